Context: an optimization exercise on an open-source flow, tuned for small area, a short achievable clock period and few clock cycles per item. The choices shown serve that exercise and are no tape-out recipe. Where RTL was checked, it was by simulation tests only, not by an equivalence proof against the original. Order is by start time. A run may have started before the one above it ended, and the first run may already hold edits. Some runs may be left out. An edit can pass the tests and still lose a function that they never use. Only the layout flow was run in runs 2, 4 and 5; the RTL was not checked for function there. Power and IR drop assume default switching activity.

### flow/config.mk
export PLATFORM = sky130hd
export DESIGN_NAME = hammersley_point_generator
export DESIGN_NICKNAME = hammersley_point_generator
export VERILOG_FILES = /design/flow/design.v
export SDC_FILE = /design/flow/constraint.sdc
export NUM_CORES = 4
export LEC_CHECK = 0
export CAP_MARGIN = 20
export CORE_MARGIN = 2
export CORE_UTILIZATION = 40
export SLEW_MARGIN = 20
### flow/constraint.sdc
create_clock -name core_clock -period 8.0 [get_ports {clk}]
set_input_delay 1.6000 -clock core_clock [delete_from_list [all_inputs] [get_ports {clk}]]
set_output_delay 1.6000 -clock core_clock [all_outputs]
set_load 0.01 [all_outputs]
### flow/design.v
package hpg_pkg;
  localparam int LENGTH_BITS = 21;
  localparam int COORD_BITS  = 32;
  localparam int DIGIT_BITS  = 3;
  localparam int NUM_RADICES = 3;
  localparam logic [NUM_RADICES*8-1:0] RADIX = {8'd5, 8'd3, 8'd2};
  typedef logic [COORD_BITS-1:0] coord_t;
endpackage
import hpg_pkg::*;
module hammersley_point_generator #(
  parameter int INDEX_BITS    = 20,
  parameter int FRACTION_BITS = 32
) (
  input  logic                             clk,
  input  logic                             rst_n,
  input  logic                             cfg_valid,
  output logic                             cfg_ready,
  input  logic [hpg_pkg::LENGTH_BITS-1:0]  cfg_sequence_length,
  input  logic                             in_valid,
  output logic                             in_ready,
  input  logic [INDEX_BITS-1:0]            in_sample_index,
  output logic                             out_valid,
  input  logic                             out_ready,
  output logic [hpg_pkg::COORD_BITS-1:0]   out_regular_coord,
  output logic [hpg_pkg::COORD_BITS-1:0]   out_radix2_coord,
  output logic [hpg_pkg::COORD_BITS-1:0]   out_radix3_coord,
  output logic [hpg_pkg::COORD_BITS-1:0]   out_radix5_coord,
  output logic                             out_index_out_of_range
);
  localparam int DIG_N   = INDEX_BITS + 1;
  localparam int SCL_W   = INDEX_BITS + 3;
  localparam int REG_W   = LENGTH_BITS + 1;
  localparam int CMP_W   = (INDEX_BITS > LENGTH_BITS) ? INDEX_BITS : LENGTH_BITS;
  localparam int CNT_MAX = (2 * DIG_N > FRACTION_BITS) ? 2 * DIG_N : FRACTION_BITS;
  localparam int CNT_W   = $clog2(CNT_MAX);
  localparam int IDX_W   = $clog2(DIG_N);
  localparam int DSUM_W  = DIGIT_BITS + 1;
  localparam logic [1:0] ST_IDLE    = 2'd0;
  localparam logic [1:0] ST_EXTRACT = 2'd1;
  localparam logic [1:0] ST_DIVIDE  = 2'd2;
  localparam logic [1:0] ST_DONE    = 2'd3;
  logic [1:0]             state_r;
  logic [CNT_W-1:0]       cnt_r;
  logic [LENGTH_BITS-1:0] len_r;
  logic [DIG_N-1:0]       m_r;
  logic                   oor_r;
  logic                   out_valid_r;
  logic [COORD_BITS-1:0]  out_regular_r;
  logic [COORD_BITS-1:0]  out_radix_r [NUM_RADICES];
  logic                   out_oor_r;
  logic                   in_acc;
  logic                   oor;
  logic                   feed_v;
  logic                   horner_phase;
  logic                   load_out;
  logic [CNT_W-1:0]       hsub;
  logic [IDX_W-1:0]       hidx;
  logic [REG_W-1:0]       reg_rem_r;
  logic [COORD_BITS-1:0]  reg_quo_r;
  logic [REG_W:0]         reg_sh;
  logic [REG_W:0]         reg_den;
  logic [COORD_BITS-1:0]  rad_quo [NUM_RADICES];
  assign cfg_ready    = 1'b1;
  assign in_ready     = (state_r == ST_IDLE);
  assign in_acc       = in_valid && in_ready;
  assign oor          = CMP_W'(in_sample_index) >= CMP_W'(len_r);
  assign feed_v       = (state_r == ST_EXTRACT) && (cnt_r < CNT_W'(DIG_N));
  assign horner_phase = (state_r == ST_EXTRACT) && (cnt_r >= CNT_W'(DIG_N));
  assign hsub         = cnt_r - CNT_W'(DIG_N);
  assign hidx         = hsub[IDX_W-1:0];
  assign load_out     = (state_r == ST_DONE) && (!out_valid_r || out_ready);
  always_ff @(posedge clk) begin
    if (!rst_n) begin
      state_r     <= ST_IDLE;
      cnt_r       <= '0;
      len_r       <= LENGTH_BITS'(1);
      out_valid_r <= 1'b0;
    end else begin
      if (cfg_valid) begin
        len_r <= cfg_sequence_length;
      end
      if (out_valid_r && out_ready && !load_out) begin
        out_valid_r <= 1'b0;
      end
      unique case (state_r)
        ST_IDLE: begin
          if (in_valid) begin
            cnt_r   <= '0;
            state_r <= oor ? ST_DONE : ST_EXTRACT;
          end
        end
        ST_EXTRACT: begin
          if (cnt_r == CNT_W'(2 * DIG_N - 1)) begin
            cnt_r   <= '0;
            state_r <= ST_DIVIDE;
          end else begin
            cnt_r <= cnt_r + CNT_W'(1);
          end
        end
        ST_DIVIDE: begin
          if (cnt_r == CNT_W'(FRACTION_BITS - 1)) begin
            cnt_r   <= '0;
            state_r <= ST_DONE;
          end else begin
            cnt_r <= cnt_r + CNT_W'(1);
          end
        end
        ST_DONE: begin
          if (load_out) begin
            out_valid_r <= 1'b1;
            state_r     <= ST_IDLE;
          end
        end
      endcase
    end
  end
  always_ff @(posedge clk) begin
    if (in_acc) begin
      m_r   <= DIG_N'(in_sample_index) + DIG_N'(1);
      oor_r <= oor;
    end else if (state_r == ST_EXTRACT) begin
      m_r <= {m_r[DIG_N-2:0], 1'b0};
    end
  end
  assign reg_sh  = {reg_rem_r, 1'b0};
  assign reg_den = {1'b0, len_r, 1'b0};
  always_ff @(posedge clk) begin
    if (in_acc) begin
      reg_rem_r <= REG_W'({in_sample_index, 1'b1});
      reg_quo_r <= '0;
    end else if (state_r == ST_DIVIDE) begin
      if (reg_sh >= reg_den) begin
        reg_rem_r <= REG_W'(reg_sh - reg_den);
        reg_quo_r <= {reg_quo_r[COORD_BITS-2:0], 1'b1};
      end else begin
        reg_rem_r <= reg_sh[REG_W-1:0];
        reg_quo_r <= {reg_quo_r[COORD_BITS-2:0], 1'b0};
      end
    end
  end
  for (genvar g = 0; g < NUM_RADICES; g++) begin : g_radix
    localparam int BASE = int'(RADIX[g*8 +: 8]);
    localparam logic [DSUM_W-1:0] BASE_D = DSUM_W'(BASE);
    localparam logic [SCL_W-1:0]  BASE_S = SCL_W'(BASE);
    logic [DIGIT_BITS-1:0] cell_rem_r [DIG_N];
    logic [DIG_N-1:0]      cell_q_r;
    logic [DIG_N-1:0]      cell_v_r;
    logic [DIG_N-1:0]      cell_nz_r;
    logic [DIG_N-1:0]      bit_in;
    logic [DIG_N-1:0]      v_in;
    logic [DIG_N-1:0]      q_nxt;
    logic [DIGIT_BITS-1:0] rem_nxt [DIG_N];
    logic [DSUM_W-1:0]     part [DIG_N];
    logic [SCL_W-1:0]      mir_r;
    logic [SCL_W-1:0]      scl_r;
    logic [SCL_W-1:0]      rem_r;
    logic [COORD_BITS-1:0]  quo_r;
    logic [SCL_W-1:0]      mir_nxt;
    logic [SCL_W-1:0]      scl_nxt;
    logic [SCL_W:0]        div_sh;
    logic [SCL_W:0]        div_den;
    logic                  take_digit;
    assign bit_in = {cell_q_r[DIG_N-2:0], m_r[DIG_N-1]};
    assign v_in   = {cell_v_r[DIG_N-2:0], feed_v};
    always_comb begin
      for (int k = 0; k < DIG_N; k++) begin
        part[k] = {cell_rem_r[k], bit_in[k]};
        if (part[k] >= BASE_D) begin
          q_nxt[k]   = 1'b1;
          rem_nxt[k] = DIGIT_BITS'(part[k] - BASE_D);
        end else begin
          q_nxt[k]   = 1'b0;
          rem_nxt[k] = part[k][DIGIT_BITS-1:0];
        end
      end
    end
    always_ff @(posedge clk) begin
      if (!rst_n) begin
        cell_q_r  <= '0;
        cell_v_r  <= '0;
        cell_nz_r <= '0;
      end else if (in_acc) begin
        cell_q_r  <= '0;
        cell_v_r  <= '0;
        cell_nz_r <= '0;
        for (int k = 0; k < DIG_N; k++) begin
          cell_rem_r[k] <= '0;
        end
      end else begin
        for (int k = 0; k < DIG_N; k++) begin
          if (v_in[k]) begin
            cell_rem_r[k] <= rem_nxt[k];
            cell_nz_r[k]  <= cell_nz_r[k] | bit_in[k];
          end
        end
        cell_q_r <= q_nxt & v_in;
        cell_v_r <= v_in;
      end
    end
    assign take_digit = horner_phase && cell_nz_r[hidx];
    assign mir_nxt    = take_digit ? (mir_r * BASE_S) + SCL_W'(cell_rem_r[hidx]) : mir_r;
    assign scl_nxt    = take_digit ? (scl_r * BASE_S) : scl_r;
    assign div_sh     = {rem_r, 1'b0};
    assign div_den    = {1'b0, scl_r};
    always_ff @(posedge clk) begin
      if (in_acc) begin
        mir_r <= '0;
        scl_r <= SCL_W'(1);
        quo_r <= '0;
      end else if (state_r == ST_EXTRACT) begin
        mir_r <= mir_nxt;
        scl_r <= scl_nxt;
        rem_r <= mir_nxt;
      end else if (state_r == ST_DIVIDE) begin
        if (div_sh >= div_den) begin
          rem_r <= SCL_W'(div_sh - div_den);
          quo_r <= {quo_r[COORD_BITS-2:0], 1'b1};
        end else begin
          rem_r <= div_sh[SCL_W-1:0];
          quo_r <= {quo_r[COORD_BITS-2:0], 1'b0};
        end
      end
    end
    assign rad_quo[g] = quo_r;
  end
  always_ff @(posedge clk) begin
    if (load_out) begin
      out_regular_r <= oor_r ? '0 : reg_quo_r;
      for (int g = 0; g < NUM_RADICES; g++) begin
        out_radix_r[g] <= oor_r ? '0 : rad_quo[g];
      end
      out_oor_r <= oor_r;
    end
  end
  assign out_valid              = out_valid_r;
  assign out_regular_coord      = out_regular_r;
  assign out_radix2_coord       = out_radix_r[0];
  assign out_radix3_coord       = out_radix_r[1];
  assign out_radix5_coord       = out_radix_r[2];
  assign out_index_out_of_range = out_oor_r;
endmodule
### flow/run.sh
#!/bin/bash
# synth_recipe.tcl (not shown) runs the flow's synth.tcl, then flattens the netlist and writes it again
# the make line also repeats each setting of config.mk as NAME=value (left out here)
make -C /OpenROAD-flow-scripts/flow DESIGN_CONFIG=/design/flow/config.mk WORK_HOME=/design/flow/orfs CLKGATE_MAP_FILE= SYNTH_SCRIPT=/design/flow/synth_recipe.tcl finish
==> flow_summary.toml, run 1 <==
[cells_and_area]
top_register = "g_radix.cell_rem_r"
layout.nets = 5293
regArea_um2 = 21700
largest_reg_flops = 189
diodes = 0
drive_above_1_share_pct = 4.71
area_delta_synth_final_pct = 13.4
final_util_pct = 45.6
multiInputGateArea_um2 = 23400
reg_top3 = "g_radix.cell_rem_r: 189 flops, g_radix.quo_r: 96 flops, out_radix_r: 96 flops"
num-fill-cells = 11100

[clock_tree]
htree_num_levels = 3
cts_tree = "done"
cts_resized = 0
clkTransAtPathRegs_ns = 0.06
ctsHoldBuffers = 0
clock_sinks = 867
clockBufferDepth = 3
post-cts-setup-buffers = 0
clock_latency_ns = 0.67
clock-root-buffer = "clkbuf_16"
cts_buffers = 93

[placed_design]
portBuffers = 176
dp_hpwl_um = 82700
pre_cts_slack_ns = 0.882
place.gp.congestion = 0.896

[grt]
grt_pass1_vias = 33300
grt_pass1_wl_um = 184000
antenna_found_initial = 3
grt_usage_pct = 19.0
overflow = 0
grt_max_degree = 138

[hold_path]
min_path_type = "flip-flop to flip-flop"
whs_endpoint = "g_radix[2].scl_r[22]$_SDFFE_PP0P_"
hold_path_depth = 2
worstHoldStart = "g_radix[2].scl_r[22]$_SDFFE_PP0P_"

[timing]
drv_slew = 0
setup_viol = 0
tightest_slew_ns = 1.03
relSlewSlack_pct = 31.1
fin_crit_ns = 7.19
setup_tns_ns = 0
fin_crit_sh_pct = 89.8
hold_violations = 0
fmax_mhz = 139
fin_ws_ns = 0.815
grt_setup_unrepaired = "no"
finClkSkew_ns = 0.0262

[floorplan]
die_area_um2 = 119000
fp.dieH_um = 345
initial_core_util_pct = 40.2
rows = 125
die_width_um = 345
ios = 178
coreArea_um2 = 116000

[run]
maxCapViolCount = 0

[worst_setup_path]
cp-start-kind = "flip-flop"
r2r-start = "cnt_r[1]$_SDFFE_PN0P_"
r2r_end = "g_radix[1].rem_r[21]$_DFFE_PP_"
r2r_setup_slack_ns = 0.81
cp-end-kind = "flip-flop"
criticalPathCategory = "flip-flop to flip-flop"
worst-r2r-cell-count = 24
critPathRequiredTime_ns = 8.37
arrival_ns = 7.56
crit_fanout = 24

[logic_synthesis]
syn_area_um2 = 46600
synth_edf_count = 429
synth_cells = 4785
ys_warn_count = 12
synthArstFlopShare_pct = 0
synth_seq_cells = 867
ys_types = 87
ys_seq_area_share_pct = 46.4
synth-main-ff-cell = "dfxtp_1"
syn_area_per_cell_um2 = 9.74

[routing]
drt_iter0_markers = 2327
num_vias = 34600
routed_wl_um = 116000
wire_per_inst_um = 17.9
vias_per_cell = 5.33
drt_first_pass_iters = 7
drcViolationCount = 0
detail-route-antenna-nets = 0

[power_and_ir_drop]
p_leak_nw = 21.3
ir_worst_vdd_uv = 237
power.density_nw_per_um2 = 313

[status]
status = "finished clean"
-- cell type report --
class                      instances  area share [%]
clock inverter                    47           0.928
sequential                       867            40.9
tap                             1524            3.61
clock buffer                     129            4.90
multi-input combinational       3506            44.2
timing repair buffer             214            3.95
inverter                         208            1.49
-- cell usage after synthesis (43+ instances only) --
master	count	area share (%)
dfxtp_1	438	19
mux2i_1	298	6.4
clkbuf_1	138	1.1
nand3_1	59	0.63
edfxtp_1	429	28
nand2_1	348	2.8
a21o_1	64	1.0
nor2b_1	171	2.3
a21oi_1	423	4.5
nor2_1	756	6.1
xor2_1	88	1.7
o21a_1	45	0.72
o21ai_0	114	1.2
inv_1	206	1.7
a211oi_1	43	0.69
nor3_1	107	1.1
ha_1	348	9.3
xnor2_1	134	2.5
-- worst max path at each step --
stage / cells past startpoint / to / start
5_1_grt: 24 / g_radix[1].rem_r[21]$_DFFE_PP_ / cnt_r[1]$_SDFFE_PN0P_
4_1_cts: 24 / g_radix[1].rem_r[21]$_DFFE_PP_ / cnt_r[1]$_SDFFE_PN0P_
3_5_place_dp: 24 / g_radix[1].rem_r[21]$_DFFE_PP_ / cnt_r[1]$_SDFFE_PN0P_
6_report: 24 / g_radix[1].rem_r[21]$_DFFE_PP_ / cnt_r[1]$_SDFFE_PN0P_
3_3_place_gp: 24 / g_radix[1].rem_r[21]$_DFFE_PP_ / cnt_r[1]$_SDFFE_PN0P_
2_1_floorplan: 24 / g_radix[1].rem_r[21]$_DFFE_PP_ / cnt_r[0]$_SDFFE_PN0P_
-- layout by cell type (no fill, tap or decap), drive strengths merged, types with 16 or more instances in the layout --
cell type      synthesis  routed
o211ai                16      16
nor2b                171     171
ha                   348     348
mux2i                298     298
a22oi                 30      30
clkinv                 1      28
and2                  37      37
nand2                348     348
a21oi                423     423
nand4                 32      32
nand3                 60      60
nor2                 757     757
and3                  34      34
nor3                 107     107
edfxtp               429     429
inv                  207     214
a22o                  18      18
clkdlybuf4s50          0     175
o21a                  45      45
a211oi                43      43
xnor2                134     134
dfxtp                438     438
a31oi                 24      24
o21ai                133     133
a21o                  64      64
xor2                  89      89
clkbuf               138     129
nand2b                35      35
buf                   66      39
-- stage by stage --
stage | area, µm² | total power [mW] | hold slack, ns | instances
global placement | 49800 | 12.2 | 0.443 | 6318
global route | 52900 | 17.6 | 0.473 | 6495
finish | 52900 | 16.6 | 0.463 | 6495
detailed placement | 49800 | 12.3 | 0.451 | 6318
CTS | 52900 | 16.7 | 0.468 | 6494
floorplan | 46600 | 10.7 | 0.431 | 4785
-- report_power, final --
group          switching (mW)  total [mW]  internal, mW
Clock                    1.86        4.37          2.51
Combinational            3.55        6.00          2.45
Sequential              0.522        6.21          5.69
-- worst max-delay path, cell delays in order, from the launching register on --
cell	delay (ns)
dfxtp_1	0.41
inv_1	0.15
ha_1	0.16
buf_4	0.25
nor2b_1	0.11
o21ai_0	0.31
nand2_1	0.41
and3_1	0.50
a21oi_1	0.17
and3_1	0.19
and4_1	0.63
o31ai_1	0.31
fa_1	0.54
inv_1	0.04
ha_1	0.23
fa_1	0.43
a211oi_1	0.34
o21bai_1	0.12
a21oi_1	0.40
o211ai_1	0.19
a221oi_1	0.39
o21ai_0	0.17
xor2_1	0.16
mux2i_1	0.17
a21boi_0	0.11
-- kinds of logic after synthesis --
kind of cell	share of synthesized area [%]
other cells	0.00804
buf+inv	3.55
compound gates	12.9
simple gates	15.9
fa+ha+maj	9.73
mux	7.24
flops	46.4
xor+xnor	4.21
-- per-layer routing --
metal	share of wire, %	GRT usage (%)	vias to the layer above
li1	-	-	17200
met1	47	26.2	16500
met2	46	31.4	779
met3	4.7	2.36	147
met4	2.5	5.17	0
met5	0	0	-
Testbench counts, summed over its fixed seeds: cycles 155,656, items 2,048.
==> run 2: too many edits to list; what changed since run 1 <==
flow/design.v: 241 -> 7590 lines; modules unchanged: 0
  hammersley_point_generator: edited, 232 -> 7581 lines, shown in part
==> module hammersley_point_generator as of run 2, first 50 of 7581 lines <==
module hammersley_point_generator #(
  parameter int INDEX_BITS    = 20,
  parameter int FRACTION_BITS = 32
) (
  input  logic                             clk,
  input  logic                             rst_n,
  input  logic                             cfg_valid,
  output logic                             cfg_ready,
  input  logic [hpg_pkg::LENGTH_BITS-1:0]  cfg_sequence_length,
  input  logic                             in_valid,
  output logic                             in_ready,
  input  logic [INDEX_BITS-1:0]            in_sample_index,
  output logic                             out_valid,
  input  logic                             out_ready,
  output logic [hpg_pkg::COORD_BITS-1:0]   out_regular_coord,
  output logic [hpg_pkg::COORD_BITS-1:0]   out_radix2_coord,
  output logic [hpg_pkg::COORD_BITS-1:0]   out_radix3_coord,
  output logic [hpg_pkg::COORD_BITS-1:0]   out_radix5_coord,
  output logic                             out_index_out_of_range
);
  localparam int KS       = 9;
  localparam int PH_ALLOW = 17;
  logic [20:0] len_r;
  logic [4:0]  s_r;
  logic [21:0] nn_r;
  logic [23:0] n3_r;
  logic [21:0] k_r;
  logic [31:0] rp_r;
  logic [34:0] r3_r;
  logic [21:0] rem_r;
  logic [4:0]  ph_r;
  logic [20:0] nm1;
  logic [4:0]  lz;
  logic [20:0] len_eff;
  logic [23:0] r4;
  logic [24:0] t1, t2, t3;
  logic [32:0] rp33;
  assign nm1     = (len_r == 21'd0) ? 21'd0 : len_r - 21'd1;
  assign len_eff = (len_r == 21'd0) ? 21'd1 : len_r;
  always_comb begin
    lz = 5'd21;
    for (int k = 0; k < 21; k++) begin
      if (nm1[k]) lz = 5'(20 - k);
    end
  end
  assign r4   = {rem_r, 2'b00};
  assign t1   = {1'b0, r4} - {3'b0, nn_r};
  assign t2   = {1'b0, r4} - {2'b0, nn_r, 1'b0};
  assign t3   = {1'b0, r4} - {1'b0, n3_r};
  assign rp33 = {1'b1, rp_r};
--- a/flow/config.mk
+++ b/flow/config.mk
@@ -6,6 +6,8 @@
 export NUM_CORES = 4
 export LEC_CHECK = 0
+export ABC_CLOCK_PERIOD_IN_PS = 2500
 export CAP_MARGIN = 20
 export CORE_MARGIN = 2
-export CORE_UTILIZATION = 40
+export CORE_UTILIZATION = 55
+export SETUP_SLACK_MARGIN = 5
 export SLEW_MARGIN = 20
==> flow_summary.toml, run 2 <==
[timing]
drv_slew = 0
fin_crit_sh_pct = 45.9
tightest_slew_ns = 1.03
hold_violations = 0
relSlewSlack_pct = 30.8
setup_tns_ns = 0
fmax_mhz = 273
fin_crit_ns = 3.67
setup_viol = 0
grt_setup_unrepaired = "yes"
finClkSkew_ns = 0.0650
holdWs_ns = 0.281

[logic_synthesis]
synth_top_cell_by_area = "dfxtp_1"
synthTopCellsByCount = "1632 x dfxtp_1, 1397 x inv_1, 962 x nand2_1"
ys_warn_count = 1
synth_cells = 11600
synthArstFlopShare_pct = 0
synth_seq_cells = 1790
synth_top_area_share_pct = 30.1
ys_seq_area_share_pct = 34.4
syn_area_per_cell_um2 = 9.38
syn_area_um2 = 109000
synth-main-ff-cell = "dfxtp_1"
synth_edf_count = 158
netlist_top_cells_area = "dfxtp_1 30%, fa_1 18%, inv_1 4.8%"
ys_types = 115
synth.most_common_cell = "dfxtp_1"

[routing]
top_layer = "met5"
wire_per_inst_um = 22.4
vias_per_cell = 5.92
dr_wl_met3_um = 34800
drt_first_pass_iters = 8
drt_iter0_markers = 9315
num_vias = 87700
routed_wl_um = 332000
detail-route-antenna-nets = 0
drcViolationCount = 0
wl_met1_um = 140000
met2WireLength_um = 143000

[worst_setup_path]
worstPathCellList = "inv_4 > ha_4 > nor3_2 > nand2_1 > a21oi_4 > nor2_4 > buf_6"
timing.critical_path.slowest_stage_cell = "dfxtp_4"
r2r_end = "rem_r[17]$_SDFFE_PN0P_"
cp-end-kind = "output port"
cp_top_family = "flip-flops"
cp_num_buf_inv = 2
r2r-start = "n3_r[3]$_SDFFE_PN0P_"
critPathRequiredTime_ns = 6.40
r2r_setup_slack_ns = 4.72
arrival_ns = 2.07
crit_fanout = 3
worst-r2r-cell-count = 13
slowest_delay_ns = 0.36
criticalPathCategory = "flip-flop to output port"
cp-start-kind = "flip-flop"

[grt]
grt_pass1_vias = 84600
grt_max_degree = 96
antenna_found_initial = 7
grt_pass1_wl_um = 499000
overflow = 0
grt_usage_pct = 31.6

[cells_and_area]
top_register = "r3_r"
final_util_pct = 66.0
layout_commonest_cell = "dfxtp_1"
final_cells = 14800
layout_common_cells = "1421 x dfxtp_1, 1298 x inv_1, 939 x nand2_1"
layout.nets = 13300
num-fill-cells = 15800
drive_above_1_share_pct = 20.9
largest_reg_flops = 35
area_delta_synth_final_pct = 19.5

[clock_tree]
cts_tree = "done"
cts_buffers = 188
clock-root-buffer = "clkbuf_16"
clkTransAtPathRegs_ns = 0.06
htree_num_levels = 4
ctsHoldBuffers = 0
clock_sinks = 1790
clock_latency_ns = 0.89
clockBufferDepth = 3

[placed_design]
place_inst = 13800
place.gp.congestion = 0.948
portBuffers = 165
dp_hpwl_um = 221000

[floorplan]
initial_core_util_pct = 55.2
ios = 178
coreArea_um2 = 197000
rows = 163
fp.dieH_um = 449
die_width_um = 449
die_area_um2 = 201000

[hold_path]
worstHoldStart = "p2527_8$_DFF_P_"
min_path_type = "flip-flop to flip-flop"
whs_endpoint = "p2527_9$_DFF_P_"
hold_path_depth = 0

[status]
status = "finished clean"

[run]
maxCapViolCount = 0
==> run 2: changes by cell type after synthesis, moves of 198 or more <==
cell      before   now
dfxtp_1      438  1632
o21ai_0      114   671
inv_1        206  1397
edfxtp_1     429   158
fa_1           9   956
mux2_2         4   315
nand2_1      348   962
a22o_1        18   221
clkbuf_1     138   623
a22oi_1       30   228
==> run 2: what timing repair did <==
item,CTS,global route
cloned,45,11
endpoints found under the setup margin,790,467
setup buffers,328,240
pin swaps,193,341
gates resized for setup,1346,617
endpoints found under the hold margin,0,0
==> run 2: metal layers <==
metal / global-route usage [%] / vias up
li1: - / 40100
met1: 43.8 / 42500
met2: 47.1 / 4176
met3: 9.00 / 871
met4: 11.4 / 10
met5: 0 / -
==> run 2: how the worst max path moves through the flow <==
stage               cells past startpoint                      to            startpoint
CTS                                     7                in_ready  ph_r[1]$_SDFFE_PP0P_
floorplan                               2         o_oor$_DFFE_PP_             out_ready
global placement                        8  rem_r[15]$_SDFFE_PN0P_             cfg_valid
finish                                  7                in_ready  ph_r[1]$_SDFFE_PP0P_
detailed placement                     11   rem_r[8]$_SDFFE_PN0P_  nn_r[5]$_SDFFE_PN0P_
global route                            7                in_ready  ph_r[1]$_SDFFE_PP0P_
==> run 2: kinds of logic (layout without fill, tap and decap cells) <==
family                   count (synthesis)  in the layout  synth area share, %
AO/OA/AOI/OAI                         2779           2785                 17.0
AND/OR/NAND/NOR                       2708           2713                 11.4
buffers and inverters                 2117           2670                 7.42
flip-flops                            1790           1790                 34.4
adder cells (fa/ha/maj)               1286           1286                 21.3
multiplexers                           523            523                 5.35
XOR/XNOR                               389            389                 3.13
other                                    2             19              0.00691
==> run 2: final cells by class <==
type	count	area, µm²	share of cell area [%]
clock buffers	258	5300	4.08
flip-flops and latches	1790	38000	29.2
repair inverters	2	15.0	0.0116
inverters	1412	5530	4.26
diodes	7	17.5	0.0135
clock inverters	99	1280	0.986
well taps	2640	3300	2.54
repair buffers	899	8950	6.90
multi-input cells	7708	67500	52.0
==> run 2: stage by stage <==
stage / instance area [µm²] / setup slack, ns
floorplan: 109000 / 4.09
global placement: 112000 / 3.54
detailed placement: 112000 / 3.48
CTS: 125000 / 4.28
global route: 130000 / 4.24
finish: 130000 / 4.33
Power of run 2 is not shown: the default activity estimate is doubtful for this run.
==> run 3, diff against run 2 <==
--- a/flow/design.v
+++ b/flow/design.v
@@ -29,5 +29,5 @@
 );
   localparam int KS       = 9;
-  localparam int PH_ALLOW = 17;
+  localparam int PH_ALLOW = 18;
   logic [20:0] len_r;
   logic [4:0]  s_r;
@@ -39,26 +39,26 @@
   logic [21:0] rem_r;
   logic [4:0]  ph_r;
-  logic [20:0] nm1;
+  logic [20:0] nm1_r, leff_r;
+  logic [21:0] dn_r;
+  logic [23:0] dn3_r;
   logic [4:0]  lz;
-  logic [20:0] len_eff;
   logic [23:0] r4;
   logic [24:0] t1, t2, t3;
   logic [32:0] rp33;
-  assign nm1     = (len_r == 21'd0) ? 21'd0 : len_r - 21'd1;
-  assign len_eff = (len_r == 21'd0) ? 21'd1 : len_r;
   always_comb begin
     lz = 5'd21;
     for (int k = 0; k < 21; k++) begin
-      if (nm1[k]) lz = 5'(20 - k);
+      if (nm1_r[k]) lz = 5'(20 - k);
     end
   end
   assign r4   = {rem_r, 2'b00};
-  assign t1   = {1'b0, r4} - {3'b0, nn_r};
-  assign t2   = {1'b0, r4} - {2'b0, nn_r, 1'b0};
-  assign t3   = {1'b0, r4} - {1'b0, n3_r};
+  assign t1   = {1'b0, r4} - {3'b0, dn_r};
+  assign t2   = {1'b0, r4} - {2'b0, dn_r, 1'b0};
+  assign t3   = {1'b0, r4} - {1'b0, dn3_r};
   assign rp33 = {1'b1, rp_r};
   always_ff @(posedge clk) begin
     if (!rst_n) begin
       len_r <= 21'd1;
+      ph_r  <= 5'd0;
       s_r   <= 5'd21;
       nn_r  <= 22'h200000;
@@ -67,34 +67,41 @@
       rp_r  <= 32'd0;
       r3_r  <= 35'h300000000;
-      rem_r <= 22'd0;
-      ph_r  <= 5'd0;
-    end else if (cfg_valid) begin
-      len_r <= cfg_sequence_length;
-      ph_r  <= 5'd1;
     end else begin
-      if (ph_r != 5'd0) ph_r <= (ph_r == 5'd20) ? 5'd0 : ph_r + 5'd1;
-      if (ph_r == 5'd1) s_r <= lz;
-      if (ph_r == 5'd2) nn_r <= 22'({1'b0, len_eff} << s_r);
-      if (ph_r == 5'd3) begin
-        n3_r  <= {2'b0, nn_r} + {1'b0, nn_r, 1'b0};
-        k_r   <= 22'(23'h400000 - {1'b0, nn_r});
-        rem_r <= 22'h200000 - nn_r;
+      if (cfg_valid) begin
+        len_r <= cfg_sequence_length;
+        ph_r  <= 5'd1;
+      end else if (ph_r != 5'd0) begin
+        ph_r <= (ph_r == 5'd21) ? 5'd0 : ph_r + 5'd1;
+      end
+      if (ph_r == 5'd2) s_r <= lz;
+      if (ph_r >= 5'd5 && ph_r <= 5'd20) begin
+        if (!t3[24])      rp_r <= {rp_r[29:0], 2'd3};
+        else if (!t2[24]) rp_r <= {rp_r[29:0], 2'd2};
+        else if (!t1[24]) rp_r <= {rp_r[29:0], 2'd1};
+        else              rp_r <= {rp_r[29:0], 2'd0};
       end
-      if (ph_r >= 5'd4 && ph_r <= 5'd19) begin
-        if (!t3[24]) begin
-          rem_r <= t3[21:0];
-          rp_r  <= {rp_r[29:0], 2'd3};
-        end else if (!t2[24]) begin
-          rem_r <= t2[21:0];
-          rp_r  <= {rp_r[29:0], 2'd2};
-        end else if (!t1[24]) begin
-          rem_r <= t1[21:0];
-          rp_r  <= {rp_r[29:0], 2'd1};
-        end else begin
-          rem_r <= r4[21:0];
-          rp_r  <= {rp_r[29:0], 2'd0};
-        end
+      if (ph_r == 5'd21) begin
+        r3_r <= {2'b0, rp33} + {1'b0, rp33, 1'b0};
+        nn_r <= dn_r;
+        n3_r <= dn3_r;
+        k_r  <= 22'(23'h400000 - {1'b0, dn_r});
       end
-      if (ph_r == 5'd20) r3_r <= {2'b0, rp33} + {1'b0, rp33, 1'b0};
+    end
+  end
+  always_ff @(posedge clk) begin
+    if (ph_r == 5'd1) begin
+      nm1_r  <= (len_r == 21'd0) ? 21'd0 : len_r - 21'd1;
+      leff_r <= (len_r == 21'd0) ? 21'd1 : len_r;
+    end
+    if (ph_r == 5'd3) dn_r <= 22'({1'b0, leff_r} << s_r);
+    if (ph_r == 5'd4) begin
+      dn3_r <= {2'b0, dn_r} + {1'b0, dn_r, 1'b0};
+      rem_r <= 22'h200000 - dn_r;
+    end
+    if (ph_r >= 5'd5 && ph_r <= 5'd20) begin
+      if (!t3[24])      rem_r <= t3[21:0];
+      else if (!t2[24]) rem_r <= t2[21:0];
+      else if (!t1[24]) rem_r <= t1[21:0];
+      else              rem_r <= r4[21:0];
     end
   end
@@ -111,5 +118,5 @@
   logic [20:0] q_m;
   logic        q_oor;
-  logic forced, blocked, trig, recirc, cfg_ok, in_acc, o_free;
+  logic forced, blocked, trig, recirc, in_acc, o_free, in_ready_r;
   logic ir_oor;
   logic [20:0] ir_m;
@@ -119,30 +126,42 @@
   assign recirc  = forced | trig;
   assign o_free  = ~o_v | out_ready;
-  assign cfg_ok  = (ph_r == 5'd0) || (ph_r >= 5'(PH_ALLOW));
-  assign in_ready  = ~ib_v & cfg_ok;
+  assign in_ready  = in_ready_r;
   assign cfg_ready = 1'b1;
-  assign in_acc    = in_valid & in_ready;
+  assign in_acc    = in_valid & in_ready_r;
   assign ir_oor = {1'b0, ir_i} >= len_r;
   assign ir_m   = ir_oor ? 21'd0 : ({1'b0, ir_i} + 21'd1);
+  logic ir_v_n, ib_v_n;
+  logic [4:0] ph_n;
+  always_comb begin
+    ir_v_n = ir_v;
+    ib_v_n = ib_v;
+    if (!recirc) begin
+      if (ib_v) begin
+        ir_v_n = 1'b1;
+        ib_v_n = 1'b0;
+      end else begin
+        ir_v_n = in_acc;
+      end
+    end else begin
+      if (!ir_v) ir_v_n = in_acc;
+      else if (in_acc) ib_v_n = 1'b1;
+    end
+    if (cfg_valid) ph_n = 5'd1;
+    else if (ph_r == 5'd0 || ph_r == 5'd21) ph_n = 5'd0;
+    else ph_n = ph_r + 5'd1;
+  end
   always_ff @(posedge clk) begin
     if (!rst_n) begin
-      ir_v  <= 1'b0;
-      ib_v  <= 1'b0;
-      v_r   <= '0;
-      rnd_r <= 4'd0;
-      o_v   <= 1'b0;
+      ir_v       <= 1'b0;
+      ib_v       <= 1'b0;
+      v_r        <= '0;
+      rnd_r      <= 4'd0;
+      o_v        <= 1'b0;
+      in_ready_r <= 1'b1;
     end else begin
       v_r <= {v_r[KS-1:0], recirc ? v_r[KS] : ir_v};
-      if (!recirc) begin
-        if (ib_v) begin
-          ir_v <= 1'b1;
-          ib_v <= 1'b0;
-        end else begin
-          ir_v <= in_acc;
-        end
-      end else begin
-        if (!ir_v) ir_v <= in_acc;
-        else if (in_acc) ib_v <= 1'b1;
-      end
+      ir_v <= ir_v_n;
+      ib_v <= ib_v_n;
+      in_ready_r <= ~ib_v_n & ((ph_n == 5'd0) || (ph_n >= 5'(PH_ALLOW)));
       rnd_r <= trig ? 4'(KS) : (forced ? rnd_r - 4'd1 : 4'd0);
       if (o_free) o_v <= v_r[KS] & ~recirc;
@@ -384,6 +403,4 @@
   logic p217_6;
   logic p219_7;
-  logic p219_8;
-  logic p219_9;
   logic p220_7;
   logic p220_8;
@@ -399,4 +416,5 @@
   logic p270_7;
   logic p271_6;
+  logic p271_7;
   logic p272_4;
   logic p275_4;
@@ -485,5 +503,4 @@
   logic p598_7;
   logic p599_7;
-  logic p600_7;
   logic p606_8;
   logic p607_8;
@@ -491,6 +508,8 @@
   logic p613_7;
   logic p614_7;
+  logic p615_7;
+  logic p617_7;
+  logic p618_7;
   logic p623_8;
-  logic p624_8;
   logic p631_7;
   logic p632_7;
@@ -498,7 +517,7 @@
   logic p635_7;
   logic p636_7;
-  logic p639_8;
-  logic p641_8;
   logic p642_8;
+  logic p643_8;
+  logic p644_8;
   logic p649_7;
   logic p650_7;
@@ -527,4 +546,5 @@
   logic p720_8;
   logic p725_7;
+  logic p726_7;
   logic p729_7;
   logic p730_7;
@@ -541,6 +561,6 @@
   logic p773_8;
   logic p774_8;
+  logic p783_8;
   logic p785_8;
-  logic p786_8;
   logic p793_7;
   logic p801_8;
@@ -657,12 +677,7 @@
   logic p1198_8;
   logic p1198_9;
-  logic p1199_7;
   logic p1199_8;
   logic p1199_9;
-  logic p1200_7;
-  logic p1200_8;
-  logic p1200_9;
   logic p1201_9;
-  logic p1209_9;
   logic p1215_9;
   logic p1219_9;
@@ -700,6 +715,8 @@
   logic p1249_9;
   logic p1250_9;
-  logic p1260_9;
-  logic p1261_9;
+  logic p1253_8;
+  logic p1253_9;
+  logic p1254_8;
+  logic p1254_9;
   logic p1262_9;
   logic p1263_9;
@@ -707,4 +724,6 @@
   logic p1296_9;
   logic p1297_9;
+  logic p1300_9;
+  logic p1301_9;
   logic p1542_1;
   logic p1546_1;
@@ -890,14 +909,14 @@
   logic p2049_7;
   logic p2055_8;
+  logic p2062_7;
   logic p2063_7;
   logic p2064_7;
   logic p2069_8;
-  logic p2075_7;
+  logic p2073_7;
   logic p2080_8;
   logic p2081_8;
   logic p2082_8;
+  logic p2087_7;
   logic p2088_7;
-  logic p2089_7;
-  logic p2090_7;
   logic p2091_8;
   logic p2092_8;
@@ -1019,6 +1038,8 @@
   logic p2415_7;
   logic p2416_7;
+  logic p2416_8;
   logic p2422_7;
   logic p2423_7;
+  logic p2423_8;
   logic p2424_7;
   logic p2429_7;
@@ -1064,7 +1085,5 @@
   logic p2478_8;
   logic p2478_9;
-  logic p2479_8;
   logic p2479_9;
-  logic p2480_8;
   logic p2480_9;
   logic p2481_8;
@@ -1107,5 +1126,4 @@
   logic p2580_9;
   logic p2774_1;
-  logic p2778_1;
   logic p2782_1;
   logic p2785_1;
@@ -1114,9 +1132,9 @@
   logic p2799_1;
   logic p2800_1;
+  logic p2804_1;
   logic p2805_1;
   logic p2806_1;
   logic p2807_1;
   logic p2810_1;
-  logic p2813_1;
   logic p2816_2;
   logic p2816_3;
@@ -1127,4 +1145,5 @@
   logic p2816_8;
   logic p2831_1;
+  logic p2855_1;
   logic p2857_1;
   logic p2947_2;
@@ -1151,4 +1170,6 @@
   logic p2968_2;
   logic p3370_3;
+  logic p3371_3;
+  logic p3376_3;
   logic p3384_3;
   logic p3385_3;
@@ -1203,8 +1224,10 @@
   logic p3600_3;
   logic p3601_3;
+  logic p3605_4;
   logic p3616_3;
   logic p3617_3;
   logic p3618_3;
   logic p3619_3;
+  logic p3622_4;
   logic p3623_4;
   logic p3634_3;
@@ -1304,14 +1327,9 @@
   logic p3946_3;
   logic p3946_4;
-  logic p3956_3;
-  logic p3957_3;
   logic p3971_4;
   logic p3973_4;
   logic p3974_4;
   logic p3975_4;
-  logic p3976_4;
   logic p3977_4;
-  logic p3978_4;
-  logic p3979_4;
   logic p3982_4;
   logic p3983_4;
@@ -1334,4 +1352,5 @@
   logic p4013_4;
   logic p4015_3;
+  logic p4028_4;
   logic p4032_4;
   logic p4053_3;
@@ -2029,10 +2048,10 @@
   wire n613 = (n219 ^ n530 ^ n531);
   wire n614 = ((n219 & n530) | (n219 & n531) | (n530 & n531));
-  wire n615 = (p360_7 ^ p598_7 ^ p613_7);
+  wire n615 = (n360 ^ n598 ^ n613);
   wire n616 = ((n360 & n598) | (n360 & n613) | (n598 & n613));
-  wire n617 = (p399_7 ^ p432_7 ^ p600_7);
-  wire n618 = ((p399_7 & p432_7) | (p399_7 & p600_7) | (p432_7 & p600_7));
-  wire n619 = (n535 ^ n615 ^ n617);
-  wire n620 = ((n535 & n615) | (n535 & n617) | (n615 & n617));
+  wire n617 = (n399 ^ n432 ^ n600);
+  wire n618 = ((n399 & n432) | (n399 & n600) | (n432 & n600));
+  wire n619 = (n535 ^ p615_7 ^ p617_7);
+  wire n620 = ((n535 & p615_7) | (n535 & p617_7) | (p615_7 & p617_7));
   wire n621 = (p484_7 ^ n602 ^ n619);
   wire n622 = ((p484_7 & n602) | (p484_7 & n619) | (n602 & n619));
@@ -2051,14 +2070,14 @@
   wire n635 = (n400 ^ n616 ^ n633);
   wire n636 = ((n400 & n616) | (n400 & n633) | (n616 & n633));
-  wire n637 = (n534 ^ n535 ^ n618);
-  wire n638 = ((n534 & n535) | (n534 & n618) | (n535 & n618));
+  wire n637 = (n534 ^ n535 ^ p618_7);
+  wire n638 = ((n534 & n535) | (n534 & p618_7) | (n535 & p618_7));
   wire n639 = (p483_7 ^ n620 ^ p635_7);
   wire n640 = ((p483_7 & n620) | (p483_7 & p635_7) | (n620 & p635_7));
   wire n641 = (n517 ^ n622 ^ n637);
   wire n642 = ((n517 & n622) | (n517 & n637) | (n622 & n637));
-  wire n643 = (p624_8 ^ p639_8 ^ p641_8);
-  wire n644 = ((p624_8 & p639_8) | (p624_8 & p641_8) | (p639_8 & p641_8));
-  wire n645 = (p528_8 ^ n626 ^ n643);
-  wire n646 = ((p528_8 & n626) | (p528_8 & n643) | (n626 & n643));
+  wire n643 = (n624 ^ n639 ^ n641);
+  wire n644 = ((n624 & n639) | (n624 & n641) | (n639 & n641));
+  wire n645 = (p528_8 ^ n626 ^ p643_8);
+  wire n646 = ((p528_8 & n626) | (p528_8 & p643_8) | (n626 & p643_8));
   wire n647 = (n628 ^ n630 ^ n645);
   wire n648 = ((n628 & n630) | (n628 & n645) | (n630 & n645));
@@ -2077,6 +2096,6 @@
   wire n661 = (p525_8 ^ p527_8 ^ p642_8);
   wire n662 = ((n525 & n527) | (n525 & n642) | (n527 & n642));
-  wire n663 = (n540 ^ n644 ^ p659_8);
-  wire n664 = ((n540 & n644) | (n540 & p659_8) | (n644 & p659_8));
+  wire n663 = (n540 ^ p644_8 ^ p659_8);
+  wire n664 = ((n540 & p644_8) | (n540 & p659_8) | (p644_8 & p659_8));
   wire n665 = (n646 ^ n661 ^ n663);
   wire n666 = ((n646 & n661) | (n646 & n663) | (n661 & n663));
@@ -2200,5 +2219,5 @@
   wire n784 = ((p484_7 & n770) | (p484_7 & n781) | (n770 & n781));
   wire n785 = (n517 ^ n526 ^ n783);
-  wire n786 = ((n517 & n526) | (n517 & n783) | (n526 & n783));
+  wire n786 = ((p517_8 & p526_8) | (p517_8 & p783_8) | (p526_8 & p783_8));
   wire n787 = (p527_8 ^ p772_8 ^ p785_8);
   wire n788 = ((p527_8 & p772_8) | (p527_8 & p785_8) | (p772_8 & p785_8));
@@ -2217,6 +2236,6 @@
   wire n801 = (n525 ^ n784 ^ n799);
   wire n802 = ((n525 & n784) | (n525 & n799) | (n784 & n799));
-  wire n803 = (n540 ^ p786_8 ^ p801_8);
-  wire n804 = ((n540 & p786_8) | (n540 & p801_8) | (p786_8 & p801_8));
+  wire n803 = (n540 ^ n786 ^ p801_8);
+  wire n804 = ((n540 & n786) | (n540 & p801_8) | (n786 & p801_8));
   wire n805 = (n788 ^ n790 ^ n803);
   wire n806 = ((n788 & n790) | (n788 & n803) | (n790 & n803));
@@ -2613,6 +2632,6 @@
   wire n1197 = (p706_7 ^ p725_7 ^ n1196);
   wire n1198 = ((p706_7 & p725_7) | (p706_7 & n1196) | (p725_7 & n1196));
-  wire n1199 = (n220 ^ p271_6 ^ n726);
-  wire n1200 = ((n220 & p271_6) | (n220 & n726) | (p271_6 & n726));
+  wire n1199 = (p220_7 ^ p271_7 ^ p726_7);
+  wire n1200 = ((p220_7 & p271_7) | (p220_7 & p726_7) | (p271_7 & p726_7));
   wire n1201 = ((n582 & n595));
   wire n1203 = ((n596 & n611));
@@ -2666,6 +2685,6 @@
   wire n1251 = ((p1198_9 & p1199_9));
   wire n1252 = (p1198_9 ^ p1199_9);
-  wire n1253 = ((p219_9 & p1200_9));
-  wire n1254 = (p219_9 ^ p1200_9);
+  wire n1253 = ((p219_7 & n1200));
+  wire n1254 = (p219_7 ^ n1200);
   wire n1257 = ((n1205) | (n1203 & n1206));
   wire n1258 = ((n1204 & n1206));
@@ -2701,10 +2720,10 @@
   wire n1288 = ((p1189_9 & p1250_9));
   wire n1289 = ((p1195_9 & p1197_9));
-  wire n1290 = ((n1253) | (n1251 & n1254));
-  wire n1291 = ((n1252 & n1254));
+  wire n1290 = ((p1253_9) | (n1251 & p1254_9));
+  wire n1291 = ((n1252 & p1254_9));
   wire n1296 = ((n1207) | (n1257 & n1259));
   wire n1297 = ((n1258 & n1259));
-  wire n1300 = ((p1209_9 & p1261_9));
-  wire n1301 = ((p1260_9 & p1261_9));
+  wire n1300 = ((n1209 & n1261));
+  wire n1301 = ((n1260 & n1261));
   wire n1304 = ((p1215_9) | (p1262_9 & p1264_9));
   wire n1305 = ((p1263_9 & p1264_9));
@@ -2740,6 +2759,6 @@
   wire n1335 = ((n1288 & n1289));
   wire n1344 = ((p1296_9) | (p1201_9 & p1297_9));
-  wire n1352 = ((n1304) | (n1300 & n1305));
-  wire n1353 = ((n1301 & n1305));
+  wire n1352 = ((n1304) | (p1300_9 & n1305));
+  wire n1353 = ((p1301_9 & n1305));
   wire n1354 = ((p1219_9) | (p1220_9 & n1266));
   wire n1355 = ((p1220_9 & n1307));
@@ -2873,5 +2892,5 @@
   wire n1538 = (p1197_9 ^ n1500);
   wire n1539 = (n1252 ^ n1502);
-  wire n1540 = (n1254 ^ n1504);
+  wire n1540 = (p1254_9 ^ n1504);
   wire n1541 = (p220_9 ^ n1506);
   wire n1542 = ((m_s[20]) | (m_s[18] & m_s[19]) | (m_s[17] & m_s[19]));
@@ -3408,8 +3427,8 @@
   wire n2073 = (n1898 ^ n2060 ^ n2071);
   wire n2074 = ((n1898 & n2060) | (n1898 & n2071) | (n2060 & n2071));
-  wire n2075 = (n1858 ^ n2062 ^ n2073);
-  wire n2076 = ((n1858 & n2062) | (n1858 & n2073) | (n2062 & n2073));
-  wire n2077 = (p1915_7 ^ p2064_7 ^ p2075_7);
-  wire n2078 = ((p1915_7 & p2064_7) | (p1915_7 & p2075_7) | (p2064_7 & p2075_7));
+  wire n2075 = (p1858_7 ^ p2062_7 ^ p2073_7);
+  wire n2076 = ((p1858_7 & p2062_7) | (p1858_7 & p2073_7) | (p2062_7 & p2073_7));
+  wire n2077 = (p1915_7 ^ p2064_7 ^ n2075);
+  wire n2078 = ((p1915_7 & p2064_7) | (p1915_7 & n2075) | (p2064_7 & n2075));
   wire n2079 = (p1918_7 ^ n2066 ^ n2077);
   wire n2080 = ((p1918_7 & n2066) | (p1918_7 & n2077) | (n2066 & n2077));
@@ -3422,8 +3441,8 @@
   wire n2087 = (p1855_6 ^ n2074 ^ n2085);
   wire n2088 = ((p1855_6 & n2074) | (p1855_6 & n2085) | (n2074 & n2085));
-  wire n2089 = (n1862 ^ n2076 ^ n2087);
-  wire n2090 = ((n1862 & n2076) | (n1862 & n2087) | (n2076 & n2087));
-  wire n2091 = (p1921_7 ^ n2078 ^ p2089_7);
-  wire n2092 = ((p1921_7 & n2078) | (p1921_7 & p2089_7) | (n2078 & p2089_7));
+  wire n2089 = (p1862_7 ^ n2076 ^ p2087_7);
+  wire n2090 = ((p1862_7 & n2076) | (p1862_7 & p2087_7) | (n2076 & p2087_7));
+  wire n2091 = (p1921_7 ^ n2078 ^ n2089);
+  wire n2092 = ((p1921_7 & n2078) | (p1921_7 & n2089) | (n2078 & n2089));
   wire n2093 = (p2080_8 ^ p2082_8 ^ p2091_8);
   wire n2094 = ((p2080_8 & p2082_8) | (p2080_8 & p2091_8) | (p2082_8 & p2091_8));
@@ -3438,6 +3457,6 @@
   wire n2103 = (p1856_7 ^ p2088_7 ^ p2101_7);
   wire n2104 = ((p1856_7 & p2088_7) | (p1856_7 & p2101_7) | (p2088_7 & p2101_7));
-  wire n2105 = (n1922 ^ p2090_7 ^ n2103);
-  wire n2106 = ((n1922 & p2090_7) | (n1922 & n2103) | (p2090_7 & n2103));
+  wire n2105 = (n1922 ^ n2090 ^ n2103);
+  wire n2106 = ((n1922 & n2090) | (n1922 & n2103) | (n2090 & n2103));
   wire n2107 = (p2092_8 ^ n2094 ^ p2105_8);
   wire n2108 = ((p2092_8 & n2094) | (p2092_8 & p2105_8) | (n2094 & p2105_8));
@@ -3811,6 +3830,6 @@
   wire n2477 = ((n2408 & p2415_7));
   wire n2478 = (n2408 ^ p2415_7);
-  wire n2479 = ((p2416_7 & p2423_7));
-  wire n2480 = (p2416_7 ^ p2423_7);
+  wire n2479 = ((p2416_8 & p2423_8));
+  wire n2480 = (p2416_8 ^ p2423_8);
   wire n2481 = ((n2432 & p2437_7));
   wire n2482 = (n2432 ^ p2437_7);
@@ -4056,5 +4075,5 @@
   wire n2801 = ((n2791) | (n2789));
   wire n2803 = ((p2797_1) | (p10_1));
-  wire n2804 = ((p2797_1) | (p2778_1));
+  wire n2804 = ((n2797) | (n2778));
   wire n2805 = ((n2797) | (n2788));
   wire n2806 = ((n2797) | (n2789));
@@ -4088,5 +4107,5 @@
   wire n2835 = ~(p11_1 ^ n2803);
   wire n2836 = ((n2816 & n2835));
-  wire n2837 = ~(p12_1 ^ n2804);
+  wire n2837 = ~(p12_1 ^ p2804_1);
   wire n2838 = ((n2816 & n2837));
   wire n2839 = ~(p13_1 ^ p2805_1);
@@ -4106,6 +4125,6 @@
   wire n2853 = ~(p20_1 ^ n2812);
   wire n2854 = ((n2816 & n2853));
-  wire n2855 = ~(p21_1 ^ p2813_1);
-  wire n2856 = ((n2816 & n2855));
+  wire n2855 = ~(m_s[19] ^ n2813);
+  wire n2856 = ((n2816 & p2855_1));
   wire n2857 = ~(m_s[20] ^ n2814);
   wire n2858 = ((n2816 & p2857_1));
@@ -5203,6 +5222,6 @@
   wire n3954 = ((n3361 & n3364));
   wire n3955 = (n3361 ^ n3364);
-  wire n3956 = ((n3371 & n3376));
-  wire n3957 = (n3371 ^ n3376);
+  wire n3956 = ((p3371_3 & p3376_3));
+  wire n3957 = (p3371_3 ^ p3376_3);
   wire n3958 = ((p3385_3 & p3392_3));
   wire n3959 = (p3385_3 ^ p3392_3);
@@ -5225,6 +5244,6 @@
   wire n3976 = ((n3587 & n3604));
   wire n3977 = (n3587 ^ n3604);
-  wire n3978 = ((n3605 & n3622));
-  wire n3979 = (n3605 ^ n3622);
+  wire n3978 = ((p3605_4 & p3622_4));
+  wire n3979 = (p3605_4 ^ p3622_4);
   wire n3980 = ((p3623_4 & p3640_4));
   wire n3981 = (p3623_4 ^ p3640_4);
@@ -5263,5 +5282,5 @@
   wire n4017 = ((n3354 & n3953));
   wire n4018 = ((n3360 & n3955));
-  wire n4019 = ((p3370_3 & p3957_3));
+  wire n4019 = ((p3370_3 & n3957));
   wire n4020 = ((p3384_3 & n3959));
   wire n4021 = ((n3402 & n3961));
@@ -5272,8 +5291,8 @@
   wire n4026 = ((n3972) | (n3970 & n3973));
   wire n4027 = ((n3971 & n3973));
-  wire n4028 = ((p3976_4) | (p3974_4 & p3977_4));
+  wire n4028 = ((n3976) | (n3974 & n3977));
   wire n4029 = ((p3975_4 & p3977_4));
-  wire n4030 = ((n3980) | (p3978_4 & n3981));
-  wire n4031 = ((p3979_4 & n3981));
+  wire n4030 = ((n3980) | (n3978 & n3981));
+  wire n4031 = ((n3979 & n3981));
   wire n4032 = ((n3984) | (n3982 & n3985));
   wire n4033 = ((p3983_4 & p3985_4));
@@ -5294,5 +5313,5 @@
   wire n4053 = ((n3954) | (n3952 & n4018));
   wire n4054 = ((n4017 & n4018));
-  wire n4057 = ((n3958) | (p3956_3 & n4020));
+  wire n4057 = ((n3958) | (n3956 & n4020));
   wire n4058 = ((n4019 & n4020));
   wire n4061 = ((n3962) | (n3960 & n4022));
@@ -5304,7 +5323,7 @@
   wire n4069 = ((n4026) | (n3968 & n4027));
   wire n4070 = ((n4025 & n4027));
-  wire n4071 = ((p3978_4) | (p3979_4 & n4028));
-  wire n4072 = ((p3979_4 & n4029));
-  wire n4073 = ((n4030) | (n4028 & n4031));
+  wire n4071 = ((n3978) | (n3979 & p4028_4));
+  wire n4072 = ((n3979 & n4029));
+  wire n4073 = ((n4030) | (p4028_4 & n4031));
   wire n4074 = ((n4029 & n4031));
   wire n4075 = ((p3986_4) | (p3987_4 & p4032_4));
@@ -5370,5 +5389,5 @@
   wire n4171 = ((p3974_4) | (p3975_4 & p4123_4));
   wire n4172 = ((p3975_4 & p4124_4));
-  wire n4173 = ((n4028) | (n4029 & p4123_4));
+  wire n4173 = ((p4028_4) | (n4029 & p4123_4));
   wire n4174 = ((n4029 & p4124_4));
   wire n4175 = ((n4071) | (n4072 & p4123_4));
@@ -5446,5 +5465,5 @@
   wire n4297 = (p3975_4 ^ n4217);
   wire n4298 = (p3977_4 ^ n4219);
-  wire n4299 = (p3979_4 ^ n4221);
+  wire n4299 = (n3979 ^ n4221);
   wire n4300 = (n3981 ^ n4223);
   wire n4301 = (p3983_4 ^ n4225);
@@ -6390,6 +6409,4 @@
     p217_6 <= n217;
     p219_7 <= n219;
-    p219_8 <= p219_7;
-    p219_9 <= p219_8;
     p220_7 <= n220;
     p220_8 <= p220_7;
@@ -6405,4 +6422,5 @@
     p270_7 <= p270_6;
     p271_6 <= n271;
+    p271_7 <= p271_6;
     p272_4 <= n272;
     p275_4 <= n275;
@@ -6491,5 +6509,4 @@
     p598_7 <= n598;
     p599_7 <= n599;
-    p600_7 <= n600;
     p606_8 <= n606;
     p607_8 <= n607;
@@ -6497,6 +6514,8 @@
     p613_7 <= n613;
     p614_7 <= n614;
+    p615_7 <= n615;
+    p617_7 <= n617;
+    p618_7 <= n618;
     p623_8 <= n623;
-    p624_8 <= n624;
     p631_7 <= n631;
     p632_7 <= n632;
@@ -6504,7 +6523,7 @@
     p635_7 <= n635;
     p636_7 <= n636;
-    p639_8 <= n639;
-    p641_8 <= n641;
     p642_8 <= n642;
+    p643_8 <= n643;
+    p644_8 <= n644;
     p649_7 <= n649;
     p650_7 <= n650;
@@ -6533,4 +6552,5 @@
     p720_8 <= n720;
     p725_7 <= n725;
+    p726_7 <= n726;
     p729_7 <= n729;
     p730_7 <= n730;
@@ -6547,6 +6567,6 @@
     p773_8 <= n773;
     p774_8 <= n774;
+    p783_8 <= n783;
     p785_8 <= n785;
-    p786_8 <= n786;
     p793_7 <= n793;
     p801_8 <= n801;
@@ -6663,12 +6683,7 @@
     p1198_8 <= n1198;
     p1198_9 <= p1198_8;
-    p1199_7 <= n1199;
-    p1199_8 <= p1199_7;
+    p1199_8 <= n1199;
     p1199_9 <= p1199_8;
-    p1200_7 <= n1200;
-    p1200_8 <= p1200_7;
-    p1200_9 <= p1200_8;
     p1201_9 <= n1201;
-    p1209_9 <= n1209;
     p1215_9 <= n1215;
     p1219_9 <= n1219;
@@ -6706,6 +6721,8 @@
     p1249_9 <= n1249;
     p1250_9 <= n1250;
-    p1260_9 <= n1260;
-    p1261_9 <= n1261;
+    p1253_8 <= n1253;
+    p1253_9 <= p1253_8;
+    p1254_8 <= n1254;
+    p1254_9 <= p1254_8;
     p1262_9 <= n1262;
     p1263_9 <= n1263;
@@ -6713,4 +6730,6 @@
     p1296_9 <= n1296;
     p1297_9 <= n1297;
+    p1300_9 <= n1300;
+    p1301_9 <= n1301;
     p1542_1 <= n1542;
     p1546_1 <= n1546;
@@ -6896,14 +6915,14 @@
     p2049_7 <= n2049;
     p2055_8 <= n2055;
+    p2062_7 <= n2062;
     p2063_7 <= n2063;
     p2064_7 <= n2064;
     p2069_8 <= n2069;
-    p2075_7 <= n2075;
+    p2073_7 <= n2073;
     p2080_8 <= n2080;
     p2081_8 <= n2081;
     p2082_8 <= n2082;
+    p2087_7 <= n2087;
     p2088_7 <= n2088;
-    p2089_7 <= n2089;
-    p2090_7 <= n2090;
     p2091_8 <= n2091;
     p2092_8 <= n2092;
@@ -7025,6 +7044,8 @@
     p2415_7 <= n2415;
     p2416_7 <= n2416;
+    p2416_8 <= p2416_7;
     p2422_7 <= n2422;
     p2423_7 <= n2423;
+    p2423_8 <= p2423_7;
     p2424_7 <= n2424;
     p2429_7 <= n2429;
@@ -7070,8 +7091,6 @@
     p2478_8 <= n2478;
     p2478_9 <= p2478_8;
-    p2479_8 <= n2479;
-    p2479_9 <= p2479_8;
-    p2480_8 <= n2480;
-    p2480_9 <= p2480_8;
+    p2479_9 <= n2479;
+    p2480_9 <= n2480;
     p2481_8 <= n2481;
     p2481_9 <= p2481_8;
@@ -7113,5 +7132,4 @@
     p2580_9 <= n2580;
     p2774_1 <= n2774;
-    p2778_1 <= n2778;
     p2782_1 <= n2782;
     p2785_1 <= n2785;
@@ -7120,9 +7138,9 @@
     p2799_1 <= n2799;
     p2800_1 <= n2800;
+    p2804_1 <= n2804;
     p2805_1 <= n2805;
     p2806_1 <= n2806;
     p2807_1 <= n2807;
     p2810_1 <= n2810;
-    p2813_1 <= n2813;
     p2816_2 <= n2816;
     p2816_3 <= p2816_2;
@@ -7133,4 +7151,5 @@
     p2816_8 <= p2816_7;
     p2831_1 <= n2831;
+    p2855_1 <= n2855;
     p2857_1 <= n2857;
     p2947_2 <= n2947;
@@ -7157,4 +7176,6 @@
     p2968_2 <= n2968;
     p3370_3 <= n3370;
+    p3371_3 <= n3371;
+    p3376_3 <= n3376;
     p3384_3 <= n3384;
     p3385_3 <= n3385;
@@ -7209,8 +7230,10 @@
     p3600_3 <= n3600;
     p3601_3 <= n3601;
+    p3605_4 <= n3605;
     p3616_3 <= n3616;
     p3617_3 <= n3617;
     p3618_3 <= n3618;
     p3619_3 <= n3619;
+    p3622_4 <= n3622;
     p3623_4 <= n3623;
     p3634_3 <= n3634;
@@ -7310,14 +7333,9 @@
     p3946_3 <= n3946;
     p3946_4 <= p3946_3;
-    p3956_3 <= n3956;
-    p3957_3 <= n3957;
     p3971_4 <= n3971;
     p3973_4 <= n3973;
     p3974_4 <= n3974;
     p3975_4 <= n3975;
-    p3976_4 <= n3976;
     p3977_4 <= n3977;
-    p3978_4 <= n3978;
-    p3979_4 <= n3979;
     p3982_4 <= n3982;
     p3983_4 <= n3983;
@@ -7340,4 +7358,5 @@
     p4013_4 <= p4013_3;
     p4015_3 <= n4015;
+    p4028_4 <= n4028;
     p4032_4 <= n4032;
     p4053_3 <= n4053;
--- a/flow/config.mk
+++ b/flow/config.mk
@@ -10,4 +10,4 @@
 export CORE_MARGIN = 2
 export CORE_UTILIZATION = 55
-export SETUP_SLACK_MARGIN = 5
+export SETUP_SLACK_MARGIN = 4.6
 export SLEW_MARGIN = 20
==> flow_summary.toml, run 3 <==
[worst_setup_path]
crit_fanout = 4
arrival_ns = 4.02
criticalPathCategory = "flip-flop to flip-flop"
worst-r2r-cell-count = 10
r2r_end = "rem_r[18]$_DFFE_PP_"
r2r_setup_slack_ns = 4.52
cp-start-kind = "flip-flop"
critPathRequiredTime_ns = 8.55
r2r-start = "dn_r[2]$_SDFFCE_PP0N_"
cp-end-kind = "flip-flop"

[cells_and_area]
largest_reg_flops = 35
num-fill-cells = 17000
layout_commonest_cell = "dfxtp_1"
regArea_um2 = 40400
area_delta_synth_final_pct = 11.3
final_cells = 14400
layout_common_cells = "1543 x dfxtp_1, 1383 x inv_1, 955 x fa_1"
drive_above_1_share_pct = 11.8
multiInputGateArea_um2 = 64800
layout.nets = 12800
top_register = "r3_r"

[floorplan]
die_area_um2 = 207000
die_width_um = 455
coreArea_um2 = 202000
rows = 165
ios = 178
initial_core_util_pct = 55.3
fp.dieH_um = 455

[routing]
detail-route-antenna-nets = 0
routed_wl_um = 301000
dr_wl_met3_um = 25500
top_layer = "met5"
wire_per_inst_um = 21.0
drt_first_pass_iters = 8
vias_per_cell = 5.81
met2WireLength_um = 130000
drt_iter0_markers = 7695
drcViolationCount = 0
num_vias = 83500
wl_met1_um = 138000

[logic_synthesis]
synth_compound_area_share_pct = 15.9
synthTopCellsByCount = "1610 x dfxtp_1, 1403 x inv_1, 956 x fa_1"
ys_warn_count = 1
synth.most_common_cell = "dfxtp_1"
muxShareOfSynthArea_pct = 6.18
synth_xor_area_share_pct = 3.11
synth_top_area_share_pct = 28.8
ys_types = 107
synth_top_cell_by_area = "dfxtp_1"
syn_area_per_cell_um2 = 9.63
synth_seq_cells = 1878
synth-simple-area-share_pct = 10.9
synth_cells = 11600
synth-main-ff-cell = "dfxtp_1"
yosys.area_share.adder_pct = 20.7
synthArstFlopShare_pct = 0
netlist_top_cells_area = "dfxtp_1 29%, fa_1 17%, edfxtp_1 7.2%"
ys_seq_area_share_pct = 36.0
syn_area_um2 = 112000
synth_edf_count = 268
synth_comb_area_leader = "adder cells"

[clock_tree]
clock_latency_ns = 0.87
clock_sinks = 1878
clock-root-buffer = "clkbuf_16"
htree_num_levels = 4
ctsHoldBuffers = 0
clkTransAtPathRegs_ns = 0.07
cts_buffers = 195
cts_tree = "done"
clockBufferDepth = 3

[hold_path]
hold_path_depth = 0
min_path_type = "flip-flop to flip-flop"
whs_endpoint = "p1199_9$_DFF_P_"
worstHoldStart = "p1199_8$_DFF_P_"

[timing]
hold_violations = 0
tightest_slew_ns = 1.22
fmax_mhz = 288
finClkSkew_ns = 0.0492
setup_viol = 0
drv_slew = 0
fin_crit_ns = 3.48
relSlewSlack_pct = 18.2
grt_setup_unrepaired = "yes"
setup_tns_ns = 0
fin_crit_sh_pct = 43.5
holdWs_ns = 0.297

[placed_design]
dp_hpwl_um = 218000
portBuffers = 165
place_inst = 13900
place.gp.congestion = 0.929

[run]
maxCapViolCount = 0

[status]
status = "finished clean"

[grt]
overflow = 0
grt_max_degree = 92
grt_usage_pct = 28.7
antenna_found_initial = 5
grt_pass1_wl_um = 467000
grt_pass1_vias = 80700
==> run 3: worst max-delay path by stage <==
| stage | startpoint | end | slack [ns] | cells after the start |
|---|---|---|---|---|
| floorplan | out_ready | o_oor$_DFFE_PP_ | 4.09 | 2 |
| global placement | out_ready | ib_i[6]$_DFFE_PP_ | 3.36 | 7 |
| detailed placement | out_ready | ib_i[5]$_DFFE_PP_ | 3.32 | 7 |
| CTS | rem_r[0]$_DFFE_PP_ | rem_r[18]$_DFFE_PP_ | 4.59 | 12 |
| global route | rem_r[1]$_DFFE_PP_ | rem_r[21]$_DFFE_PP_ | 4.47 | 13 |
| finish | dn_r[2]$_SDFFCE_PP0N_ | rem_r[18]$_DFFE_PP_ | 4.52 | 10 |
==> run 3: kinds of logic after synthesis <==
family          count (synthesis)
other cells                     2
mux                           631
xor+xnor                      397
flops                        1878
simple gates                 2651
compound gates               2662
buf+inv                      2111
fa+ha+maj                    1276
==> run 3: routing by layer <==
layer | vias to the layer above | GRT usage, %
met5 | - | 0
met4 | 2 | 7.80
met1 | 40600 | 42.1
met3 | 483 | 6.56
met2 | 3186 | 42.4
li1 | 39200 | -
==> run 3: critical path, cell delays in order, from the launching register on <==
cell and delay, ns:
edfxtp_1 0.42, inv_2 0.11, buf_4 0.15, ha_1 0.23
nand4_1 0.22, nor2_1 0.38, nand3_1 0.22, nor2_1 0.28
nand2_1 0.11, xnor2_1 0.84, a22oi_1 0.20
==> run 3: area by class of cell <==
class | count | share of cell area (%)
well taps | 2672 | 2.69
clock inverters | 102 | 0.988
clock buffers | 265 | 4.51
diodes | 2 | 0.00402
multi-input cells | 7635 | 52.1
flip-flops and latches | 1878 | 32.5
repair buffers | 414 | 2.97
inverters | 1411 | 4.29
==> run 3: repair_timing <==
action / in CTS / in global routing
pin swaps: 18 / 35
setup buffers: 52 / 71
gates resized for setup: 218 / 219
cloned: 6 / 2
endpoints found under the setup margin: 307 / 186
==> run 3: stage by stage <==
step           util [%]  worst slack (ns)  area, µm²
4_1_cts            60.8              4.59     123000
6_report           61.6              4.52     124000
5_1_grt            61.5              4.47     124000
3_3_place_gp       57.0              3.36     115000
3_5_place_dp       57.0              3.32     115000
2_1_floorplan         -              4.09     112000
Testbench counts for the RTL of run 3, summed over its fixed seeds: cycles 2,264, items 2,048.
Power of run 3 is not shown: the default activity estimate is doubtful for this run.
--- run 4: outline of the changes from run 3 ---
flow/design.v: 7609 -> 6905 lines; modules unchanged: 0
  hammersley_point_generator: edited, 7600 -> 6896 lines, shown in part
==> module hammersley_point_generator, changes in run 4, first 56 of 14163 lines <==
@@ -19,6 +19,6 @@
   output logic                             out_index_out_of_range
 );
-  localparam int KS       = 9;
-  localparam int PH_ALLOW = 18;
+  localparam int KS       = 7;
+  localparam int PH_ALLOW = 19;
   logic [20:0] len_r;
   logic [4:0]  s_r;
@@ -30,15 +30,16 @@
   logic [21:0] rem_r;
   logic [4:0]  ph_r;
-  logic [20:0] nm1_r, leff_r;
   logic [21:0] dn_r;
   logic [23:0] dn3_r;
+  logic [20:0] len_eff;
   logic [4:0]  lz;
   logic [23:0] r4;
   logic [24:0] t1, t2, t3;
   logic [32:0] rp33;
+  assign len_eff = (len_r == 21'd0) ? 21'd1 : len_r;
   always_comb begin
-    lz = 5'd21;
+    lz = 5'd20;
     for (int k = 0; k < 21; k++) begin
-      if (nm1_r[k]) lz = 5'(20 - k);
+      if (len_eff[k]) lz = 5'(20 - k);
     end
   end
@@ -63,8 +64,9 @@
         ph_r  <= 5'd1;
       end else if (ph_r != 5'd0) begin
-        ph_r <= (ph_r == 5'd21) ? 5'd0 : ph_r + 5'd1;
+        ph_r <= (ph_r == 5'd20) ? 5'd0 : ph_r + 5'd1;
       end
-      if (ph_r == 5'd2) s_r <= lz;
-      if (ph_r >= 5'd5 && ph_r <= 5'd20) begin
+      if (ph_r == 5'd1) s_r <= lz;
+      if (ph_r == 5'd2 && dn_r == 22'h100000) s_r <= s_r + 5'd1;
+      if (ph_r >= 5'd4 && ph_r <= 5'd19) begin
         if (!t3[24])      rp_r <= {rp_r[29:0], 2'd3};
         else if (!t2[24]) rp_r <= {rp_r[29:0], 2'd2};
@@ -72,5 +74,5 @@
         else              rp_r <= {rp_r[29:0], 2'd0};
       end
-      if (ph_r == 5'd21) begin
+      if (ph_r == 5'd20) begin
         r3_r <= {2'b0, rp33} + {1'b0, rp33, 1'b0};
         nn_r <= dn_r;
@@ -81,14 +83,11 @@
   end
   always_ff @(posedge clk) begin
-    if (ph_r == 5'd1) begin
-      nm1_r  <= (len_r == 21'd0) ? 21'd0 : len_r - 21'd1;
-      leff_r <= (len_r == 21'd0) ? 21'd1 : len_r;
-    end
--- a/flow/config.mk
+++ b/flow/config.mk
@@ -10,4 +10,4 @@
 export CORE_MARGIN = 2
 export CORE_UTILIZATION = 55
-export SETUP_SLACK_MARGIN = 4.6
+export SETUP_SLACK_MARGIN = 5
 export SLEW_MARGIN = 20
==> flow_summary.toml, run 4 <==
[worst_setup_path]
cp_num_buf_inv = 2
cp.depth = 14
critPathRequiredTime_ns = 8.59
worst-r2r-cell-count = 14
slowest_delay_ns = 0.51
cp-start-kind = "flip-flop"
r2r_end = "rem_r[21]$_DFFE_PP_"
criticalPathCategory = "flip-flop to flip-flop"
crit_fanout = 7
worstPathCellList = "inv_2 > ha_4 > a21oi_4 > o211ai_1 > o311ai_2 > a21boi_1 > o21a_2 > a211o_1 > a21oi_4 > a21oi_4 > or3_4 > buf_6 > nand3_2 > o311ai_2"
r2r-start = "dn3_r[2]$_DFFE_PN_"
cp_top_family = "compound AO/OA/AOI/OAI gates"
arrival_ns = 4.07
r2r_setup_slack_ns = 4.52
crit_top_cell = "a21oi_4"
timing.critical_path.slowest_stage_cell = "or3_4"
cp-end-kind = "flip-flop"

[floorplan]
die_area_um2 = 203000
die_width_um = 450
initial_core_util_pct = 55.4
fp.dieH_um = 450
coreArea_um2 = 198000
rows = 163
ios = 178

[logic_synthesis]
synthTopCellsByCount = "1551 x dfxtp_1, 1385 x inv_1, 961 x fa_1"
synth-main-ff-cell = "dfxtp_1"
synth_seq_cells = 1755
ys_types = 106
syn_area_um2 = 110000
synth_top_cell_by_area = "dfxtp_1"
synthArstFlopShare_pct = 0
synth.most_common_cell = "dfxtp_1"
synth_top_area_share_pct = 28.4
netlist_top_cells_area = "dfxtp_1 28%, fa_1 18%, edfxtp_1 5.6%"
ys_warn_count = 1
ys_seq_area_share_pct = 33.9
syn_area_per_cell_um2 = 9.63
synth_cells = 11400
synth_edf_count = 204

[grt]
grt_pass1_vias = 85400
grt_max_degree = 119
met1_usage_pct = 43.7
use_met2_pct = 45.4
gr-usage-met3_pct = 9.30
grt_usage_pct = 31.1
grt-busiest-layer = "met2"
grt_pass1_wl_um = 497000
antenna_found_initial = 18
overflow = 0

[cells_and_area]
drive_above_1_share_pct = 28.1
layout_commonest_cell = "inv_1"
largest_reg_flops = 35
final_util_pct = 68.3
regArea_um2 = 37900
multiInputGateArea_um2 = 71000
layout.nets = 13300
final_cell_area_um2 = 135000
top_register = "r3_r"
layout_common_cells = "1305 x inv_1, 1286 x dfxtp_1, 895 x fa_1"
num-fill-cells = 15200
area_delta_synth_final_pct = 23.2

[clock_tree]
clock_sinks = 1755
clock-root-buffer = "clkbuf_16"
cts_tree = "done"
clock_latency_ns = 0.88
ctsHoldBuffers = 0
htree_num_levels = 4
cts_buffers = 186
clkTransAtPathRegs_ns = 0.06
clockBufferDepth = 3

[timing]
fmax_mhz = 288
holdWs_ns = 0.302
setup_tns_ns = 0
fin_crit_ns = 3.48
fin_crit_sh_pct = 43.5
grt_setup_unrepaired = "yes"
tightest_slew_ns = 1.06
relSlewSlack_pct = 29.5
drv_slew = 0
finClkSkew_ns = 0.0667
hold_violations = 0
setup_viol = 0

[hold_path]
hold_path_depth = 0
worstHoldStart = "p1128_6$_DFF_P_"
min_path_type = "flip-flop to flip-flop"
whs_endpoint = "p1128_7$_DFF_P_"

[routing]
drt_iter0_markers = 9006
drt_first_pass_iters = 10
num_vias = 88700
routed_wl_um = 333000
wire_per_inst_um = 22.5
drcViolationCount = 0
vias_per_cell = 5.98
detail-route-antenna-nets = 0

[placed_design]
placedInstanceArea_um2 = 113000
portBuffers = 165
dp_hpwl_um = 211000
place.gp.congestion = 0.945

[run]
maxCapViolCount = 0

[status]
status = "finished clean"
## run 4: layout make-up
cell class                 count  area share [%]
sequential                  1755            28.1
clock inverter                88           0.805
tap                         2640            2.45
inverter                    1393            3.97
timing repair inverter         1         0.00556
timing repair buffer        1162            8.18
clock buffer                 255            3.95
antenna                        7          0.0130
multi-input combinational   7538            52.6
## run 4: cell families after synthesis
logic type | Yosys count | synth area share (%)
compound gates | 2713 | 17.0
xor+xnor | 346 | 2.77
fa+ha+maj | 1306 | 21.4
buf+inv | 2100 | 7.31
flops | 1755 | 33.9
mux | 665 | 6.80
other cells | 2 | 0.00686
simple gates | 2483 | 10.8
## run 4: worst max-delay path by stage
| stage | start | end | slack [ns] |
|---|---|---|---|
| finish | dn3_r[2]$_DFFE_PN_ | rem_r[21]$_DFFE_PP_ | 4.52 |
| global route | dn3_r[1]$_DFFE_PN_ | rem_r[2]$_DFFE_PP_ | 4.44 |
| CTS | dn3_r[2]$_DFFE_PN_ | rem_r[20]$_DFFE_PP_ | 4.54 |
| detailed placement | p152_1$_DFF_P_ | p1455_2$_DFF_P_ | 3.35 |
| global placement | p152_1$_DFF_P_ | p1455_2$_DFF_P_ | 3.40 |
| floorplan | out_ready | o_oor$_DFFE_PP_ | 4.14 |
## run 4: metal layers
layer | wire (µm) | part of all wire [%]
met2 | 142000 | 43
met1 | 143000 | 43
met3 | 34600 | 10
met4 | 13600 | 4.1
met5 | 520 | 0.16
## run 4: metrics by stage
step	cells	setup WS, ns
after floorplan	11400	4.14
after global placement	13600	3.40
after detailed placement	13600	3.35
after CTS	14500	4.54
after global routing	14800	4.44
final	14800	4.52
## run 4: what timing repair did
action | CTS | global route
setup buffers | 485 | 340
cloned | 51 | 14
setup endpoints to repair | 743 | 509
resized for setup | 1643 | 974
pin swaps | 320 | 447
Power of run 4 is not shown: the default activity estimate is doubtful for this run.
==> run 5, diff against run 4 <==
--- a/flow/design.v
+++ b/flow/design.v
@@ -29,5 +29,5 @@
 );
   localparam int KS       = 7;
-  localparam int PH_ALLOW = 19;
+  localparam int PH_ALLOW = 18;
   logic [20:0] len_r;
   logic [4:0]  s_r;
@@ -46,5 +46,7 @@
   logic [24:0] t1, t2, t3;
   logic [32:0] rp33;
+  logic [21:0] dn_p2;
   assign len_eff = (len_r == 21'd0) ? 21'd1 : len_r;
+  assign dn_p2   = (dn_r == 22'h100000) ? 22'h200000 : dn_r;
   always_comb begin
     lz = 5'd20;
@@ -73,9 +75,9 @@
         ph_r  <= 5'd1;
       end else if (ph_r != 5'd0) begin
-        ph_r <= (ph_r == 5'd20) ? 5'd0 : ph_r + 5'd1;
+        ph_r <= (ph_r == 5'd19) ? 5'd0 : ph_r + 5'd1;
       end
       if (ph_r == 5'd1) s_r <= lz;
       if (ph_r == 5'd2 && dn_r == 22'h100000) s_r <= s_r + 5'd1;
-      if (ph_r >= 5'd4 && ph_r <= 5'd19) begin
+      if (ph_r >= 5'd3 && ph_r <= 5'd18) begin
         if (!t3[24])      rp_r <= {rp_r[29:0], 2'd3};
         else if (!t2[24]) rp_r <= {rp_r[29:0], 2'd2};
@@ -83,5 +85,5 @@
         else              rp_r <= {rp_r[29:0], 2'd0};
       end
-      if (ph_r == 5'd20) begin
+      if (ph_r == 5'd19) begin
         r3_r <= {2'b0, rp33} + {1'b0, rp33, 1'b0};
         nn_r <= dn_r;
@@ -93,10 +95,10 @@
   always_ff @(posedge clk) begin
     if (ph_r == 5'd1) dn_r <= 22'({1'b0, len_eff} << lz);
-    if (ph_r == 5'd2 && dn_r == 22'h100000) dn_r <= 22'h200000;
-    if (ph_r == 5'd3) begin
-      dn3_r <= {2'b0, dn_r} + {1'b0, dn_r, 1'b0};
-      rem_r <= 22'h200000 - dn_r;
+    if (ph_r == 5'd2) begin
+      dn_r  <= dn_p2;
+      dn3_r <= {2'b0, dn_p2} + {1'b0, dn_p2, 1'b0};
+      rem_r <= 22'h200000 - dn_p2;
     end
-    if (ph_r >= 5'd4 && ph_r <= 5'd19) begin
+    if (ph_r >= 5'd3 && ph_r <= 5'd18) begin
       if (!t3[24])      rem_r <= t3[21:0];
       else if (!t2[24]) rem_r <= t2[21:0];
@@ -155,5 +157,5 @@
     end
     if (cfg_valid) ph_n = 5'd1;
-    else if (ph_r == 5'd0 || ph_r == 5'd20) ph_n = 5'd0;
+    else if (ph_r == 5'd0 || ph_r == 5'd19) ph_n = 5'd0;
     else ph_n = ph_r + 5'd1;
   end
@@ -372,6 +374,4 @@
   logic p203_4;
   logic p203_5;
-  logic p203_6;
-  logic p203_7;
   logic p204_4;
   logic p204_5;
@@ -457,5 +457,5 @@
   logic p432_6;
   logic p436_5;
-  logic p443_6;
+  logic p440_6;
   logic p447_5;
   logic p448_5;
@@ -505,6 +505,4 @@
   logic p640_5;
   logic p641_5;
-  logic p641_6;
-  logic p641_7;
   logic p644_5;
   logic p645_5;
@@ -543,10 +541,10 @@
   logic p768_7;
   logic p774_5;
-  logic p779_6;
   logic p780_6;
   logic p781_6;
   logic p792_5;
   logic p793_5;
-  logic p796_6;
+  logic p798_6;
+  logic p799_6;
   logic p804_7;
   logic p810_5;
@@ -618,8 +616,8 @@
   logic p1038_7;
   logic p1042_5;
+  logic p1043_5;
   logic p1048_6;
+  logic p1052_5;
   logic p1053_5;
-  logic p1054_5;
-  logic p1055_5;
   logic p1060_5;
   logic p1065_5;
@@ -657,4 +655,5 @@
   logic p1116_7;
   logic p1117_7;
+  logic p1118_7;
   logic p1119_7;
   logic p1120_7;
@@ -682,10 +681,13 @@
   logic p1137_6;
   logic p1137_7;
+  logic p1139_6;
+  logic p1139_7;
   logic p1147_7;
   logic p1148_7;
   logic p1149_7;
-  logic p1161_7;
   logic p1169_6;
   logic p1169_7;
+  logic p1175_6;
+  logic p1175_7;
   logic p1181_7;
   logic p1182_7;
@@ -1051,5 +1053,4 @@
   logic p2233_6;
   logic p2237_7;
-  logic p2238_7;
   logic p2239_7;
   logic p2241_7;
@@ -1058,4 +1059,5 @@
   logic p2270_6;
   logic p2275_7;
+  logic p2279_7;
   logic p2281_7;
   logic p2314_7;
@@ -1120,10 +1122,8 @@
   logic p3179_1;
   logic p3180_1;
-  logic p3184_2;
   logic p3195_1;
   logic p3196_1;
   logic p3197_1;
   logic p3198_1;
-  logic p3201_2;
   logic p3213_1;
   logic p3214_1;
@@ -1220,4 +1220,6 @@
   logic p3539_2;
   logic p3540_2;
+  logic p3541_2;
+  logic p3542_2;
   logic p3543_2;
   logic p3544_2;
@@ -1464,4 +1466,5 @@
   logic p4314_4;
   logic p4315_4;
+  logic p4319_5;
   logic p4323_6;
   logic p4324_6;
@@ -1480,5 +1483,4 @@
   logic p4338_7;
   logic p4349_5;
-  logic p4350_5;
   logic p4359_7;
   logic p4360_7;
@@ -1759,5 +1761,5 @@
   wire n440 = (p398_5 ^ n409 ^ n438);
   wire n441 = ((p398_5 & n409) | (p398_5 & n438) | (n409 & n438));
-  wire n443 = ((n417 & n421) | (n417 & n440) | (n421 & n440));
+  wire n443 = ((p417_6 & p421_6) | (p417_6 & p440_6) | (p421_6 & p440_6));
   wire n444 = (p203_4 ^ p272_4 ^ p300_4);
   wire n445 = ((p203_4 & p272_4) | (p203_4 & p300_4) | (p272_4 & p300_4));
@@ -1774,5 +1776,5 @@
   wire n456 = (p418_6 ^ p419_6 ^ p454_6);
   wire n457 = ((p418_6 & p419_6) | (p418_6 & p454_6) | (p419_6 & p454_6));
-  wire n459 = ((n433 & p443_6) | (n433 & n456) | (p443_6 & n456));
+  wire n459 = ((n433 & n443) | (n433 & n456) | (n443 & n456));
   wire n460 = ~(p204_4 ^ p271_4);
   wire n461 = ((p271_4) | (p204_4));
@@ -2112,8 +2114,8 @@
   wire n796 = (n430 ^ p792_5 ^ n794);
   wire n797 = ((n430 & p792_5) | (n430 & n794) | (p792_5 & n794));
-  wire n798 = (p431_6 ^ p779_6 ^ p796_6);
-  wire n799 = ((p431_6 & p779_6) | (p431_6 & p796_6) | (p779_6 & p796_6));
-  wire n800 = (p417_6 ^ p781_6 ^ n798);
-  wire n801 = ((p417_6 & p781_6) | (p417_6 & n798) | (p781_6 & n798));
+  wire n798 = (n431 ^ n779 ^ n796);
+  wire n799 = ((n431 & n779) | (n431 & n796) | (n779 & n796));
+  wire n800 = (p417_6 ^ p781_6 ^ p798_6);
+  wire n801 = ((p417_6 & p781_6) | (p417_6 & p798_6) | (p781_6 & p798_6));
   wire n802 = (p419_6 ^ n783 ^ n800);
   wire n803 = ((p419_6 & n783) | (p419_6 & n800) | (n783 & n800));
@@ -2132,6 +2134,6 @@
   wire n816 = (n431 ^ n797 ^ n814);
   wire n817 = ((n431 & n797) | (n431 & n814) | (n797 & n814));
-  wire n818 = (p418_6 ^ n799 ^ p816_6);
-  wire n819 = ((p418_6 & n799) | (p418_6 & p816_6) | (n799 & p816_6));
+  wire n818 = (p418_6 ^ p799_6 ^ p816_6);
+  wire n819 = ((p418_6 & p799_6) | (p418_6 & p816_6) | (p799_6 & p816_6));
   wire n820 = (n801 ^ n803 ^ n818);
   wire n821 = ((n801 & n803) | (n801 & n818) | (n803 & n818));
@@ -2368,14 +2370,14 @@
   wire n1052 = (n351 ^ n1041 ^ n1050);
   wire n1053 = ((n351 & n1041) | (n351 & n1050) | (n1041 & n1050));
-  wire n1054 = (n371 ^ n1043 ^ n1052);
-  wire n1055 = ((n371 & n1043) | (n371 & n1052) | (n1043 & n1052));
-  wire n1056 = (n1045 ^ n1047 ^ p1054_5);
-  wire n1057 = ((n1045 & n1047) | (n1045 & p1054_5) | (n1047 & p1054_5));
+  wire n1054 = (p371_5 ^ p1043_5 ^ p1052_5);
+  wire n1055 = ((p371_5 & p1043_5) | (p371_5 & p1052_5) | (p1043_5 & p1052_5));
+  wire n1056 = (n1045 ^ n1047 ^ n1054);
+  wire n1057 = ((n1045 & n1047) | (n1045 & n1054) | (n1047 & n1054));
   wire n1058 = (p300_4 ^ n491 ^ n506);
   wire n1059 = ((p300_4 & n491) | (p300_4 & n506) | (n491 & n506));
   wire n1060 = (n350 ^ n1051 ^ n1058);
   wire n1061 = ((n350 & n1051) | (n350 & n1058) | (n1051 & n1058));
-  wire n1062 = (p1053_5 ^ p1055_5 ^ p1060_5);
-  wire n1063 = ((p1053_5 & p1055_5) | (p1053_5 & p1060_5) | (p1055_5 & p1060_5));
+  wire n1062 = (p1053_5 ^ n1055 ^ p1060_5);
+  wire n1063 = ((p1053_5 & n1055) | (p1053_5 & p1060_5) | (n1055 & p1060_5));
   wire n1064 = (n507 ^ n524 ^ n1059);
   wire n1065 = ((n507 & n524) | (n507 & n1059) | (n524 & n1059));
@@ -2451,6 +2453,6 @@
   wire n1136 = ((p640_5 & p1085_5));
   wire n1137 = (p640_5 ^ p1085_5);
-  wire n1138 = ((p203_7 & p641_7));
-  wire n1139 = (p203_7 ^ p641_7);
+  wire n1138 = ((p203_5 & p641_5));
+  wire n1139 = (p203_5 ^ p641_5);
   wire n1142 = ((n1090) | (n1088 & n1091));
   wire n1143 = ((n1089 & n1091));
@@ -2472,5 +2474,5 @@
   wire n1159 = ((p912_7 & p1114_7));
   wire n1160 = ((p912_7 & p1115_7));
-  wire n1161 = ((n1118) | (n1116 & n1119));
+  wire n1161 = ((p1118_7) | (p1116_7 & p1119_7));
   wire n1162 = ((p1117_7 & p1119_7));
   wire n1163 = ((p974_7 & p1120_7));
@@ -2486,6 +2488,6 @@
   wire n1173 = ((p1076_7 & p1135_7));
   wire n1174 = ((p1082_7 & p1084_7));
-  wire n1175 = ((n1138) | (p1136_7 & n1139));
-  wire n1176 = ((p1137_7 & n1139));
+  wire n1175 = ((n1138) | (n1136 & n1139));
+  wire n1176 = ((p1137_7 & p1139_7));
   wire n1181 = ((n1092) | (n1142 & n1144));
   wire n1182 = ((n1143 & n1144));
@@ -2506,5 +2508,5 @@
   wire n1201 = ((p1116_7) | (p1117_7 & n1159));
   wire n1202 = ((p1117_7 & n1160));
-  wire n1203 = ((p1161_7) | (n1159 & n1162));
+  wire n1203 = ((n1161) | (n1159 & n1162));
   wire n1204 = ((n1160 & n1162));
   wire n1205 = ((p988_7 & n1163));
@@ -2608,5 +2610,5 @@
   wire n1351 = ((p1136_7) | (p1137_7 & n1317));
   wire n1352 = ((p1137_7 & n1318));
-  wire n1353 = ((n1175) | (n1176 & n1317));
+  wire n1353 = ((p1175_7) | (n1176 & n1317));
   wire n1354 = ((n1176 & n1318));
   wire n1357 = ((p1120_7) | (p1121_7 & n1349));
@@ -2658,5 +2660,5 @@
   wire n1423 = (p1084_7 ^ n1385);
   wire n1424 = (p1137_7 ^ n1387);
-  wire n1425 = (n1139 ^ n1389);
+  wire n1425 = (p1139_7 ^ n1389);
   wire n1426 = (p204_7 ^ n1391);
   wire n1427 = ((m_s[17] & m_s[20]) | (m_s[15] & ~m_s[17] & m_s[19]) | (~m_s[17] & ~m_s[18] & m_s[19]) | (m_s[16] & m_s[17] & ~m_s[18] & ~m_s[19]) | (~m_s[16] & m_s[17] & m_s[18] & m_s[19]) | (~m_s[16] & ~m_s[17] & m_s[18] & ~m_s[19]) | (m_s[16] & ~m_s[17] & m_s[19]) | (m_s[15] & m_s[16] & m_s[20]) | (m_s[15] & m_s[16] & m_s[17] & ~m_s[19]) | (m_s[15] & m_s[17] & ~m_s[18] & ~m_s[19]));
@@ -3499,5 +3501,5 @@
   wire n2275 = ((n2235 & n2236));
   wire n2278 = ((p2237_7 & p2239_7));
-  wire n2279 = ((p2238_7 & p2239_7));
+  wire n2279 = ((n2238 & n2239));
   wire n2281 = ((n2240 & n2242));
   wire n2282 = ((p2199_7) | (p2197_7 & p2200_7));
@@ -3527,5 +3529,5 @@
   wire n2306 = ((n2228 & n2265));
   wire n2314 = ((p2270_6 & n2273));
-  wire n2319 = ((p2275_7 & n2279));
+  wire n2319 = ((p2275_7 & p2279_7));
   wire n2320 = ((p1907_7 & p2241_7));
   wire n2321 = ((p1907_7 & p2281_7));
@@ -4666,6 +4668,6 @@
   wire n3539 = ((n3166 & n3183));
   wire n3540 = (n3166 ^ n3183);
-  wire n3541 = ((p3184_2 & p3201_2));
-  wire n3542 = (p3184_2 ^ p3201_2);
+  wire n3541 = ((n3184 & n3201));
+  wire n3542 = (n3184 ^ n3201);
   wire n3543 = ((n3202 & n3219));
   wire n3544 = (n3202 ^ n3219);
@@ -4713,6 +4715,6 @@
   wire n3589 = ((n3537) | (n3535 & n3538));
   wire n3590 = ((n3536 & n3538));
-  wire n3591 = ((n3541) | (p3539_2 & n3542));
-  wire n3592 = ((p3540_2 & n3542));
+  wire n3591 = ((p3541_2) | (p3539_2 & p3542_2));
+  wire n3592 = ((p3540_2 & p3542_2));
   wire n3593 = ((n3545) | (p3543_2 & n3546));
   wire n3594 = ((p3544_2 & n3546));
@@ -4886,5 +4888,5 @@
   wire n3859 = (n3538 ^ n3780);
   wire n3860 = (p3540_2 ^ n3782);
-  wire n3861 = (n3542 ^ n3784);
+  wire n3861 = (p3542_2 ^ n3784);
   wire n3862 = (p3544_2 ^ n3786);
   wire n3863 = (n3546 ^ n3788);
@@ -5328,5 +5330,5 @@
   wire n4348 = ~n4317;
   wire n4349 = ~n4318;
-  wire n4350 = ~n4319;
+  wire n4350 = ~p4319_5;
   wire n4351 = ~n4320;
   wire n4352 = ~n4321;
@@ -5350,5 +5352,5 @@
   wire n4380 = ((k_r[9] & n4348) | (k_r[9] & n4378) | (n4348 & n4378));
   wire n4382 = ((k_r[10] & p4349_5) | (k_r[10] & p4380_5) | (p4349_5 & p4380_5));
-  wire n4384 = ((k_r[11] & p4350_5) | (k_r[11] & n4382) | (p4350_5 & n4382));
+  wire n4384 = ((k_r[11] & n4350) | (k_r[11] & n4382) | (n4350 & n4382));
   wire n4386 = ((k_r[12] & n4351) | (k_r[12] & n4384) | (n4351 & n4384));
   wire n4388 = ((k_r[13] & n4352) | (k_r[13] & n4386) | (n4352 & n4386));
@@ -5787,6 +5789,4 @@
     p203_4 <= n203;
     p203_5 <= p203_4;
-    p203_6 <= p203_5;
-    p203_7 <= p203_6;
     p204_4 <= n204;
     p204_5 <= p204_4;
@@ -5872,5 +5872,5 @@
     p432_6 <= n432;
     p436_5 <= n436;
-    p443_6 <= n443;
+    p440_6 <= n440;
     p447_5 <= n447;
     p448_5 <= n448;
@@ -5920,6 +5920,4 @@
     p640_5 <= n640;
     p641_5 <= n641;
-    p641_6 <= p641_5;
-    p641_7 <= p641_6;
     p644_5 <= n644;
     p645_5 <= n645;
@@ -5958,10 +5956,10 @@
     p768_7 <= n768;
     p774_5 <= n774;
-    p779_6 <= n779;
     p780_6 <= n780;
     p781_6 <= n781;
     p792_5 <= n792;
     p793_5 <= n793;
-    p796_6 <= n796;
+    p798_6 <= n798;
+    p799_6 <= n799;
     p804_7 <= n804;
     p810_5 <= n810;
@@ -6033,8 +6031,8 @@
     p1038_7 <= n1038;
     p1042_5 <= n1042;
+    p1043_5 <= n1043;
     p1048_6 <= n1048;
+    p1052_5 <= n1052;
     p1053_5 <= n1053;
-    p1054_5 <= n1054;
-    p1055_5 <= n1055;
     p1060_5 <= n1060;
     p1065_5 <= n1065;
@@ -6072,4 +6070,5 @@
     p1116_7 <= n1116;
     p1117_7 <= n1117;
+    p1118_7 <= n1118;
     p1119_7 <= n1119;
     p1120_7 <= n1120;
@@ -6097,10 +6096,13 @@
     p1137_6 <= n1137;
     p1137_7 <= p1137_6;
+    p1139_6 <= n1139;
+    p1139_7 <= p1139_6;
     p1147_7 <= n1147;
     p1148_7 <= n1148;
     p1149_7 <= n1149;
-    p1161_7 <= n1161;
     p1169_6 <= n1169;
     p1169_7 <= p1169_6;
+    p1175_6 <= n1175;
+    p1175_7 <= p1175_6;
     p1181_7 <= n1181;
     p1182_7 <= n1182;
@@ -6466,5 +6468,4 @@
     p2233_6 <= n2233;
     p2237_7 <= n2237;
-    p2238_7 <= n2238;
     p2239_7 <= n2239;
     p2241_7 <= n2241;
@@ -6473,4 +6474,5 @@
     p2270_6 <= n2270;
     p2275_7 <= n2275;
+    p2279_7 <= n2279;
     p2281_7 <= n2281;
     p2314_7 <= n2314;
@@ -6535,10 +6537,8 @@
     p3179_1 <= n3179;
     p3180_1 <= n3180;
-    p3184_2 <= n3184;
     p3195_1 <= n3195;
     p3196_1 <= n3196;
     p3197_1 <= n3197;
     p3198_1 <= n3198;
-    p3201_2 <= n3201;
     p3213_1 <= n3213;
     p3214_1 <= n3214;
@@ -6635,4 +6635,6 @@
     p3539_2 <= n3539;
     p3540_2 <= n3540;
+    p3541_2 <= n3541;
+    p3542_2 <= n3542;
     p3543_2 <= n3543;
     p3544_2 <= n3544;
@@ -6879,4 +6881,5 @@
     p4314_4 <= n4314;
     p4315_4 <= n4315;
+    p4319_5 <= n4319;
     p4323_6 <= n4323;
     p4324_6 <= n4324;
@@ -6895,5 +6898,4 @@
     p4338_7 <= n4338;
     p4349_5 <= n4349;
-    p4350_5 <= n4350;
     p4359_7 <= n4359;
     p4360_7 <= n4360;
--- a/flow/config.mk
+++ b/flow/config.mk
@@ -10,4 +10,5 @@
 export CORE_MARGIN = 2
 export CORE_UTILIZATION = 55
-export SETUP_SLACK_MARGIN = 5
+export CTS_BUF_LIST = sky130_fd_sc_hd__clkbuf_4 sky130_fd_sc_hd__clkbuf_8
+export SETUP_SLACK_MARGIN = 4.7
 export SLEW_MARGIN = 20
==> flow_summary.toml, run 5 <==
[status]
status = "finished clean"

[routing]
detail-route-antenna-nets = 0
wire_per_inst_um = 21.6
num_vias = 86300
drt_iter0_markers = 8125
drt_first_pass_iters = 7
routed_wl_um = 317000
drcViolationCount = 0
vias_per_cell = 5.89

[timing]
finClkSkew_ns = 0.0896
drv_slew = 0
fin_crit_ns = 4.30
fin_crit_sh_pct = 53.8
relSlewSlack_pct = 26.8
tightest_slew_ns = 1.09
grt_setup_unrepaired = "yes"
setup_tns_ns = 0
fmax_mhz = 232
setup_viol = 0
hold_violations = 0
holdWs_ns = 0.270

[logic_synthesis]
synthTopCellsByCount = "1529 x dfxtp_1, 1390 x inv_1, 961 x fa_1"
synth_seq_cells = 1755
synth_edf_count = 226
ys_warn_count = 1
synth_cells = 11400
synthArstFlopShare_pct = 0
synth.most_common_cell = "dfxtp_1"
syn_area_um2 = 110000
ys_seq_area_share_pct = 34.0
netlist_top_cells_area = "dfxtp_1 28%, fa_1 17%, edfxtp_1 6.2%"
synth_top_cell_by_area = "dfxtp_1"
ys_types = 100
synth_top_area_share_pct = 27.8
syn_area_per_cell_um2 = 9.63
synth-main-ff-cell = "dfxtp_1"

[grt]
grt_pass1_vias = 83300
met1_usage_pct = 43.4
grt_max_degree = 112
antenna_found_initial = 9
grt_usage_pct = 29.6
overflow = 0
grt-busiest-layer = "met1"
use_met2_pct = 42.7
gr-usage-met3_pct = 6.54
grt_pass1_wl_um = 477000

[hold_path]
min_path_type = "flip-flop to flip-flop"
hold_path_depth = 0
worstHoldStart = "p148_3$_DFF_P_"
whs_endpoint = "p148_4$_DFF_P_"

[worst_setup_path]
cp-start-kind = "flip-flop"
r2r-start = "dn_r[2]$_DFFE_PP_"
criticalPathCategory = "flip-flop to flip-flop"
worst-r2r-cell-count = 22
r2r_end = "dn3_r[23]$_DFFE_PP_"
r2r_setup_slack_ns = 3.70
critPathRequiredTime_ns = 8.80
arrival_ns = 5.10
crit_fanout = 3
cp-end-kind = "flip-flop"

[floorplan]
rows = 164
die_area_um2 = 203000
die_width_um = 451
fp.dieH_um = 451
coreArea_um2 = 199000
ios = 178
initial_core_util_pct = 55.2

[cells_and_area]
drive_above_1_share_pct = 21.1
num-fill-cells = 16400
layout.nets = 13100
layout_common_cells = "1389 x dfxtp_1, 1359 x inv_1, 958 x fa_1"
top_register = "r3_r"
layout_commonest_cell = "dfxtp_1"
area_delta_synth_final_pct = 16.1
largest_reg_flops = 35

[clock_tree]
clock-root-buffer = "clkbuf_8"
clockBufferDepth = 4
cts_buffers = 313
clock_sinks = 1755
cts_tree = "done"
clkTransAtPathRegs_ns = 0.06
htree_num_levels = 5
ctsHoldBuffers = 0
clock_latency_ns = 1.08

[run]
maxCapViolCount = 0

[placed_design]
place.gp.congestion = 0.916
dp_hpwl_um = 215000
portBuffers = 165
run 5: cell count changes after synthesis, sizes merged, moves of 17 or more:
cell / change
xnor2: +22
dfxtp: -22
edfxtp: +22
nor2b: -18
nand2: +28
clkbuf: +64
buf: -24
nand3: -17
run 5: cells by family after synthesis:
group	share of synthesized area, %
compound gates	16.7
simple gates	10.7
buf+inv	7.40
flops	34.0
fa+ha+maj	21.3
mux	6.92
xor+xnor	2.97
other cells	0.00683
run 5: area by class of cell:
cell class,count,area [µm²],area share (%)
multi-input combinational,7554,67800,53.1
sequential,1755,37700,29.6
timing repair buffer,743,6740,5.28
clock buffer,471,6010,4.71
inverter,1391,5280,4.13
tap,2656,3320,2.60
clock inverter,77,752,0.589
antenna,6,15.0,0.0118
run 5: repair_timing:
action,CTS,global route
resized for setup,948,539
setup endpoints to repair,508,250
pin swaps,114,184
gates cloned,16,33
setup buffers,180,237
run 5: worst max-delay path by stage:
stage / start / end / slack (ns)
6_report: dn_r[2]$_DFFE_PP_ / dn3_r[23]$_DFFE_PP_ / 3.70
5_1_grt: dn_r[2]$_DFFE_PP_ / dn3_r[23]$_DFFE_PP_ / 3.56
4_1_cts: dn_r[2]$_DFFE_PP_ / dn3_r[23]$_DFFE_PP_ / 3.78
3_5_place_dp: dn_r[5]$_DFFE_PP_ / dn3_r[23]$_DFFE_PP_ / 3.15
3_3_place_gp: dn_r[5]$_DFFE_PP_ / dn3_r[23]$_DFFE_PP_ / 3.19
2_1_floorplan: dn_r[5]$_DFFE_PP_ / dn3_r[23]$_DFFE_PP_ / 3.79
run 5: per-layer routing:
| metal | wire length, µm | up-vias | part of all wire, % |
|---|---|---|---|
| li1 | - | 39700 | - |
| met5 | 11 | - | 0.0035 |
| met3 | 28500 | 824 | 9.0 |
| met2 | 132000 | 3824 | 42 |
| met4 | 12300 | 2 | 3.9 |
| met1 | 144000 | 42000 | 45 |
run 5: stage by stage:
| step | util, % | worst slack, ns | std cells | area, µm² |
|---|---|---|---|---|
| detailed placement | 56.8 | 3.15 | 13600 | 113000 |
| finish | 64.0 | 3.70 | 14700 | 128000 |
| global placement | 56.8 | 3.19 | 13600 | 113000 |
| floorplan | - | 3.79 | 11400 | 110000 |
| global route | 64.0 | 3.56 | 14600 | 128000 |
| CTS | 61.8 | 3.78 | 14400 | 123000 |
run 5: critical path, cell delays in order, from the launching register on:
cell and delay [ns]:
edfxtp_1 0.39, or4_4 0.57, nor4_4 0.21, nand3_2 0.15
nor2_4 0.14, nand3_4 0.12, nand2_8 0.12, inv_4 0.04
ha_4 0.15, inv_2 0.05, fa_2 0.20, nor2b_1 0.05
o21ai_1 0.16, a21boi_1 0.13, o21ai_2 0.19, a21boi_2 0.09
o21bai_1 0.20, a21boi_1 0.11, o21ai_2 0.23, a211oi_2 0.13
o31ai_1 0.30, nand2_1 0.12, a21o_1 0.17
Power of run 5 is not shown: the default activity estimate is doubtful for this run.
## Run 6: large edit since run 5, in outline
flow/design.v: 6907 -> 7418 lines; modules unchanged: 0
  hammersley_point_generator: edited, 6898 -> 7409 lines, shown in part
==> module hammersley_point_generator, changes in run 6, first 62 of 11245 lines <==
@@ -19,6 +19,6 @@
   output logic                             out_index_out_of_range
 );
-  localparam int KS       = 7;
-  localparam int PH_ALLOW = 18;
+  localparam int KS       = 9;
+  localparam int PH_ALLOW = 16;
   logic [20:0] len_r;
   logic [4:0]  s_r;
@@ -26,5 +26,5 @@
   logic [23:0] n3_r;
   logic [21:0] k_r;
-  logic [31:0] rp_r;
+  logic [31:0] rp_r, qs_r;
   logic [34:0] r3_r;
   logic [21:0] rem_r;
@@ -32,4 +32,6 @@
   logic [21:0] dn_r;
   logic [23:0] dn3_r;
+  logic [21:0] pk_r;
+  logic        last_r;
   logic [20:0] len_eff;
   logic [4:0]  lz;
@@ -37,7 +39,12 @@
   logic [24:0] t1, t2, t3;
   logic [32:0] rp33;
-  logic [21:0] dn_p2;
+  logic        pow2;
+  logic [21:0] dd_r, pk_x, rin_x;
+  logic [23:0] dn3_x;
   assign len_eff = (len_r == 21'd0) ? 21'd1 : len_r;
-  assign dn_p2   = (dn_r == 22'h100000) ? 22'h200000 : dn_r;
+  assign pow2    = (dn_r == 22'h100000);
+  assign dn3_x   = {2'b0, dn_r} + {1'b0, dn_r, 1'b0};
+  assign pk_x    = 22'(23'h400000 - {1'b0, dn_r});
+  assign rin_x   = 22'h200000 - dn_r;
   always_comb begin
     lz = 5'd20;
@@ -47,18 +54,13 @@
   end
   assign r4   = {rem_r, 2'b00};
-  assign t1   = {1'b0, r4} - {3'b0, dn_r};
-  assign t2   = {1'b0, r4} - {2'b0, dn_r, 1'b0};
+  assign t1   = {1'b0, r4} - {3'b0, dd_r};
+  assign t2   = {1'b0, r4} - {2'b0, dd_r, 1'b0};
   assign t3   = {1'b0, r4} - {1'b0, dn3_r};
-  assign rp33 = {1'b1, rp_r};
+  assign rp33 = {1'b1, qs_r};
   always_ff @(posedge clk) begin
     if (!rst_n) begin
-      len_r <= 21'd1;
-      ph_r  <= 5'd0;
-      s_r   <= 5'd21;
-      nn_r  <= 22'h200000;
-      n3_r  <= 24'h600000;
-      k_r   <= 22'h200000;
-      rp_r  <= 32'd0;
-      r3_r  <= 35'h300000000;
+      len_r  <= 21'd1;
+      ph_r   <= 5'd1;
+      last_r <= 1'b0;
     end else begin
--- a/flow/config.mk
+++ b/flow/config.mk
@@ -6,9 +6,8 @@
 export NUM_CORES = 4
 export LEC_CHECK = 0
-export ABC_CLOCK_PERIOD_IN_PS = 2500
+export ABC_CLOCK_PERIOD_IN_PS = 2000
 export CAP_MARGIN = 20
 export CORE_MARGIN = 2
 export CORE_UTILIZATION = 55
-export CTS_BUF_LIST = sky130_fd_sc_hd__clkbuf_4 sky130_fd_sc_hd__clkbuf_8
-export SETUP_SLACK_MARGIN = 4.7
+export SETUP_SLACK_MARGIN = 4.9
 export SLEW_MARGIN = 20
==> flow_summary.toml, run 6 <==
[logic_synthesis]
synth_top_cell_by_area = "dfxtp_1"
netlist_top_cells_area = "dfxtp_1 29%, fa_1 17%, edfxtp_1 10%"
synth-simple-area-share_pct = 10.1
syn_area_um2 = 115000
synth_compound_area_share_pct = 14.7
synth_seq_cells = 2082
synth_comb_area_leader = "adder cells"
ys_types = 114
synth-main-ff-cell = "dfxtp_1"
synth_edf_count = 385
synth_top_area_share_pct = 29.5
synth_cells = 11300
syn_area_per_cell_um2 = 10.2
ys_warn_count = 1
synthTopCellsByCount = "1697 x dfxtp_1, 1269 x inv_1, 960 x fa_1"
ys_seq_area_share_pct = 39.5
yosys.area_share.adder_pct = 20.2
muxShareOfSynthArea_pct = 6.46
synth.most_common_cell = "dfxtp_1"
synth_xor_area_share_pct = 2.66
synthArstFlopShare_pct = 0

[run]
maxCapViolCount = 0

[cells_and_area]
final_cell_area_um2 = 132000
layout.nets = 12700
layout_commonest_cell = "dfxtp_1"
num-fill-cells = 17000
drive_above_1_share_pct = 16.4
largest_reg_flops = 35
layout_common_cells = "1579 x dfxtp_1, 1239 x inv_1, 956 x fa_1"
area_delta_synth_final_pct = 14.2
final_cells = 14400
top_register = "r3_r"

[clock_tree]
clock-root-buffer = "clkbuf_16"
clkTransAtPathRegs_ns = 0.06
cts_tree = "done"
clock_sinks = 2082
htree_num_levels = 4
clockBufferDepth = 3
cts_buffers = 214
clock_latency_ns = 0.89

[routing]
routed_wl_um = 298000
num_vias = 83200
vias_per_cell = 5.76
detail-route-antenna-nets = 0
drcViolationCount = 0
drt_iter0_markers = 7094
wire_per_inst_um = 20.7
drt_first_pass_iters = 8

[grt]
grt_max_degree = 93
grt_usage_pct = 27.2
overflow = 0
grt_pass1_wl_um = 460000
antenna_found_initial = 7
grt_pass1_vias = 81500

[timing]
setup_tns_ns = 0
drv_slew = 0
hold_violations = 0
grt_setup_unrepaired = "yes"
relSlewSlack_pct = 27.7
tightest_slew_ns = 1.08
fin_crit_ns = 3.23
fin_crit_sh_pct = 40.3
fmax_mhz = 310
finClkSkew_ns = 0.0725
setup_viol = 0

[placed_design]
dp_hpwl_um = 205000
place.gp.congestion = 0.900
portBuffers = 165
place_inst = 13700
placedInstanceArea_um2 = 119000

[hold_path]
min_path_type = "flip-flop to flip-flop"

[floorplan]
coreArea_um2 = 209000
die_width_um = 462
ios = 178
fp.dieH_um = 462
die_area_um2 = 213000
rows = 168
initial_core_util_pct = 55.2

[worst_setup_path]
critPathRequiredTime_ns = 8.75
arrival_ns = 3.98
cp-end-kind = "flip-flop"
crit_fanout = 4
cp-start-kind = "flip-flop"
criticalPathCategory = "flip-flop to flip-flop"

[status]
status = "finished clean"
-- run 6: cell types whose count changed in the layout (fill, tap and decap cells not counted), sizes merged, moves of 130 or more --
cell	change
nand2	-193
dfxtp	+168
edfxtp	+159
nor2	+203
clkbuf	-215
mux2	-130
buf	-162
-- run 6: critical path, cell delays in order, from the launching register on --
cell and delay, ns:
edfxtp_1 0.40, inv_2 0.11, ha_4 0.18, a21o_1 0.17, a21o_1 0.19, a2111o_1 0.48
a41oi_4 0.28, a21oi_4 0.10, a211o_4 0.37, o21ai_4 0.23, buf_6 0.16, buf_16 0.13
o221ai_2 0.09, mux2_4 0.27
-- run 6: cells by family (layout without fill, tap and decap cells) --
logic type / Yosys count / in the layout
muxes: 675 / 675
DFF: 2082 / 2082
AOI/OAI and AO/OA: 2516 / 2522
buffers and inverters: 1937 / 2232
other: 2 / 16
xor gates and xnor gates: 350 / 350
adders and majority gates: 1289 / 1289
and+or+nand+nor: 2460 / 2470
-- run 6: what timing repair did --
action,in CTS,in global routing
hold buffers,0,0
gates resized for setup,838,433
gates cloned,18,8
setup buffers,116,179
setup endpoints to repair,654,337
pin swaps,61,153
-- run 6: through the flow --
| stage | setup WS (ns) | hold WS, ns | utilization (%) |
|---|---|---|---|
| final | 4.77 | 0.288 | 63.0 |
| after detailed placement | 3.81 | 0.312 | 56.8 |
| after floorplan | 4.14 | 0.310 | - |
| after global placement | 3.87 | 0.310 | 56.8 |
| after global routing | 4.69 | 0.295 | 63.0 |
| after CTS | 4.75 | 0.286 | 61.5 |
-- run 6: metal layers --
metal  part of all wire (%)  global-route usage (%)  vias up
li1                       -                       -    39000
met1                     44                    38.4    40700
met2                     46                    43.1     2940
met3                    6.9                    4.71      685
met4                    3.1                    7.63        0
met5                      0                       0        -
-- run 6: cell type report --
class	count	area, µm²	area share (%)
Tap cell	2805	3510	2.66
Timing Repair inverter	2	10.0	0.00760
Multi-Input combinational cell	7318	65200	49.5
Timing Repair Buffer	550	4610	3.50
Clock inverter	135	1800	1.37
Inverter	1272	4830	3.67
Clock buffer	273	5920	4.50
Antenna cell	4	10.0	0.00760
Sequential cell	2082	45800	34.8
-- run 6: final timing paths --
path                          from                end  slack, ns  cells after the start
max          dd_r[0]$_SDFFCE_PP0N_  rem_r[10]$_DFF_P_       4.77                     13
max reg2reg  dd_r[0]$_SDFFCE_PP0N_  rem_r[10]$_DFF_P_       4.77                     13
min reg2reg         p152_3$_DFF_P_     p152_4$_DFF_P_       0.29                      0
min                 p152_3$_DFF_P_     p152_4$_DFF_P_       0.29                      0
Testbench counts for the RTL of run 6, summed over its fixed seeds: cycles 2,248, items 2,048.
Power of run 6 is not shown: the default activity estimate is doubtful for this run.
==> run 7, diff against run 6 <==
--- a/flow/config.mk
+++ b/flow/config.mk
@@ -6,8 +6,8 @@
 export NUM_CORES = 4
 export LEC_CHECK = 0
-export ABC_CLOCK_PERIOD_IN_PS = 2000
+export ABC_CLOCK_PERIOD_IN_PS = 2500
 export CAP_MARGIN = 20
 export CORE_MARGIN = 2
-export CORE_UTILIZATION = 55
-export SETUP_SLACK_MARGIN = 4.9
+export CORE_UTILIZATION = 60
+export SETUP_SLACK_MARGIN = 4.7
 export SLEW_MARGIN = 20
==> flow_summary.toml, run 7 <==
[grt]
overflow = 0
antenna_found_initial = 2
grt_pass1_wl_um = 453000
grt_usage_pct = 28.8
grt_pass1_vias = 81600
grt_max_degree = 94

[logic_synthesis]
synth_edf_count = 385
synth.most_common_cell = "dfxtp_1"
netlist_top_cells_area = "dfxtp_1 29%, fa_1 17%, edfxtp_1 10%"
ys_types = 114
ys_warn_count = 1
synthArstFlopShare_pct = 0
synth_seq_cells = 2082
synthTopCellsByCount = "1697 x dfxtp_1, 1269 x inv_1, 960 x fa_1"
ys_seq_area_share_pct = 39.5
syn_area_um2 = 115000
synth_cells = 11300
synth-main-ff-cell = "dfxtp_1"
syn_area_per_cell_um2 = 10.2
synth_top_cell_by_area = "dfxtp_1"
synth_top_area_share_pct = 29.5

[clock_tree]
cts_buffers = 208
cts_tree = "done"
clock_latency_ns = 0.90
clock-root-buffer = "clkbuf_16"
ctsHoldBuffers = 0
clockBufferDepth = 3
clkTransAtPathRegs_ns = 0.07
htree_num_levels = 4
clock_sinks = 2082

[hold_path]
min_path_type = "flip-flop to flip-flop"
hold_path_depth = 0
worstHoldStart = "p155_7$_DFF_P_"

[status]
status = "finished clean"

[worst_setup_path]
criticalPathCategory = "flip-flop to flip-flop"
critPathRequiredTime_ns = 8.75
critical_path.startpoint = "dn3_r[2]$_SDFFCE_PP0N_"
r2r-start = "dn3_r[2]$_SDFFCE_PP0N_"
cp-end-kind = "flip-flop"
crit_fanout = 5
cp-start-kind = "flip-flop"
arrival_ns = 4.08
worst-r2r-cell-count = 13

[routing]
vias_per_cell = 5.91
drt_first_pass_iters = 12
routed_wl_um = 288000
drt_iter0_markers = 7665
drcViolationCount = 0
detail-route-antenna-nets = 0
num_vias = 82600
wire_per_inst_um = 20.6

[timing]
relSlewSlack_pct = 20.3
setup_viol = 0
tightest_slew_ns = 1.19
grt_setup_unrepaired = "yes"
fin_crit_sh_pct = 41.7
fmax_mhz = 300
hold_violations = 0
setup_tns_ns = 0
finClkSkew_ns = 0.0491
drv_slew = 0
fin_crit_ns = 3.34

[floorplan]
die_area_um2 = 196000
coreArea_um2 = 191000
initial_core_util_pct = 60.5
fp.dieH_um = 442
ios = 178
rows = 160
die_width_um = 442

[run]
maxCapViolCount = 0

[cells_and_area]
layout_common_cells = "1624 x dfxtp_1, 1253 x inv_1, 958 x fa_1"
top_register = "r3_r"
num-fill-cells = 14600
largest_reg_flops = 35
area_delta_synth_final_pct = 11.5
layout_commonest_cell = "dfxtp_1"
drive_above_1_share_pct = 12.2
layout.nets = 12600

[placed_design]
portBuffers = 165
dp_hpwl_um = 200000
place.gp.congestion = 0.903
-- run 7: cell count changes in the layout (fill, tap and decap cells not counted), sizes merged, moves of 3 or more --
cell | previous run | this run
buf | 497 | 238
clkdlybuf4s15 | 0 | 4
clkinvlp | 33 | 24
dlygate4sd2 | 0 | 116
bufinv | 28 | 21
inv | 1269 | 1273
clkbuf | 281 | 292
o21a | 63 | 60
clkinv | 79 | 59
-- run 7: kinds of logic after synthesis --
group	count (synthesis)	synth area share (%)
compound gates	2516	14.7
xor+xnor	350	2.66
fa+ha+maj	1289	20.2
buf+inv	1937	6.39
flops	2082	39.5
mux	675	6.46
other cells	2	0.00651
simple gates	2460	10.1
-- run 7: what timing repair did --
| item | in CTS | in global routing |
|---|---|---|
| setup buffers | 70 | 87 |
| setup endpoints to repair | 457 | 278 |
| gates resized for setup | 275 | 274 |
| gates cloned | 11 | 3 |
| pin swaps | 21 | 70 |
-- run 7: final timing paths --
path,to,slack [ns]
setup reg to reg,rem_r[8]$_DFF_P_,4.66
hold / removal,p155_8$_DFF_P_,0.32
hold reg to reg,p155_8$_DFF_P_,0.32
setup / recovery,rem_r[8]$_DFF_P_,4.66
-- run 7: metrics by stage --
stage / utilization, % / hold slack (ns) / area (µm²) / cells / setup WS, ns
3_3_place_gp: 62.1 / 0.310 / 118000 / 13400 / 3.42
2_1_floorplan: - / 0.310 / 115000 / 11300 / 4.14
6_report: 67.5 / 0.315 / 129000 / 14000 / 4.66
4_1_cts: 66.5 / 0.310 / 127000 / 13900 / 4.53
3_5_place_dp: 62.1 / 0.312 / 118000 / 13400 / 3.40
5_1_grt: 67.5 / 0.320 / 129000 / 14000 / 4.60
-- run 7: layer usage --
metal | track usage [%] | wire, µm
met5 | 0 | 46
met1 | 39.8 | 125000
met4 | 9.63 | 10100
met3 | 4.88 | 20700
met2 | 46.1 | 132000
-- run 7: worst max-delay path, stage by stage (launching register included) --
cell and delay [ns]:
edfxtp_1 0.46, inv_2 0.10, ha_4 0.21, a21o_1 0.16, a21o_1 0.18, a2111o_1 0.48
a41oi_2 0.30, a21oi_4 0.12, a211o_1 0.32, o21a_4 0.25, buf_12 0.15, nand2_1 0.16
nor2_1 0.07, a221o_1 0.26
-- run 7: cell type report --
type | count | area (µm²) | area share, %
Clock inverter | 105 | 1420 | 1.11
Clock buffer | 286 | 5920 | 4.60
Tap cell | 2511 | 3140 | 2.44
Multi-Input combinational cell | 7311 | 63900 | 49.7
Sequential cell | 2082 | 45700 | 35.5
Antenna cell | 4 | 10.0 | 0.00778
Timing Repair Buffer | 409 | 3690 | 2.87
Inverter | 1272 | 4810 | 3.74
Power of run 7 is not shown: the default activity estimate is doubtful for this run.
==> run 8, diff against run 7 <==
--- a/flow/design.v
+++ b/flow/design.v
@@ -685,4 +685,5 @@
   logic p1002_8;
   logic p1003_8;
+  logic p1007_6;
   logic p1008_6;
   logic p1009_6;
@@ -691,6 +692,5 @@
   logic p1015_7;
   logic p1016_8;
-  logic p1020_6;
-  logic p1021_6;
+  logic p1018_6;
   logic p1024_7;
   logic p1025_7;
@@ -1020,5 +1020,4 @@
   logic p1921_7;
   logic p1922_7;
-  logic p1922_8;
   logic p1923_5;
   logic p1924_5;
@@ -1026,5 +1025,4 @@
   logic p1930_6;
   logic p1935_7;
-  logic p1935_8;
   logic p1936_7;
   logic p1936_8;
@@ -1163,4 +1161,6 @@
   logic p2198_8;
   logic p2198_9;
+  logic p2199_8;
+  logic p2200_8;
   logic p2200_9;
   logic p2202_9;
@@ -1169,4 +1169,5 @@
   logic p2205_9;
   logic p2206_9;
+  logic p2207_9;
   logic p2208_9;
   logic p2209_9;
@@ -1195,7 +1196,4 @@
   logic p2222_9;
   logic p2223_6;
-  logic p2223_7;
-  logic p2223_8;
-  logic p2223_9;
   logic p2224_6;
   logic p2224_7;
@@ -1221,4 +1219,6 @@
   logic p2243_9;
   logic p2246_9;
+  logic p2247_9;
+  logic p2248_9;
   logic p2249_9;
   logic p2250_9;
@@ -1239,12 +1239,12 @@
   logic p2282_9;
   logic p2285_9;
-  logic p2288_9;
-  logic p2289_9;
   logic p2298_9;
   logic p2300_9;
+  logic p2302_7;
+  logic p2302_8;
+  logic p2302_9;
   logic p2314_8;
   logic p2322_9;
   logic p2326_9;
-  logic p2328_9;
   logic p2340_9;
   logic p2362_9;
@@ -1680,18 +1680,18 @@
   logic p4079_7;
   logic p4080_7;
+  logic p4081_6;
+  logic p4082_6;
   logic p4089_7;
   logic p4090_7;
   logic p4099_7;
-  logic p4100_7;
   logic p4101_7;
   logic p4102_7;
-  logic p4111_7;
-  logic p4112_7;
-  logic p4113_7;
-  logic p4114_7;
+  logic p4115_7;
+  logic p4116_7;
   logic p4117_8;
-  logic p4125_7;
   logic p4127_7;
   logic p4128_7;
+  logic p4129_7;
+  logic p4130_7;
   logic p4141_7;
   logic p4142_7;
@@ -1722,9 +1722,9 @@
   logic p4253_7;
   logic p4254_7;
-  logic p4265_6;
   logic p4269_7;
   logic p4297_8;
   logic p4312_6;
   logic p4313_6;
+  logic p4314_6;
   logic p4319_7;
   logic p4328_9;
@@ -2594,8 +2594,8 @@
   wire n1018 = (p326_5 ^ n750 ^ n1005);
   wire n1019 = ((p326_5 & n750) | (p326_5 & n1005) | (n750 & n1005));
-  wire n1020 = (n370 ^ n1007 ^ n1018);
-  wire n1021 = ((n370 & n1007) | (n370 & n1018) | (n1007 & n1018));
-  wire n1022 = (p1009_6 ^ n1011 ^ p1020_6);
-  wire n1023 = ((p1009_6 & n1011) | (p1009_6 & p1020_6) | (n1011 & p1020_6));
+  wire n1020 = (p370_6 ^ p1007_6 ^ p1018_6);
+  wire n1021 = ((p370_6 & p1007_6) | (p370_6 & p1018_6) | (p1007_6 & p1018_6));
+  wire n1022 = (p1009_6 ^ n1011 ^ n1020);
+  wire n1023 = ((p1009_6 & n1011) | (p1009_6 & n1020) | (n1011 & n1020));
   wire n1024 = (p399_6 ^ n1013 ^ n1022);
   wire n1025 = ((p399_6 & n1013) | (p399_6 & n1022) | (n1013 & n1022));
@@ -2608,6 +2608,6 @@
   wire n1032 = (n350 ^ n1019 ^ n1030);
   wire n1033 = ((n350 & n1019) | (n350 & n1030) | (n1019 & n1030));
-  wire n1034 = (p428_6 ^ p1021_6 ^ p1032_6);
-  wire n1035 = ((p428_6 & p1021_6) | (p428_6 & p1032_6) | (p1021_6 & p1032_6));
+  wire n1034 = (p428_6 ^ n1021 ^ p1032_6);
+  wire n1035 = ((p428_6 & n1021) | (p428_6 & p1032_6) | (n1021 & p1032_6));
   wire n1036 = (p386_6 ^ n1023 ^ n1034);
   wire n1037 = ((p386_6 & n1023) | (p386_6 & n1034) | (n1023 & n1034));
@@ -3689,6 +3689,6 @@
   wire n2197 = ((n1908 & p1921_7));
   wire n2198 = (n1908 ^ p1921_7);
-  wire n2199 = ((p1922_8 & p1935_8));
-  wire n2200 = (p1922_8 ^ p1935_8);
+  wire n2199 = ((p1922_7 & p1935_7));
+  wire n2200 = (p1922_7 ^ p1935_7);
   wire n2201 = ((p1936_8 & p1949_8));
   wire n2202 = (p1936_8 ^ p1949_8);
@@ -3733,6 +3733,6 @@
   wire n2242 = ((p1893_8 & n2196));
   wire n2243 = ((p1907_8 & p2198_8));
-  wire n2244 = ((n2201) | (n2199 & n2202));
-  wire n2245 = ((n2200 & n2202));
+  wire n2244 = ((n2201) | (p2199_8 & n2202));
+  wire n2245 = ((p2200_8 & n2202));
   wire n2246 = ((p1963_8 & n2204));
   wire n2247 = ((p2003_8 & n2205));
@@ -3761,5 +3761,5 @@
   wire n2279 = ((n2238 & p2239_8));
   wire n2281 = ((n2240 & n2242));
-  wire n2282 = ((n2199) | (p2197_8 & n2200));
+  wire n2282 = ((p2199_8) | (p2197_8 & p2200_8));
   wire n2283 = ((p2200_9 & p2243_9));
   wire n2284 = ((n2244) | (p2197_8 & n2245));
@@ -3767,6 +3767,6 @@
   wire n2286 = ((p2205_9) | (p2203_9 & p2206_9));
   wire n2287 = ((p2206_9 & p2246_9));
-  wire n2288 = ((n2247) | (n2203 & n2248));
-  wire n2289 = ((n2246 & n2248));
+  wire n2288 = ((p2247_9) | (p2203_9 & p2248_9));
+  wire n2289 = ((p2246_9 & p2248_9));
   wire n2290 = ((p2043_9 & p2249_9));
   wire n2291 = ((p2043_9 & p2250_9));
@@ -3781,5 +3781,5 @@
   wire n2300 = ((n2259) | (n2257 & n2260));
   wire n2301 = ((p2258_9 & p2260_9));
-  wire n2302 = ((p2223_9) | (p2224_9 & p2261_9));
+  wire n2302 = ((p2223_6) | (p2224_6 & n2261));
   wire n2303 = ((p2224_9 & p2262_9));
   wire n2304 = ((p2263_9) | (p2261_9 & p2264_9));
@@ -3796,12 +3796,12 @@
   wire n2326 = ((n2284) | (n2241 & n2285));
   wire n2327 = ((p2281_9 & p2285_9));
-  wire n2328 = ((n2207) | (n2208 & n2288));
-  wire n2329 = ((p2208_9 & p2289_9));
-  wire n2330 = ((p2249_9) | (p2250_9 & p2288_9));
-  wire n2331 = ((p2250_9 & p2289_9));
-  wire n2332 = ((n2290) | (p2288_9 & n2291));
-  wire n2333 = ((p2289_9 & n2291));
-  wire n2334 = ((n2292) | (p2288_9 & n2293));
-  wire n2335 = ((p2289_9 & n2293));
+  wire n2328 = ((p2207_9) | (p2208_9 & n2288));
+  wire n2329 = ((p2208_9 & n2289));
+  wire n2330 = ((p2249_9) | (p2250_9 & n2288));
+  wire n2331 = ((p2250_9 & n2289));
+  wire n2332 = ((n2290) | (n2288 & n2291));
+  wire n2333 = ((n2289 & n2291));
+  wire n2334 = ((n2292) | (n2288 & n2293));
+  wire n2335 = ((n2289 & n2293));
   wire n2336 = ((p2123_9 & n2295));
   wire n2337 = ((n2254 & n2295));
@@ -3812,5 +3812,5 @@
   wire n2342 = ((p2261_9) | (p2262_9 & p2300_9));
   wire n2343 = ((p2262_9 & n2301));
-  wire n2344 = ((n2302) | (p2300_9 & n2303));
+  wire n2344 = ((p2302_9) | (p2300_9 & n2303));
   wire n2345 = ((n2301 & n2303));
   wire n2346 = ((n2304) | (p2300_9 & n2305));
@@ -3823,7 +3823,7 @@
   wire n2368 = ((n2286) | (n2287 & p2326_9));
   wire n2369 = ((n2287 & n2327));
-  wire n2370 = ((p2288_9) | (p2289_9 & p2326_9));
-  wire n2371 = ((p2289_9 & n2327));
-  wire n2372 = ((p2328_9) | (p2326_9 & n2329));
+  wire n2370 = ((n2288) | (n2289 & p2326_9));
+  wire n2371 = ((n2289 & n2327));
+  wire n2372 = ((n2328) | (p2326_9 & n2329));
   wire n2373 = ((n2327 & n2329));
   wire n2374 = ((n2330) | (p2326_9 & n2331));
@@ -5187,5 +5187,5 @@
   wire n3901 = ((nn_r[12] | p3857_5) & (nn_r[11] | p3856_5) & (n3_r[12] | ~p3856_5 | ~p3857_5) & (p3856_5 | p3857_5));
   wire n3902 = ((nn_r[13] | p3857_6) & (nn_r[12] | p3856_6) & (n3_r[13] | ~p3856_6 | ~p3857_6) & (p3856_6 | p3857_6));
-  wire n3903 = ((nn_r[14] | p3857_6) & (nn_r[13] | p3856_6) & (n3_r[14] | ~p3856_6 | ~p3857_6) & (p3856_6 | p3857_6));
+  wire n3903 = ((nn_r[14] | p3857_5) & (nn_r[13] | p3856_5) & (n3_r[14] | ~p3856_5 | ~p3857_5) & (p3856_5 | p3857_5));
   wire n3904 = ((nn_r[15] | p3857_6) & (nn_r[14] | p3856_6) & (n3_r[15] | ~p3856_6 | ~p3857_6) & (p3856_6 | p3857_6));
   wire n3905 = ((nn_r[16] | p3857_6) & (nn_r[15] | p3856_6) & (n3_r[16] | ~p3856_6 | ~p3857_6) & (p3856_6 | p3857_6));
@@ -5207,5 +5207,5 @@
   wire n3921 = ((nn_r[10] | p3859_5) & (nn_r[9] | p3858_5) & (n3_r[10] | ~p3858_5 | ~p3859_5) & (p3858_5 | p3859_5));
   wire n3922 = ((nn_r[11] | p3859_6) & (nn_r[10] | p3858_6) & (n3_r[11] | ~p3858_6 | ~p3859_6) & (p3858_6 | p3859_6));
-  wire n3923 = ((nn_r[12] | p3859_6) & (nn_r[11] | p3858_6) & (n3_r[12] | ~p3858_6 | ~p3859_6) & (p3858_6 | p3859_6));
+  wire n3923 = ((nn_r[12] | p3859_5) & (nn_r[11] | p3858_5) & (n3_r[12] | ~p3858_5 | ~p3859_5) & (p3858_5 | p3859_5));
   wire n3924 = ((nn_r[13] | p3859_6) & (nn_r[12] | p3858_6) & (n3_r[13] | ~p3858_6 | ~p3859_6) & (p3858_6 | p3859_6));
   wire n3925 = ((nn_r[14] | p3859_6) & (nn_r[13] | p3858_6) & (n3_r[14] | ~p3858_6 | ~p3859_6) & (p3858_6 | p3859_6));
@@ -5225,5 +5225,5 @@
   wire n3939 = ((nn_r[8] | p3861_5) & (nn_r[7] | p3860_5) & (n3_r[8] | ~p3860_5 | ~p3861_5) & (p3860_5 | p3861_5));
   wire n3940 = ((nn_r[9] | p3861_6) & (nn_r[8] | p3860_6) & (n3_r[9] | ~p3860_6 | ~p3861_6) & (p3860_6 | p3861_6));
-  wire n3941 = ((nn_r[10] | p3861_6) & (nn_r[9] | p3860_6) & (n3_r[10] | ~p3860_6 | ~p3861_6) & (p3860_6 | p3861_6));
+  wire n3941 = ((nn_r[10] | p3861_5) & (nn_r[9] | p3860_5) & (n3_r[10] | ~p3860_5 | ~p3861_5) & (p3860_5 | p3861_5));
   wire n3942 = ((nn_r[11] | p3861_6) & (nn_r[10] | p3860_6) & (n3_r[11] | ~p3860_6 | ~p3861_6) & (p3860_6 | p3861_6));
   wire n3943 = ((nn_r[12] | p3861_6) & (nn_r[11] | p3860_6) & (n3_r[12] | ~p3860_6 | ~p3861_6) & (p3860_6 | p3861_6));
@@ -5371,6 +5371,6 @@
   wire n4085 = (n3993 ^ n4001 ^ n4072);
   wire n4086 = ((n3993 & n4001) | (n3993 & n4072) | (n4001 & n4072));
-  wire n4087 = (n4074 ^ n4081 ^ n4083);
-  wire n4088 = ((n4074 & n4081) | (n4074 & n4083) | (n4081 & n4083));
+  wire n4087 = (n4074 ^ p4081_6 ^ n4083);
+  wire n4088 = ((n4074 & p4081_6) | (n4074 & n4083) | (p4081_6 & n4083));
   wire n4089 = (n4076 ^ n4085 ^ n4087);
   wire n4090 = ((n4076 & n4085) | (n4076 & n4087) | (n4085 & n4087));
@@ -5381,6 +5381,6 @@
   wire n4095 = (n3958 ^ n3972 ^ n3984);
   wire n4096 = ((n3958 & n3972) | (n3958 & n3984) | (n3972 & n3984));
-  wire n4097 = (n3994 ^ n4002 ^ n4082);
-  wire n4098 = ((n3994 & n4002) | (n3994 & n4082) | (n4002 & n4082));
+  wire n4097 = (n3994 ^ n4002 ^ p4082_6);
+  wire n4098 = ((n3994 & n4002) | (n3994 & p4082_6) | (n4002 & p4082_6));
   wire n4099 = (n4084 ^ n4093 ^ n4095);
   wire n4100 = ((n4084 & n4093) | (n4084 & n4095) | (n4093 & n4095));
@@ -5399,8 +5399,8 @@
   wire n4113 = (n4098 ^ n4107 ^ n4109);
   wire n4114 = ((n4098 & n4107) | (n4098 & n4109) | (n4107 & n4109));
-  wire n4115 = (p4100_7 ^ p4111_7 ^ p4113_7);
-  wire n4116 = ((p4100_7 & p4111_7) | (p4100_7 & p4113_7) | (p4111_7 & p4113_7));
-  wire n4117 = (p4102_7 ^ n4104 ^ n4115);
-  wire n4118 = ((p4102_7 & n4104) | (p4102_7 & n4115) | (n4104 & n4115));
+  wire n4115 = (n4100 ^ n4111 ^ n4113);
+  wire n4116 = ((n4100 & n4111) | (n4100 & n4113) | (n4111 & n4113));
+  wire n4117 = (p4102_7 ^ n4104 ^ p4115_7);
+  wire n4118 = ((p4102_7 & n4104) | (p4102_7 & p4115_7) | (n4104 & p4115_7));
   wire n4119 = (n3906 ^ n3926 ^ n3944);
   wire n4120 = ((n3906 & n3926) | (n3906 & n3944) | (n3926 & n3944));
@@ -5413,8 +5413,8 @@
   wire n4127 = (n4110 ^ n4121 ^ n4123);
   wire n4128 = ((n4110 & n4121) | (n4110 & n4123) | (n4121 & n4123));
-  wire n4129 = (p4112_7 ^ p4114_7 ^ p4125_7);
-  wire n4130 = ((p4112_7 & p4114_7) | (p4112_7 & p4125_7) | (p4114_7 & p4125_7));
-  wire n4131 = (n4116 ^ p4127_7 ^ n4129);
-  wire n4132 = ((n4116 & p4127_7) | (n4116 & n4129) | (p4127_7 & n4129));
+  wire n4129 = (n4112 ^ n4114 ^ n4125);
+  wire n4130 = ((n4112 & n4114) | (n4112 & n4125) | (n4114 & n4125));
+  wire n4131 = (p4116_7 ^ p4127_7 ^ p4129_7);
+  wire n4132 = ((p4116_7 & p4127_7) | (p4116_7 & p4129_7) | (p4127_7 & p4129_7));
   wire n4133 = (n3907 ^ n3927 ^ n3945);
   wire n4134 = ((n3907 & n3927) | (n3907 & n3945) | (n3927 & n3945));
@@ -5431,6 +5431,6 @@
   wire n4145 = (p4128_7 ^ p4141_7 ^ p4143_7);
   wire n4146 = ((p4128_7 & p4141_7) | (p4128_7 & p4143_7) | (p4141_7 & p4143_7));
-  wire n4147 = (n4130 ^ n4132 ^ n4145);
-  wire n4148 = ((n4130 & n4132) | (n4130 & n4145) | (n4132 & n4145));
+  wire n4147 = (p4130_7 ^ n4132 ^ n4145);
+  wire n4148 = ((p4130_7 & n4132) | (p4130_7 & n4145) | (n4132 & n4145));
   wire n4149 = (n3908 ^ n3928 ^ n3946);
   wire n4150 = ((n3908 & n3928) | (n3908 & n3946) | (n3928 & n3946));
@@ -5552,5 +5552,5 @@
   wire n4312 = (n4021 ^ n4234);
   wire n4313 = (n4216 ^ n4263);
-  wire n4314 = (p4027_6 ^ p4265_6);
+  wire n4314 = (n4027 ^ n4265);
   wire n4315 = (p4218_6 ^ n4267);
   wire n4316 = (p4037_6 ^ n4269);
@@ -5569,5 +5569,5 @@
   wire n4329 = (p4232_8 ^ n4307);
   wire n4330 = ((p3890_5) | (p3889_5) | (n4311) | (n4212));
-  wire n4331 = ((p4313_6) | (p4312_6) | (n4315) | (n4314));
+  wire n4331 = ((p4313_6) | (p4312_6) | (n4315) | (p4314_6));
   wire n4332 = ((n4317) | (n4316) | (n4319) | (n4318));
   wire n4333 = ((n4321) | (n4320) | (n4323) | (n4322));
@@ -5583,5 +5583,5 @@
   wire n4343 = ~n4312;
   wire n4344 = ~n4313;
-  wire n4345 = ~n4314;
+  wire n4345 = ~p4314_6;
   wire n4346 = ~n4315;
   wire n4347 = ~n4316;
@@ -6353,4 +6353,5 @@
     p1002_8 <= n1002;
     p1003_8 <= n1003;
+    p1007_6 <= n1007;
     p1008_6 <= n1008;
     p1009_6 <= n1009;
@@ -6359,6 +6360,5 @@
     p1015_7 <= n1015;
     p1016_8 <= n1016;
-    p1020_6 <= n1020;
-    p1021_6 <= n1021;
+    p1018_6 <= n1018;
     p1024_7 <= n1024;
     p1025_7 <= n1025;
@@ -6688,5 +6688,4 @@
     p1921_7 <= n1921;
     p1922_7 <= n1922;
-    p1922_8 <= p1922_7;
     p1923_5 <= n1923;
     p1924_5 <= n1924;
@@ -6694,5 +6693,4 @@
     p1930_6 <= n1930;
     p1935_7 <= n1935;
-    p1935_8 <= p1935_7;
     p1936_7 <= n1936;
     p1936_8 <= p1936_7;
@@ -6831,5 +6829,7 @@
     p2198_8 <= n2198;
     p2198_9 <= p2198_8;
-    p2200_9 <= n2200;
+    p2199_8 <= n2199;
+    p2200_8 <= n2200;
+    p2200_9 <= p2200_8;
     p2202_9 <= n2202;
     p2203_9 <= n2203;
@@ -6837,4 +6837,5 @@
     p2205_9 <= n2205;
     p2206_9 <= n2206;
+    p2207_9 <= n2207;
     p2208_9 <= n2208;
     p2209_9 <= n2209;
@@ -6863,7 +6864,4 @@
     p2222_9 <= p2222_8;
     p2223_6 <= n2223;
-    p2223_7 <= p2223_6;
-    p2223_8 <= p2223_7;
-    p2223_9 <= p2223_8;
     p2224_6 <= n2224;
     p2224_7 <= p2224_6;
@@ -6889,4 +6887,6 @@
     p2243_9 <= n2243;
     p2246_9 <= n2246;
+    p2247_9 <= n2247;
+    p2248_9 <= n2248;
     p2249_9 <= n2249;
     p2250_9 <= n2250;
@@ -6907,12 +6907,12 @@
     p2282_9 <= n2282;
     p2285_9 <= n2285;
-    p2288_9 <= n2288;
-    p2289_9 <= n2289;
     p2298_9 <= n2298;
     p2300_9 <= n2300;
+    p2302_7 <= n2302;
+    p2302_8 <= p2302_7;
+    p2302_9 <= p2302_8;
     p2314_8 <= n2314;
     p2322_9 <= n2322;
     p2326_9 <= n2326;
-    p2328_9 <= n2328;
     p2340_9 <= n2340;
     p2362_9 <= n2362;
@@ -7348,18 +7348,18 @@
     p4079_7 <= n4079;
     p4080_7 <= n4080;
+    p4081_6 <= n4081;
+    p4082_6 <= n4082;
     p4089_7 <= n4089;
     p4090_7 <= n4090;
     p4099_7 <= n4099;
-    p4100_7 <= n4100;
     p4101_7 <= n4101;
     p4102_7 <= n4102;
-    p4111_7 <= n4111;
-    p4112_7 <= n4112;
-    p4113_7 <= n4113;
-    p4114_7 <= n4114;
+    p4115_7 <= n4115;
+    p4116_7 <= n4116;
     p4117_8 <= n4117;
-    p4125_7 <= n4125;
     p4127_7 <= n4127;
     p4128_7 <= n4128;
+    p4129_7 <= n4129;
+    p4130_7 <= n4130;
     p4141_7 <= n4141;
     p4142_7 <= n4142;
@@ -7390,9 +7390,9 @@
     p4253_7 <= n4253;
     p4254_7 <= n4254;
-    p4265_6 <= n4265;
     p4269_7 <= n4269;
     p4297_8 <= n4297;
     p4312_6 <= n4312;
     p4313_6 <= n4313;
+    p4314_6 <= n4314;
     p4319_7 <= n4319;
     p4328_9 <= n4328;
--- a/flow/config.mk
+++ b/flow/config.mk
@@ -6,8 +6,8 @@
 export NUM_CORES = 4
 export LEC_CHECK = 0
-export ABC_CLOCK_PERIOD_IN_PS = 2500
+export ABC_CLOCK_PERIOD_IN_PS = 2000
 export CAP_MARGIN = 20
 export CORE_MARGIN = 2
 export CORE_UTILIZATION = 60
-export SETUP_SLACK_MARGIN = 4.7
+export SETUP_SLACK_MARGIN = 4.8
 export SLEW_MARGIN = 20
==> flow_summary.toml, run 8 <==
[floorplan]
coreArea_um2 = 192000
ios = 178
fp.dieH_um = 443
die_area_um2 = 197000
die_width_um = 443
rows = 161
initial_core_util_pct = 60.3

[logic_synthesis]
netlist_top_cells_area = "dfxtp_1 29%, fa_1 17%, edfxtp_1 10%"
syn_area_um2 = 116000
muxShareOfSynthArea_pct = 6.33
synth-simple-area-share_pct = 10.2
synth.most_common_cell = "dfxtp_1"
yosys.area_share.adder_pct = 20.1
synth_edf_count = 385
synth_xor_area_share_pct = 2.70
synth_seq_cells = 2082
ys_seq_area_share_pct = 39.3
synth_top_area_share_pct = 29.3
syn_area_per_cell_um2 = 10.2
synth_comb_area_leader = "adder cells"
synth_compound_area_share_pct = 14.9
synth_cells = 11400
synthArstFlopShare_pct = 0
synthTopCellsByCount = "1697 x dfxtp_1, 1289 x inv_1, 960 x fa_1"
synth-main-ff-cell = "dfxtp_1"
ys_warn_count = 1
synth_top_cell_by_area = "dfxtp_1"
ys_types = 118

[timing]
setup_viol = 0
drv_slew = 0
fmax_mhz = 308
relSlewSlack_pct = 20.1
fin_crit_ns = 3.25
grt_setup_unrepaired = "yes"
tightest_slew_ns = 1.20
setup_tns_ns = 0
finClkSkew_ns = 0.0407
hold_violations = 0
fin_crit_sh_pct = 40.6

[clock_tree]
ctsHoldBuffers = 0
cts_buffers = 208
htree_num_levels = 4
clockBufferDepth = 3
clock_sinks = 2082
clock-root-buffer = "clkbuf_16"
clock_latency_ns = 0.87
cts_tree = "done"
clkTransAtPathRegs_ns = 0.07

[grt]
overflow = 0
grt_max_degree = 80
grt_pass1_wl_um = 459000
antenna_found_initial = 4
grt_pass1_vias = 81900
grt_usage_pct = 29.2

[worst_setup_path]
critPathRequiredTime_ns = 8.76
cp-start-kind = "flip-flop"
cp-endpoint = "rem_r[18]$_DFF_P_"
timing.critical_path.slowest_stage_cell = "or4_1"
worstPathCellList = "inv_1 > ha_1 > a21o_1 > or4_1 > a21oi_2 > nor4_1 > nor2_2 > nand2_8 > mux2_2 > a2111oi_2 > a21oi_1 > o21a_1"
arrival_ns = 4.01
worst-r2r-cell-count = 12
r2r-start = "dd_r[8]$_SDFFCE_PP0N_"
criticalPathCategory = "flip-flop to flip-flop"
slowest_delay_ns = 0.44
r2r_setup_slack_ns = 4.75
cp-end-kind = "flip-flop"
crit_fanout = 24
r2r_end = "rem_r[18]$_DFF_P_"
critical_path.startpoint = "dd_r[8]$_SDFFCE_PP0N_"

[routing]
drcViolationCount = 0
vias_per_cell = 5.96
routed_wl_um = 295000
wire_per_inst_um = 21.0
drt_iter0_markers = 7903
detail-route-antenna-nets = 0
num_vias = 83800
drt_first_pass_iters = 7

[placed_design]
portBuffers = 165
placedInstanceArea_um2 = 119000
place.gp.congestion = 0.930
dp_hpwl_um = 207000

[cells_and_area]
layout_commonest_cell = "dfxtp_1"
largest_reg_flops = 35
num-fill-cells = 14700
layout.nets = 12700
area_delta_synth_final_pct = 11.6
final_cell_area_um2 = 129000
final_util_pct = 67.2
drive_above_1_share_pct = 12.7
layout_common_cells = "1608 x dfxtp_1, 1262 x inv_1, 958 x fa_1"
top_register = "r3_r"

[status]
status = "finished clean"

[run]
maxCapViolCount = 0

[hold_path]
worstHoldStart = "p3880_7$_DFF_P_"
min_path_type = "flip-flop to flip-flop"
==> run 8: changes by cell type in the layout (fill, tap and decap cells not counted), moves of 21 or more <==
cell,delta
mux2_2,-32
mux2i_1,+41
nor2_1,-41
a22o_1,-22
o21ai_0,+21
nor3_1,+21
==> run 8: logic make-up (layout without fill, tap and decap cells) <==
| group | after synthesis | in the layout |
|---|---|---|
| compound gates | 2541 | 2542 |
| xor+xnor | 357 | 357 |
| fa+ha+maj | 1295 | 1295 |
| buf+inv | 1964 | 2106 |
| flops | 2082 | 2082 |
| mux | 675 | 676 |
| other cells | 2 | 16 |
| simple gates | 2467 | 2473 |
==> run 8: what timing repair did <==
action                     in CTS  in global routing
pin swaps                      22                 70
setup endpoints to repair     473                273
gates cloned                    6                  3
setup buffers                  70                 87
resized for setup             344                294
==> run 8: routing by layer <==
| layer | part of all wire (%) | track usage [%] | vias to the layer above |
|---|---|---|---|
| li1 | - | - | 39000 |
| met5 | 0 | 0 | - |
| met2 | 45 | 45.9 | 3300 |
| met4 | 3.1 | 8.68 | 0 |
| met1 | 44 | 41.2 | 40900 |
| met3 | 7.6 | 5.69 | 669 |
==> run 8: cell type report <==
type                    instances  area (µm²)  area share (%)
well taps                    2526        3160            2.45
clock buffers                 272        5850            4.53
inverters                    1294        4920            3.81
diodes                          4        10.0         0.00775
flip-flops and latches       2082       45700            35.4
repair inverters                1        7.51         0.00581
multi-input cells            7355       64400            49.9
clock inverters               123        1470            1.14
repair buffers                416        3640            2.82
==> run 8: metrics by stage <==
step                hold WS, ns  setup WS, ns  std cells
floorplan                 0.310          4.14      11400
global placement          0.310          3.76      13500
detailed placement        0.312          3.71      13500
CTS                       0.302          4.56      14000
global route              0.323          4.57      14100
finish                    0.306          4.75      14100
==> run 8: worst max-delay path, delay by kind of cell (launching register included) <==
family | cells | cell delay, ns
buffers and inverters | 1 | 0.09
adders and majority gates | 1 | 0.27
muxes | 1 | 0.32
DFF | 1 | 0.37
and+or+nand+nor | 4 | 1.05
AOI/OAI and AO/OA | 5 | 1.03
==> run 8: how the worst min path moves through the flow <==
stage	endpoint	slack, ns	cells past startpoint
3_3_place_gp	p3875_9$_DFF_P_	0.31	0
3_5_place_dp	p144_1$_DFF_P_	0.31	0
5_1_grt	p146_5$_DFF_P_	0.32	0
6_report	p3880_8$_DFF_P_	0.31	0
4_1_cts	p3880_8$_DFF_P_	0.30	0
2_1_floorplan	p1070_8$_DFF_P_	0.31	0
Testbench counts for the RTL of run 8, summed over its fixed seeds: cycles 2,248, items 2,048.
Power of run 8 is not shown: the default activity estimate is doubtful for this run.
==> run 9: too many edits to list; what changed since run 8 <==
flow/design.v: 7418 -> 6912 lines; modules unchanged: 0
  hammersley_point_generator: edited, 7409 -> 6903 lines, shown in part
==> module hammersley_point_generator as of run 9, first 50 of 6903 lines <==
module hammersley_point_generator #(
  parameter int INDEX_BITS    = 20,
  parameter int FRACTION_BITS = 32
) (
  input  logic                             clk,
  input  logic                             rst_n,
  input  logic                             cfg_valid,
  output logic                             cfg_ready,
  input  logic [hpg_pkg::LENGTH_BITS-1:0]  cfg_sequence_length,
  input  logic                             in_valid,
  output logic                             in_ready,
  input  logic [INDEX_BITS-1:0]            in_sample_index,
  output logic                             out_valid,
  input  logic                             out_ready,
  output logic [hpg_pkg::COORD_BITS-1:0]   out_regular_coord,
  output logic [hpg_pkg::COORD_BITS-1:0]   out_radix2_coord,
  output logic [hpg_pkg::COORD_BITS-1:0]   out_radix3_coord,
  output logic [hpg_pkg::COORD_BITS-1:0]   out_radix5_coord,
  output logic                             out_index_out_of_range
);
  localparam int KS       = 7;
  localparam int PH_ALLOW = 18;
  logic [20:0] len_r;
  logic [4:0]  s_r;
  logic [21:0] nn_r;
  logic [23:0] n3_r;
  logic [21:0] k_r;
  logic [31:0] rp_r, qs_r;
  logic [34:0] r3_r;
  logic [21:0] rem_r;
  logic [4:0]  ph_r;
  logic [21:0] dn_r;
  logic [23:0] dn3_r;
  logic [21:0] pk_r;
  logic        last_r;
  logic [20:0] len_eff;
  logic [4:0]  lz;
  logic [23:0] r4;
  logic [24:0] t1, t2, t3;
  logic [32:0] rp33;
  logic        pow2;
  logic [21:0] dd_r, pk_x, rin_x;
  logic [23:0] dn3_x;
  assign len_eff = (len_r == 21'd0) ? 21'd1 : len_r;
  assign pow2    = (dn_r == 22'h100000);
  assign dn3_x   = {2'b0, dn_r} + {1'b0, dn_r, 1'b0};
  assign pk_x    = 22'(23'h400000 - {1'b0, dn_r});
  assign rin_x   = 22'h200000 - dn_r;
  always_comb begin
    lz = 5'd20;
--- a/flow/config.mk
+++ b/flow/config.mk
@@ -10,4 +10,4 @@
 export CORE_MARGIN = 2
 export CORE_UTILIZATION = 60
-export SETUP_SLACK_MARGIN = 4.8
+export SETUP_SLACK_MARGIN = 4.7
 export SLEW_MARGIN = 20
==> flow_summary.toml, run 9 <==
[status]
status = "finished clean"

[worst_setup_path]
cp-end-kind = "flip-flop"
cp_num_buf_inv = 4
critPathRequiredTime_ns = 8.54
cp-start-kind = "flip-flop"
slowest_delay_ns = 0.42
r2r_setup_slack_ns = 4.64
cp_top_family = "compound AO/OA/AOI/OAI gates"
worstPathCellList = "buf_12 > buf_6 > ha_4 > inv_2 > fa_2 > nor2b_1 > o21ai_1 > a21boi_2 > o21ai_1 > buf_4 > a31oi_4 > o211a_1 > o31a_1 > a41o_1 > or2_4 > xor2_1"
arrival_ns = 3.90
criticalPathCategory = "flip-flop to flip-flop"
timing.critical_path.slowest_stage_cell = "edfxtp_1"
crit_fanout = 3
crit_top_cell = "o21ai_1"

[timing]
holdWs_ns = 0.264
hold_violations = 0
drv_slew = 0
grt_setup_unrepaired = "yes"
setup_viol = 0
relSlewSlack_pct = 25.8
fmax_mhz = 298
finClkSkew_ns = 0.0856
fin_crit_ns = 3.36
tightest_slew_ns = 1.11
setup_tns_ns = 0
fin_crit_sh_pct = 41.9

[clock_tree]
htree_num_levels = 4
clockBufferDepth = 3
cts_buffers = 188
clkTransAtPathRegs_ns = 0.06
clock_sinks = 1827
clock-root-buffer = "clkbuf_16"
clock_latency_ns = 0.88
cts_tree = "done"

[grt]
grt_usage_pct = 30.8
grt_pass1_wl_um = 465000
overflow = 0
grt_pass1_vias = 82500
antenna_found_initial = 16
grt_max_degree = 93

[routing]
vias_per_cell = 6.06
drcViolationCount = 0
routed_wl_um = 305000
drt_iter0_markers = 7763
num_vias = 84500
wire_per_inst_um = 21.9
detail-route-antenna-nets = 0
drt_first_pass_iters = 8

[logic_synthesis]
syn_area_per_cell_um2 = 10.0
muxShareOfSynthArea_pct = 6.75
netlist_top_cells_area = "dfxtp_1 26%, fa_1 17%, edfxtp_1 10%"
synthTopCellsByCount = "1442 x dfxtp_1, 1379 x inv_1, 961 x fa_1"
yosys.area_share.adder_pct = 20.9
ys_warn_count = 1
ys_types = 111
synth_xor_area_share_pct = 2.71
synth-simple-area-share_pct = 10.4
synth_top_area_share_pct = 25.8
synth.most_common_cell = "dfxtp_1"
synth-main-ff-cell = "dfxtp_1"
ys_seq_area_share_pct = 36.2
synth_top_cell_by_area = "dfxtp_1"
synth_cells = 11200
synthArstFlopShare_pct = 0
syn_area_um2 = 112000
synth_comb_area_leader = "adder cells"
synth_compound_area_share_pct = 15.9
synth_edf_count = 385
synth_seq_cells = 1827

[hold_path]
min_path_type = "flip-flop to flip-flop"

[run]
maxCapViolCount = 0

[cells_and_area]
layout.nets = 12600
largest_reg_flops = 35
drive_above_1_share_pct = 17.1
top_register = "r3_r"
final_util_pct = 68.6
layout_commonest_cell = "inv_1"
area_delta_synth_final_pct = 13.8
num-fill-cells = 14100
layout_common_cells = "1364 x inv_1, 1303 x dfxtp_1, 954 x fa_1"

[placed_design]
dp_hpwl_um = 213000
portBuffers = 165
place.gp.congestion = 0.924

[floorplan]
initial_core_util_pct = 60.3
ios = 178
fp.dieH_um = 435
rows = 158
die_width_um = 435
die_area_um2 = 190000
coreArea_um2 = 185000
run 9: timing repair:
| action | in CTS | in global routing |
|---|---|---|
| setup buffers | 113 | 201 |
| pin swaps | 56 | 111 |
| resized for setup | 546 | 458 |
| hold buffers | 0 | 0 |
| setup endpoints to repair | 488 | 240 |
| gates cloned | 11 | 9 |
run 9: per-layer routing:
metal	GRT usage (%)	vias up	share of wire [%]	wire length, µm
met4	14.1	10	5.1	15500
met2	48.7	3687	46	139000
li1	-	38700	-	-
met5	0	-	0.019	58
met1	41.0	41200	41	126000
met3	6.23	894	8.0	24400
run 9: logic make-up after synthesis:
group	count (synthesis)
xor+xnor	346
flops	1827
simple gates	2376
mux	679
compound gates	2578
other cells	2
fa+ha+maj	1298
buf+inv	2057
run 9: worst paths after layout:
kind | from | endpoint | cells past startpoint
worst max-delay path | qs_r[1]$_SDFFCE_PN1P_ | r3_r[29]$_DFFE_PP_ | 16
worst min-delay path | p155_2$_DFF_P_ | p155_3$_DFF_P_ | 0
worst max register to register | qs_r[1]$_SDFFCE_PN1P_ | r3_r[29]$_DFFE_PP_ | 16
worst min register to register | p155_2$_DFF_P_ | p155_3$_DFF_P_ | 0
run 9: worst reg2reg max path: stages, from the launching register on:
cell and delay (ns):
edfxtp_1 0.42, buf_12 0.17, buf_6 0.13, ha_4 0.15, inv_2 0.05, fa_2 0.19
nor2b_1 0.04, o21ai_1 0.20, a21boi_2 0.09, o21ai_1 0.14, buf_4 0.14, a31oi_4 0.09
o211a_1 0.26, o31a_1 0.28, a41o_1 0.25, or2_4 0.27, xor2_1 0.14
run 9: metrics by stage:
stage	worst slack (ns)	std cells	instance area (µm²)
after floorplan	4.14	11200	112000
after global placement	3.33	13200	115000
after detailed placement	3.28	13200	115000
after CTS	4.55	13700	124000
after global routing	4.51	13900	127000
final	4.64	13900	127000
run 9: cell type report:
class	instances	area (µm²)	area share [%]
diodes	4	10.0	0.00787
clock buffers	245	5330	4.19
repair buffers	590	5400	4.24
clock inverters	109	1390	1.09
well taps	2480	3100	2.44
multi-input cells	7297	65900	51.9
inverters	1383	5240	4.12
repair inverters	1	5.00	0.00394
flip-flops and latches	1827	40700	32.0
Testbench counts for the RTL of run 9, summed over its fixed seeds: cycles 2,248, items 2,048.
Power of run 9 is left out: the tool's default activity adds up to more than one toggle a clock period on the data nets, which glitch-free logic cannot reach.
==> run 10, diff against run 9 <==
==> flow/design.v: back to that of run 8 <==
--- a/flow/config.mk
+++ b/flow/config.mk
@@ -9,5 +9,7 @@
 export CAP_MARGIN = 20
 export CORE_MARGIN = 2
-export CORE_UTILIZATION = 60
-export SETUP_SLACK_MARGIN = 4.7
+export CORE_UTILIZATION = 55
+export CTS_CLUSTER_DIAMETER = 100
+export CTS_CLUSTER_SIZE = 30
+export SETUP_SLACK_MARGIN = 4.9
 export SLEW_MARGIN = 20
==> flow_summary.toml, run 10 <==
[timing]
finClkSkew_ns = 0.0450
fmax_mhz = 320
fin_crit_ns = 3.12
grt_setup_unrepaired = "yes"
tightest_slew_ns = 1.23
hold_violations = 0
setup_tns_ns = 0
drv_slew = 0
fin_ws_ns = 4.88
relSlewSlack_pct = 17.8
setup_viol = 0
fin_crit_sh_pct = 39.0

[routing]
routed_wl_um = 300000
wire_per_inst_um = 21.1
vias_per_cell = 5.84
num_vias = 83100
drcViolationCount = 0
drt_first_pass_iters = 8
detail-route-antenna-nets = 0
drt_iter0_markers = 7481

[clock_tree]
clock_latency_ns = 0.79
htree_num_levels = 3
clkTransAtPathRegs_ns = 0.11
clock_sinks = 2082
clock-root-buffer = "clkbuf_16"
cts_tree = "done"
ctsHoldBuffers = 0
clockBufferDepth = 3
cts_buffers = 90

[worst_setup_path]
critPathRequiredTime_ns = 8.65
worst-r2r-cell-count = 9
r2r_setup_slack_ns = 4.88
r2r_end = "p3499_3$_DFF_P_"
r2r-start = "p2526_2$_DFF_P_"
criticalPathCategory = "flip-flop to flip-flop"
arrival_ns = 3.77
cp-start-kind = "flip-flop"
cp-end-kind = "flip-flop"
crit_fanout = 36

[logic_synthesis]
synth_compound_area_share_pct = 14.9
synth_comb_area_leader = "adder cells"
syn_area_per_cell_um2 = 10.2
synth_edf_count = 385
yosys.area_share.adder_pct = 20.1
synthArstFlopShare_pct = 0
synth_seq_cells = 2082
muxShareOfSynthArea_pct = 6.33
synth-main-ff-cell = "dfxtp_1"
synth.most_common_cell = "dfxtp_1"
synth_cells = 11400
netlist_top_cells_area = "dfxtp_1 29%, fa_1 17%, edfxtp_1 10%"
ys_seq_area_share_pct = 39.3
synth_top_area_share_pct = 29.3
synthTopCellsByCount = "1697 x dfxtp_1, 1289 x inv_1, 960 x fa_1"
synth_top_cell_by_area = "dfxtp_1"
ys_warn_count = 1
syn_area_um2 = 116000
synth-simple-area-share_pct = 10.2
ys_types = 118
synth_xor_area_share_pct = 2.70

[floorplan]
initial_core_util_pct = 55.3
rows = 168
die_width_um = 463
coreArea_um2 = 209000
die_area_um2 = 214000
fp.dieH_um = 463
ios = 178

[run]
maxCapViolCount = 0

[hold_path]
worstHoldStart = "p154_7$_DFF_P_"
whs_endpoint = "p154_8$_DFF_P_"
hold_path_depth = 0
min_path_type = "flip-flop to flip-flop"

[cells_and_area]
layout.nets = 12700
top_register = "r3_r"
drive_above_1_share_pct = 12.9
layout_commonest_cell = "dfxtp_1"
area_delta_synth_final_pct = 9.73
layout_common_cells = "1585 x dfxtp_1, 1260 x inv_1, 958 x fa_1"
largest_reg_flops = 35

[placed_design]
place.gp.congestion = 0.915
portBuffers = 165
dp_hpwl_um = 208000
pre_cts_slack_ns = 4.00

[grt]
grt_pass1_wl_um = 462000
overflow = 0
grt_pass1_vias = 80600
grt_max_degree = 112
antenna_found_initial = 6
grt_usage_pct = 26.9

[status]
status = "finished clean"
run 10: cell types whose count changed in the layout (fill, tap and decap cells not counted), moves of 91 or more:
cell	change
mux2i_1	+150
a22o_1	-91
mux2_2	-155
clkbuf_16	-96
nor2_1	+108
inv_1	-104
dfxtp_1	+282
run 10: stage by stage:
stage,cell area (µm²),instances,utilization (%),hold WS [ns]
final,127000,14200,60.7,0.314
after global routing,127000,14200,60.7,0.321
after CTS,124000,14100,59.3,0.306
after detailed placement,119000,13800,57.0,0.312
after global placement,119000,13800,56.9,0.309
after floorplan,116000,11400,-,0.310
run 10: layer usage:
layer,routed length [µm],track usage [%]
met1,136000,39.0
met3,20900,4.02
met5,0,0
met2,134000,41.9
met4,9430,8.00
run 10: worst max-delay path, cell delays in order (launching register included):
cell and delay [ns]:
dfxtp_1 0.33, buf_4 0.51, nor2b_4 0.07, clkbuf_8 0.29, a22o_1 0.30, fa_1 0.50, inv_1 0.06, fa_1 0.36
inv_1 0.09, fa_1 0.44
run 10: worst max path at each step:
stage / start / end / slack [ns] / cells after the start
floorplan: out_ready / o_oor$_DFFE_PP_ / 4.14 / 2
global placement: out_ready / ib_i[7]$_DFFE_PN_ / 4.10 / 5
detailed placement: out_ready / ib_i[2]$_DFFE_PN_ / 4.00 / 5
CTS: o_r2[27]$_DFFE_PP_ / out_radix2_coord[27] / 4.82 / 1
global route: qs_r[1]$_SDFFCE_PN1P_ / r3_r[32]$_DFFE_PP_ / 4.75 / 13
finish: p2526_2$_DFF_P_ / p3499_3$_DFF_P_ / 4.88 / 9
run 10: cell families (layout without fill, tap and decap cells):
family | Yosys count | after routing
xor+xnor | 357 | 357
flops | 2082 | 2082
fa+ha+maj | 1295 | 1295
compound gates | 2541 | 2544
simple gates | 2467 | 2474
other cells | 2 | 13
mux | 675 | 675
buf+inv | 1964 | 1980
run 10: repair_timing:
item / 4_1_cts / 5_1_grt
setup buffers: 103 / 154
setup endpoints to repair: 607 / 274
cloned: 7 / 14
pin swaps: 46 / 81
resized for setup: 598 / 330
run 10: final cells by class:
class	instances	area (µm²)
fill	17500	82300
multi-input combinational	7357	65000
sequential	2082	45800
inverter	1294	4920
timing repair buffer	522	4850
tap	2805	3510
clock buffer	128	2520
clock inverter	35	488
timing repair inverter	1	7.51
antenna	1	2.50
Testbench counts for the RTL of run 10, summed over its fixed seeds: cycles 2,248, items 2,048.
Power of run 10 is not shown: the default activity estimate is doubtful for this run.
==> run 11, diff against run 10 <==
--- a/flow/config.mk
+++ b/flow/config.mk
@@ -12,4 +12,4 @@
 export CTS_CLUSTER_DIAMETER = 100
 export CTS_CLUSTER_SIZE = 30
-export SETUP_SLACK_MARGIN = 4.9
+export SETUP_SLACK_MARGIN = 5.0
 export SLEW_MARGIN = 20
==> flow_summary.toml, run 11 <==
[worst_setup_path]
criticalPathCategory = "flip-flop to flip-flop"
worstPathCellList = "buf_4 > inv_6 > fa_2 > nor2b_4 > o31a_1 > o211a_1 > a31o_4 > o211ai_1 > o22ai_2 > o41ai_4 > buf_4 > xor2_4 > nor2_2"
critPathRequiredTime_ns = 8.53
r2r-start = "dn_r[1]$_DFF_P_"
r2r_setup_slack_ns = 4.87
crit_fanout = 4
crit_top_cell = "buf_4"
slowest_delay_ns = 0.38
r2r_end = "dn3_r[19]$_SDFFCE_PP0N_"
cp-endpoint = "dn3_r[19]$_SDFFCE_PP0N_"
worst-r2r-cell-count = 13
cp-start-kind = "flip-flop"
timing.critical_path.slowest_stage_cell = "dfxtp_4"
critical_path.startpoint = "dn_r[1]$_DFF_P_"
cp-end-kind = "flip-flop"
arrival_ns = 3.67

[clock_tree]
clkTransAtPathRegs_ns = 0.11
clock_sinks = 2082
clockBufferDepth = 3
clock_latency_ns = 0.81
cts_buffers = 95
ctsHoldBuffers = 0
clock-root-buffer = "clkbuf_16"
htree_num_levels = 3
cts_tree = "done"

[logic_synthesis]
synth_seq_cells = 2082
synth_top_cell_by_area = "dfxtp_1"
synthTopCellsByCount = "1697 x dfxtp_1, 1289 x inv_1, 960 x fa_1"
syn_area_per_cell_um2 = 10.2
ys_warn_count = 1
synthArstFlopShare_pct = 0
synth.most_common_cell = "dfxtp_1"
synth_top_area_share_pct = 29.3
netlist_top_cells_area = "dfxtp_1 29%, fa_1 17%, edfxtp_1 10%"
synth-main-ff-cell = "dfxtp_1"
syn_area_um2 = 116000
synth_cells = 11400
ys_types = 118
ys_seq_area_share_pct = 39.3
synth_edf_count = 385

[timing]
relSlewSlack_pct = 22.8
setup_viol = 0
fin_crit_sh_pct = 39.2
hold_violations = 0
fmax_mhz = 319
holdWs_ns = 0.315
setup_tns_ns = 0
tightest_slew_ns = 1.16
drv_slew = 0
finClkSkew_ns = 0.0381
fin_ws_ns = 4.87
fin_crit_ns = 3.13
grt_setup_unrepaired = "yes"

[routing]
routed_wl_um = 312000
drt_iter0_markers = 7668
drt_first_pass_iters = 7
drcViolationCount = 0
detail-route-antenna-nets = 0
vias_per_cell = 5.86
wire_per_inst_um = 21.5
num_vias = 84800

[status]
status = "finished clean"

[cells_and_area]
layout.nets = 12900
area_delta_synth_final_pct = 12.4
layout_common_cells = "1534 x dfxtp_1, 1244 x inv_1, 954 x fa_1"
layout_commonest_cell = "dfxtp_1"
top_register = "r3_r"
final_cell_area_um2 = 130000
largest_reg_flops = 35
drive_above_1_share_pct = 16.9

[floorplan]
rows = 168
die_area_um2 = 214000
ios = 178
die_width_um = 463
fp.dieH_um = 463
coreArea_um2 = 209000
initial_core_util_pct = 55.3

[grt]
grt_usage_pct = 27.6
grt_max_degree = 89
grt_pass1_wl_um = 473000
overflow = 0
grt_pass1_vias = 81900
antenna_found_initial = 4

[placed_design]
dp_hpwl_um = 210000
place.gp.congestion = 0.918
pre_cts_slack_ns = 3.75
placedInstanceArea_um2 = 119000
portBuffers = 165

[hold_path]
min_path_type = "flip-flop to flip-flop"

[run]
maxCapViolCount = 0
run 11: per-layer routing:
layer | up-vias | global-route usage [%] | share of wire, %
met2 | 3279 | 42.8 | 44
met4 | 0 | 7.78 | 3.2
met1 | 41500 | 40.3 | 45
met5 | - | 0 | 0
met3 | 697 | 4.06 | 7.4
li1 | 39300 | - | -
run 11: worst min path at each step:
stage / cells past startpoint / endpoint / startpoint / slack, ns
finish: 0 / p2514_2$_DFF_P_ / p2514_1$_DFF_P_ / 0.31
global route: 0 / p156_2$_DFF_P_ / p156_1$_DFF_P_ / 0.32
CTS: 0 / p2514_2$_DFF_P_ / p2514_1$_DFF_P_ / 0.32
detailed placement: 0 / p154_9$_DFF_P_ / p154_8$_DFF_P_ / 0.31
global placement: 0 / p2_9$_DFF_P_ / p2_8$_DFF_P_ / 0.31
floorplan: 0 / p1070_8$_DFF_P_ / p1070_7$_DFF_P_ / 0.31
run 11: logic make-up after synthesis:
| family | synth area share [%] |
|---|---|
| simple gates | 10.2 |
| compound gates | 14.9 |
| buf+inv | 6.48 |
| flops | 39.3 |
| other cells | 0.00649 |
| fa+ha+maj | 20.1 |
| mux | 6.33 |
| xor+xnor | 2.70 |
run 11: repair_timing:
item                                   in CTS  in global routing
setup endpoints to repair                 722                332
cloned                                     14                 20
endpoints found under the hold margin       0                  0
gates resized for setup                   953                502
pin swaps                                  80                187
setup buffers                             202                249
run 11: area by class of cell:
class,count,area (µm²)
repair inverters,1,7.51
diodes,4,10.0
multi-input cells,7361,66000
repair buffers,735,6510
inverters,1294,4950
clock buffers,131,2570
flip-flops and latches,2082,45900
clock inverters,43,673
fillers,17300,79200
well taps,2805,3510
run 11: worst max-delay path: cells and delay by family, from the launching register on:
family                   cells  cell delay, ns
AND/OR/NAND/NOR              2            0.11
buffers and inverters        3            0.42
flip-flops                   1            0.38
AO/OA/AOI/OAI                6            1.48
XOR/XNOR                     1            0.22
adder cells (fa/ha/maj)      1            0.25
run 11: per-stage QoR:
step	cells	utilization [%]
after floorplan	11400	-
after global placement	13800	57.0
after detailed placement	13800	57.0
after CTS	14200	60.0
after global routing	14500	62.2
final	14500	62.2
Power of run 11 is not shown: the default activity estimate is doubtful for this run.
==> run 12, diff against run 11 <==
--- a/flow/config.mk
+++ b/flow/config.mk
@@ -9,7 +9,7 @@
 export CAP_MARGIN = 20
 export CORE_MARGIN = 2
-export CORE_UTILIZATION = 55
-export CTS_CLUSTER_DIAMETER = 100
-export CTS_CLUSTER_SIZE = 30
-export SETUP_SLACK_MARGIN = 5.0
+export CORE_UTILIZATION = 60
+export CTS_CLUSTER_DIAMETER = 90
+export CTS_CLUSTER_SIZE = 25
+export SETUP_SLACK_MARGIN = 4.9
 export SLEW_MARGIN = 20
==> flow_summary.toml, run 12 <==
[placed_design]
dp_hpwl_um = 207000
portBuffers = 165
pre_cts_slack_ns = 4.05
place.gp.congestion = 0.923

[clock_tree]
cts_tree = "done"
htree_num_levels = 3
cts_buffers = 109
ctsHoldBuffers = 0
clock_sinks = 2082
clock-root-buffer = "clkbuf_16"
clkTransAtPathRegs_ns = 0.10
clock_latency_ns = 0.82
clockBufferDepth = 3

[worst_setup_path]
slowest_delay_ns = 0.45
worst-r2r-cell-count = 14
r2r_end = "r3_r[31]$_DFFE_PP_"
worstPathCellList = "buf_4 > ha_2 > inv_1 > fa_2 > nor2b_2 > o2111ai_2 > nand3_2 > and3_4 > o21ai_4 > o211ai_1 > a311oi_2 > o21ai_2 > a21bo_2 > xnor2_1"
r2r_setup_slack_ns = 4.87
crit_fanout = 3
cp-end-kind = "flip-flop"
r2r-start = "qs_r[1]$_SDFFCE_PN1P_"
criticalPathCategory = "flip-flop to flip-flop"
arrival_ns = 3.69
critPathRequiredTime_ns = 8.56
timing.critical_path.slowest_stage_cell = "edfxtp_1"
cp-start-kind = "flip-flop"

[cells_and_area]
area_delta_synth_final_pct = 9.77
top_register = "r3_r"
drive_above_1_share_pct = 13.1
layout_commonest_cell = "dfxtp_1"
layout_common_cells = "1582 x dfxtp_1, 1263 x inv_1, 958 x fa_1"
num-fill-cells = 15100
layout.nets = 12700
largest_reg_flops = 35

[routing]
drt_first_pass_iters = 7
num_vias = 83700
drt_iter0_markers = 8096
drcViolationCount = 0
vias_per_cell = 5.99
routed_wl_um = 300000
wire_per_inst_um = 21.5
detail-route-antenna-nets = 0

[timing]
drv_slew = 0
holdWs_ns = 0.303
tightest_slew_ns = 1.07
fin_ws_ns = 4.87
fin_crit_sh_pct = 39.1
fin_crit_ns = 3.13
finClkSkew_ns = 0.0326
setup_viol = 0
relSlewSlack_pct = 28.5
fmax_mhz = 320
setup_tns_ns = 0
grt_setup_unrepaired = "yes"
hold_violations = 0

[logic_synthesis]
synth_cells = 11400
ys_types = 118
synthTopCellsByCount = "1697 x dfxtp_1, 1289 x inv_1, 960 x fa_1"
synth_seq_cells = 2082
syn_area_um2 = 116000
syn_area_per_cell_um2 = 10.2
synth_top_area_share_pct = 29.3
synth_top_cell_by_area = "dfxtp_1"
synth.most_common_cell = "dfxtp_1"
synth-main-ff-cell = "dfxtp_1"
netlist_top_cells_area = "dfxtp_1 29%, fa_1 17%, edfxtp_1 10%"
ys_warn_count = 1
ys_seq_area_share_pct = 39.3
synth_edf_count = 385
synthArstFlopShare_pct = 0

[floorplan]
fp.dieH_um = 443
die_area_um2 = 197000
ios = 178
die_width_um = 443
initial_core_util_pct = 60.3
coreArea_um2 = 192000
rows = 161

[hold_path]
hold_path_depth = 0
worstHoldStart = "p4331_7$_DFF_P_"
min_path_type = "flip-flop to flip-flop"
whs_endpoint = "p4331_8$_DFF_P_"

[grt]
grt_pass1_wl_um = 462000
grt_max_degree = 82
grt_usage_pct = 29.4
overflow = 0
antenna_found_initial = 6
grt_pass1_vias = 81500

[status]
status = "finished clean"

[run]
maxCapViolCount = 0
==> run 12: kinds of logic after synthesis <==
logic type	synth area share, %
AO/OA/AOI/OAI	14.9
AND/OR/NAND/NOR	10.2
flip-flops	39.3
buffers and inverters	6.48
adder cells (fa/ha/maj)	20.1
multiplexers	6.33
XOR/XNOR	2.70
other	0.00649
==> run 12: routing by layer <==
layer | routed length [µm] | GRT usage (%)
met2 | 136000 | 46.6
met1 | 131000 | 41.6
met4 | 10500 | 8.46
met3 | 22500 | 4.82
met5 | 18 | 0
==> run 12: final cells by class <==
| class | instances | area (µm²) | area share [%] |
|---|---|---|---|
| multi-input combinational | 7358 | 65000 | 51.1 |
| sequential | 2082 | 45800 | 36.0 |
| inverter | 1294 | 4920 | 3.87 |
| timing repair buffer | 512 | 4640 | 3.65 |
| tap | 2526 | 3160 | 2.49 |
| clock buffer | 157 | 3080 | 2.42 |
| clock inverter | 40 | 577 | 0.454 |
| timing repair inverter | 2 | 15.0 | 0.0118 |
| antenna | 2 | 5.00 | 0.00394 |
==> run 12: worst max path at each step <==
stage	startpoint	slack, ns	end
finish	qs_r[1]$_SDFFCE_PN1P_	4.87	r3_r[31]$_DFFE_PP_
detailed placement	out_ready	4.05	ib_i[7]$_DFFE_PN_
global placement	out_ready	4.14	ib_i[4]$_DFFE_PN_
floorplan	out_ready	4.14	o_oor$_DFFE_PP_
CTS	o_r2[27]$_DFFE_PP_	4.87	out_radix2_coord[27]
global route	qs_r[1]$_SDFFCE_PN1P_	4.73	r3_r[31]$_DFFE_PP_
==> run 12: worst max-delay path: cells and delay by family, from the launching register on <==
family,cells,cell delay [ns]
AO/OA/AOI/OAI,6,1.31
flip-flops,1,0.45
adder cells (fa/ha/maj),2,0.40
AND/OR/NAND/NOR,3,0.39
buffers and inverters,2,0.25
XOR/XNOR,1,0.12
==> run 12: through the flow <==
stage                     util [%]  std cells  instance area, µm²
after global placement        61.8      13500              119000
final                         66.1      14000              127000
after detailed placement      61.8      13500              119000
after CTS                     64.7      13800              124000
after global routing          66.1      14000              127000
after floorplan                  -      11400              116000
==> run 12: repair_timing <==
action | in CTS | in global routing
setup endpoints to repair | 614 | 307
gates cloned | 8 | 12
setup buffers | 94 | 158
resized for setup | 617 | 352
hold endpoints to repair | 0 | 0
pin swaps | 40 | 73
Power of run 12 is not shown: the default activity estimate is doubtful for this run.

==> what the ideal ports hide <==
How much do the figures lean on ideal ports? The routed layouts below were timed once more, with nothing changed but the port constraints.
Step 1 (the two cells are an assumption about what drives the block):
set clk [get_ports {clk}]
set_driving_cell -lib_cell sky130_fd_sc_hd__clkbuf_16 $clk
set_driving_cell -lib_cell sky130_fd_sc_hd__buf_2 [delete_from_list [all_inputs] $clk]
Step 2 adds t to the input delays and takes it off the output delays; t is the mean of the earliest and latest rising clock arrival at the registers after step 1. Input paths then give back, and output paths get back, about the clock's delay inside the block.
Three values: ideal ports, drivers, drivers and shift; two values: the first two.
| run | t, ns | slack for setup (ns) | clock arrival spread, ns |
|---|---|---|---|
| run 1 | 0.734 | 0.815 / 0.815 / 0.815 | 0.031 / 0.030 |
| run 2 | 0.934 | 4.331 / 4.243 / 4.179 | 0.096 / 0.096 |
| run 3 | 0.930 | 4.522 / 4.522 / 3.922 | 0.061 / 0.061 |
| run 4 | 0.934 | 4.522 / 4.522 / 4.261 | 0.071 / 0.071 |
| run 5 | 1.116 | 3.697 / 3.697 / 3.697 | 0.095 / 0.095 |
| run 6 | 0.941 | 4.773 / 4.757 / 4.096 | 0.080 / 0.080 |
| run 7 | 0.963 | 4.664 / 4.664 / 3.847 | 0.057 / 0.057 |
| run 8 | 0.943 | 4.749 / 4.749 / 4.039 | 0.045 / 0.045 |
| run 9 | 0.921 | 4.645 / 4.645 / 3.959 | 0.095 / 0.095 |
| run 10 | 0.856 | 4.877 / 4.809 / 4.257 | 0.057 / 0.056 |
| run 11 | 0.874 | 4.867 / 4.829 / 4.205 | 0.051 / 0.052 |
| run 12 | 0.885 | 4.872 / 4.850 / 4.148 | 0.044 / 0.043 |
After both steps setup and hold are still met in every run listed. The setup slack of run 7, which loses most, moves by 0.000 ns with the drivers and by -0.817 ns with both steps.
